Source: an optimization exercise on an open RTL-to-GDS flow (aim: small area and few clock cycles). Production flows keep margins and buffers that such runs may drop. RTL that was checked went through simulation tests only; none was proved equivalent to the original. The runs stand in the order in which they began. Some may have run side by side, so a run need not build on the results above it, and the first need not be the original design. Some runs may be left out. An edit can pass the tests and still lose a function that they never use. Only the layout flow was run in runs 5 and 6; the RTL was not checked for function there. No activity file was given, so power comes from the tool's default toggle rates.

$ cat flow/run.sh
#!/bin/bash
# synth_recipe.tcl (not shown) runs the flow's synth.tcl, then flattens the netlist and writes it again
# the make line also repeats each setting of config.mk as NAME=value (left out here)
make -C /OpenROAD-flow-scripts/flow DESIGN_CONFIG=/design/flow/config.mk WORK_HOME=/design/flow/orfs CLKGATE_MAP_FILE= SYNTH_SCRIPT=/design/flow/synth_recipe.tcl finish
$ cat flow/config.mk
export PLATFORM = sky130hd
export DESIGN_NAME = framed_gamepad_report_mapper
export DESIGN_NICKNAME = framed_gamepad_report_mapper
export VERILOG_FILES = /design/flow/design.v
export SDC_FILE = /design/flow/constraint.sdc
export NUM_CORES = 4
export LEC_CHECK = 0
export CAP_MARGIN = 20
export CORE_MARGIN = 2
export CORE_UTILIZATION = 40
export SLEW_MARGIN = 20
$ cat flow/constraint.sdc
create_clock -name core_clock -period 13.0 [get_ports {clk}]
set_input_delay 2.6000 -clock core_clock [delete_from_list [all_inputs] [get_ports {clk}]]
set_output_delay 2.6000 -clock core_clock [all_outputs]
set_load 0.01 [all_outputs]
$ cat flow/design.v
`timescale 1ns / 1ps
package gprm_pkg;
	localparam int MaxFrameLen = 32;
	localparam int ReportLen   = 24;
	localparam int LenW        = 6;
	localparam int IdxW        = $clog2(ReportLen);
	localparam int FrameW      = ReportLen * 8;
	localparam int LimW        = 17;
	localparam int DzFull      = 32767;
	localparam int DzPct       = 100;
	localparam int DzReset     = 5;
	localparam int DzShift     = 30;
	localparam longint DzRecip = ((64'd1 << DzShift) + DzPct - 1) / DzPct;
	localparam logic [7:0] START_MARK = 8'hAA;
	localparam logic [7:0] PACK_HALF  = 8'd128;
	localparam logic [1:0] PH_START   = 2'd0;
	localparam logic [1:0] PH_LEN     = 2'd1;
	localparam logic [1:0] PH_PAYLOAD = 2'd2;
	localparam logic [1:0] PH_CHECK   = 2'd3;
	localparam logic [2:0] CFG_DZ_L   = 3'd0;
	localparam logic [2:0] CFG_DZ_R   = 3'd1;
	localparam logic [2:0] CFG_FLIP_LX = 3'd2;
	localparam logic [2:0] CFG_FLIP_LY = 3'd3;
	localparam logic [2:0] CFG_FLIP_RX = 3'd4;
	localparam logic [2:0] CFG_FLIP_RY = 3'd5;
	localparam logic [2:0] CFG_MODE   = 3'd6;
	localparam logic [1:0] MODE_S16  = 2'd0;
	localparam logic [1:0] MODE_HAT  = 2'd1;
	localparam logic [1:0] MODE_PACK = 2'd2;
	localparam logic [1:0] MODE_RSVD = 2'd3;
	localparam logic [3:0] HAT_UP      = 4'd0;
	localparam logic [3:0] HAT_UP_R    = 4'd1;
	localparam logic [3:0] HAT_RIGHT   = 4'd2 + 4'd2;
	localparam logic [3:0] HAT_DN_R    = 4'd3;
	localparam logic [3:0] HAT_DOWN    = 4'd2;
	localparam logic [3:0] HAT_DN_L    = 4'd5;
	localparam logic [3:0] HAT_LEFT    = 4'd6;
	localparam logic [3:0] HAT_UP_L    = 4'd7;
	localparam logic [3:0] HAT_NEUTRAL = 4'd8;
	typedef logic [FrameW-1:0] frame_t;
	typedef struct packed {
		logic [LimW-1:0] lim_l;
		logic [LimW-1:0] lim_r;
		logic            flip_lx;
		logic            flip_ly;
		logic            flip_rx;
		logic            flip_ry;
		logic [1:0]      mode;
	} cfg_t;
endpackage
`timescale 1ns / 1ps
import gprm_pkg::*;
module gprm_front (
	input  logic            clk,
	input  logic            arst_n,
	input  logic            in_valid,
	output logic            in_stall,
	input  logic [7:0]      rx_byte,
	input  logic            full,
	output logic            push,
	output gprm_pkg::frame_t push_frame
);
	logic [1:0]      phase_q;
	logic [LenW-1:0] len_q;
	logic [LenW-1:0] idx_q;
	logic [7:0]      sum_q;
	logic [7:0]      pay_q [ReportLen];
	logic            acc;
	logic            len_ok;
	logic [LenW-1:0] idx_nxt;
	assign in_stall = full;
	assign acc      = in_valid & ~full;
	assign idx_nxt  = idx_q + LenW'(1);
	always_comb begin
		len_ok = (rx_byte >= 8'd1) && (rx_byte <= 8'(MaxFrameLen));
	end
	assign push = acc && (phase_q == PH_CHECK) && (sum_q == rx_byte)
		&& (len_q == LenW'(ReportLen));
	always_comb begin
		for (int i = 0; i < ReportLen; i++)
			push_frame[i*8 +: 8] = pay_q[i];
	end
	always_ff @(posedge clk or negedge arst_n) begin
		if (!arst_n) begin
			phase_q <= PH_START;
			len_q   <= '0;
			idx_q   <= '0;
			sum_q   <= '0;
		end else if (acc) begin
			case (phase_q)
				PH_START: begin
					if (rx_byte == START_MARK)
						phase_q <= PH_LEN;
				end
				PH_LEN: begin
					len_q   <= rx_byte[LenW-1:0];
					idx_q   <= '0;
					sum_q   <= '0;
					phase_q <= len_ok ? PH_PAYLOAD : PH_START;
				end
				PH_PAYLOAD: begin
					sum_q <= sum_q + rx_byte;
					idx_q <= idx_nxt;
					if (idx_nxt == len_q)
						phase_q <= PH_CHECK;
				end
				default: begin
					phase_q <= PH_START;
				end
			endcase
		end
	end
	always_ff @(posedge clk) begin
		if (acc && (phase_q == PH_PAYLOAD) && (idx_q < LenW'(ReportLen)))
			pay_q[idx_q[IdxW-1:0]] <= rx_byte;
	end
endmodule
`timescale 1ns / 1ps
import gprm_pkg::*;
module gprm_fifo (
	input  logic             clk,
	input  logic             arst_n,
	input  logic             push,
	input  gprm_pkg::frame_t push_data,
	output logic             full,
	input  logic             pop,
	output logic             nempty,
	output gprm_pkg::frame_t head
);
	gprm_pkg::frame_t mem_q [2];
	logic       wr_q;
	logic       rd_q;
	logic [1:0] cnt_q;
	assign full   = (cnt_q == 2'd2);
	assign nempty = (cnt_q != 2'd0);
	assign head   = mem_q[rd_q];
	always_ff @(posedge clk or negedge arst_n) begin
		if (!arst_n) begin
			wr_q  <= 1'b0;
			rd_q  <= 1'b0;
			cnt_q <= 2'd0;
		end else begin
			if (push)
				wr_q <= ~wr_q;
			if (pop)
				rd_q <= ~rd_q;
			cnt_q <= cnt_q + 2'(push) - 2'(pop);
		end
	end
	always_ff @(posedge clk) begin
		if (push)
			mem_q[wr_q] <= push_data;
	end
endmodule
`timescale 1ns / 1ps
import gprm_pkg::*;
module gprm_back (
	input  logic             clk,
	input  logic             arst_n,
	input  gprm_pkg::cfg_t   cfg,
	input  logic             head_valid,
	input  gprm_pkg::frame_t head,
	output logic             pop,
	output logic             out_valid,
	input  logic             out_stall,
	output logic [15:0]      lx,
	output logic [15:0]      ly,
	output logic [15:0]      rx,
	output logic [15:0]      ry,
	output logic [7:0]       ltrig,
	output logic [7:0]       rtrig,
	output logic [15:0]      btn,
	output logic [3:0]       hat,
	output logic [47:0]      gyro,
	output logic [47:0]      accel,
	output logic [1:0]       fmt
);
	function automatic logic [3:0] hat_of(input logic [15:0] b);
		logic [3:0] h;
		if (b[4])
			h = b[6] ? HAT_UP_L : (b[7] ? HAT_UP_R : HAT_UP);
		else if (b[5])
			h = b[6] ? HAT_DN_L : (b[7] ? HAT_DN_R : HAT_DOWN);
		else if (b[6])
			h = HAT_LEFT;
		else if (b[7])
			h = HAT_RIGHT;
		else
			h = HAT_NEUTRAL;
		hat_of = h;
	endfunction
	function automatic logic [15:0] dz_apply(input logic [15:0] raw, input logic [LimW-1:0] lim);
		logic [16:0] mag;
		mag = raw[15] ? (17'h1_0000 - {1'b0, raw}) : {1'b0, raw};
		dz_apply = (mag < lim) ? 16'h0000 : raw;
	endfunction
	function automatic logic [15:0] stick_out(input logic [15:0] v, input logic flip,
			input logic [1:0] mode);
		logic [15:0] f;
		logic [16:0] m;
		logic [7:0]  q;
		f = flip ? (16'h0000 - v) : v;
		m = 17'h1_0000 - {1'b0, f};
		if (f[15])
			q = 8'(9'd0 - m[16:8]) + PACK_HALF;
		else
			q = f[15:8] + PACK_HALF;
		stick_out = (mode == MODE_PACK) ? {8'h00, q} : f;
	endfunction
	logic        valid_s1;
	logic [15:0] lx_s1, ly_s1, rx_s1, ry_s1;
	logic [7:0]  ltrig_s1, rtrig_s1;
	logic [15:0] btn_s1;
	logic [3:0]  hat_s1;
	logic [47:0] gyro_s1, accel_s1;
	logic        out_valid_q;
	logic [15:0] lx_q, ly_q, rx_q, ry_q;
	logic [7:0]  ltrig_q, rtrig_q;
	logic [15:0] btn_q;
	logic [3:0]  hat_q;
	logic [47:0] gyro_q, accel_q;
	logic [1:0]  fmt_q;
	logic out_adv;
	logic s1_take;
	assign out_adv = ~out_valid_q | ~out_stall;
	assign s1_take = ~valid_s1 | out_adv;
	assign pop     = head_valid & s1_take;
	always_ff @(posedge clk or negedge arst_n) begin
		if (!arst_n) begin
			valid_s1    <= 1'b0;
			out_valid_q <= 1'b0;
		end else begin
			if (s1_take)
				valid_s1 <= head_valid;
			if (out_adv)
				out_valid_q <= valid_s1;
		end
	end
	always_ff @(posedge clk) begin
		if (pop) begin
			lx_s1    <= dz_apply(head[15:0], cfg.lim_l);
			ly_s1    <= dz_apply(head[31:16], cfg.lim_l);
			rx_s1    <= dz_apply(head[47:32], cfg.lim_r);
			ry_s1    <= dz_apply(head[63:48], cfg.lim_r);
			ltrig_s1 <= head[71:64];
			rtrig_s1 <= head[79:72];
			btn_s1   <= head[95:80];
			hat_s1   <= hat_of(head[95:80]);
			gyro_s1  <= head[143:96];
			accel_s1 <= head[191:144];
		end
	end
	always_ff @(posedge clk) begin
		if (out_adv && valid_s1) begin
			lx_q    <= stick_out(lx_s1, cfg.flip_lx, cfg.mode);
			ly_q    <= stick_out(ly_s1, cfg.flip_ly, cfg.mode);
			rx_q    <= stick_out(rx_s1, cfg.flip_rx, cfg.mode);
			ry_q    <= stick_out(ry_s1, cfg.flip_ry, cfg.mode);
			ltrig_q <= ltrig_s1;
			rtrig_q <= rtrig_s1;
			btn_q   <= btn_s1;
			hat_q   <= hat_s1;
			gyro_q  <= gyro_s1;
			accel_q <= accel_s1;
			fmt_q   <= cfg.mode;
		end
	end
	assign out_valid = out_valid_q;
	assign lx        = lx_q;
	assign ly        = ly_q;
	assign rx        = rx_q;
	assign ry        = ry_q;
	assign ltrig     = ltrig_q;
	assign rtrig     = rtrig_q;
	assign btn       = btn_q;
	assign hat       = hat_q;
	assign gyro      = gyro_q;
	assign accel     = accel_q;
	assign fmt       = fmt_q;
endmodule
`timescale 1ns / 1ps
import gprm_pkg::*;
module framed_gamepad_report_mapper (
	input  logic               clk,
	input  logic               arst_n,
	input  logic               in_valid,
	output logic               in_stall,
	input  logic [7:0]         rx_byte,
	output logic               out_valid,
	input  logic               out_stall,
	output logic signed [15:0] stick_lx,
	output logic signed [15:0] stick_ly,
	output logic signed [15:0] stick_rx,
	output logic signed [15:0] stick_ry,
	output logic [7:0]         left_trigger,
	output logic [7:0]         right_trigger,
	output logic [15:0]        button_bits,
	output logic [3:0]         hat_dir,
	output logic [47:0]        gyro_xyz,
	output logic [47:0]        accel_xyz,
	output logic [1:0]         format_used,
	input  logic               cfg_valid,
	output logic               cfg_ready,
	input  logic [2:0]         cfg_index,
	input  logic [7:0]         cfg_data
);
	function automatic logic [LimW-1:0] dz_limit(input logic [7:0] dz);
		logic [22:0] p;
		logic [46:0] t;
		p = 23'(dz) * 23'(DzFull);
		t = 47'(p) * 47'(DzRecip);
		dz_limit = t[DzShift+LimW-1:DzShift];
	endfunction
	logic [LimW-1:0] lim_l_q, lim_r_q;
	logic            flip_lx_q, flip_ly_q, flip_rx_q, flip_ry_q;
	logic [1:0]      mode_q;
	gprm_pkg::cfg_t  cfg;
	logic   push, full, pop, nempty;
	gprm_pkg::frame_t push_frame, head;
	logic [15:0] lx, ly, rx, ry;
	assign cfg_ready = 1'b1;
	always_ff @(posedge clk or negedge arst_n) begin
		if (!arst_n) begin
			lim_l_q   <= dz_limit(8'(DzReset));
			lim_r_q   <= dz_limit(8'(DzReset));
			flip_lx_q <= 1'b0;
			flip_ly_q <= 1'b1;
			flip_rx_q <= 1'b0;
			flip_ry_q <= 1'b1;
			mode_q    <= MODE_S16;
		end else if (cfg_valid && cfg_ready) begin
			case (cfg_index)
				CFG_DZ_L:    lim_l_q   <= dz_limit(cfg_data);
				CFG_DZ_R:    lim_r_q   <= dz_limit(cfg_data);
				CFG_FLIP_LX: flip_lx_q <= cfg_data[0];
				CFG_FLIP_LY: flip_ly_q <= cfg_data[0];
				CFG_FLIP_RX: flip_rx_q <= cfg_data[0];
				CFG_FLIP_RY: flip_ry_q <= cfg_data[0];
				CFG_MODE:    mode_q    <= cfg_data[1:0];
				default: ;
			endcase
		end
	end
	always_comb begin
		cfg.lim_l   = lim_l_q;
		cfg.lim_r   = lim_r_q;
		cfg.flip_lx = flip_lx_q;
		cfg.flip_ly = flip_ly_q;
		cfg.flip_rx = flip_rx_q;
		cfg.flip_ry = flip_ry_q;
		cfg.mode    = (mode_q == MODE_RSVD) ? MODE_S16 : mode_q;
	end
	gprm_front u_front (
		.clk        (clk),
		.arst_n     (arst_n),
		.in_valid   (in_valid),
		.in_stall   (in_stall),
		.rx_byte    (rx_byte),
		.full       (full),
		.push       (push),
		.push_frame (push_frame)
	);
	gprm_fifo u_fifo (
		.clk       (clk),
		.arst_n    (arst_n),
		.push      (push),
		.push_data (push_frame),
		.full      (full),
		.pop       (pop),
		.nempty    (nempty),
		.head      (head)
	);
	gprm_back u_back (
		.clk        (clk),
		.arst_n     (arst_n),
		.cfg        (cfg),
		.head_valid (nempty),
		.head       (head),
		.pop        (pop),
		.out_valid  (out_valid),
		.out_stall  (out_stall),
		.lx         (lx),
		.ly         (ly),
		.rx         (rx),
		.ry         (ry),
		.ltrig      (left_trigger),
		.rtrig      (right_trigger),
		.btn        (button_bits),
		.hat        (hat_dir),
		.gyro       (gyro_xyz),
		.accel      (accel_xyz),
		.fmt        (format_used)
	);
	assign stick_lx = $signed(lx);
	assign stick_ly = $signed(ly);
	assign stick_rx = $signed(rx);
	assign stick_ry = $signed(ry);
endmodule
==> results of run 1 <==
sequential cells by signal, indices dropped and copies added (netlist names), 17 cells and up:
register and flops:
lim_l_q 17, lim_r_q 17, u_back.accel_q 48, u_back.accel_s1 48
u_back.gyro_q 48, u_back.gyro_s1 48, u_fifo.mem_q 384, u_front.pay_q 192
per-stage QoR:
| step | area, µm² | hold WS [ps] | worst slack [ps] | cells | util [%] |
|---|---|---|---|---|---|
| 6_report | 61600 | 409 | 606 | 6028 | 46.9 |
| 4_1_cts | 61600 | 416 | 417 | 6028 | 46.9 |
| 3_3_place_gp | 58100 | 401 | -105 | 5824 | 44.2 |
| 3_5_place_dp | 58100 | 405 | -322 | 5824 | 44.2 |
| 5_1_grt | 61600 | 421 | 22.4 | 6028 | 46.9 |
| 2_1_floorplan | 52800 | 400 | 281 | 3779 | - |
path summary, 6_finish.rpt:
path / end / slack [ps] / cells past startpoint
worst max-delay path: lim_l_q[16]$_DFFE_PN0P_ / 610 / 41
worst min-delay path: u_back.accel_q[24]$_DFFE_PP_ / 410 / 0
worst max register to register: u_back.ly_s1[13]$_SDFFCE_PN0P_ / 7410 / 12
worst min register to register: u_back.accel_q[24]$_DFFE_PP_ / 410 / 0
max in group asynchronous: u_fifo.rd_q$_DFFE_PN0P_ / 10100 / 2
min in group asynchronous: flip_rx_q$_DFFE_PN0P_ / 1730 / 1
area by class of cell:
type,instances,share of cell area [%]
inverters,467,2.84
flip-flops and latches,1038,50.1
repair buffers,374,5.48
clock buffers,138,4.62
clock inverters,66,1.11
well taps,1755,3.56
multi-input cells,2190,32.3
worst register-to-register path: cells and delay by family (launching register included):
kind,cells,cell delay (ps)
compound gates,4,1510
simple gates,4,1030
flops,1,820
buf+inv,1,820
mux,1,580
fa+ha+maj,1,320
xor+xnor,1,170
cell families after synthesis:
logic type	share of synthesized area (%)
compound gates	5.96
flops	58.4
other cells	0.0142
fa+ha+maj	17.4
buf+inv	3.98
mux	4.43
simple gates	6.20
xor+xnor	3.59
metal layers:
| layer | part of all wire [%] | vias to the layer above |
|---|---|---|
| li1 | - | 14300 |
| met1 | 45 | 14900 |
| met2 | 49 | 470 |
| met3 | 3.5 | 139 |
| met4 | 1.7 | 4 |
| met5 | 0.022 | - |
cells in the final DEF, fill, tap and decap left out, types with 14 or more instances in the layout:
cell / synthesis / final
ha_1: 375 / 375
nand2_1: 159 / 159
edfxtp_1: 970 / 970
a21oi_1: 108 / 107
and3_1: 17 / 16
inv_1: 466 / 466
mux2i_1: 74 / 74
clkinv_2: 0 / 16
dfstp_2: 14 / 14
fa_1: 224 / 224
o21ai_0: 152 / 151
clkinv_1: 0 / 22
dfrtp_1: 54 / 53
nand2b_1: 24 / 24
a21o_1: 41 / 41
clkdlybuf4s50_1: 0 / 214
nand3_1: 51 / 51
xor2_1: 86 / 85
clkbuf_1: 60 / 28
nor2b_1: 24 / 24
or3_1: 18 / 18
mux2_2: 142 / 142
buf_4: 1 / 147
o31ai_1: 32 / 32
a211oi_1: 29 / 29
xnor2_1: 126 / 126
nor3_1: 36 / 35
o21a_1: 16 / 16
nor2_1: 219 / 216
clkbuf_16: 0 / 109
==> flow_summary.json, run 1 <==
{
  "result_of_the_run": "timing/DRC/antenna clean",
  "grtUsageTotal_pct": 17.8,
  "cts.reportedPaths.clkPinSlew_ps": 60,
  "drt_pre_antenna_iters": 7,
  "worstPathArrival_ps": 13010,
  "timing.final.crit_share_pct": 95.3,
  "die_y_um": 367,
  "maxSlewHeadroom_pct": 11.6,
  "synth.cells.most_frequent": "970 x edfxtp_1, 466 x inv_1, 375 x ha_1, 224 x fa_1, 219 x nor2_1",
  "totalWireLength_um": 121000,
  "post-synth-top-area-cell": "edfxtp_1",
  "routabilityCongestion": 0.909,
  "clock.fmax_mhz": 80.7,
  "start_util_pct": 40.2,
  "finClkSkew_ps": 64.9,
  "crit_path_max_fanout": 5,
  "tritoncts_num_sinks": 1038,
  "rows": 133,
  "maximum_number_of_pins_on_one_net_before_global_route_repair": 133,
  "timing.final.max_slew_violations": 0,
  "antenna_violations_before_repair": 6,
  "coreArea_um2": 131000,
  "drive_gt1_share_pct": 12.1,
  "cts.path.max_buffers": 3,
  "ys_async_sr_fraction_pct": 6.55,
  "drt-initial-drc-count": 1874,
  "count_of_synthesis_stage_warnings_from_yosys": 4,
  "critical_path.reg2reg.startpoint": "u_fifo.rd_q$_DFFE_PN0P_",
  "cts_repair_resize_count": 0,
  "synthFlopType": "edfxtp_1",
  "crit_type": "in -> reg",
  "globalRouteMet3Util_pct": 2.48,
  "globalRouteOverflowTotal": 0,
  "ys_types": 87,
  "timing.critical_path.max_delay_family": "adder cells",
  "numPortBuffers": 223,
  "setup_repair_after_global_routing_missed_its_margin": "no",
  "num-nets-final": 4802,
  "place.detailed.hpwl_um": 85200,
  "insertedDiodeCount": 0,
  "cts_setup_buffers": 0,
  "synth_top_area_share_pct": 55.2,
  "synth.top_cells.by_area": "edfxtp_1 55%, ha_1 8.9%, fa_1 8.5%",
  "groute.layer.met1.usage_pct": 23.9,
  "critPathCaptureType": "flip-flop",
  "hold_violations": 0,
  "global_route.peak_usage_layer": "met2",
  "num_vias": 29800,
  "drt-vias-per-instance": 4.94,
  "use_met2_pct": 30.7,
  "multi_input_comb_area_um2": 19900,
  "total_negative_setup_slack_ps": 0,
  "overall_die_area_um2": 135000,
  "min-delay-path-class": "reg -> reg",
  "worstSetupStartpointType": "input port",
  "grt_pass1_vias": 30600,
  "clock_latency_ps": 730,
  "mean_cell_area_of_the_mapped_netlist_um2": 14.0,
  "layout.filler_cells": 11500,
  "syn-instance-count": 3776,
  "tightestPinTransition_ps": 1330,
  "ys_ff_latch": 1038,
  "netlist_area_before_placement_um2": 52800,
  "finalWorstPathRequiredPeriod_ps": 12390,
  "tritoncts.num_buffers": 108,
  "ioPinCount": 225,
  "synth_seq_area_share_pct": 58.4,
  "critical_path.slowest_cell": "fa_1",
  "area_taken_by_flip_flops_and_latches_um2": 30900,
  "average_routed_wire_per_standard_cell_um": 20.0,
  "cts_hold_buffers": 0,
  "area_growth_pct": 16.8,
  "critPathMaxStageDelay_ps": 570,
  "cts.root.buffer_cell": "clkbuf_16",
  "setup_viol_count_final": 0,
  "cts_tree": "done",
  "worstPathBufferInverterCount": 12,
  "required_ps": 13620,
  "synth_enable_flop_cells": 970,
  "drc": 0,
  "critical_path.startpoint": "cfg_data[5]",
  "grt_first_pass_wirelength_um": 184000,
  "antenna_left": 0,
  "die_width_um": 367,
  "worst_hold_startpoint": "u_back.accel_s1[24]$_DFFE_PP_",
  "yosys.cell_count.top_type": "edfxtp_1",
  "cts_htree_levels": 3,
  "drv.max_cap_violation_count": 0
}
Testbench counts, summed over its fixed seeds: cycles 35,094.
Power of run 1 is not shown: default switching activity piles up to over one toggle a cycle in this logic, so the estimate is an artifact.
==> run 2: changes to the inputs <==
==> flow/design.v (replaced) <==
`timescale 1ns / 1ps
module framed_gamepad_report_mapper (
	input  logic               clk,
	input  logic               arst_n,
	input  logic               in_valid,
	output logic               in_stall,
	input  logic [7:0]         rx_byte,
	output logic               out_valid,
	input  logic               out_stall,
	output logic signed [15:0] stick_lx,
	output logic signed [15:0] stick_ly,
	output logic signed [15:0] stick_rx,
	output logic signed [15:0] stick_ry,
	output logic [7:0]         left_trigger,
	output logic [7:0]         right_trigger,
	output logic [15:0]        button_bits,
	output logic [3:0]         hat_dir,
	output logic [47:0]        gyro_xyz,
	output logic [47:0]        accel_xyz,
	output logic [1:0]         format_used,
	input  logic               cfg_valid,
	output logic               cfg_ready,
	input  logic [2:0]         cfg_index,
	input  logic [7:0]         cfg_data
);
	localparam logic [1:0] PH_START   = 2'd0;
	localparam logic [1:0] PH_LEN     = 2'd1;
	localparam logic [1:0] PH_PAYLOAD = 2'd2;
	localparam logic [1:0] PH_CHECK   = 2'd3;
	function automatic logic [14:0] dz_k(input logic [6:0] d);
		case (d)
			7'd0: dz_k = 15'd32767;
			7'd1: dz_k = 15'd32441;
			7'd2: dz_k = 15'd32113;
			7'd3: dz_k = 15'd31785;
			7'd4: dz_k = 15'd31458;
			7'd5: dz_k = 15'd31130;
			7'd6: dz_k = 15'd30802;
			7'd7: dz_k = 15'd30475;
			7'd8: dz_k = 15'd30147;
			7'd9: dz_k = 15'd29819;
			7'd10: dz_k = 15'd29492;
			7'd11: dz_k = 15'd29164;
			7'd12: dz_k = 15'd28836;
			7'd13: dz_k = 15'd28509;
			7'd14: dz_k = 15'd28181;
			7'd15: dz_k = 15'd27853;
			7'd16: dz_k = 15'd27526;
			7'd17: dz_k = 15'd27198;
			7'd18: dz_k = 15'd26870;
			7'd19: dz_k = 15'd26543;
			7'd20: dz_k = 15'd26215;
			7'd21: dz_k = 15'd25887;
			7'd22: dz_k = 15'd25560;
			7'd23: dz_k = 15'd25232;
			7'd24: dz_k = 15'd24904;
			7'd25: dz_k = 15'd24577;
			7'd26: dz_k = 15'd24249;
			7'd27: dz_k = 15'd23921;
			7'd28: dz_k = 15'd23594;
			7'd29: dz_k = 15'd23266;
			7'd30: dz_k = 15'd22938;
			7'd31: dz_k = 15'd22611;
			7'd32: dz_k = 15'd22283;
			7'd33: dz_k = 15'd21955;
			7'd34: dz_k = 15'd21628;
			7'd35: dz_k = 15'd21300;
			7'd36: dz_k = 15'd20972;
			7'd37: dz_k = 15'd20645;
			7'd38: dz_k = 15'd20317;
			7'd39: dz_k = 15'd19989;
			7'd40: dz_k = 15'd19662;
			7'd41: dz_k = 15'd19334;
			7'd42: dz_k = 15'd19006;
			7'd43: dz_k = 15'd18679;
			7'd44: dz_k = 15'd18351;
			7'd45: dz_k = 15'd18023;
			7'd46: dz_k = 15'd17696;
			7'd47: dz_k = 15'd17368;
			7'd48: dz_k = 15'd17040;
			7'd49: dz_k = 15'd16713;
			7'd50: dz_k = 15'd16385;
			7'd51: dz_k = 15'd16057;
			7'd52: dz_k = 15'd15730;
			7'd53: dz_k = 15'd15402;
			7'd54: dz_k = 15'd15074;
			7'd55: dz_k = 15'd14747;
			7'd56: dz_k = 15'd14419;
			7'd57: dz_k = 15'd14091;
			7'd58: dz_k = 15'd13764;
			7'd59: dz_k = 15'd13436;
			7'd60: dz_k = 15'd13108;
			7'd61: dz_k = 15'd12781;
			7'd62: dz_k = 15'd12453;
			7'd63: dz_k = 15'd12125;
			7'd64: dz_k = 15'd11798;
			7'd65: dz_k = 15'd11470;
			7'd66: dz_k = 15'd11142;
			7'd67: dz_k = 15'd10815;
			7'd68: dz_k = 15'd10487;
			7'd69: dz_k = 15'd10159;
			7'd70: dz_k = 15'd9832;
			7'd71: dz_k = 15'd9504;
			7'd72: dz_k = 15'd9176;
			7'd73: dz_k = 15'd8849;
			7'd74: dz_k = 15'd8521;
			7'd75: dz_k = 15'd8193;
			7'd76: dz_k = 15'd7866;
			7'd77: dz_k = 15'd7538;
			7'd78: dz_k = 15'd7210;
			7'd79: dz_k = 15'd6883;
			7'd80: dz_k = 15'd6555;
			7'd81: dz_k = 15'd6227;
			7'd82: dz_k = 15'd5900;
			7'd83: dz_k = 15'd5572;
			7'd84: dz_k = 15'd5244;
			7'd85: dz_k = 15'd4917;
			7'd86: dz_k = 15'd4589;
			7'd87: dz_k = 15'd4261;
			7'd88: dz_k = 15'd3934;
			7'd89: dz_k = 15'd3606;
			7'd90: dz_k = 15'd3278;
			7'd91: dz_k = 15'd2951;
			7'd92: dz_k = 15'd2623;
			7'd93: dz_k = 15'd2295;
			7'd94: dz_k = 15'd1968;
			7'd95: dz_k = 15'd1640;
			7'd96: dz_k = 15'd1312;
			7'd97: dz_k = 15'd985;
			7'd98: dz_k = 15'd657;
			7'd99: dz_k = 15'd329;
			7'd100: dz_k = 15'd1;
			default: dz_k = 15'd0;
		endcase
	endfunction
	function automatic logic [15:0] shape(input logic [15:0] v, input logic [14:0] k,
			input logic all, input logic flip, input logic pack);
		logic [14:0] x;
		logic [15:0] s;
		logic        inz;
		logic [15:0] w;
		logic [7:0]  h, l, up, lo;
		logic        nz, cin;
		x   = v[14:0] ^ {15{v[15]}};
		s   = {1'b0, x} + {1'b0, k} + 16'(v[15]);
		inz = all | ~s[15];
		w   = inz ? 16'h0000 : v;
		h   = w[15:8];
		l   = w[7:0];
		nz  = |l;
		if (pack)
			cin = flip ^ (w[15] & nz);
		else
			cin = flip & ~nz;
		up = (h ^ {8{flip}}) + 8'(cin);
		lo = (l ^ {8{flip}}) + 8'(flip);
		shape = pack ? {8'h00, ~up[7], up[6:0]} : {up, lo};
	endfunction
	logic [1:0]   ph_q;
	logic [4:0]   cnt_q;
	logic         is24_q;
	logic [7:0]   sum_q;
	logic [191:0] sr_q;
	logic         ov_q;
	logic [14:0]  k_l_q, k_r_q;
	logic         all_l_q, all_r_q;
	logic         flip_lx_q, flip_ly_q, flip_rx_q, flip_ry_q;
	logic [1:0]   mode_q;
	logic held, pay, acc, shift, good;
	logic [14:0] k_new;
	logic        all_new;
	assign cfg_ready = 1'b1;
	assign held     = ov_q & out_stall;
	assign pay      = (ph_q == PH_PAYLOAD);
	assign in_stall = held & pay & is24_q;
	assign acc      = in_valid & ~in_stall;
	assign shift    = in_valid & pay & ~held;
	assign good     = acc & (ph_q == PH_CHECK) & is24_q & (sum_q == rx_byte);
	always_ff @(posedge clk or negedge arst_n) begin
		if (!arst_n) begin
			ph_q <= PH_START;
			ov_q <= 1'b0;
		end else begin
			ov_q <= good | held;
			if (acc) begin
				case (ph_q)
					PH_START:   if (rx_byte == 8'hAA) ph_q <= PH_LEN;
					PH_LEN:     ph_q <= (rx_byte >= 8'd1 && rx_byte <= 8'd32) ? PH_PAYLOAD : PH_START;
					PH_PAYLOAD: if (cnt_q == 5'd0) ph_q <= PH_CHECK;
					default:    ph_q <= PH_START;
				endcase
			end
		end
	end
	always_ff @(posedge clk) begin
		if (acc) begin
			if (ph_q == PH_LEN) begin
				cnt_q  <= rx_byte[4:0] - 5'd1;
				is24_q <= (rx_byte == 8'd24);
				sum_q  <= 8'h00;
			end else begin
				cnt_q <= cnt_q - 5'd1;
				sum_q <= sum_q + rx_byte;
			end
		end
		if (shift)
			sr_q <= {rx_byte, sr_q[191:8]};
	end
	assign k_new   = dz_k(cfg_data[6:0]);
	assign all_new = (cfg_data > 8'd100);
	always_ff @(posedge clk or negedge arst_n) begin
		if (!arst_n) begin
			k_l_q     <= 15'd31130;
			k_r_q     <= 15'd31130;
			all_l_q   <= 1'b0;
			all_r_q   <= 1'b0;
			flip_lx_q <= 1'b0;
			flip_ly_q <= 1'b1;
			flip_rx_q <= 1'b0;
			flip_ry_q <= 1'b1;
			mode_q    <= 2'd0;
		end else if (cfg_valid) begin
			case (cfg_index)
				3'd0: begin k_l_q <= k_new; all_l_q <= all_new; end
				3'd1: begin k_r_q <= k_new; all_r_q <= all_new; end
				3'd2: flip_lx_q <= cfg_data[0];
				3'd3: flip_ly_q <= cfg_data[0];
				3'd4: flip_rx_q <= cfg_data[0];
				3'd5: flip_ry_q <= cfg_data[0];
				3'd6: mode_q    <= cfg_data[1:0];
				default: ;
			endcase
		end
	end
	logic pack;
	logic [15:0] btn;
	assign pack = (mode_q == 2'd2);
	assign btn  = sr_q[95:80];
	assign out_valid     = ov_q;
	assign stick_lx      = shape(sr_q[15:0],  k_l_q, all_l_q, flip_lx_q, pack);
	assign stick_ly      = shape(sr_q[31:16], k_l_q, all_l_q, flip_ly_q, pack);
	assign stick_rx      = shape(sr_q[47:32], k_r_q, all_r_q, flip_rx_q, pack);
	assign stick_ry      = shape(sr_q[63:48], k_r_q, all_r_q, flip_ry_q, pack);
	assign left_trigger  = sr_q[71:64];
	assign right_trigger = sr_q[79:72];
	assign button_bits   = btn;
	assign gyro_xyz      = sr_q[143:96];
	assign accel_xyz     = sr_q[191:144];
	assign format_used   = (mode_q == 2'd3) ? 2'd0 : mode_q;
	always_comb begin
		if (btn[4])
			hat_dir = btn[6] ? 4'd7 : (btn[7] ? 4'd1 : 4'd0);
		else if (btn[5])
			hat_dir = btn[6] ? 4'd5 : (btn[7] ? 4'd3 : 4'd2);
		else if (btn[6])
			hat_dir = 4'd6;
		else if (btn[7])
			hat_dir = 4'd4;
		else
			hat_dir = 4'd8;
	end
endmodule
==> run 2 against run 1 <==
Effect of this change:
- utilization down 0.16 points
- global-route usage up 1.4 points
- sequential share of layout area down 12 points
- highest routed layer is now met4
- first-iteration DRC count down 54%
- worst setup slack better by 3900 ps
- critical path type is now reg -> out
- via count down 57%
- critical endpoint is now stick_ry[4]
- still clean
==> flow_summary.json, run 2 <==
{
  "result_of_the_run": "timing/DRC/antenna clean",
  "rows": 74,
  "grtUsageTotal_pct": 19.2,
  "cts_repair_resize_count": 0,
  "cts_setup_buffers": 0,
  "hold_violations": 0,
  "mean_cell_area_of_the_mapped_netlist_um2": 9.49,
  "regMostFlops": "sr_q",
  "crit_path_max_fanout": 28,
  "ioPinCount": 225,
  "clock_latency_ps": 560,
  "synth_enable_flop_cells": 206,
  "area_taken_by_flip_flops_and_latches_um2": 7240,
  "overall_die_area_um2": 43500,
  "worstPathArrival_ps": 5860,
  "drive_gt1_share_pct": 6.55,
  "post-synth-top-area-cell": "edfxtp_1",
  "ys_ff_latch": 247,
  "synth_top_area_share_pct": 37.0,
  "start_util_pct": 40.8,
  "drc": 0,
  "synth_seq_area_share_pct": 43.3,
  "dp_cells": 2283,
  "crit_type": "reg -> out",
  "total_leakage_power_nw": 7.10,
  "globalRouteMet3Util_pct": 4.48,
  "drt_pre_antenna_iters": 5,
  "numPortBuffers": 223,
  "required_ps": 10400,
  "maximum_number_of_pins_on_one_net_before_global_route_repair": 78,
  "clock.fmax_mhz": 118,
  "num_vias": 12800,
  "cts.root.buffer_cell": "clkbuf_16",
  "ys_async_sr_fraction_pct": 16.6,
  "antenna_violations_before_repair": 0,
  "final_common_cell": "clkdlybuf4s50_1",
  "timing.final.max_slew_violations": 0,
  "insertedDiodeCount": 0,
  "timing.reg2reg.setup_slack_ps": 10180,
  "layout.filler_cells": 3863,
  "largest_register_ffs": 192,
  "finalWorstPathRequiredPeriod_ps": 8460,
  "setup_repair_after_global_routing_missed_its_margin": "no",
  "grt_pass1_vias": 12300,
  "timing.critical_path.max_delay_family": "compound AO/OA/AOI/OAI gates",
  "cts.path.max_buffers": 3,
  "layoutNonFillerInstCount": 2333,
  "worst_ir_drop_vdd_v": 0.000113,
  "cts_hold_buffers": 0,
  "average_routed_wire_per_standard_cell_um": 18.3,
  "power.total_mw": 2.59,
  "drt-initial-drc-count": 870,
  "antenna_left": 0,
  "cts_htree_levels": 1,
  "syn-instance-count": 1763,
  "num-nets-final": 1902,
  "use_met2_pct": 30.6,
  "finClkSkew_ps": 8.27,
  "min-delay-path-class": "reg -> reg",
  "netlist_area_before_placement_um2": 16700,
  "routabilityCongestion": 0.840,
  "mostFrequentLayoutCells": "219 x clkdlybuf4s50_1, 206 x edfxtp_1, 201 x nand2_1",
  "area_growth_pct": 14.7,
  "setup_viol_count_final": 0,
  "tightestPinTransition_ps": 1050,
  "synthFlopType": "edfxtp_1",
  "global_route.peak_usage_layer": "met2",
  "multi_input_comb_area_um2": 7940,
  "power_per_cell_area_nw_per_um2": 135,
  "critPathCaptureType": "primary output",
  "groute.layer.met1.usage_pct": 26.2,
  "totalWireLength_um": 42700,
  "maxSlewHeadroom_pct": 28.8,
  "tritoncts_num_sinks": 247,
  "die_width_um": 209,
  "critPathMaxStageDelay_ps": 900,
  "coreArea_um2": 41000,
  "worstPathBufferInverterCount": 1,
  "cts.reportedPaths.clkPinSlew_ps": 60,
  "die_y_um": 209,
  "grt_first_pass_wirelength_um": 68000,
  "critical_path.slowest_cell": "edfxtp_1",
  "worstSetupStartpointType": "flip-flop",
  "ys_types": 86,
  "cts_tree": "done",
  "drt-vias-per-instance": 5.50,
  "count_of_synthesis_stage_warnings_from_yosys": 1,
  "yosys.cell_count.top_type": "edfxtp_1",
  "tritoncts.num_buffers": 27,
  "layout.core_utilization_pct": 46.8,
  "drv.max_cap_violation_count": 0,
  "globalRouteOverflowTotal": 0,
  "place.detailed.hpwl_um": 29600,
  "crit_path_cell_trace": "xor2_1 > ha_1 > nand4_1 > or2_1 > o311ai_2 > o21ba_1 > nand2_1 > o21ai_0 > ha_1 > ha_1 > nand2b_1 > a21oi_1 > nor3_1 > a31oi_1 > a21oi_1 > a21oi_1 > clkdlybuf4s50_1",
  "synth.cells.most_frequent": "206 x edfxtp_1, 201 x nand2_1, 145 x a21oi_1, 130 x buf_4, 126 x nor2_1",
  "synth.top_cells.by_area": "edfxtp_1 37%, ha_1 7.3%, buf_4 5.8%",
  "total_negative_setup_slack_ps": 0,
  "timing.final.crit_share_pct": 65.1
}
## run 2: cell types whose count changed after synthesis, sizes merged, moves of 42 or more
cell | before | now
xnor2 | 126 | 48
ha | 375 | 97
edfxtp | 970 | 206
fa | 224 | 1
mux2i | 74 | 19
inv | 467 | 31
nor2 | 219 | 126
nand2 | 159 | 201
mux2 | 142 | 9
buf | 24 | 173
## run 2: final timing paths
kind,start,endpoint,cells after the start
min in group asynchronous,arst_n,ov_q$_DFF_PN0_,1
worst max-delay path,sr_q[63]$_DFFE_PP_,stick_ry[4],17
max in group asynchronous,arst_n,k_l_q[9]$_DFFE_PN0P_,1
worst min-delay path,sr_q[133]$_DFFE_PP_,sr_q[125]$_DFFE_PP_,0
worst max register to register,ph_q[1]$_DFFE_PN0P_,sr_q[79]$_DFFE_PP_,4
worst min register to register,sr_q[133]$_DFFE_PP_,sr_q[125]$_DFFE_PP_,0
## run 2: cells by family after synthesis
logic type	count (synthesis)	share of synthesized area, %
adder cells (fa/ha/maj)	99	7.43
multiplexers	30	2.01
flip-flops	247	43.3
XOR/XNOR	124	6.49
AND/OR/NAND/NOR	541	15.3
other	1	0.0224
buffers and inverters	284	9.42
AO/OA/AOI/OAI	437	16.1
## run 2: layout make-up
| cell class | count | area share (%) |
|---|---|---|
| multi-input combinational | 1232 | 41.4 |
| timing repair buffer | 239 | 12.2 |
| sequential | 247 | 37.7 |
| inverter | 33 | 0.645 |
| clock inverter | 7 | 0.274 |
| clock buffer | 43 | 4.36 |
| tap | 532 | 3.47 |
## run 2: power breakdown
part,total [mW],leakage (nW),switching [mW],internal (mW)
registers,0.986,2.35,0.0662,0.920
clock network,0.757,0.443,0.316,0.441
logic,0.846,4.31,0.445,0.401
## run 2: metrics by stage
step                setup slack (ps)  hold slack (ps)  area, µm²
global route                    3960              461      19200
CTS                             4560              442      19200
floorplan                       1980              421      16700
finish                          4540              445      19200
detailed placement              5180              433      18300
global placement                5170              428      18300
## run 2: layer usage
layer	wire length (µm)	vias up
met4	1050	0
li1	-	6255
met5	0	-
met3	3020	69
met1	19100	6104
met2	19500	403
Testbench counts for the RTL of run 2, summed over its fixed seeds: cycles 41,880.
==> run 3: changes to the inputs <==
==> flow/flow/run.sh (new file) <==
#!/bin/bash
# Own flow: the standard layout (standard.sh), with the synthesis script swapped for
# flow/my_synth.tcl (same registers, area-oriented mapping of the combinational logic).
set -euo pipefail
W=$(pwd)
sed "s|SYNTH_SCRIPT=[^ ]*|SYNTH_SCRIPT=$W/flow/my_synth.tcl|" standard.sh > my_standard.sh
grep -q "SYNTH_SCRIPT=$W/flow/my_synth.tcl" my_standard.sh
bash my_standard.sh synth > synth.log 2>&1
bash my_standard.sh > layout.log 2>&1
==> flow/flow/area.abc (new file) <==
strash
&get -n
&deepsyn -T 120
&put
&get -n
&dch -f
&nf -R 1000
&put
topo
stime -c
==> flow/flow/my_synth.tcl (new file) <==
# The standard synthesis (synth_recipe.tcl) with two changes that touch only the combinational
# logic: Yosys's full-adder extraction is skipped, and ABC maps with an area-oriented script
# (flow/area.abc). Registers are mapped exactly as in the standard synthesis.
set my_abc_script [file join [file dirname [file normalize [info script]]] area.abc]
proc synth {args} { yosys synth -nofsm -noshare {*}$args }
proc extract_fa {args} { puts "extract_fa skipped" }
proc abc {args} {
  set i [lsearch $args -script]
  if { $i >= 0 } { set args [lreplace $args [expr {$i+1}] [expr {$i+1}] $::my_abc_script] }
  yosys abc {*}$args
}
source $::env(SCRIPTS_DIR)/synth.tcl
# left out here: clear keep_hierarchy, flatten, clean up, hide names made inside functions, write 1_2_yosys.v
==> flow/standard.sh (new file) <==
#!/bin/bash
# synth_recipe.tcl (not shown) runs the flow's synth.tcl, then flattens the netlist and writes it again
# the make line also repeats each setting of config.mk as NAME=value (left out here)
make -C /OpenROAD-flow-scripts/flow DESIGN_CONFIG=/design/flow/config.mk WORK_HOME=/design/flow/orfs CLKGATE_MAP_FILE= SYNTH_SCRIPT=/design/flow/synth_recipe.tcl "${@:-finish}"
removed: flow/run.sh
==> run 3 against run 2 <==
Effect of this change:
- combinational power down 4.4%
- register-to-register slack better by 540 ps
- total power up 7.7%
- clock skew up 2.0 ps
- clock-buffer cell count down 5
- non-clock buffer count down 7
==> flow_summary.json, run 3 <==
{
  "numPortBuffers": 223,
  "drive_gt1_share_pct": 5.59,
  "crit_path_cell_trace": "or4_1 > or2_0 > or4_1 > nand2_1 > nor2_1 > a21oi_1 > o21ai_0 > a21oi_1 > nor3b_1 > o21a_1 > maj3_1 > a21oi_1 > o21bai_1 > and2_0 > o22ai_1 > xor2_1 > o21ai_0 > o21ai_0 > clkdlybuf4s50_1",
  "final_common_cell": "clkdlybuf4s50_1",
  "setup_repair_after_global_routing_missed_its_margin": "no",
  "timing.final.max_slew_violations": 0,
  "start_util_pct": 40.4,
  "drt_pre_antenna_iters": 6,
  "antenna_violations_before_repair": 0,
  "place_ws_ps": 5590,
  "power_per_cell_area_nw_per_um2": 175,
  "ys_ff_latch": 247,
  "power.total_mw": 2.79,
  "critPathMaxStageDelay_ps": 570,
  "mostFrequentLayoutCells": "222 x clkdlybuf4s50_1, 206 x edfxtp_1, 149 x nor2_1",
  "setup_viol_count_final": 0,
  "finalWorstPathRequiredPeriod_ps": 7990,
  "synth.top_cells.by_area": "edfxtp_1 47%, buf_4 7.4%, xor2_1 4.7%",
  "post-synth-top-area-cell": "edfxtp_1",
  "drv.max_cap_violation_count": 0,
  "insertedDiodeCount": 0,
  "tritoncts.num_buffers": 28,
  "num_vias": 9614,
  "placed_cell_area_um2": 15000,
  "finClkSkew_ps": 10.3,
  "min-delay-path-class": "reg -> reg",
  "maxSlewHeadroom_pct": 25.3,
  "grt_first_pass_wirelength_um": 50600,
  "worst_hold_startpoint": "sr_q[167]$_DFFE_PP_",
  "coreArea_um2": 32400,
  "synth_seq_area_share_pct": 55.4,
  "grtUsageTotal_pct": 18.6,
  "num-nets-final": 1380,
  "antenna_left": 0,
  "place.detailed.hpwl_um": 22900,
  "die_width_um": 185,
  "tritoncts_num_sinks": 247,
  "timing.final.crit_share_pct": 61.5,
  "total_leakage_power_nw": 5.39,
  "critical_path.startpoint": "sr_q[2]$_DFFE_PP_",
  "critical_path.reg2reg.startpoint": "sum_q[0]$_SDFFCE_PP0P_",
  "ioPinCount": 225,
  "globalRouteOverflowTotal": 0,
  "cts_hold_buffers": 0,
  "cts.path.max_buffers": 3,
  "synth_enable_flop_cells": 206,
  "worst_ir_drop_vdd_v": 0.000116,
  "crit_path_max_fanout": 6,
  "layout.core_utilization_pct": 49.1,
  "cts_tree": "done",
  "critPathCaptureType": "primary output",
  "required_ps": 10400,
  "largest_register_ffs": 192,
  "average_routed_wire_per_standard_cell_um": 17.8,
  "cts_repair_resize_count": 0,
  "worst_hold_slack_ps": 441,
  "result_of_the_run": "timing/DRC/antenna clean",
  "rows": 66,
  "grt_pass1_vias": 9214,
  "synthFlopType": "edfxtp_1",
  "overall_die_area_um2": 34100,
  "layoutNonFillerInstCount": 1820,
  "mean_cell_area_of_the_mapped_netlist_um2": 10.7,
  "clock.fmax_mhz": 125,
  "routabilityCongestion": 0.933,
  "total_negative_setup_slack_ps": 0,
  "critical_path.slowest_cell": "or4_1",
  "tightestPinTransition_ps": 1110,
  "maximum_number_of_pins_on_one_net_before_global_route_repair": 193,
  "crit_type": "reg -> out",
  "drt-vias-per-instance": 5.28,
  "synth.cells.most_frequent": "206 x edfxtp_1, 150 x nor2_1, 129 x buf_4, 98 x a21oi_1, 92 x nand2_1",
  "worstSetupStartpointType": "flip-flop",
  "endpoint": "stick_lx[7]",
  "drc": 0,
  "regMostFlops": "sr_q",
  "area_growth_pct": 21.6,
  "die_y_um": 185,
  "timing.rr.end": "sum_q[7]$_SDFFCE_PP0P_",
  "dp_cells": 1766,
  "count_of_synthesis_stage_warnings_from_yosys": 1,
  "totalWireLength_um": 32400,
  "worstPathArrival_ps": 5390,
  "ys_async_sr_fraction_pct": 16.6,
  "timing.reg2reg.setup_slack_ps": 10720,
  "cts_setup_buffers": 0,
  "cts.root.buffer_cell": "clkbuf_16",
  "hold_violations": 0,
  "finalInstanceArea_um2": 15900,
  "layout_setup_ws_ps": 5010,
  "worst-r2r-cell-count": 11,
  "cts_htree_levels": 1,
  "drt-initial-drc-count": 654,
  "clock_latency_ps": 540,
  "netlist_area_before_placement_um2": 13100,
  "ys_types": 55,
  "syn-instance-count": 1223,
  "synth_top_area_share_pct": 47.3,
  "cts.reportedPaths.clkPinSlew_ps": 60,
  "yosys.cell_count.top_type": "edfxtp_1"
}
run 3: cells by family after synthesis:
family / count (synthesis) / share of synthesized area, %
fa+ha+maj: 11 / 0.843
flops: 247 / 55.4
xor+xnor: 98 / 6.57
mux: 12 / 0.996
simple gates: 358 / 12.4
compound gates: 322 / 15.1
other cells: 1 / 0.0287
buf+inv: 174 / 8.70
run 3: cell type report:
| class | count | area (µm²) |
|---|---|---|
| Inverter | 45 | 169 |
| Clock inverter | 14 | 120 |
| Tap cell | 442 | 553 |
| Multi-Input combinational cell | 802 | 4710 |
| Clock buffer | 38 | 778 |
| Fill cell | 3011 | 16500 |
| Sequential cell | 247 | 7240 |
| Timing Repair Buffer | 232 | 2320 |
run 3: layer usage:
layer | GRT usage [%] | vias to the layer above | share of wire (%)
li1 | - | 4654 | -
met1 | 24.8 | 4567 | 44
met2 | 30.4 | 337 | 47
met3 | 4.31 | 56 | 6.7
met4 | 5.37 | 0 | 2.8
met5 | 0 | - | 0
run 3: worst min path at each step:
stage / cells past startpoint / endpoint
finish: 0 / sr_q[159]$_DFFE_PP_
global route: 0 / sr_q[159]$_DFFE_PP_
CTS: 0 / sr_q[159]$_DFFE_PP_
detailed placement: 0 / sr_q[68]$_DFFE_PP_
global placement: 0 / sr_q[107]$_DFFE_PP_
floorplan: 0 / sr_q[100]$_DFFE_PP_
run 3: report_power, final:
part | leakage, nW | internal, mW | switching, mW | total, mW
sequential | 2.33 | 1.06 | 0.160 | 1.22
combinational | 2.62 | 0.382 | 0.428 | 0.809
clock | 0.436 | 0.441 | 0.319 | 0.760
total | 5.39 | 1.88 | 0.906 | 2.79
run 3: worst max-delay path, delay by kind of cell (launching register included):
kind,cells,cell delay (ps)
AOI/OAI and AO/OA,9,1420
xor gates and xnor gates,1,220
adders and majority gates,1,420
buffers and inverters,1,560
DFF,1,470
and+or+nand+nor,7,1770
==> run 4: changes to the inputs <==
==> flow/flow/run.sh (replaced) <==
#!/bin/bash
# Own flow: the standard layout (standard.sh), with the synthesis script swapped for
# flow/my_synth.tcl (same registers, area-oriented mapping of the combinational logic) and
# the port buffers made with the smallest buffer cell.
set -euo pipefail
W=$(pwd)
sed "s|SYNTH_SCRIPT=[^ ]*|SYNTH_SCRIPT=$W/flow/my_synth.tcl 'BUFFER_PORTS_ARGS=-buffer_cell sky130_fd_sc_hd__buf_1'|" standard.sh > my_standard.sh
grep -q "SYNTH_SCRIPT=$W/flow/my_synth.tcl" my_standard.sh
bash my_standard.sh synth > synth.log 2>&1
bash my_standard.sh > layout.log 2>&1
--- a/flow/config.mk
+++ b/flow/config.mk
@@ -8,4 +8,5 @@
 export CAP_MARGIN = 20
 export CORE_MARGIN = 2
 export CORE_UTILIZATION = 40
+export CTS_BUF_LIST = sky130_fd_sc_hd__clkbuf_4
 export SLEW_MARGIN = 20
==> run 4 against run 3 <==
Effect of this change:
- critical path depth is the same
- maximum frequency increased by 4.2%
- still clean
- highest routed layer unchanged
- utilization shrank 4.3 points
- global-route usage is 0.38 points lower
- clock skew up 45 ps
- final area fell by 8.7%
- first-iteration DRC count fell by 2.6%
==> flow_summary.json, run 4 <==
{
  "result_of_the_run": "timing/DRC/antenna clean",
  "post_synth_fa_ha_maj_area_fraction_pct": 0.843,
  "drc": 0,
  "cts_repair_resize_count": 0,
  "use_met2_pct": 29.2,
  "synth.top_cells.by_area": "edfxtp_1 47%, buf_4 7.4%, xor2_1 4.7%",
  "totalWireLength_um": 31400,
  "cts_htree_levels": 3,
  "routabilityCongestion": 0.908,
  "tightestPinTransition_ps": 1110,
  "sequentialPowerShare_pct": 46.7,
  "tritoncts.num_buffers": 70,
  "worstPathBufferInverterCount": 1,
  "grtUsageTotal_pct": 18.2,
  "timing.critical_path.max_delay_family": "simple AND/OR/NAND/NOR gates",
  "ioPinCount": 225,
  "globalRouteMet3Util_pct": 5.45,
  "drt-vias-per-instance": 5.24,
  "finalInstanceArea_um2": 14500,
  "largest_register_ffs": 192,
  "critical_path.slowest_cell": "or4_1",
  "synth_enable_flop_cells": 206,
  "cts.reportedPaths.clkPinSlew_ps": 70,
  "synth.cells.most_frequent": "206 x edfxtp_1, 150 x nor2_1, 129 x buf_4, 98 x a21oi_1, 92 x nand2_1",
  "num_vias": 9917,
  "groute.layer.met1.usage_pct": 23.5,
  "count_of_synthesis_stage_warnings_from_yosys": 1,
  "critPathCaptureType": "primary output",
  "total_leakage_power_nw": 4.89,
  "area_growth_pct": 11.0,
  "synth_comb_area_leader": "compound AO/OA/AOI/OAI gates",
  "total_negative_setup_slack_ps": 0,
  "antenna_violations_before_repair": 2,
  "globalRouteOverflowTotal": 0,
  "synthFlopType": "edfxtp_1",
  "worst_ir_drop_vdd_v": 0.0000998,
  "placed_cell_area_um2": 13600,
  "hold_violations": 0,
  "cts_hold_buffers": 0,
  "crit_path_max_fanout": 5,
  "clock_latency_ps": 650,
  "cts_tree": "done",
  "cts.root.buffer_cell": "clkbuf_4",
  "xor_xnor_portion_of_the_synthesized_cell_area_pct": 6.57,
  "clock_power_share_pct": 27.5,
  "required_ps": 10400,
  "die_y_um": 185,
  "power.share.switching_pct": 34.7,
  "cts_setup_buffers": 0,
  "syn-instance-count": 1223,
  "finalWorstPathRequiredPeriod_ps": 7670,
  "yosys-mux-area-fraction_pct": 0.996,
  "mean_cell_area_of_the_mapped_netlist_um2": 10.7,
  "ys_types": 55,
  "power.net_switching_uw": 906,
  "final_common_cell": "buf_1",
  "average_routed_wire_per_standard_cell_um": 16.6,
  "worstPathArrival_ps": 5070,
  "synth_compound_area_share_pct": 15.1,
  "setup_repair_after_global_routing_missed_its_margin": "no",
  "synth_top_area_share_pct": 47.3,
  "clock.fmax_mhz": 130,
  "place.detailed.hpwl_um": 21900,
  "numPortBuffers": 223,
  "cts.path.max_buffers": 3,
  "grt_first_pass_wirelength_um": 49000,
  "netlist_area_before_placement_um2": 13100,
  "layout.core_utilization_pct": 44.8,
  "critPathMaxStageDelay_ps": 570,
  "maxSlewHeadroom_pct": 26.3,
  "rows": 66,
  "drv.max_cap_violation_count": 0,
  "drt_pre_antenna_iters": 5,
  "layout.filler_cells": 3140,
  "drt-initial-drc-count": 637,
  "timing.final.max_slew_violations": 0,
  "finClkSkew_ps": 55.6,
  "crit_path_cell_trace": "or4_1 > or2_0 > or4_1 > nand2_1 > nor2_1 > a21oi_1 > o21ai_0 > a21oi_1 > nor3b_1 > o21a_1 > maj3_1 > a21oi_1 > o21bai_1 > and2_0 > o22ai_1 > xor2_1 > o21ai_0 > o21ai_0 > buf_1",
  "timing.final.crit_share_pct": 59.0,
  "grt_pass1_vias": 9305,
  "die_width_um": 185,
  "setup_viol_count_final": 0,
  "worstSetupStartpointType": "flip-flop",
  "ys_async_sr_fraction_pct": 16.6,
  "post-synth-top-area-cell": "edfxtp_1",
  "antenna_left": 0,
  "synth_seq_area_share_pct": 55.4,
  "global_route.peak_usage_layer": "met2",
  "start_util_pct": 40.4,
  "maximum_number_of_pins_on_one_net_before_global_route_repair": 193,
  "drive_gt1_share_pct": 10.2,
  "tritoncts_num_sinks": 247,
  "yosys.cell_count.top_type": "edfxtp_1",
  "p_int_mw": 1.70,
  "ys_ff_latch": 247,
  "coreArea_um2": 32400,
  "num-nets-final": 1423,
  "min-delay-path-class": "reg -> reg",
  "overall_die_area_um2": 34100,
  "synth_simple_gate_area_share_pct": 12.4,
  "power_per_cell_area_nw_per_um2": 180,
  "mostFrequentLayoutCells": "222 x buf_1, 206 x edfxtp_1, 149 x nor2_1",
  "crit_type": "reg -> out",
  "power.total_mw": 2.61,
  "regMostFlops": "sr_q",
  "share_comb_of_total_power_pct": 25.8
}
## run 4: cell counts after synthesis
Identical to the previous run, type by type.
## run 4: layer usage
layer,part of all wire [%],up-vias
li1,-,4782
met1,43,4704
met2,47,373
met3,7.9,58
met4,2.3,0
met5,0,-
## run 4: layout make-up
| class | count | area, µm² | area share (%) |
|---|---|---|---|
| Sequential cell | 247 | 7240 | 49.9 |
| Clock inverter | 16 | 116 | 0.802 |
| Inverter | 45 | 169 | 1.16 |
| Antenna cell | 2 | 5.00 | 0.0345 |
| Timing Repair Buffer | 233 | 926 | 6.38 |
| Clock buffer | 105 | 788 | 5.43 |
| Multi-Input combinational cell | 802 | 4710 | 32.5 |
| Tap cell | 442 | 553 | 3.81 |
## run 4: cell families (layout without fill, tap and decap cells)
group	after synthesis	count (layout)
AO/OA/AOI/OAI	322	322
XOR/XNOR	98	98
adder cells (fa/ha/maj)	11	11
buffers and inverters	174	399
flip-flops	247	247
multiplexers	12	12
other	1	3
AND/OR/NAND/NOR	358	358
## run 4: final timing paths
kind,start,to,slack [ps],cells past startpoint
max,sr_q[3]$_DFFE_PP_,stick_lx[7],5330,19
min,sr_q[103]$_DFFE_PP_,sr_q[95]$_DFFE_PP_,420,0
max reg2reg,sum_q[0]$_SDFFCE_PP0P_,sum_q[7]$_SDFFCE_PP0P_,10690,11
min reg2reg,sr_q[103]$_DFFE_PP_,sr_q[95]$_DFFE_PP_,420,0
max in group asynchronous,arst_n,k_r_q[11]$_DFFE_PN1P_,10560,2
min in group asynchronous,arst_n,flip_lx_q$_DFFE_PN0P_,2030,2
## run 4: metrics by stage
step	std cells	hold slack [ps]	setup WS, ps
3_3_place_gp	1769	429	6120
4_1_cts	1890	420	5240
3_5_place_dp	1769	431	6010
2_1_floorplan	1223	428	1530
6_report	1892	420	5330
5_1_grt	1892	425	4800
## run 4: power by group through the flow
stage	Combinational, mW	Sequential (mW)	Clock (mW)
detailed placement	0.675	1.23	0
CTS	0.679	1.22	0.750
global placement	0.667	1.23	0
global route	0.758	1.24	0.793
floorplan	0.550	1.21	0
finish	0.674	1.22	0.716
==> run 5: changes to the inputs <==
--- a/flow/design.v
+++ b/flow/design.v
@@ -157,17 +157,20 @@
 		shape = pack ? {8'h00, ~up[7], up[6:0]} : {up, lo};
 	endfunction
 	logic [1:0]   ph_q;
+	logic         rot2_q;
 	logic [4:0]   cnt_q;
 	logic         is24_q;
 	logic [7:0]   sum_q;
 	logic [191:0] sr_q;
 	logic         ov_q;
-	logic [14:0]  k_l_q, k_r_q;
+	logic [6:0]   dz_l_q, dz_r_q;
 	logic         all_l_q, all_r_q;
 	logic         flip_lx_q, flip_ly_q, flip_rx_q, flip_ry_q;
 	logic [1:0]   mode_q;
-	logic held, pay, acc, shift, good;
-	logic [14:0] k_new;
+	logic held, pay, acc, shift, good, rot;
+	logic [14:0] sk;
+	logic        sall, sfa, sfb, pack;
+	logic [15:0] sha, shb;
 	logic        all_new;
 	assign cfg_ready = 1'b1;
 	assign held     = ov_q & out_stall;
@@ -178,10 +181,12 @@
 	assign good     = acc & (ph_q == PH_CHECK) & is24_q & (sum_q == rx_byte);
 	always_ff @(posedge clk or negedge arst_n) begin
 		if (!arst_n) begin
-			ph_q <= PH_START;
-			ov_q <= 1'b0;
+			ph_q   <= PH_START;
+			rot2_q <= 1'b0;
+			ov_q   <= 1'b0;
 		end else begin
-			ov_q <= good | held;
+			rot2_q <= good;
+			ov_q   <= rot2_q | held;
 			if (acc) begin
 				case (ph_q)
 					PH_START:   if (rx_byte == 8'hAA) ph_q <= PH_LEN;
@@ -205,13 +210,21 @@
 		end
 		if (shift)
 			sr_q <= {rx_byte, sr_q[191:8]};
-	end
-	assign k_new   = dz_k(cfg_data[6:0]);
+		else if (rot)
+			sr_q[63:0] <= {shb, sha, sr_q[63:32]};
+	end
+	assign rot  = good | rot2_q;
+	assign sk   = dz_k(rot2_q ? dz_r_q : dz_l_q);
+	assign sall = rot2_q ? all_r_q : all_l_q;
+	assign sfa  = rot2_q ? flip_rx_q : flip_lx_q;
+	assign sfb  = rot2_q ? flip_ry_q : flip_ly_q;
+	assign sha  = shape(sr_q[15:0], sk, sall, sfa, pack);
+	assign shb  = shape(sr_q[31:16], sk, sall, sfb, pack);
 	assign all_new = (cfg_data > 8'd100);
 	always_ff @(posedge clk or negedge arst_n) begin
 		if (!arst_n) begin
-			k_l_q     <= 15'd31130;
-			k_r_q     <= 15'd31130;
+			dz_l_q    <= 7'd5;
+			dz_r_q    <= 7'd5;
 			all_l_q   <= 1'b0;
 			all_r_q   <= 1'b0;
 			flip_lx_q <= 1'b0;
@@ -221,8 +234,8 @@
 			mode_q    <= 2'd0;
 		end else if (cfg_valid) begin
 			case (cfg_index)
-				3'd0: begin k_l_q <= k_new; all_l_q <= all_new; end
-				3'd1: begin k_r_q <= k_new; all_r_q <= all_new; end
+				3'd0: begin dz_l_q <= cfg_data[6:0]; all_l_q <= all_new; end
+				3'd1: begin dz_r_q <= cfg_data[6:0]; all_r_q <= all_new; end
 				3'd2: flip_lx_q <= cfg_data[0];
 				3'd3: flip_ly_q <= cfg_data[0];
 				3'd4: flip_rx_q <= cfg_data[0];
@@ -232,15 +245,14 @@
 			endcase
 		end
 	end
-	logic pack;
 	logic [15:0] btn;
 	assign pack = (mode_q == 2'd2);
 	assign btn  = sr_q[95:80];
 	assign out_valid     = ov_q;
-	assign stick_lx      = shape(sr_q[15:0],  k_l_q, all_l_q, flip_lx_q, pack);
-	assign stick_ly      = shape(sr_q[31:16], k_l_q, all_l_q, flip_ly_q, pack);
-	assign stick_rx      = shape(sr_q[47:32], k_r_q, all_r_q, flip_rx_q, pack);
-	assign stick_ry      = shape(sr_q[63:48], k_r_q, all_r_q, flip_ry_q, pack);
+	assign stick_lx      = sr_q[15:0];
+	assign stick_ly      = sr_q[31:16];
+	assign stick_rx      = sr_q[47:32];
+	assign stick_ry      = sr_q[63:48];
 	assign left_trigger  = sr_q[71:64];
 	assign right_trigger = sr_q[79:72];
 	assign button_bits   = btn;
--- a/flow/config.mk
+++ b/flow/config.mk
@@ -8,5 +8,7 @@
 export CAP_MARGIN = 20
 export CORE_MARGIN = 2
 export CORE_UTILIZATION = 40
-export CTS_BUF_LIST = sky130_fd_sc_hd__clkbuf_4
+export CTS_BUF_LIST = sky130_fd_sc_hd__clkbuf_8
+export CTS_CLUSTER_DIAMETER = 80
+export CTS_CLUSTER_SIZE = 20
 export SLEW_MARGIN = 20
==> run 5 against run 4 <==
Effect of this change:
- flip-flop and latch count shrank 15
- utilization grew 2.1 points
- final cell count shrank 20%
- first-iteration DRC count grew 37%
- global-route usage grew 3.2 points
- die area shrank 17%
- clock-buffer cell count shrank 88
- critical path type is now reg -> reg
- largest cell class unchanged
- highest routed layer unchanged
==> flow_summary.json, run 5 <==
{
  "result_of_the_run": "timing/DRC/antenna clean",
  "coreArea_um2": 26700,
  "antenna_violations_before_repair": 0,
  "worstPathArrival_ps": 8870,
  "layout.filler_cells": 2545,
  "critical_path.slowest_cell": "dfrtp_1",
  "timing.final.crit_share_pct": 65.9,
  "setup_repair_after_global_routing_missed_its_margin": "no",
  "largest_register_ffs": 192,
  "multi_input_comb_area_um2": 3920,
  "total_negative_setup_slack_ps": 0,
  "ys_ff_latch": 232,
  "die_y_um": 168,
  "overall_die_area_um2": 28400,
  "cts_setup_buffers": 0,
  "hold_violations": 0,
  "power.share.switching_pct": 36.5,
  "average_routed_wire_per_standard_cell_um": 20.7,
  "timing.final.max_slew_violations": 0,
  "power.net_switching_uw": 753,
  "synth_top_area_share_pct": 57.2,
  "count_of_synthesis_stage_warnings_from_yosys": 1,
  "finalInstanceArea_um2": 12500,
  "numPortBuffers": 223,
  "cts.path.max_buffers": 3,
  "maxSlewHeadroom_pct": 34.9,
  "num_vias": 8393,
  "p_int_mw": 1.31,
  "routabilityCongestion": 1.01,
  "finalWorstPathRequiredPeriod_ps": 8570,
  "synth_seq_area_share_pct": 63.3,
  "crit_path_max_fanout": 21,
  "drive_gt1_share_pct": 4.03,
  "area_taken_by_flip_flops_and_latches_um2": 6840,
  "antenna_left": 0,
  "critPathCaptureType": "flip-flop",
  "setup_viol_count_final": 0,
  "clock_latency_ps": 530,
  "drc": 0,
  "place.detailed.hpwl_um": 22700,
  "share_comb_of_total_power_pct": 33.5,
  "syn-instance-count": 903,
  "start_util_pct": 40.5,
  "globalRouteOverflowTotal": 0,
  "worst_ir_drop_vdd_v": 0.0000866,
  "ioPinCount": 225,
  "die_width_um": 168,
  "ys_types": 58,
  "synth.cells.most_frequent": "206 x edfxtp_1, 175 x nor2_1, 75 x nand2_1, 58 x o21ai_0, 46 x a21oi_1",
  "power_per_cell_area_nw_per_um2": 164,
  "maximum_number_of_pins_on_one_net_before_global_route_repair": 76,
  "tritoncts_num_sinks": 232,
  "mostFrequentLayoutCells": "223 x buf_1, 206 x edfxtp_1, 175 x nor2_1",
  "grt_pass1_vias": 7965,
  "grtUsageTotal_pct": 21.4,
  "drt-vias-per-instance": 5.57,
  "yosys.cell_count.top_type": "edfxtp_1",
  "clock.fmax_mhz": 117,
  "placed_cell_area_um2": 12200,
  "tightestPinTransition_ps": 949,
  "num-nets-final": 1183,
  "crit_top_cell": "o21ai_0",
  "synth_enable_flop_cells": 206,
  "mean_cell_area_of_the_mapped_netlist_um2": 12.0,
  "regMostFlops": "sr_q",
  "cts.root.buffer_cell": "clkbuf_8",
  "min-delay-path-class": "reg -> reg",
  "total_leakage_power_nw": 4.11,
  "required_ps": 13300,
  "clock_power_share_pct": 19.0,
  "post-synth-top-area-cell": "edfxtp_1",
  "cts_htree_levels": 1,
  "cts_hold_buffers": 0,
  "critPathMaxStageDelay_ps": 930,
  "area_growth_pct": 15.8,
  "drt_pre_antenna_iters": 7,
  "synth.top_cells.by_area": "edfxtp_1 57%, nor2_1 6.1%, dfrtp_1 4.6%",
  "crit_type": "reg -> reg",
  "synthFlopType": "edfxtp_1",
  "cts_repair_resize_count": 0,
  "ys_async_sr_fraction_pct": 11.2,
  "final_common_cell": "buf_1",
  "insertedDiodeCount": 0,
  "cts_tree": "done",
  "sequentialPowerShare_pct": 47.5,
  "grt_first_pass_wirelength_um": 46900,
  "netlist_area_before_placement_um2": 10800,
  "worstSetupStartpointType": "flip-flop",
  "finClkSkew_ps": 23.4,
  "drv.max_cap_violation_count": 0,
  "cts.reportedPaths.clkPinSlew_ps": 110,
  "rows": 60,
  "totalWireLength_um": 31200,
  "drt-initial-drc-count": 873,
  "tritoncts.num_buffers": 17
}
==> run 5: final timing paths <==
path | slack (ps) | start | to | cells after the start
setup / recovery | 4430 | rot2_q$_DFF_PN0_ | sr_q[39]$_DFFE_PP_ | 31
hold / removal | 460 | sr_q[147]$_DFFE_PP_ | sr_q[139]$_DFFE_PP_ | 0
setup reg to reg | 4430 | rot2_q$_DFF_PN0_ | sr_q[39]$_DFFE_PP_ | 31
hold reg to reg | 460 | sr_q[147]$_DFFE_PP_ | sr_q[139]$_DFFE_PP_ | 0
max in group asynchronous | 10660 | arst_n | dz_l_q[0]$_DFFE_PN1P_ | 2
min in group asynchronous | 2040 | arst_n | dz_r_q[5]$_DFFE_PN0P_ | 2
==> run 5: cell type report <==
class | instances | share of cell area, %
clock inverters | 9 | 0.799
clock buffers | 17 | 1.87
inverters | 12 | 0.399
multi-input cells | 658 | 31.3
well taps | 341 | 3.41
flip-flops and latches | 232 | 54.6
repair buffers | 238 | 7.58
==> run 5: cell families (layout without fill, tap and decap cells) <==
| family | after synthesis | after routing | share of synthesized area [%] |
|---|---|---|---|
| and+or+nand+nor | 333 | 333 | 13.4 |
| DFF | 232 | 232 | 63.3 |
| AOI/OAI and AO/OA | 204 | 204 | 12.1 |
| xor gates and xnor gates | 59 | 59 | 4.78 |
| muxes | 44 | 44 | 4.41 |
| adders and majority gates | 17 | 17 | 1.57 |
| buffers and inverters | 13 | 276 | 0.486 |
| other | 1 | 1 | 0.0347 |
==> run 5: power by group through the flow <==
stage | logic, mW | clock network, mW | registers, mW
3_3_place_gp | 0.679 | 0 | 0.992
6_report | 0.691 | 0.392 | 0.978
2_1_floorplan | 0.467 | 0 | 0.999
3_5_place_dp | 0.681 | 0 | 0.995
4_1_cts | 0.684 | 0.410 | 0.978
5_1_grt | 0.763 | 0.432 | 0.987
==> run 5: metrics by stage <==
| step | hold slack (ps) | std cells | utilization [%] | setup slack (ps) | power (mW) |
|---|---|---|---|---|---|
| floorplan | 470 | 903 | - | 2650 | 1.47 |
| global placement | 427 | 1481 | 45.6 | 4820 | 1.67 |
| detailed placement | 429 | 1481 | 45.6 | 4550 | 1.68 |
| CTS | 452 | 1507 | 46.9 | 4520 | 2.07 |
| global route | 464 | 1507 | 46.9 | 3320 | 2.18 |
| finish | 455 | 1507 | 46.9 | 4430 | 2.06 |
==> run 5: metal layers <==
metal	global-route usage [%]	vias up	part of all wire (%)	routed length (µm)
met5	0	-	0	0
met4	7.42	0	3.5	1100
met3	4.00	64	7.7	2390
met2	34.9	364	46	14400
met1	28.9	4056	43	13300
li1	-	3909	-	-
==> run 5: critical path: cells and delay by family, from the launching register on <==
kind,cells,cell delay [ps]
DFF,1,930
xor gates and xnor gates,1,310
AOI/OAI and AO/OA,19,4970
and+or+nand+nor,10,1520
muxes,1,600
==> run 6: changes to the inputs <==
--- a/flow/config.mk
+++ b/flow/config.mk
@@ -8,7 +8,7 @@
 export CAP_MARGIN = 20
 export CORE_MARGIN = 2
 export CORE_UTILIZATION = 40
-export CTS_BUF_LIST = sky130_fd_sc_hd__clkbuf_8
-export CTS_CLUSTER_DIAMETER = 80
-export CTS_CLUSTER_SIZE = 20
+export CTS_BUF_LIST = sky130_fd_sc_hd__clkbuf_16
+export CTS_CLUSTER_DIAMETER = 100
+export CTS_CLUSTER_SIZE = 30
 export SLEW_MARGIN = 20
==> run 6 against run 5 <==
Effect of this change:
- sequential power about the same
- combinational power is essentially flat
- clock skew barely moved
- worst setup slack got worse by 26 ps
- critical endpoint unchanged
- hold slack barely moved
- total power increased by 4.2%
- clock-buffer cell count is 3 lower
- sequential share of layout area down 0.52 points
- final area grew 0.96%
- utilization is 0.45 points higher
- clock power increased by 21%
- largest cell class unchanged
==> flow_summary.json, run 6 <==
{
  "result_of_the_run": "timing/DRC/antenna clean",
  "mostFrequentLayoutCells": "223 x buf_1, 206 x edfxtp_1, 175 x nor2_1",
  "maxSlewHeadroom_pct": 38.3,
  "die_width_um": 168,
  "tritoncts.num_buffers": 13,
  "synth.top_cells.by_area": "edfxtp_1 57%, nor2_1 6.1%, dfrtp_1 4.6%",
  "worstPathArrival_ps": 8840,
  "num_vias": 8388,
  "crit_type": "reg -> reg",
  "critical_path.reg2reg.startpoint": "rot2_q$_DFF_PN0_",
  "grt_first_pass_wirelength_um": 46800,
  "rows": 60,
  "regMostFlops": "sr_q",
  "critPathMaxStageDelay_ps": 930,
  "total_negative_setup_slack_ps": 0,
  "synth_top_area_share_pct": 57.2,
  "worstPathBufferInverterCount": 0,
  "insertedDiodeCount": 0,
  "clock_latency_ps": 490,
  "tightestPinTransition_ps": 900,
  "cts_setup_buffers": 0,
  "hold_path_end": "sr_q[164]$_DFFE_PP_",
  "drive_gt1_share_pct": 3.62,
  "largest_register_ffs": 192,
  "worstSetupStartpointType": "flip-flop",
  "routabilityCongestion": 1.01,
  "post-synth-top-area-cell": "edfxtp_1",
  "timing.hold.worst_path_depth": 0,
  "start_util_pct": 40.5,
  "timing.final.max_slew_violations": 0,
  "cts_tree": "done",
  "cts.root.buffer_cell": "clkbuf_16",
  "timing.reg2reg.setup_slack_ps": 4410,
  "syn-instance-count": 903,
  "critPathCaptureType": "flip-flop",
  "min-delay-path-class": "reg -> reg",
  "timing.rr.end": "sr_q[39]$_DFFE_PP_",
  "use_met2_pct": 35.4,
  "synth_seq_area_share_pct": 63.3,
  "drt-initial-drc-count": 829,
  "worst_ir_drop_vdd_v": 0.000120,
  "grt_pass1_vias": 7918,
  "finClkSkew_ps": 23.9,
  "global_route.peak_usage_layer": "met2",
  "globalRouteMet3Util_pct": 3.69,
  "maximum_number_of_pins_on_one_net_before_global_route_repair": 76,
  "cp.depth": 31,
  "average_routed_wire_per_standard_cell_um": 20.8,
  "cts_repair_resize_count": 0,
  "count_of_synthesis_stage_warnings_from_yosys": 1,
  "timing.critical_path.max_delay_family": "compound AO/OA/AOI/OAI gates",
  "num-nets-final": 1179,
  "netlist_area_before_placement_um2": 10800,
  "die_y_um": 168,
  "total_leakage_power_nw": 4.18,
  "clock.fmax_mhz": 116,
  "drc": 0,
  "critical_path.startpoint": "rot2_q$_DFF_PN0_",
  "crit_path_max_fanout": 21,
  "power_per_cell_area_nw_per_um2": 170,
  "dp_cells": 1481,
  "setup_repair_after_global_routing_missed_its_margin": "no",
  "overall_die_area_um2": 28400,
  "ys_async_sr_fraction_pct": 11.2,
  "worst-r2r-cell-count": 31,
  "coreArea_um2": 26700,
  "yosys.cell_count.top_type": "edfxtp_1",
  "totalWireLength_um": 31200,
  "final_common_cell": "buf_1",
  "timing.final.crit_share_pct": 66.1,
  "cts.path.max_buffers": 3,
  "hold_violations": 0,
  "critical_path.slowest_cell": "dfrtp_1",
  "groute.layer.met1.usage_pct": 28.7,
  "antenna_left": 0,
  "globalRouteOverflowTotal": 0,
  "synthFlopType": "edfxtp_1",
  "place.detailed.hpwl_um": 22700,
  "drv.max_cap_violation_count": 0,
  "tritoncts_num_sinks": 232,
  "ioPinCount": 225,
  "synth_enable_flop_cells": 206,
  "drt_pre_antenna_iters": 6,
  "cts.reportedPaths.clkPinSlew_ps": 110,
  "cts_htree_levels": 1,
  "grtUsageTotal_pct": 21.4,
  "crit_top_cell": "o21ai_0",
  "numPortBuffers": 223,
  "setup_viol_count_final": 0,
  "ys_ff_latch": 232,
  "ys_types": 58,
  "synth.cells.most_frequent": "206 x edfxtp_1, 175 x nor2_1, 75 x nand2_1, 58 x o21ai_0, 46 x a21oi_1",
  "area_growth_pct": 16.9,
  "mean_cell_area_of_the_mapped_netlist_um2": 12.0,
  "required_ps": 13250,
  "antenna_violations_before_repair": 0,
  "drt-vias-per-instance": 5.58,
  "cts_hold_buffers": 0,
  "finalWorstPathRequiredPeriod_ps": 8590,
  "layoutNonFillerInstCount": 1502,
  "worst_hold_startpoint": "sr_q[172]$_DFFE_PP_"
}
==> run 6: worst reg2reg max path: cells and delay by family (launching register included) <==
kind | cells | cell delay (ps)
compound gates | 19 | 4970
xor+xnor | 1 | 310
flops | 1 | 930
mux | 1 | 610
simple gates | 10 | 1540
==> run 6: cell families (layout without fill, tap and decap cells) <==
family	count (synthesis)	after routing	synth area share, %
simple gates	333	333	13.4
flops	232	232	63.3
compound gates	204	204	12.1
xor+xnor	59	59	4.78
mux	44	44	4.41
fa+ha+maj	17	17	1.57
buf+inv	13	271	0.486
other cells	1	1	0.0347
==> run 6: through the flow <==
step / worst slack [ps] / util [%] / hold WS, ps / total power [mW] / instance area (µm²)
floorplan: 2650 / - / 470 / 1.47 / 10800
global placement: 4820 / 45.6 / 427 / 1.67 / 12200
detailed placement: 4550 / 45.6 / 429 / 1.68 / 12200
CTS: 4490 / 47.3 / 457 / 2.15 / 12600
global route: 3310 / 47.3 / 466 / 2.26 / 12600
finish: 4410 / 47.3 / 455 / 2.15 / 12600
==> run 6: how the worst max path moves through the flow <==
| stage | end | slack [ps] |
|---|---|---|
| 2_1_floorplan | sr_q[0]$_DFFE_PP_ | 2650 |
| 3_3_place_gp | sr_q[39]$_DFFE_PP_ | 4820 |
| 3_5_place_dp | sr_q[39]$_DFFE_PP_ | 4550 |
| 4_1_cts | sr_q[39]$_DFFE_PP_ | 4490 |
| 5_1_grt | sr_q[39]$_DFFE_PP_ | 3310 |
| 6_report | sr_q[39]$_DFFE_PP_ | 4410 |
==> run 6: per-layer routing <==
layer | vias up | wire length [µm]
li1 | 3910 | -
met1 | 4073 | 13400
met2 | 349 | 14600
met3 | 56 | 2180
met4 | 0 | 1080
met5 | - | 0
==> run 6: cell type report <==
| type | count | area [µm²] |
|---|---|---|
| fillers | 2518 | 14100 |
| flip-flops and latches | 232 | 6840 |
| multi-input cells | 658 | 3920 |
| repair buffers | 238 | 950 |
| well taps | 341 | 427 |
| clock buffers | 14 | 350 |
| clock inverters | 7 | 104 |
| inverters | 12 | 50.0 |
==> run 6: power by group <==
part	switching [mW]	total [mW]	internal [mW]
logic	0.453	0.692	0.238
clock network	0.251	0.476	0.225
registers	0.0588	0.978	0.919
==> run 7: changes to the inputs <==
==> flow/design.v (replaced) <==
`timescale 1ns / 1ps
module framed_gamepad_report_mapper (
	input  logic               clk,
	input  logic               arst_n,
	input  logic               in_valid,
	output logic               in_stall,
	input  logic [7:0]         rx_byte,
	output logic               out_valid,
	input  logic               out_stall,
	output logic signed [15:0] stick_lx,
	output logic signed [15:0] stick_ly,
	output logic signed [15:0] stick_rx,
	output logic signed [15:0] stick_ry,
	output logic [7:0]         left_trigger,
	output logic [7:0]         right_trigger,
	output logic [15:0]        button_bits,
	output logic [3:0]         hat_dir,
	output logic [47:0]        gyro_xyz,
	output logic [47:0]        accel_xyz,
	output logic [1:0]         format_used,
	input  logic               cfg_valid,
	output logic               cfg_ready,
	input  logic [2:0]         cfg_index,
	input  logic [7:0]         cfg_data
);
	localparam logic [1:0] PH_START   = 2'd0;
	localparam logic [1:0] PH_LEN     = 2'd1;
	localparam logic [1:0] PH_PAYLOAD = 2'd2;
	localparam logic [1:0] PH_CHECK   = 2'd3;
	function automatic logic [14:0] dz_lim1(input logic [6:0] d);
		case (d)
			7'd0: dz_lim1 = 15'd0;
			7'd1: dz_lim1 = 15'd326;
			7'd2: dz_lim1 = 15'd654;
			7'd3: dz_lim1 = 15'd982;
			7'd4: dz_lim1 = 15'd1309;
			7'd5: dz_lim1 = 15'd1637;
			7'd6: dz_lim1 = 15'd1965;
			7'd7: dz_lim1 = 15'd2292;
			7'd8: dz_lim1 = 15'd2620;
			7'd9: dz_lim1 = 15'd2948;
			7'd10: dz_lim1 = 15'd3275;
			7'd11: dz_lim1 = 15'd3603;
			7'd12: dz_lim1 = 15'd3931;
			7'd13: dz_lim1 = 15'd4258;
			7'd14: dz_lim1 = 15'd4586;
			7'd15: dz_lim1 = 15'd4914;
			7'd16: dz_lim1 = 15'd5241;
			7'd17: dz_lim1 = 15'd5569;
			7'd18: dz_lim1 = 15'd5897;
			7'd19: dz_lim1 = 15'd6224;
			7'd20: dz_lim1 = 15'd6552;
			7'd21: dz_lim1 = 15'd6880;
			7'd22: dz_lim1 = 15'd7207;
			7'd23: dz_lim1 = 15'd7535;
			7'd24: dz_lim1 = 15'd7863;
			7'd25: dz_lim1 = 15'd8190;
			7'd26: dz_lim1 = 15'd8518;
			7'd27: dz_lim1 = 15'd8846;
			7'd28: dz_lim1 = 15'd9173;
			7'd29: dz_lim1 = 15'd9501;
			7'd30: dz_lim1 = 15'd9829;
			7'd31: dz_lim1 = 15'd10156;
			7'd32: dz_lim1 = 15'd10484;
			7'd33: dz_lim1 = 15'd10812;
			7'd34: dz_lim1 = 15'd11139;
			7'd35: dz_lim1 = 15'd11467;
			7'd36: dz_lim1 = 15'd11795;
			7'd37: dz_lim1 = 15'd12122;
			7'd38: dz_lim1 = 15'd12450;
			7'd39: dz_lim1 = 15'd12778;
			7'd40: dz_lim1 = 15'd13105;
			7'd41: dz_lim1 = 15'd13433;
			7'd42: dz_lim1 = 15'd13761;
			7'd43: dz_lim1 = 15'd14088;
			7'd44: dz_lim1 = 15'd14416;
			7'd45: dz_lim1 = 15'd14744;
			7'd46: dz_lim1 = 15'd15071;
			7'd47: dz_lim1 = 15'd15399;
			7'd48: dz_lim1 = 15'd15727;
			7'd49: dz_lim1 = 15'd16054;
			7'd50: dz_lim1 = 15'd16382;
			7'd51: dz_lim1 = 15'd16710;
			7'd52: dz_lim1 = 15'd17037;
			7'd53: dz_lim1 = 15'd17365;
			7'd54: dz_lim1 = 15'd17693;
			7'd55: dz_lim1 = 15'd18020;
			7'd56: dz_lim1 = 15'd18348;
			7'd57: dz_lim1 = 15'd18676;
			7'd58: dz_lim1 = 15'd19003;
			7'd59: dz_lim1 = 15'd19331;
			7'd60: dz_lim1 = 15'd19659;
			7'd61: dz_lim1 = 15'd19986;
			7'd62: dz_lim1 = 15'd20314;
			7'd63: dz_lim1 = 15'd20642;
			7'd64: dz_lim1 = 15'd20969;
			7'd65: dz_lim1 = 15'd21297;
			7'd66: dz_lim1 = 15'd21625;
			7'd67: dz_lim1 = 15'd21952;
			7'd68: dz_lim1 = 15'd22280;
			7'd69: dz_lim1 = 15'd22608;
			7'd70: dz_lim1 = 15'd22935;
			7'd71: dz_lim1 = 15'd23263;
			7'd72: dz_lim1 = 15'd23591;
			7'd73: dz_lim1 = 15'd23918;
			7'd74: dz_lim1 = 15'd24246;
			7'd75: dz_lim1 = 15'd24574;
			7'd76: dz_lim1 = 15'd24901;
			7'd77: dz_lim1 = 15'd25229;
			7'd78: dz_lim1 = 15'd25557;
			7'd79: dz_lim1 = 15'd25884;
			7'd80: dz_lim1 = 15'd26212;
			7'd81: dz_lim1 = 15'd26540;
			7'd82: dz_lim1 = 15'd26867;
			7'd83: dz_lim1 = 15'd27195;
			7'd84: dz_lim1 = 15'd27523;
			7'd85: dz_lim1 = 15'd27850;
			7'd86: dz_lim1 = 15'd28178;
			7'd87: dz_lim1 = 15'd28506;
			7'd88: dz_lim1 = 15'd28833;
			7'd89: dz_lim1 = 15'd29161;
			7'd90: dz_lim1 = 15'd29489;
			7'd91: dz_lim1 = 15'd29816;
			7'd92: dz_lim1 = 15'd30144;
			7'd93: dz_lim1 = 15'd30472;
			7'd94: dz_lim1 = 15'd30799;
			7'd95: dz_lim1 = 15'd31127;
			7'd96: dz_lim1 = 15'd31455;
			7'd97: dz_lim1 = 15'd31782;
			7'd98: dz_lim1 = 15'd32110;
			7'd99: dz_lim1 = 15'd32438;
			7'd100: dz_lim1 = 15'd32766;
			7'd101: dz_lim1 = 15'd325;
			7'd102: dz_lim1 = 15'd653;
			7'd103: dz_lim1 = 15'd981;
			7'd104: dz_lim1 = 15'd1308;
			7'd105: dz_lim1 = 15'd1636;
			7'd106: dz_lim1 = 15'd1964;
			7'd107: dz_lim1 = 15'd2291;
			7'd108: dz_lim1 = 15'd2619;
			7'd109: dz_lim1 = 15'd2947;
			7'd110: dz_lim1 = 15'd3274;
			7'd111: dz_lim1 = 15'd3602;
			7'd112: dz_lim1 = 15'd3930;
			7'd113: dz_lim1 = 15'd4257;
			7'd114: dz_lim1 = 15'd4585;
			7'd115: dz_lim1 = 15'd4913;
			7'd116: dz_lim1 = 15'd5240;
			7'd117: dz_lim1 = 15'd5568;
			7'd118: dz_lim1 = 15'd5896;
			7'd119: dz_lim1 = 15'd6223;
			7'd120: dz_lim1 = 15'd6551;
			7'd121: dz_lim1 = 15'd6879;
			7'd122: dz_lim1 = 15'd7206;
			7'd123: dz_lim1 = 15'd7534;
			7'd124: dz_lim1 = 15'd7862;
			7'd125: dz_lim1 = 15'd8189;
			7'd126: dz_lim1 = 15'd8517;
			7'd127: dz_lim1 = 15'd8845;
		endcase
	endfunction
	function automatic logic [15:0] shape(input logic [15:0] v, input logic [14:0] lim1,
			input logic all, input logic flip, input logic pack);
		logic [14:0] x;
		logic [15:0] s;
		logic        inz;
		logic [15:0] w;
		logic [7:0]  h, l, up, lo;
		logic        nz, cin;
		x   = v[14:0] ^ {15{~v[15]}};
		s   = {1'b0, x} + {1'b0, lim1} + {15'd0, ~v[15]};
		inz = all | s[15];
		w   = inz ? 16'h0000 : v;
		h   = w[15:8];
		l   = w[7:0];
		nz  = |l;
		if (pack)
			cin = flip ^ (w[15] & nz);
		else
			cin = flip & ~nz;
		up = (h ^ {8{flip}}) + 8'(cin);
		lo = (l ^ {8{flip}}) + 8'(flip);
		shape = pack ? {8'h00, ~up[7], up[6:0]} : {up, lo};
	endfunction
	logic [1:0]   ph_q;
	logic         rot2_q;
	logic [4:0]   cnt_q;
	logic         is24_q;
	logic [7:0]   sum_q;
	logic [191:0] sr_q;
	logic         ov_q;
	logic [6:0]   dz_l_q, dz_r_q;
	logic         all_l_q, all_r_q;
	logic         flip_lx_q, flip_ly_q, flip_rx_q, flip_ry_q;
	logic [1:0]   mode_q;
	logic held, pay, acc, shift, good, rot;
	logic [14:0] sk;
	logic        sall, sfa, sfb, pack;
	logic [15:0] sha, shb;
	logic        all_new;
	assign cfg_ready = 1'b1;
	assign held     = ov_q & out_stall;
	assign pay      = (ph_q == PH_PAYLOAD);
	assign in_stall = held & pay & is24_q;
	assign acc      = in_valid & ~in_stall;
	assign shift    = in_valid & pay & ~held;
	assign good     = acc & (ph_q == PH_CHECK) & is24_q & (sum_q == rx_byte);
	always_ff @(posedge clk or negedge arst_n) begin
		if (!arst_n) begin
			ph_q   <= PH_START;
			rot2_q <= 1'b0;
			ov_q   <= 1'b0;
		end else begin
			rot2_q <= good;
			ov_q   <= rot2_q | held;
			if (acc) begin
				case (ph_q)
					PH_START:   if (rx_byte == 8'hAA) ph_q <= PH_LEN;
					PH_LEN:     ph_q <= (rx_byte >= 8'd1 && rx_byte <= 8'd32) ? PH_PAYLOAD : PH_START;
					PH_PAYLOAD: if (cnt_q == 5'd1) ph_q <= PH_CHECK;
					default:    ph_q <= PH_START;
				endcase
			end
		end
	end
	always_ff @(posedge clk) begin
		if (acc) begin
			if (ph_q == PH_LEN) begin
				cnt_q  <= rx_byte[4:0];
				is24_q <= (rx_byte == 8'd24);
				sum_q  <= 8'h00;
			end else begin
				cnt_q <= cnt_q - 5'd1;
				sum_q <= sum_q + rx_byte;
			end
		end
		if (shift)
			sr_q <= {rx_byte, sr_q[191:8]};
		else if (rot)
			sr_q[63:0] <= {shb, sha, sr_q[63:32]};
	end
	assign rot  = good | rot2_q;
	assign sk   = dz_lim1(rot2_q ? dz_r_q : dz_l_q);
	assign sall = rot2_q ? all_r_q : all_l_q;
	assign sfa  = rot2_q ? flip_rx_q : flip_lx_q;
	assign sfb  = rot2_q ? flip_ry_q : flip_ly_q;
	assign sha  = shape(sr_q[15:0], sk, sall, sfa, pack);
	assign shb  = shape(sr_q[31:16], sk, sall, sfb, pack);
	assign all_new = (cfg_data > 8'd100);
	always_ff @(posedge clk or negedge arst_n) begin
		if (!arst_n) begin
			dz_l_q    <= 7'd5;
			dz_r_q    <= 7'd5;
			all_l_q   <= 1'b0;
			all_r_q   <= 1'b0;
			flip_lx_q <= 1'b0;
			flip_ly_q <= 1'b1;
			flip_rx_q <= 1'b0;
			flip_ry_q <= 1'b1;
			mode_q    <= 2'd0;
		end else if (cfg_valid) begin
			case (cfg_index)
				3'd0: begin dz_l_q <= cfg_data[6:0]; all_l_q <= all_new; end
				3'd1: begin dz_r_q <= cfg_data[6:0]; all_r_q <= all_new; end
				3'd2: flip_lx_q <= cfg_data[0];
				3'd3: flip_ly_q <= cfg_data[0];
				3'd4: flip_rx_q <= cfg_data[0];
				3'd5: flip_ry_q <= cfg_data[0];
				3'd6: mode_q    <= (cfg_data[1:0] == 2'd3) ? 2'd0 : cfg_data[1:0];
				default: ;
			endcase
		end
	end
	logic [15:0] btn;
	assign pack = mode_q[1];
	assign btn  = sr_q[95:80];
	assign out_valid     = ov_q;
	assign stick_lx      = sr_q[15:0];
	assign stick_ly      = sr_q[31:16];
	assign stick_rx      = sr_q[47:32];
	assign stick_ry      = sr_q[63:48];
	assign left_trigger  = sr_q[71:64];
	assign right_trigger = sr_q[79:72];
	assign button_bits   = btn;
	assign gyro_xyz      = sr_q[143:96];
	assign accel_xyz     = sr_q[191:144];
	assign format_used   = mode_q;
	always_comb begin
		if (btn[4])
			hat_dir = btn[6] ? 4'd7 : (btn[7] ? 4'd1 : 4'd0);
		else if (btn[5])
			hat_dir = btn[6] ? 4'd5 : (btn[7] ? 4'd3 : 4'd2);
		else if (btn[6])
			hat_dir = 4'd6;
		else if (btn[7])
			hat_dir = 4'd4;
		else
			hat_dir = 4'd8;
	end
endmodule
==> flow/flow/area.abc (replaced) <==
strash
&get -n
&deepsyn -T 300
&put
&get -n
&dch -f
&nf -R 1000
&put
topo
stime -c
--- a/flow/config.mk
+++ b/flow/config.mk
@@ -8,7 +8,7 @@
 export CAP_MARGIN = 20
 export CORE_MARGIN = 2
 export CORE_UTILIZATION = 40
-export CTS_BUF_LIST = sky130_fd_sc_hd__clkbuf_16
-export CTS_CLUSTER_DIAMETER = 100
-export CTS_CLUSTER_SIZE = 30
+export CTS_BUF_LIST = sky130_fd_sc_hd__clkbuf_8
+export CTS_CLUSTER_DIAMETER = 60
+export CTS_CLUSTER_SIZE = 16
 export SLEW_MARGIN = 20
==> run 7 against run 6 <==
Effect of this change:
- final cell count up 1.5%
- synthesized cell count up 0.89%
- combinational power down 8.8%
- worst setup slack worse by 980 ps
- largest cell class unchanged
- first-iteration DRC count down 6.6%
- final area down 0.46%
- routed wire length down 2.5%
- via count down 0.85%
- utilization down 0.083 points
- die area down 0.53%
- sequential share of layout area up 0.25 points
- critical endpoint is now sr_q[60]$_DFFE_PP_
- maximum frequency down 10%
==> flow_summary.json, run 7 <==
{
  "start_util_pct": 40.4,
  "worstSetupStartpointType": "flip-flop",
  "tritoncts.num_buffers": 23,
  "cts_setup_buffers": 0,
  "num_vias": 8317,
  "antenna_violations_before_repair": 0,
  "crit_top_cell": "a21oi_1",
  "maximum_number_of_pins_on_one_net_before_global_route_repair": 108,
  "drt-vias-per-instance": 5.45,
  "power_per_cell_area_nw_per_um2": 159,
  "area_growth_pct": 17.0,
  "numPortBuffers": 223,
  "totalWireLength_um": 30500,
  "power.net_switching_uw": 700,
  "result_of_the_run": "timing/DRC/antenna clean",
  "cts.reportedPaths.clkPinSlew_ps": 100,
  "worst_hold_slack_ps": 449,
  "timing.final.max_slew_violations": 0,
  "grt_pass1_vias": 7864,
  "setup_viol_count_final": 0,
  "rows": 60,
  "min-delay-path-class": "reg -> reg",
  "mostFrequentLayoutCells": "223 x buf_1, 206 x edfxtp_1, 174 x nor2_1",
  "ys_ff_latch": 232,
  "coreArea_um2": 26700,
  "netlist_area_before_placement_um2": 10800,
  "drive_gt1_share_pct": 4.90,
  "p_int_mw": 1.30,
  "insertedDiodeCount": 0,
  "average_routed_wire_per_standard_cell_um": 20.0,
  "total_negative_setup_slack_ps": 0,
  "worstPathArrival_ps": 9950,
  "synth_seq_area_share_pct": 63.6,
  "crit_type": "reg -> reg",
  "drt-initial-drc-count": 774,
  "power.total_mw": 2.00,
  "grtUsageTotal_pct": 20.9,
  "synth_compound_area_share_pct": 10.8,
  "regMostFlops": "sr_q",
  "cts.root.buffer_cell": "clkbuf_8",
  "final_common_cell": "buf_1",
  "die_y_um": 168,
  "timing.final.crit_share_pct": 73.6,
  "mean_cell_area_of_the_mapped_netlist_um2": 11.8,
  "synth_top_area_share_pct": 57.5,
  "routabilityCongestion": 0.942,
  "critical_path.slowest_cell": "dfrtp_1",
  "finClkSkew_ps": 29.0,
  "clock.fmax_mhz": 104,
  "synth_enable_flop_cells": 206,
  "synthFlopType": "edfxtp_1",
  "maxSlewHeadroom_pct": 42.2,
  "ys_types": 50,
  "globalRouteOverflowTotal": 0,
  "worst_ir_drop_vdd_v": 0.0000913,
  "largest_register_ffs": 192,
  "finalInstanceArea_um2": 12600,
  "synth.cells.most_frequent": "206 x edfxtp_1, 174 x nor2_1, 93 x nand2_1, 65 x o21ai_0, 48 x a21oi_1",
  "clock_latency_ps": 560,
  "layout.core_utilization_pct": 47.2,
  "die_width_um": 168,
  "overall_die_area_um2": 28200,
  "layout_setup_ws_ps": 3430,
  "cts_repair_resize_count": 0,
  "placed_cell_area_um2": 12100,
  "place.detailed.hpwl_um": 21800,
  "clock_power_share_pct": 23.8,
  "synth_simple_gate_area_share_pct": 14.3,
  "finalWorstPathRequiredPeriod_ps": 9570,
  "post_synth_fa_ha_maj_area_fraction_pct": 2.33,
  "place_ws_ps": 3520,
  "cts_htree_levels": 1,
  "share_comb_of_total_power_pct": 31.6,
  "tritoncts_num_sinks": 232,
  "total_leakage_power_nw": 4.10,
  "hold_violations": 0,
  "post-synth-top-area-cell": "edfxtp_1",
  "yosys-mux-area-fraction_pct": 3.94,
  "layoutNonFillerInstCount": 1525,
  "power.share.switching_pct": 35.0,
  "tightestPinTransition_ps": 843,
  "drc": 0,
  "crit_path_max_fanout": 21,
  "yosys.cell_count.top_type": "edfxtp_1",
  "synth.top_cells.by_area": "edfxtp_1 57%, nor2_1 6.1%, dfrtp_1 4.7%",
  "critPathCaptureType": "flip-flop",
  "ys_async_sr_fraction_pct": 11.2,
  "syn-instance-count": 911,
  "drv.max_cap_violation_count": 0,
  "grt_first_pass_wirelength_um": 45900,
  "setup_repair_after_global_routing_missed_its_margin": "no",
  "sequentialPowerShare_pct": 44.6,
  "count_of_synthesis_stage_warnings_from_yosys": 1,
  "cts_hold_buffers": 0,
  "required_ps": 13380,
  "synth_comb_area_leader": "simple AND/OR/NAND/NOR gates",
  "antenna_left": 0,
  "xor_xnor_portion_of_the_synthesized_cell_area_pct": 4.40,
  "dp_cells": 1487,
  "cts_tree": "done",
  "num-nets-final": 1195,
  "drt_pre_antenna_iters": 5,
  "ioPinCount": 225,
  "cts.path.max_buffers": 3,
  "critPathMaxStageDelay_ps": 920
}
[run 7: changes by cell type in the layout (fill, tap and decap cells not counted), sizes merged, moves of 8 or more]
cell and change:
nand2 +18, a22oi -10, nand2b +8, o221ai +12, clkbuf +9, a22o -8
maj3 +8
[run 7: metal layers]
layer	track usage (%)	part of all wire, %	up-vias
li1	-	-	3904
met2	33.1	45	344
met4	6.81	3.2	0
met3	4.61	8.5	54
met5	0	0	-
met1	28.9	43	4015
[run 7: kinds of logic after synthesis]
family,count (synthesis)
other cells,1
xor+xnor,54
fa+ha+maj,25
buf+inv,16
simple gates,355
flops,232
compound gates,189
mux,39
[run 7: power by group through the flow]
| stage | Clock, mW | Combinational, mW | Sequential [mW] |
|---|---|---|---|
| 6_report | 0.475 | 0.631 | 0.892 |
| 5_1_grt | 0.516 | 0.703 | 0.898 |
| 4_1_cts | 0.489 | 0.629 | 0.893 |
| 3_5_place_dp | 0 | 0.626 | 0.910 |
| 3_3_place_gp | 0 | 0.627 | 0.908 |
| 2_1_floorplan | 0 | 0.457 | 0.908 |
[run 7: final cells by class]
type / count / area (µm²)
fillers: 2504 / 14100
clock inverters: 15 / 150
repair buffers: 237 / 946
multi-input cells: 663 / 3850
flip-flops and latches: 232 / 6840
clock buffers: 23 / 317
well taps: 341 / 427
inverters: 14 / 57.6
[run 7: final timing paths]
check,start,to,slack [ps],depth (start not counted)
min in group asynchronous,arst_n,dz_l_q[3]$_DFFE_PN0P_,2020,2
max in group asynchronous,arst_n,flip_ry_q$_DFFE_PN1P_,10670,2
setup / recovery,rot2_q$_DFF_PN0_,sr_q[60]$_DFFE_PP_,3430,36
hold reg to reg,sr_q[80]$_DFFE_PP_,sr_q[72]$_DFFE_PP_,450,0
hold / removal,sr_q[80]$_DFFE_PP_,sr_q[72]$_DFFE_PP_,450,0
setup reg to reg,rot2_q$_DFF_PN0_,sr_q[60]$_DFFE_PP_,3430,36
[run 7: critical path, delay by kind of cell (launching register included)]
| family | cells | cell delay (ps) |
|---|---|---|
| DFF | 1 | 920 |
| xor gates and xnor gates | 2 | 620 |
| muxes | 1 | 560 |
| AOI/OAI and AO/OA | 19 | 4160 |
| and+or+nand+nor | 13 | 2970 |
| buffers and inverters | 1 | 160 |
Testbench counts for the RTL of run 7, summed over its fixed seeds: cycles 40,727.
==> run 8: changes to the inputs <==
==> flow/flow/area.abc (replaced) <==
strash
&get -n
&deepsyn -T 120 -S @SEED@
&put
&get -n
&dch -f
&nf -R 1000
&put
topo
stime -c
==> flow/flow/my_synth.tcl (replaced) <==
# The standard synthesis (synth_recipe.tcl) with two changes that touch only the combinational
# logic: Yosys's full-adder extraction is skipped, and ABC maps with an area-oriented script
# (flow/area.abc, run with several random seeds for its &deepsyn step; the smallest result is
# kept). Registers are mapped exactly as in the standard synthesis.
set my_dir [file dirname [file normalize [info script]]]
set my_seeds {1 2 3 4}
proc synth {args} { yosys synth -nofsm -noshare {*}$args }
proc extract_fa {args} { puts "extract_fa skipped" }
proc my_area {} {
  set libargs ""
  foreach lib $::env(LIB_FILES) { append libargs "-liberty $lib " }
  set f $::env(OBJECTS_DIR)/my_abc_stat.txt
  yosys tee -q -o $f stat {*}$libargs
  set fh [open $f r]; set txt [read $fh]; close $fh
  if { [regexp {Chip area for module[^:]*:\s*([0-9.]+)} $txt -> a] } { return $a }
  return 1e12
}
proc abc {args} {
  set i [lsearch $args -script]
  set src [open [file join $::my_dir area.abc] r]; set body [read $src]; close $src
  yosys design -save my_pre_abc
  set best 1e12
  foreach seed $::my_seeds {
    yosys design -load my_pre_abc
    set scr $::env(OBJECTS_DIR)/my_area_$seed.abc
    set fh [open $scr w]; puts -nonewline $fh [string map [list @SEED@ $seed] $body]; close $fh
    set a [lreplace $args [expr {$i+1}] [expr {$i+1}] $scr]
    yosys abc {*}$a
    set area [my_area]
    puts "my_abc seed $seed area $area"
    if { $area < $best } { set best $area; yosys design -save my_best_abc }
  }
  yosys design -load my_best_abc
  puts "my_abc kept area $best"
}
source $::env(SCRIPTS_DIR)/synth.tcl
# left out here: clear keep_hierarchy, flatten, clean up, hide names made inside functions, write 1_2_yosys.v
--- a/flow/config.mk
+++ b/flow/config.mk
@@ -7,7 +7,7 @@
 export LEC_CHECK = 0
 export CAP_MARGIN = 20
 export CORE_MARGIN = 2
-export CORE_UTILIZATION = 40
+export CORE_UTILIZATION = 30
 export CTS_BUF_LIST = sky130_fd_sc_hd__clkbuf_8
 export CTS_CLUSTER_DIAMETER = 60
 export CTS_CLUSTER_SIZE = 16
==> run 8 against run 7 <==
Effect of this change:
- clock skew rose by 16 ps
- clock power about the same
- die area rose by 33%
- non-clock buffer count is 2 lower
- total power grew 19%
- register-to-register slack better by 50 ps
- largest cell class unchanged
==> flow_summary.json, run 8 <==
{
  "result_of_the_run": "timing/DRC/antenna clean",
  "sequentialPowerShare_pct": 45.6,
  "totalWireLength_um": 31600,
  "maxSlewHeadroom_pct": 24.9,
  "tightestPinTransition_ps": 1090,
  "required_ps": 13400,
  "clock.fmax_mhz": 105,
  "critPathCaptureType": "flip-flop",
  "drive_gt1_share_pct": 4.90,
  "place_ws_ps": 3400,
  "largest_register_ffs": 192,
  "min-delay-path-class": "reg -> reg",
  "drv.max_cap_violation_count": 0,
  "finalInstanceArea_um2": 12800,
  "crit_top_cell": "o21ai_0",
  "die_width_um": 194,
  "antenna_violations_before_repair": 0,
  "ys_ff_latch": 232,
  "worstPathArrival_ps": 9920,
  "timing.final.crit_share_pct": 73.3,
  "die_y_um": 194,
  "syn-instance-count": 911,
  "globalRouteOverflowTotal": 0,
  "area_growth_pct": 18.3,
  "synth_top_area_share_pct": 57.4,
  "num_vias": 8445,
  "cts.reportedPaths.clkPinSlew_ps": 110,
  "start_util_pct": 30.4,
  "ys_async_sr_fraction_pct": 11.2,
  "layoutNonFillerInstCount": 1645,
  "critPathMaxStageDelay_ps": 980,
  "regMostFlops": "sr_q",
  "cts_htree_levels": 1,
  "insertedDiodeCount": 0,
  "place.detailed.hpwl_um": 22800,
  "layout_setup_ws_ps": 3470,
  "share_comb_of_total_power_pct": 34.5,
  "mostFrequentLayoutCells": "223 x buf_1, 206 x edfxtp_1, 184 x nor2_1",
  "tritoncts.num_buffers": 24,
  "cts.path.max_buffers": 3,
  "power_per_cell_area_nw_per_um2": 186,
  "power.net_switching_uw": 913,
  "drt-initial-drc-count": 712,
  "maximum_number_of_pins_on_one_net_before_global_route_repair": 110,
  "synth.cells.most_frequent": "206 x edfxtp_1, 184 x nor2_1, 91 x nand2_1, 65 x o21ai_0, 49 x a21oi_1",
  "total_negative_setup_slack_ps": 0,
  "mean_cell_area_of_the_mapped_netlist_um2": 11.8,
  "total_leakage_power_nw": 4.13,
  "rows": 69,
  "yosys.cell_count.top_type": "edfxtp_1",
  "power.share.switching_pct": 38.4,
  "finalWorstPathRequiredPeriod_ps": 9530,
  "overall_die_area_um2": 37500,
  "numPortBuffers": 223,
  "drt-vias-per-instance": 5.13,
  "clock_power_share_pct": 20.0,
  "setup_repair_after_global_routing_missed_its_margin": "no",
  "worst_ir_drop_vdd_v": 0.0000936,
  "tritoncts_num_sinks": 232,
  "crit_path_max_fanout": 21,
  "routabilityCongestion": 0.917,
  "cts.root.buffer_cell": "clkbuf_8",
  "num-nets-final": 1194,
  "cts_repair_resize_count": 0,
  "antenna_left": 0,
  "dp_cells": 1605,
  "drt_pre_antenna_iters": 5,
  "p_int_mw": 1.46,
  "setup_viol_count_final": 0,
  "hold_violations": 0,
  "synth_enable_flop_cells": 206,
  "critical_path.slowest_cell": "mux2i_1",
  "ys_types": 52,
  "final_common_cell": "buf_1",
  "grtUsageTotal_pct": 15.9,
  "average_routed_wire_per_standard_cell_um": 19.2,
  "grt_pass1_vias": 7995,
  "synthFlopType": "edfxtp_1",
  "drc": 0,
  "grt_first_pass_wirelength_um": 47200,
  "cts_tree": "done",
  "netlist_area_before_placement_um2": 10800,
  "synth.top_cells.by_area": "edfxtp_1 57%, nor2_1 6.4%, dfrtp_1 4.6%",
  "cts_setup_buffers": 0,
  "timing.final.max_slew_violations": 0,
  "coreArea_um2": 35500,
  "placed_cell_area_um2": 12300,
  "synth_seq_area_share_pct": 63.5,
  "worstSetupStartpointType": "flip-flop",
  "ioPinCount": 225,
  "clock_latency_ps": 580,
  "layout.core_utilization_pct": 36.0,
  "post-synth-top-area-cell": "edfxtp_1",
  "cts_hold_buffers": 0,
  "crit_type": "reg -> reg",
  "finClkSkew_ps": 44.9,
  "count_of_synthesis_stage_warnings_from_yosys": 1
}
run 8: changes by cell type after synthesis, sizes merged, moves of 4 or more:
| cell | delta |
|---|---|
| and2 | -6 |
| nor3 | -5 |
| nor4 | +4 |
| nor2 | +10 |
| clkinv | -5 |
| maj3 | -4 |
| nand2b | -5 |
| o31ai | -4 |
| nor2b | -5 |
| xnor2 | +8 |
| a31oi | +5 |
run 8: logic make-up (layout without fill, tap and decap cells):
group | count (synthesis) | in the layout | share of synthesized area (%)
multiplexers | 41 | 41 | 4.14
flip-flops | 232 | 232 | 63.5
adder cells (fa/ha/maj) | 21 | 21 | 1.95
buffers and inverters | 11 | 284 | 0.452
XOR/XNOR | 63 | 63 | 5.12
other | 1 | 1 | 0.0348
AO/OA/AOI/OAI | 196 | 196 | 11.3
AND/OR/NAND/NOR | 346 | 346 | 13.5
run 8: metal layers:
metal	wire length (µm)	GRT usage, %
met4	920	4.75
met3	2890	4.55
met2	14300	25.3
met5	0	0
met1	13600	21.1
run 8: layout make-up:
class	count	area (µm²)
clock buffer	24	330
clock inverter	16	150
fill	3625	22700
inverter	9	38.8
multi-input combinational	668	3890
sequential	232	6840
tap	461	577
timing repair buffer	235	927
run 8: final timing paths:
check / start / to / slack (ps) / cells past startpoint
setup / recovery: rot2_q$_DFF_PN0_ / sr_q[49]$_DFFE_PP_ / 3470 / 31
hold / removal: sr_q[151]$_DFFE_PP_ / sr_q[143]$_DFFE_PP_ / 450 / 0
setup reg to reg: rot2_q$_DFF_PN0_ / sr_q[49]$_DFFE_PP_ / 3470 / 31
hold reg to reg: sr_q[151]$_DFFE_PP_ / sr_q[143]$_DFFE_PP_ / 450 / 0
max in group asynchronous: arst_n / dz_r_q[0]$_DFFE_PN1P_ / 10690 / 2
min in group asynchronous: arst_n / all_l_q$_DFFE_PN0P_ / 2000 / 2
run 8: power groups by stage:
stage	combinational [mW]	sequential, mW	clock (mW)
after global placement	0.801	1.09	0
after floorplan	0.553	1.10	0
after global routing	0.903	1.10	0.521
after detailed placement	0.811	1.10	0
after CTS	0.813	1.08	0.492
final	0.818	1.08	0.475
run 8: stage by stage:
stage	power, mW	hold WS, ps
3_5_place_dp	1.91	430
5_1_grt	2.52	459
2_1_floorplan	1.66	473
6_report	2.37	446
3_3_place_gp	1.89	428
4_1_cts	2.39	445
run 8: critical path: cells and delay by family (launching register included):
kind	cells	cell delay (ps)
multiplexers	2	1400
XOR/XNOR	1	270
buffers and inverters	1	190
AND/OR/NAND/NOR	8	1620
flip-flops	1	910
AO/OA/AOI/OAI	19	4930
==> run 9: changes to the inputs <==
--- a/flow/config.mk
+++ b/flow/config.mk
@@ -9,6 +9,6 @@
 export CORE_MARGIN = 2
 export CORE_UTILIZATION = 30
 export CTS_BUF_LIST = sky130_fd_sc_hd__clkbuf_8
-export CTS_CLUSTER_DIAMETER = 60
-export CTS_CLUSTER_SIZE = 16
+export CTS_CLUSTER_DIAMETER = 50
+export CTS_CLUSTER_SIZE = 20
 export SLEW_MARGIN = 20
==> run 9 against run 8 <==
Effect of this change:
- still clean on timing, DRC and antenna
- via count shrank 0.76%
- combinational power shrank 27%
- clock power increased by about 20%
- total power shrank 13%
- maximum frequency grew 11%
- sequential share of layout area decreased by 0.73 points
- area after synthesis is 0.23% higher
- non-clock buffer count decreased by 1
- global-route usage about the same
- clock skew down 9.2 ps
- sequential power down 17%
==> flow_summary.json, run 9 <==
{
  "synth_seq_area_share_pct": 63.3,
  "total_negative_setup_slack_ps": 0,
  "start_util_pct": 30.5,
  "drt-initial-drc-count": 645,
  "grt_first_pass_wirelength_um": 47700,
  "globalRouteMet3Util_pct": 3.70,
  "crit_path_max_fanout": 21,
  "cts.reportedPaths.clkPinSlew_ps": 90,
  "worst-r2r-cell-count": 29,
  "drt-vias-per-instance": 5.05,
  "mostFrequentLayoutCells": "223 x buf_1, 206 x edfxtp_1, 153 x nor2_1",
  "maxSlewHeadroom_pct": 33.8,
  "clock_latency_ps": 590,
  "average_routed_wire_per_standard_cell_um": 18.7,
  "cts.path.max_buffers": 3,
  "crit_type": "reg -> reg",
  "regMostFlops": "sr_q",
  "synth.top_cells.by_area": "edfxtp_1 57%, nor2_1 5.3%, dfrtp_1 4.6%",
  "numPortBuffers": 223,
  "tritoncts_num_sinks": 232,
  "tightestPinTransition_ps": 965,
  "crit_top_cell": "nand2_1",
  "ioPinCount": 225,
  "power_per_cell_area_nw_per_um2": 160,
  "ys_types": 50,
  "die_y_um": 194,
  "clock.fmax_mhz": 116,
  "cts_htree_levels": 1,
  "grt_pass1_vias": 8056,
  "critPathCaptureType": "flip-flop",
  "cts.root.buffer_cell": "clkbuf_8",
  "largest_register_ffs": 192,
  "drive_gt1_share_pct": 5.68,
  "cts_repair_resize_count": 0,
  "die_width_um": 194,
  "ys_async_sr_fraction_pct": 11.2,
  "layout.filler_cells": 3536,
  "drc": 0,
  "mean_cell_area_of_the_mapped_netlist_um2": 11.8,
  "final_common_cell": "buf_1",
  "antenna_left": 0,
  "num-nets-final": 1200,
  "critical_path.slowest_cell": "dfrtp_1",
  "num_vias": 8381,
  "synth_enable_flop_cells": 206,
  "globalRouteOverflowTotal": 0,
  "antenna_violations_before_repair": 0,
  "post-synth-top-area-cell": "edfxtp_1",
  "setup_repair_after_global_routing_missed_its_margin": "no",
  "setup_viol_count_final": 0,
  "cts_hold_buffers": 0,
  "use_met2_pct": 26.3,
  "synthFlopType": "edfxtp_1",
  "finClkSkew_ps": 35.7,
  "coreArea_um2": 35500,
  "critPathMaxStageDelay_ps": 940,
  "drt_pre_antenna_iters": 5,
  "hold_violations": 0,
  "synth.cells.most_frequent": "206 x edfxtp_1, 153 x nor2_1, 97 x nand2_1, 75 x o21ai_0, 61 x a21oi_1",
  "finalWorstPathRequiredPeriod_ps": 8600,
  "ys_ff_latch": 232,
  "insertedDiodeCount": 0,
  "required_ps": 13400,
  "drv.max_cap_violation_count": 0,
  "maximum_number_of_pins_on_one_net_before_global_route_repair": 77,
  "timing.final.crit_share_pct": 66.2,
  "multi_input_comb_area_um2": 3880,
  "worstSetupStartpointType": "flip-flop",
  "count_of_synthesis_stage_warnings_from_yosys": 1,
  "timing.hold.worst_path_depth": 0,
  "synth_top_area_share_pct": 57.2,
  "result_of_the_run": "timing/DRC/antenna clean",
  "rows": 69,
  "cts_tree": "done",
  "syn-instance-count": 915,
  "worstPathArrival_ps": 9000,
  "netlist_area_before_placement_um2": 10800,
  "worst_ir_drop_vdd_v": 0.0000849,
  "yosys.cell_count.top_type": "edfxtp_1",
  "place.detailed.hpwl_um": 22600,
  "overall_die_area_um2": 37600,
  "grtUsageTotal_pct": 15.9,
  "cts_setup_buffers": 0,
  "totalWireLength_um": 31000,
  "area_taken_by_flip_flops_and_latches_um2": 6840,
  "power.total_mw": 2.07,
  "routabilityCongestion": 0.870,
  "timing.final.max_slew_violations": 0,
  "groute.layer.met1.usage_pct": 21.4,
  "min-delay-path-class": "reg -> reg",
  "worst_hold_slack_ps": 452,
  "area_growth_pct": 19.7,
  "global_route.peak_usage_layer": "met2",
  "tritoncts.num_buffers": 27,
  "total_leakage_power_nw": 4.19
}
==> run 9: cell count changes in the layout (fill, tap and decap cells not counted), sizes merged, moves of 4 or more <==
cell	previous run	this run
a211oi	6	1
a21o	1	5
a21oi	49	61
clkinv	13	26
inv	9	14
maj3	21	15
nand2	91	97
nor2	184	153
nor4	9	5
o21a	5	1
o21ai	65	75
o221ai	14	10
o31ai	5	10
==> run 9: metrics by stage <==
stage,area (µm²),util (%),cells,setup WS (ps)
CTS,12900,36.5,1658,4530
finish,12900,36.5,1658,4400
detailed placement,12300,34.7,1608,4620
floorplan,10800,-,915,3170
global route,12900,36.5,1658,3400
global placement,12300,34.7,1608,4830
==> run 9: path summary, 6_finish.rpt <==
kind                                           from               endpoint  slack, ps
min in group asynchronous                    arst_n  flip_rx_q$_DFFE_PN0P_       1980
worst min-delay path            sr_q[118]$_DFFE_PP_    sr_q[110]$_DFFE_PP_        450
worst min register to register  sr_q[118]$_DFFE_PP_    sr_q[110]$_DFFE_PP_        450
worst max-delay path               rot2_q$_DFF_PN0_     sr_q[50]$_DFFE_PP_       4400
worst max register to register     rot2_q$_DFF_PN0_     sr_q[50]$_DFFE_PP_       4400
max in group asynchronous                    arst_n  flip_ly_q$_DFFE_PN1P_      10720
==> run 9: cell families (layout without fill, tap and decap cells) <==
family                   count (synthesis)  count (layout)  synth area share [%]
AO/OA/AOI/OAI                          222             222                  12.4
XOR/XNOR                                66              66                  5.35
adder cells (fa/ha/maj)                 15              15                  1.39
buffers and inverters                   20             302                 0.764
flip-flops                             232             232                  63.3
multiplexers                            39              39                  3.92
other                                    1               1                0.0347
AND/OR/NAND/NOR                        320             320                  12.8
==> run 9: worst max-delay path, delay by kind of cell, from the launching register on <==
| family | cells | cell delay, ps |
|---|---|---|
| compound gates | 17 | 3690 |
| xor+xnor | 1 | 470 |
| fa+ha+maj | 1 | 350 |
| flops | 1 | 940 |
| mux | 2 | 1360 |
| simple gates | 8 | 1570 |
==> run 9: area by class of cell <==
class / instances / share of cell area, %
Multi-Input combinational cell: 663 / 30.0
Sequential cell: 232 / 52.9
Clock buffer: 27 / 2.87
Clock inverter: 23 / 2.05
Inverter: 18 / 0.561
Tap cell: 461 / 4.46
Timing Repair Buffer: 234 / 7.11
==> run 9: report_power, final <==
| part | internal [mW] | switching (mW) |
|---|---|---|
| clock network | 0.248 | 0.323 |
| logic | 0.219 | 0.380 |
| registers | 0.863 | 0.0321 |
==> run 9: layer usage <==
layer,part of all wire (%),routed length (µm),up-vias
met5,0,0,-
met4,2.1,641,0
met3,8.3,2590,47
met2,47,14500,343
met1,43,13300,4037
li1,-,-,3954
==> run 10: changes to the inputs <==
--- a/flow/config.mk
+++ b/flow/config.mk
@@ -7,8 +7,8 @@
 export LEC_CHECK = 0
 export CAP_MARGIN = 20
 export CORE_MARGIN = 2
-export CORE_UTILIZATION = 30
+export CORE_UTILIZATION = 40
 export CTS_BUF_LIST = sky130_fd_sc_hd__clkbuf_8
-export CTS_CLUSTER_DIAMETER = 50
-export CTS_CLUSTER_SIZE = 20
+export CTS_CLUSTER_DIAMETER = 60
+export CTS_CLUSTER_SIZE = 18
 export SLEW_MARGIN = 20
==> run 10 against run 9 <==
Effect of this change:
- via count grew 0.26%
- final cell count shrank 8.0%
- critical path depth shrank 1
- worst setup slack lost 160 ps
- area after synthesis is the same
- synthesized cell count is the same
- final area shrank 2.2%
- routed wire length shrank 2.5%
- highest routed layer unchanged
==> flow_summary.json, run 10 <==
{
  "groute.layer.met1.usage_pct": 28.2,
  "result_of_the_run": "timing/DRC/antenna clean",
  "crit_path_max_fanout": 21,
  "mostFrequentLayoutCells": "223 x buf_1, 206 x edfxtp_1, 153 x nor2_1",
  "clock.fmax_mhz": 114,
  "timing.hold.worst_path_depth": 0,
  "drv.max_cap_violation_count": 0,
  "crit_top_cell": "nand2_1",
  "ys_types": 50,
  "maxSlewHeadroom_pct": 31.0,
  "cts_repair_resize_count": 0,
  "worst_hold_slack_ps": 437,
  "tritoncts.num_buffers": 22,
  "totalWireLength_um": 30200,
  "clock_latency_ps": 570,
  "area_taken_by_flip_flops_and_latches_um2": 6840,
  "drt-initial-drc-count": 808,
  "synthFlopType": "edfxtp_1",
  "start_util_pct": 40.4,
  "timing.rr.end": "sr_q[52]$_DFFE_PP_",
  "tightestPinTransition_ps": 1040,
  "rows": 60,
  "cts_tree": "done",
  "required_ps": 13380,
  "drt-vias-per-instance": 5.51,
  "min-delay-path-class": "reg -> reg",
  "num-nets-final": 1195,
  "timing.reg2reg.setup_slack_ps": 4240,
  "maximum_number_of_pins_on_one_net_before_global_route_repair": 112,
  "final_common_cell": "buf_1",
  "setup_repair_after_global_routing_missed_its_margin": "no",
  "globalRouteMet3Util_pct": 4.68,
  "globalRouteOverflowTotal": 0,
  "global_route.peak_usage_layer": "met2",
  "power_per_cell_area_nw_per_um2": 157,
  "ys_ff_latch": 232,
  "drive_gt1_share_pct": 4.73,
  "synth_seq_area_share_pct": 63.3,
  "antenna_left": 0,
  "yosys.cell_count.top_type": "edfxtp_1",
  "largest_register_ffs": 192,
  "worstSetupStartpointType": "flip-flop",
  "cts_htree_levels": 1,
  "post-synth-top-area-cell": "edfxtp_1",
  "cts.reportedPaths.clkPinSlew_ps": 100,
  "power.total_mw": 1.99,
  "hold_violations": 0,
  "syn-instance-count": 915,
  "die_width_um": 168,
  "mean_cell_area_of_the_mapped_netlist_um2": 11.8,
  "grt_pass1_vias": 7918,
  "total_leakage_power_nw": 4.11,
  "finClkSkew_ps": 43.3,
  "area_growth_pct": 17.1,
  "cts_setup_buffers": 0,
  "grtUsageTotal_pct": 20.6,
  "average_routed_wire_per_standard_cell_um": 19.8,
  "numPortBuffers": 223,
  "total_negative_setup_slack_ps": 0,
  "synth_top_area_share_pct": 57.2,
  "worst_hold_startpoint": "sr_q[81]$_DFFE_PP_",
  "ioPinCount": 225,
  "cts_hold_buffers": 0,
  "critPathMaxStageDelay_ps": 950,
  "multi_input_comb_area_um2": 3890,
  "finalWorstPathRequiredPeriod_ps": 8760,
  "layout.filler_cells": 2519,
  "count_of_synthesis_stage_warnings_from_yosys": 1,
  "coreArea_um2": 26700,
  "synth.cells.most_frequent": "206 x edfxtp_1, 153 x nor2_1, 97 x nand2_1, 75 x o21ai_0, 61 x a21oi_1",
  "timing.final.crit_share_pct": 67.4,
  "critPathCaptureType": "flip-flop",
  "place.detailed.hpwl_um": 21900,
  "grt_first_pass_wirelength_um": 45800,
  "cts.path.max_buffers": 3,
  "insertedDiodeCount": 0,
  "overall_die_area_um2": 28400,
  "critical_path.slowest_cell": "dfrtp_1",
  "tritoncts_num_sinks": 232,
  "num_vias": 8403,
  "drt_pre_antenna_iters": 5,
  "crit_type": "reg -> reg",
  "setup_viol_count_final": 0,
  "critical_path.reg2reg.startpoint": "rot2_q$_DFF_PN0_",
  "worst_ir_drop_vdd_v": 0.000109,
  "regMostFlops": "sr_q",
  "worst-r2r-cell-count": 28,
  "die_y_um": 168,
  "synth_enable_flop_cells": 206,
  "routabilityCongestion": 0.925,
  "ys_async_sr_fraction_pct": 11.2,
  "netlist_area_before_placement_um2": 10800,
  "hold_path_end": "sr_q[73]$_DFFE_PP_",
  "synth.top_cells.by_area": "edfxtp_1 57%, nor2_1 5.3%, dfrtp_1 4.6%",
  "use_met2_pct": 33.9,
  "timing.final.max_slew_violations": 0,
  "drc": 0,
  "worstPathArrival_ps": 9140,
  "cts.root.buffer_cell": "clkbuf_8",
  "antenna_violations_before_repair": 0
}
==> run 10: worst max-delay path by stage <==
stage	from	end	slack, ps	cells past startpoint
finish	rot2_q$_DFF_PN0_	sr_q[52]$_DFFE_PP_	4240	28
global route	rot2_q$_DFF_PN0_	sr_q[52]$_DFFE_PP_	3160	28
CTS	rot2_q$_DFF_PN0_	sr_q[52]$_DFFE_PP_	4310	28
detailed placement	rot2_q$_DFF_PN0_	sr_q[52]$_DFFE_PP_	4380	28
global placement	rot2_q$_DFF_PN0_	sr_q[50]$_DFFE_PP_	4730	29
floorplan	in_valid	sr_q[0]$_DFFE_PP_	3170	4
==> run 10: layout make-up <==
type	count	share of cell area [%]
well taps	341	3.37
multi-input cells	663	30.7
flip-flops and latches	232	54.1
inverters	18	0.574
repair buffers	234	7.27
clock inverters	15	1.56
clock buffers	22	2.39
==> run 10: cells by family (layout without fill, tap and decap cells) <==
logic type	after synthesis	in the layout	share of synthesized area, %
AO/OA/AOI/OAI	222	222	12.4
XOR/XNOR	66	66	5.35
adder cells (fa/ha/maj)	15	15	1.39
buffers and inverters	20	289	0.764
flip-flops	232	232	63.3
multiplexers	39	39	3.92
other	1	1	0.0347
AND/OR/NAND/NOR	320	320	12.8
==> run 10: metal layers <==
layer / share of wire, % / wire [µm]
met5: 0 / 0
met4: 1.9 / 575
met3: 7.6 / 2280
met2: 47 / 14300
met1: 43 / 13100
==> run 10: worst max-delay path: cells and delay by family, from the launching register on <==
kind	cells	cell delay, ps
fa+ha+maj	1	350
mux	2	1400
simple gates	7	1320
flops	1	950
compound gates	16	3730
xor+xnor	2	810
==> run 10: per-stage QoR <==
| stage | instances | util [%] | cell area, µm² | setup slack [ps] |
|---|---|---|---|---|
| finish | 1525 | 47.3 | 12700 | 4240 |
| global route | 1525 | 47.3 | 12700 | 3160 |
| CTS | 1525 | 47.3 | 12600 | 4310 |
| detailed placement | 1488 | 45.4 | 12100 | 4380 |
| global placement | 1488 | 45.4 | 12100 | 4730 |
| floorplan | 915 | - | 10800 | 3170 |
==> run 10: report_power, final <==
group	leakage, nW	switching, mW	internal [mW]
Sequential	2.19	0.0331	0.863
Clock	0.241	0.280	0.217
Combinational	1.68	0.380	0.219
==> run 11: changes to the inputs <==
--- a/flow/design.v
+++ b/flow/design.v
@@ -190,14 +190,13 @@
 	logic [191:0] sr_q;
 	logic         ov_q;
 	logic [6:0]   dz_l_q, dz_r_q;
-	logic         all_l_q, all_r_q;
 	logic         flip_lx_q, flip_ly_q, flip_rx_q, flip_ry_q;
 	logic [1:0]   mode_q;
 	logic held, pay, acc, shift, good, rot;
 	logic [14:0] sk;
 	logic        sall, sfa, sfb, pack;
 	logic [15:0] sha, shb;
-	logic        all_new;
+	logic [6:0]  dz_new, dz_sel;
 	assign cfg_ready = 1'b1;
 	assign held     = ov_q & out_stall;
 	assign pay      = (ph_q == PH_PAYLOAD);
@@ -240,19 +239,18 @@
 			sr_q[63:0] <= {shb, sha, sr_q[63:32]};
 	end
 	assign rot  = good | rot2_q;
-	assign sk   = dz_lim1(rot2_q ? dz_r_q : dz_l_q);
-	assign sall = rot2_q ? all_r_q : all_l_q;
+	assign sk   = dz_lim1(dz_sel);
+	assign dz_sel = rot2_q ? dz_r_q : dz_l_q;
+	assign sall   = (dz_sel > 7'd100);
 	assign sfa  = rot2_q ? flip_rx_q : flip_lx_q;
 	assign sfb  = rot2_q ? flip_ry_q : flip_ly_q;
 	assign sha  = shape(sr_q[15:0], sk, sall, sfa, pack);
 	assign shb  = shape(sr_q[31:16], sk, sall, sfb, pack);
-	assign all_new = (cfg_data > 8'd100);
+	assign dz_new = (cfg_data > 8'd100) ? 7'd127 : cfg_data[6:0];
 	always_ff @(posedge clk or negedge arst_n) begin
 		if (!arst_n) begin
 			dz_l_q    <= 7'd5;
 			dz_r_q    <= 7'd5;
-			all_l_q   <= 1'b0;
-			all_r_q   <= 1'b0;
 			flip_lx_q <= 1'b0;
 			flip_ly_q <= 1'b1;
 			flip_rx_q <= 1'b0;
@@ -260,8 +258,8 @@
 			mode_q    <= 2'd0;
 		end else if (cfg_valid) begin
 			case (cfg_index)
-				3'd0: begin dz_l_q <= cfg_data[6:0]; all_l_q <= all_new; end
-				3'd1: begin dz_r_q <= cfg_data[6:0]; all_r_q <= all_new; end
+				3'd0: dz_l_q <= dz_new;
+				3'd1: dz_r_q <= dz_new;
 				3'd2: flip_lx_q <= cfg_data[0];
 				3'd3: flip_ly_q <= cfg_data[0];
 				3'd4: flip_rx_q <= cfg_data[0];
--- a/flow/config.mk
+++ b/flow/config.mk
@@ -10,5 +10,5 @@
 export CORE_UTILIZATION = 40
 export CTS_BUF_LIST = sky130_fd_sc_hd__clkbuf_8
 export CTS_CLUSTER_DIAMETER = 60
-export CTS_CLUSTER_SIZE = 18
+export CTS_CLUSTER_SIZE = 16
 export SLEW_MARGIN = 20
==> run 11 against run 10 <==
Effect of this change:
- still clean on timing, DRC and antenna
- worst setup slack improved by 2000 ps
- sequential power down 2%
- first-iteration DRC count shrank 15%
- total power shrank 8.9%
- register-to-register slack improved by 2000 ps
- maximum frequency up 29%
- final area fell by 3.2%
- final cell count decreased by 2.6%
- sequential share of layout area rose by 1.4 points
- non-clock buffer count is the same
- largest power group unchanged
==> flow_summary.json, run 11 <==
{
  "result_of_the_run": "timing/DRC/antenna clean",
  "total_negative_setup_slack_ps": 0,
  "worst_ir_drop_vdd_v": 0.0000890,
  "tritoncts_num_sinks": 230,
  "die_width_um": 166,
  "timing.reg2reg.setup_slack_ps": 6230,
  "mostFrequentLayoutCells": "223 x buf_1, 206 x edfxtp_1, 160 x nor2_1",
  "finalWorstPathRequiredPeriod_ps": 6770,
  "rows": 59,
  "cts_tree": "done",
  "worstPathArrival_ps": 7140,
  "synth.cells.most_frequent": "206 x edfxtp_1, 160 x nor2_1, 100 x nand2_1, 66 x o21ai_0, 54 x a21oi_1",
  "finClkSkew_ps": 25.0,
  "synth_seq_area_share_pct": 65.1,
  "maximum_number_of_pins_on_one_net_before_global_route_repair": 77,
  "grtUsageTotal_pct": 20.0,
  "drt-initial-drc-count": 688,
  "start_util_pct": 40.4,
  "insertedDiodeCount": 0,
  "synthFlopType": "edfxtp_1",
  "coreArea_um2": 25800,
  "required_ps": 13370,
  "drv.max_cap_violation_count": 0,
  "hold_violations": 0,
  "worst_hold_startpoint": "sr_q[91]$_DFFE_PP_",
  "area_growth_pct": 17.4,
  "cts_htree_levels": 1,
  "setup_viol_count_final": 0,
  "largest_register_ffs": 192,
  "synth_top_area_share_pct": 59.2,
  "drt_pre_antenna_iters": 5,
  "routabilityCongestion": 0.898,
  "grt_pass1_vias": 7393,
  "count_of_synthesis_stage_warnings_from_yosys": 1,
  "crit_path_max_fanout": 19,
  "setup_repair_after_global_routing_missed_its_margin": "no",
  "crit_type": "reg -> reg",
  "ys_async_sr_fraction_pct": 10.4,
  "tritoncts.num_buffers": 23,
  "post-synth-top-area-cell": "edfxtp_1",
  "ys_ff_latch": 230,
  "mean_cell_area_of_the_mapped_netlist_um2": 11.9,
  "cts.reportedPaths.clkPinSlew_ps": 100,
  "ioPinCount": 225,
  "cts.root.buffer_cell": "clkbuf_8",
  "totalWireLength_um": 28300,
  "power_per_cell_area_nw_per_um2": 148,
  "synth.top_cells.by_area": "edfxtp_1 59%, nor2_1 5.8%, dfrtp_1 4.3%",
  "synth_enable_flop_cells": 206,
  "die_y_um": 166,
  "maxSlewHeadroom_pct": 37.5,
  "num_vias": 7896,
  "final_common_cell": "buf_1",
  "netlist_area_before_placement_um2": 10400,
  "timing.final.max_slew_violations": 0,
  "cts_setup_buffers": 0,
  "numPortBuffers": 223,
  "ys_types": 51,
  "min-delay-path-class": "reg -> reg",
  "regMostFlops": "sr_q",
  "cts.path.max_buffers": 3,
  "num-nets-final": 1158,
  "cts_repair_resize_count": 0,
  "overall_die_area_um2": 27400,
  "place.detailed.hpwl_um": 20300,
  "tightestPinTransition_ps": 911,
  "clock_latency_ps": 560,
  "antenna_left": 0,
  "antenna_violations_before_repair": 1,
  "hold_path_end": "sr_q[83]$_DFFE_PP_",
  "place_ws_ps": 6360,
  "grt_first_pass_wirelength_um": 42100,
  "worstSetupStartpointType": "flip-flop",
  "critPathCaptureType": "flip-flop",
  "globalRouteOverflowTotal": 0,
  "drt-vias-per-instance": 5.32,
  "critical_path.reg2reg.startpoint": "rot2_q$_DFF_PN0_",
  "drive_gt1_share_pct": 4.61,
  "yosys.cell_count.top_type": "edfxtp_1",
  "timing.final.crit_share_pct": 52.1,
  "worst-r2r-cell-count": 26,
  "layout_setup_ws_ps": 6230,
  "cts_hold_buffers": 0,
  "average_routed_wire_per_standard_cell_um": 19.1,
  "timing.rr.end": "sr_q[49]$_DFFE_PP_",
  "syn-instance-count": 877,
  "total_leakage_power_nw": 3.99,
  "drc": 0,
  "clock.fmax_mhz": 148,
  "timing.hold.worst_path_depth": 0
}
run 11: cell types whose count changed in the layout (fill, tap and decap cells not counted), moves of 6 or more:
| cell | delta |
|---|---|
| mux2_1 | -15 |
| o21ai_0 | -9 |
| maj3_1 | -8 |
| o22a_1 | +8 |
| a21oi_1 | -7 |
| nor2_1 | +7 |
| inv_1 | +6 |
| o31ai_1 | -6 |
run 11: power breakdown:
| group | switching (mW) | internal [mW] |
|---|---|---|
| clock | 0.278 | 0.201 |
| sequential | 0.0282 | 0.848 |
| combinational | 0.293 | 0.164 |
| total | 0.600 | 1.21 |
run 11: worst max path at each step:
stage,start,end,slack [ps],cells after the start
2_1_floorplan,out_stall,sr_q[0]$_DFFE_PP_,3340,4
3_3_place_gp,rot2_q$_DFF_PN0_,sr_q[48]$_DFFE_PP_,6500,26
3_5_place_dp,rot2_q$_DFF_PN0_,sr_q[49]$_DFFE_PP_,6360,26
4_1_cts,rot2_q$_DFF_PN0_,sr_q[49]$_DFFE_PP_,6290,26
5_1_grt,rot2_q$_DFF_PN0_,sr_q[49]$_DFFE_PP_,5360,26
6_report,rot2_q$_DFF_PN0_,sr_q[49]$_DFFE_PP_,6230,26
run 11: metrics by stage:
step	std cells	cell area, µm²	utilization (%)	power, mW	hold WS, ps
2_1_floorplan	877	10400	-	1.22	442
3_3_place_gp	1444	11800	45.6	1.34	426
3_5_place_dp	1444	11800	45.6	1.35	429
4_1_cts	1485	12300	47.4	1.83	446
5_1_grt	1485	12300	47.4	1.92	453
6_report	1485	12300	47.4	1.81	440
run 11: cell families after synthesis:
family / after synthesis / synth area share [%]
flip-flops: 230 / 65.1
multiplexers: 21 / 2.16
buffers and inverters: 19 / 0.755
XOR/XNOR: 69 / 5.79
adder cells (fa/ha/maj): 7 / 0.671
AO/OA/AOI/OAI: 207 / 12.4
other: 1 / 0.0359
AND/OR/NAND/NOR: 323 / 13.1
run 11: critical path: stages, from the launching register on:
cell and delay, ps:
dfrtp_1 860, mux2i_1 630, nor2_1 230, nor2_1 180, a21oi_1 70, a222oi_1 500, o21ai_0 200, nand2_1 120
nor2_1 50, xor2_1 510, o31ai_1 280, a211oi_1 280, o22ai_1 220, a21oi_1 190, a21oi_1 60, maj3_1 360
o21ai_0 70, o221ai_1 120, o21ai_0 130, a21oi_1 60, a2111oi_0 400, nor2_1 90, a211oi_1 160, o21ai_0 120
clkinv_1 110, nand2_1 280, o221ai_1 300
run 11: final cells by class:
| cell class | instances | area, µm² |
|---|---|---|
| fill | 2442 | 13600 |
| sequential | 230 | 6790 |
| multi-input combinational | 628 | 3570 |
| timing repair buffer | 234 | 920 |
| tap | 335 | 419 |
| clock buffer | 23 | 317 |
| clock inverter | 18 | 165 |
| inverter | 17 | 68.8 |
run 11: routing by layer:
metal,track usage (%),vias up,part of all wire [%]
li1,-,3779,-
met1,26.9,3788,44
met2,32.6,285,46
met3,4.45,44,7.4
met4,5.64,0,2.7
met5,0,-,0
Testbench counts for the RTL of run 11, summed over its fixed seeds: cycles 40,727.
==> run 12: changes to the inputs <==
--- a/flow/design.v
+++ b/flow/design.v
@@ -130,33 +130,33 @@
 			7'd98: dz_lim1 = 15'd32110;
 			7'd99: dz_lim1 = 15'd32438;
 			7'd100: dz_lim1 = 15'd32766;
-			7'd101: dz_lim1 = 15'd325;
-			7'd102: dz_lim1 = 15'd653;
-			7'd103: dz_lim1 = 15'd981;
-			7'd104: dz_lim1 = 15'd1308;
-			7'd105: dz_lim1 = 15'd1636;
-			7'd106: dz_lim1 = 15'd1964;
-			7'd107: dz_lim1 = 15'd2291;
-			7'd108: dz_lim1 = 15'd2619;
-			7'd109: dz_lim1 = 15'd2947;
-			7'd110: dz_lim1 = 15'd3274;
-			7'd111: dz_lim1 = 15'd3602;
-			7'd112: dz_lim1 = 15'd3930;
-			7'd113: dz_lim1 = 15'd4257;
-			7'd114: dz_lim1 = 15'd4585;
-			7'd115: dz_lim1 = 15'd4913;
-			7'd116: dz_lim1 = 15'd5240;
-			7'd117: dz_lim1 = 15'd5568;
-			7'd118: dz_lim1 = 15'd5896;
-			7'd119: dz_lim1 = 15'd6223;
-			7'd120: dz_lim1 = 15'd6551;
-			7'd121: dz_lim1 = 15'd6879;
-			7'd122: dz_lim1 = 15'd7206;
-			7'd123: dz_lim1 = 15'd7534;
-			7'd124: dz_lim1 = 15'd7862;
-			7'd125: dz_lim1 = 15'd8189;
-			7'd126: dz_lim1 = 15'd8517;
-			7'd127: dz_lim1 = 15'd8845;
+			7'd101: dz_lim1 = 15'd0;
+			7'd102: dz_lim1 = 15'd0;
+			7'd103: dz_lim1 = 15'd0;
+			7'd104: dz_lim1 = 15'd0;
+			7'd105: dz_lim1 = 15'd0;
+			7'd106: dz_lim1 = 15'd0;
+			7'd107: dz_lim1 = 15'd0;
+			7'd108: dz_lim1 = 15'd0;
+			7'd109: dz_lim1 = 15'd0;
+			7'd110: dz_lim1 = 15'd0;
+			7'd111: dz_lim1 = 15'd0;
+			7'd112: dz_lim1 = 15'd0;
+			7'd113: dz_lim1 = 15'd0;
+			7'd114: dz_lim1 = 15'd0;
+			7'd115: dz_lim1 = 15'd0;
+			7'd116: dz_lim1 = 15'd0;
+			7'd117: dz_lim1 = 15'd0;
+			7'd118: dz_lim1 = 15'd0;
+			7'd119: dz_lim1 = 15'd0;
+			7'd120: dz_lim1 = 15'd0;
+			7'd121: dz_lim1 = 15'd0;
+			7'd122: dz_lim1 = 15'd0;
+			7'd123: dz_lim1 = 15'd0;
+			7'd124: dz_lim1 = 15'd0;
+			7'd125: dz_lim1 = 15'd0;
+			7'd126: dz_lim1 = 15'd0;
+			7'd127: dz_lim1 = 15'd0;
 		endcase
 	endfunction
 	function automatic logic [15:0] shape(input logic [15:0] v, input logic [14:0] lim1,
@@ -241,7 +241,7 @@
 	assign rot  = good | rot2_q;
 	assign sk   = dz_lim1(dz_sel);
 	assign dz_sel = rot2_q ? dz_r_q : dz_l_q;
-	assign sall   = (dz_sel > 7'd100);
+	assign sall   = &dz_sel;   
 	assign sfa  = rot2_q ? flip_rx_q : flip_lx_q;
 	assign sfb  = rot2_q ? flip_ry_q : flip_ly_q;
 	assign sha  = shape(sr_q[15:0], sk, sall, sfa, pack);
==> run 12 against run 11 <==
Effect of this change:
- still clean on timing, DRC and antenna
- combinational power rose by 64%
- clock-buffer cell count shrank 1
- die area is 2.9% higher
- critical path depth increased by 10
- sequential share of layout area fell by 1.2 points
- non-clock buffer count is 1 higher
- area after synthesis grew 3.0%
- hold slack improved by 8.7 ps
- final area up 2.2%
- final cell count is 3.6% higher
- largest power group unchanged
==> flow_summary.json, run 12 <==
{
  "result_of_the_run": "timing/DRC/antenna clean",
  "regMostFlops": "sr_q",
  "timing.final.max_slew_violations": 0,
  "drt_pre_antenna_iters": 6,
  "crit_type": "reg -> reg",
  "setup_viol_count_final": 0,
  "ioPinCount": 225,
  "rows": 60,
  "timing.hold.worst_path_depth": 0,
  "synth_enable_flop_cells": 206,
  "total_leakage_power_nw": 4.16,
  "required_ps": 13290,
  "largest_register_ffs": 192,
  "min-delay-path-class": "reg -> reg",
  "average_routed_wire_per_standard_cell_um": 19.7,
  "layout.core_utilization_pct": 47.0,
  "drv.max_cap_violation_count": 0,
  "timing.final.crit_share_pct": 62.1,
  "worst_ir_drop_vdd_v": 0.000129,
  "power_per_cell_area_nw_per_um2": 179,
  "ys_async_sr_fraction_pct": 10.4,
  "detail_route.wirelength.met1_um": 12800,
  "hold_path_end": "sr_q[73]$_DFFE_PP_",
  "setup_repair_after_global_routing_missed_its_margin": "no",
  "netlist_area_before_placement_um2": 10800,
  "drt-initial-drc-count": 786,
  "wl_met3_um": 2250,
  "finClkSkew_ps": 33.9,
  "die_y_um": 168,
  "post-synth-top-area-cell": "edfxtp_1",
  "synth_top_area_share_pct": 57.5,
  "cts_hold_buffers": 0,
  "cts_setup_buffers": 0,
  "num-nets-final": 1207,
  "coreArea_um2": 26700,
  "clock_latency_ps": 550,
  "cts.reportedPaths.clkPinSlew_ps": 90,
  "finalWorstPathRequiredPeriod_ps": 8070,
  "syn-instance-count": 926,
  "grt_first_pass_wirelength_um": 46900,
  "cts_tree": "done",
  "timing.reg2reg.setup_slack_ps": 4930,
  "critPathMaxStageDelay_ps": 920,
  "overall_die_area_um2": 28200,
  "top_layer": "met4",
  "final_common_cell": "buf_1",
  "drt-vias-per-instance": 5.51,
  "worst_hold_startpoint": "sr_q[81]$_DFFE_PP_",
  "critical_path.slowest_cell": "mux2i_1",
  "tritoncts.num_buffers": 22,
  "crit_path_max_fanout": 19,
  "num_vias": 8485,
  "synth_seq_area_share_pct": 63.2,
  "mostFrequentLayoutCells": "223 x buf_1, 206 x edfxtp_1, 186 x nand2_1",
  "ys_ff_latch": 230,
  "critPathCaptureType": "flip-flop",
  "cts_repair_resize_count": 0,
  "antenna_violations_before_repair": 0,
  "tritoncts_num_sinks": 230,
  "start_util_pct": 40.4,
  "maximum_number_of_pins_on_one_net_before_global_route_repair": 111,
  "place.detailed.hpwl_um": 21800,
  "ys_types": 53,
  "timing.rr.end": "sr_q[38]$_DFFE_PP_",
  "maxSlewHeadroom_pct": 30.1,
  "worst-r2r-cell-count": 36,
  "critical_path.reg2reg.startpoint": "rot2_q$_DFF_PN0_",
  "die_width_um": 168,
  "yosys.cell_count.top_type": "edfxtp_1",
  "hold_violations": 0,
  "grtUsageTotal_pct": 21.2,
  "synth.cells.most_frequent": "206 x edfxtp_1, 186 x nand2_1, 81 x nor2_1, 64 x o21ai_0, 59 x a21oi_1",
  "globalRouteOverflowTotal": 0,
  "antenna_left": 0,
  "clock.fmax_mhz": 124,
  "crit_top_cell": "o21ai_0",
  "worstPathArrival_ps": 8360,
  "insertedDiodeCount": 0,
  "worstSetupStartpointType": "flip-flop",
  "routabilityCongestion": 0.917,
  "routed-wl-met2_um": 14400,
  "cts.path.max_buffers": 3,
  "cts.root.buffer_cell": "clkbuf_8",
  "synthFlopType": "edfxtp_1",
  "mean_cell_area_of_the_mapped_netlist_um2": 11.6,
  "drive_gt1_share_pct": 4.51,
  "drc": 0,
  "area_growth_pct": 16.5,
  "grt_pass1_vias": 8177,
  "count_of_synthesis_stage_warnings_from_yosys": 1,
  "synth.top_cells.by_area": "edfxtp_1 58%, nand2_1 6.5%, dfrtp_1 4.2%",
  "tightestPinTransition_ps": 1020,
  "cts_htree_levels": 1,
  "total_negative_setup_slack_ps": 0,
  "totalWireLength_um": 30400,
  "numPortBuffers": 223
}
[run 12: cell types whose count changed in the layout (fill, tap and decap cells not counted), moves of 7 or more]
cell,change
maj3_1,+8
nand2b_1,+7
xnor2_1,-8
nand2_1,+86
a22o_1,+7
nor2_1,-79
o22ai_1,+9
[run 12: worst max path at each step]
stage                                 from                  to  slack [ps]  cells after the start
after floorplan                  out_stall  sr_q[38]$_DFFE_PP_        2470                     10
after global placement    rot2_q$_DFF_PN0_  sr_q[38]$_DFFE_PP_        5300                     36
after detailed placement  rot2_q$_DFF_PN0_  sr_q[38]$_DFFE_PP_        5070                     36
after CTS                 rot2_q$_DFF_PN0_  sr_q[38]$_DFFE_PP_        5000                     36
after global routing      rot2_q$_DFF_PN0_  sr_q[38]$_DFFE_PP_        3840                     36
final                     rot2_q$_DFF_PN0_  sr_q[38]$_DFFE_PP_        4930                     36
[run 12: stage by stage]
step	hold slack (ps)	cell area, µm²	std cells	setup WS [ps]	power [mW]
2_1_floorplan	454	10800	926	2470	1.59
3_3_place_gp	425	12100	1500	5300	1.82
3_5_place_dp	429	12100	1500	5070	1.82
4_1_cts	452	12500	1539	5000	2.26
5_1_grt	451	12500	1539	3840	2.39
6_report	449	12500	1539	4930	2.25
[run 12: cells by family after synthesis]
family          synth area share [%]
flops                           63.2
simple gates                    13.8
fa+ha+maj                       1.40
xor+xnor                        4.72
other cells                   0.0349
compound gates                  14.2
mux                             2.11
buf+inv                        0.663
[run 12: final cells by class]
class / count / area (µm²)
fill: 2496 / 14100
sequential: 230 / 6790
multi-input combinational: 679 / 3900
timing repair buffer: 235 / 927
tap: 341 / 427
clock buffer: 22 / 303
clock inverter: 17 / 119
inverter: 15 / 61.3
[run 12: where the power goes]
part | switching (mW) | internal, mW
logic | 0.484 | 0.266
clock network | 0.261 | 0.172
registers | 0.0906 | 0.973
[run 12: critical path, delay by kind of cell, from the launching register on]
| kind | cells | cell delay, ps |
|---|---|---|
| AO/OA/AOI/OAI | 21 | 3760 |
| multiplexers | 1 | 920 |
| flip-flops | 1 | 870 |
| AND/OR/NAND/NOR | 12 | 1680 |
| XOR/XNOR | 2 | 570 |
[run 12: routing by layer]
layer	vias to the layer above	global-route usage, %
met2	342	34.9
met3	53	4.65
met5	-	0
li1	4009	-
met1	4081	28.3
met4	0	6.28
Testbench counts for the RTL of run 12, summed over its fixed seeds: cycles 40,727.
==> run 13: changes to the inputs <==
==> flow/flow/area.abc (replaced) <==
strash
&get -n
&deepsyn -T 200 -S @SEED@
&put
&get -n
&dch -f
&nf -R 1000
&put
topo
stime -c
==> run 13 against run 12 <==
Effect of this change:
- highest routed layer unchanged
- register-to-register slack worse by 1200 ps
- clock skew down 17 ps
- critical endpoint is now sr_q[56]$_DFFE_PP_
- still clean
- routed wire length down 0.92%
- first-iteration DRC count down 2.4%
- non-clock buffer count up 2
==> flow_summary.json, run 13 <==
{
  "result_of_the_run": "timing/DRC/antenna clean",
  "globalRouteMet3Util_pct": 4.75,
  "rows": 59,
  "p_int_mw": 1.42,
  "largest_register_ffs": 192,
  "synth_top_area_share_pct": 58.1,
  "worst_ir_drop_vdd_v": 0.0000919,
  "synth.top_cells.by_area": "edfxtp_1 58%, nor2_1 6.3%, dfrtp_1 4.2%",
  "required_ps": 13290,
  "critPathCaptureType": "flip-flop",
  "cts_htree_levels": 1,
  "cts.path.max_buffers": 3,
  "finClkSkew_ps": 17.0,
  "cts_repair_resize_count": 0,
  "routabilityCongestion": 0.910,
  "antenna_violations_before_repair": 0,
  "groute.layer.met1.usage_pct": 28.8,
  "overall_die_area_um2": 28000,
  "drv.max_cap_violation_count": 0,
  "area_taken_by_flip_flops_and_latches_um2": 6790,
  "critical_path.slowest_cell": "dfrtp_1",
  "synth_seq_area_share_pct": 63.8,
  "crit_path_max_fanout": 20,
  "place.detailed.hpwl_um": 21600,
  "area_growth_pct": 16.6,
  "synth_enable_flop_cells": 206,
  "antenna_left": 0,
  "clock_latency_ps": 570,
  "yosys.cell_count.top_type": "edfxtp_1",
  "maxSlewHeadroom_pct": 38.7,
  "num_vias": 8428,
  "sequentialPowerShare_pct": 46.6,
  "totalWireLength_um": 30100,
  "numPortBuffers": 223,
  "maximum_number_of_pins_on_one_net_before_global_route_repair": 71,
  "ys_async_sr_fraction_pct": 10.4,
  "cts_tree": "done",
  "timing.reg2reg.setup_slack_ps": 3700,
  "crit_type": "reg -> reg",
  "insertedDiodeCount": 0,
  "die_width_um": 167,
  "worstSetupStartpointType": "flip-flop",
  "crit_top_cell": "o21ai_0",
  "syn-instance-count": 918,
  "layout.filler_cells": 2520,
  "regMostFlops": "sr_q",
  "worst-r2r-cell-count": 32,
  "hold_path_end": "sr_q[67]$_DFFE_PP_",
  "clock.fmax_mhz": 108,
  "tritoncts.num_buffers": 21,
  "power.total_mw": 2.29,
  "total_negative_setup_slack_ps": 0,
  "num-nets-final": 1200,
  "drt-vias-per-instance": 5.52,
  "setup_repair_after_global_routing_missed_its_margin": "no",
  "hold_violations": 0,
  "global_route.peak_usage_layer": "met2",
  "worst_hold_startpoint": "sr_q[75]$_DFFE_PP_",
  "power.share.switching_pct": 38.2,
  "layoutNonFillerInstCount": 1526,
  "post-synth-top-area-cell": "edfxtp_1",
  "cts.reportedPaths.clkPinSlew_ps": 100,
  "cts.root.buffer_cell": "clkbuf_8",
  "grt_first_pass_wirelength_um": 46800,
  "drc": 0,
  "grtUsageTotal_pct": 21.2,
  "timing.final.crit_share_pct": 71.5,
  "total_leakage_power_nw": 4.05,
  "clock_power_share_pct": 18.9,
  "final_common_cell": "buf_1",
  "tritoncts_num_sinks": 230,
  "ys_types": 58,
  "drt-initial-drc-count": 767,
  "worst_hold_slack_ps": 440,
  "mostFrequentLayoutCells": "223 x buf_1, 206 x edfxtp_1, 179 x nor2_1",
  "globalRouteOverflowTotal": 0,
  "timing.final.max_slew_violations": 0,
  "share_comb_of_total_power_pct": 34.5,
  "tightestPinTransition_ps": 894,
  "netlist_area_before_placement_um2": 10700,
  "synthFlopType": "edfxtp_1",
  "start_util_pct": 40.8,
  "dp_cells": 1488,
  "grt_pass1_vias": 8030,
  "finalWorstPathRequiredPeriod_ps": 9300,
  "drive_gt1_share_pct": 4.62,
  "synth.cells.most_frequent": "206 x edfxtp_1, 179 x nor2_1, 89 x nand2_1, 70 x o21ai_0, 60 x a21oi_1",
  "cts_hold_buffers": 0,
  "mean_cell_area_of_the_mapped_netlist_um2": 11.6,
  "min-delay-path-class": "reg -> reg",
  "timing.rr.end": "sr_q[56]$_DFFE_PP_",
  "worstPathArrival_ps": 9590,
  "use_met2_pct": 34.3,
  "timing.hold.worst_path_depth": 0,
  "multi_input_comb_area_um2": 3800,
  "ys_ff_latch": 230,
  "count_of_synthesis_stage_warnings_from_yosys": 1,
  "critPathMaxStageDelay_ps": 890,
  "power_per_cell_area_nw_per_um2": 184,
  "drt_pre_antenna_iters": 18,
  "setup_viol_count_final": 0,
  "power.net_switching_uw": 873,
  "cts_setup_buffers": 0,
  "die_y_um": 167,
  "average_routed_wire_per_standard_cell_um": 19.7,
  "coreArea_um2": 26100,
  "critical_path.reg2reg.startpoint": "rot2_q$_DFF_PN0_",
  "ioPinCount": 225
}
[run 13: cell count changes after synthesis, sizes merged, moves of 5 or more]
cell,previous run,this run
nor3,11,22
a31oi,11,3
nor2,81,179
maj3,15,9
o211ai,10,2
nand3,15,10
nand2,186,89
xnor2,33,24
o21ai,64,70
[run 13: area by class of cell]
cell class	count	share of cell area, %
sequential	230	54.7
multi-input combinational	673	30.6
timing repair buffer	237	7.59
tap	335	3.37
clock buffer	23	2.55
clock inverter	15	0.766
inverter	13	0.433
[run 13: worst max-delay path by stage]
| stage | from | end | slack, ps | cells after the start |
|---|---|---|---|---|
| 2_1_floorplan | out_stall | sr_q[0]$_DFFE_PP_ | 3310 | 4 |
| 3_3_place_gp | rot2_q$_DFF_PN0_ | sr_q[51]$_DFFE_PP_ | 4060 | 32 |
| 3_5_place_dp | rot2_q$_DFF_PN0_ | sr_q[49]$_DFFE_PP_ | 3890 | 32 |
| 4_1_cts | rot2_q$_DFF_PN0_ | sr_q[56]$_DFFE_PP_ | 3860 | 32 |
| 5_1_grt | rot2_q$_DFF_PN0_ | sr_q[58]$_DFFE_PP_ | 2750 | 32 |
| 6_report | rot2_q$_DFF_PN0_ | sr_q[56]$_DFFE_PP_ | 3700 | 32 |
[run 13: worst max-delay path: cells and delay by family, from the launching register on]
| family | cells | cell delay (ps) |
|---|---|---|
| muxes | 1 | 830 |
| adders and majority gates | 2 | 740 |
| DFF | 1 | 890 |
| AOI/OAI and AO/OA | 18 | 3940 |
| buffers and inverters | 1 | 150 |
| and+or+nand+nor | 10 | 2480 |
[run 13: logic make-up (layout without fill, tap and decap cells)]
group / Yosys count / count (layout) / synth area share (%)
simple gates: 354 / 354 / 14.4
other cells: 1 / 1 / 0.0352
compound gates: 234 / 234 / 13.8
flops: 230 / 230 / 63.8
buf+inv: 15 / 288 / 0.599
xor+xnor: 53 / 53 / 4.36
mux: 22 / 22 / 2.21
fa+ha+maj: 9 / 9 / 0.846
[run 13: layer usage]
| layer | part of all wire [%] | up-vias |
|---|---|---|
| li1 | - | 3975 |
| met1 | 43 | 4020 |
| met2 | 46 | 374 |
| met3 | 8.1 | 59 |
| met4 | 2.7 | 0 |
| met5 | 0 | - |
[run 13: power by group through the flow]
stage | combinational [mW] | sequential, mW | clock, mW
6_report | 0.789 | 1.07 | 0.434
5_1_grt | 0.880 | 1.08 | 0.477
4_1_cts | 0.784 | 1.07 | 0.452
3_5_place_dp | 0.781 | 1.08 | 0
3_3_place_gp | 0.785 | 1.08 | 0
2_1_floorplan | 0.523 | 1.09 | 0
[run 13: metrics by stage]
| stage | setup WS, ps | cell area (µm²) | util [%] |
|---|---|---|---|
| final | 3700 | 12400 | 47.5 |
| after global routing | 2750 | 12400 | 47.5 |
| after CTS | 3860 | 12400 | 47.5 |
| after detailed placement | 3890 | 12000 | 45.9 |
| after global placement | 4060 | 12000 | 45.9 |
| after floorplan | 3310 | 10700 | - |
==> run 14: changes to the inputs <==
==> flow/flow/area.abc (replaced) <==
strash
&get -n
&deepsyn -T 100 -S @SEED@
&put
&get -n
&dch -f
&nf -R 1000
&put
topo
stime -c
--- a/flow/flow/my_synth.tcl
+++ b/flow/flow/my_synth.tcl
@@ -3,7 +3,7 @@
 # (flow/area.abc, run with several random seeds for its &deepsyn step; the smallest result is
 # kept). Registers are mapped exactly as in the standard synthesis.
 set my_dir [file dirname [file normalize [info script]]]
-set my_seeds {1 2 3 4}
+set my_seeds {1 2 3 4 5 6 7 8}
 proc synth {args} { yosys synth -nofsm -noshare {*}$args }
 proc extract_fa {args} { puts "extract_fa skipped" }
 proc my_area {} {
==> run 14 against run 13 <==
Effect of this change:
- largest power group unchanged
- clock-buffer cell count is the same
- first-iteration DRC count increased by 16%
- area after synthesis grew 1.3%
==> flow_summary.json, run 14 <==
{
  "critPathMaxStageDelay_ps": 870,
  "cts_tree": "done",
  "hold_violations": 0,
  "finalWorstPathRequiredPeriod_ps": 7200,
  "cts.path.max_buffers": 3,
  "drt-initial-drc-count": 891,
  "drt_pre_antenna_iters": 5,
  "grt_first_pass_wirelength_um": 48700,
  "power.total_mw": 2.47,
  "worstSetupStartpointType": "flip-flop",
  "area_growth_pct": 17.5,
  "maximum_number_of_pins_on_one_net_before_global_route_repair": 124,
  "antenna_left": 0,
  "total_negative_setup_slack_ps": 0,
  "num-nets-final": 1226,
  "cts_hold_buffers": 0,
  "critical_path.slowest_cell": "dfrtp_1",
  "required_ps": 13320,
  "routed-wl-met2_um": 14400,
  "wl_met3_um": 2600,
  "setup_repair_after_global_routing_missed_its_margin": "no",
  "worst_ir_drop_vdd_v": 0.000114,
  "crit_type": "reg -> reg",
  "total_leakage_power_nw": 4.12,
  "tightestPinTransition_ps": 947,
  "setup_viol_count_final": 0,
  "min-delay-path-class": "reg -> reg",
  "numPortBuffers": 223,
  "post-synth-top-area-cell": "edfxtp_1",
  "overall_die_area_um2": 28300,
  "clock_latency_ps": 560,
  "drive_gt1_share_pct": 4.85,
  "antenna_violations_before_repair": 0,
  "timing.reg2reg.setup_slack_ps": 5800,
  "ys_ff_latch": 230,
  "average_routed_wire_per_standard_cell_um": 20.7,
  "drc": 0,
  "timing.rr.end": "sr_q[47]$_DFFE_PP_",
  "synthFlopType": "edfxtp_1",
  "tritoncts.num_buffers": 23,
  "layout.core_utilization_pct": 47.5,
  "die_width_um": 168,
  "start_util_pct": 40.4,
  "insertedDiodeCount": 0,
  "globalRouteOverflowTotal": 0,
  "count_of_synthesis_stage_warnings_from_yosys": 1,
  "worst-r2r-cell-count": 29,
  "totalWireLength_um": 32200,
  "ys_types": 51,
  "grtUsageTotal_pct": 22.1,
  "timing.hold.worst_path_depth": 0,
  "maxSlewHeadroom_pct": 35.1,
  "detail_route.wirelength.met1_um": 14100,
  "tritoncts_num_sinks": 230,
  "dp_cells": 1518,
  "ioPinCount": 225,
  "top_layer": "met4",
  "synth_seq_area_share_pct": 62.9,
  "die_y_um": 168,
  "place.detailed.hpwl_um": 23300,
  "netlist_area_before_placement_um2": 10800,
  "cts_setup_buffers": 0,
  "crit_top_cell": "nor2_1",
  "cts.root.buffer_cell": "clkbuf_8",
  "mean_cell_area_of_the_mapped_netlist_um2": 11.4,
  "synth.cells.most_frequent": "206 x edfxtp_1, 189 x nor2_1, 100 x nand2_1, 75 x o21ai_0, 58 x a21oi_1",
  "cts.reportedPaths.clkPinSlew_ps": 100,
  "yosys.cell_count.top_type": "edfxtp_1",
  "layout_setup_ws_ps": 5800,
  "rows": 60,
  "final_common_cell": "buf_1",
  "power_per_cell_area_nw_per_um2": 194,
  "synth_enable_flop_cells": 206,
  "coreArea_um2": 26700,
  "regMostFlops": "sr_q",
  "critPathCaptureType": "flip-flop",
  "timing.final.max_slew_violations": 0,
  "grt_pass1_vias": 8018,
  "syn-instance-count": 945,
  "finClkSkew_ps": 16.0,
  "cts_repair_resize_count": 0,
  "drt-vias-per-instance": 5.59,
  "mostFrequentLayoutCells": "223 x buf_1, 206 x edfxtp_1, 189 x nor2_1",
  "ys_async_sr_fraction_pct": 10.4,
  "clock.fmax_mhz": 139,
  "drv.max_cap_violation_count": 0,
  "layoutNonFillerInstCount": 1557,
  "critical_path.reg2reg.startpoint": "rot2_q$_DFF_PN0_",
  "place_ws_ps": 5750,
  "routabilityCongestion": 0.932,
  "crit_path_max_fanout": 19,
  "hold_path_end": "sr_q[126]$_DFFE_PP_",
  "synth.top_cells.by_area": "edfxtp_1 57%, nor2_1 6.6%, dfrtp_1 4.2%",
  "result_of_the_run": "timing/DRC/antenna clean",
  "timing.final.crit_share_pct": 55.4,
  "cts_htree_levels": 1,
  "worst_hold_startpoint": "sr_q[134]$_DFFE_PP_",
  "synth_top_area_share_pct": 57.3,
  "worstPathArrival_ps": 7520,
  "largest_register_ffs": 192,
  "num_vias": 8704
}
[run 14: cell count changes after synthesis, sizes merged, moves of 8 or more]
cell	previous run	this run
nor3	22	12
a211oi	3	11
nor2	179	189
nand2	89	100
o22ai	16	6
xnor2	24	36
[run 14: power breakdown]
part           total [mW]  internal (mW)  switching, mW
combinational       0.814          0.270          0.544
sequential           1.12           1.01          0.105
clock               0.535          0.259          0.277
total                2.47           1.54          0.925
[run 14: how the worst max path moves through the flow]
stage / end / cells after the start / start / slack, ps
final: sr_q[47]$_DFFE_PP_ / 29 / rot2_q$_DFF_PN0_ / 5800
after global routing: sr_q[47]$_DFFE_PP_ / 28 / rot2_q$_DFF_PN0_ / 5260
after CTS: sr_q[47]$_DFFE_PP_ / 27 / rot2_q$_DFF_PN0_ / 5680
after detailed placement: sr_q[47]$_DFFE_PP_ / 27 / rot2_q$_DFF_PN0_ / 5750
after global placement: sr_q[47]$_DFFE_PP_ / 26 / rot2_q$_DFF_PN0_ / 5870
after floorplan: sr_q[0]$_DFFE_PP_ / 4 / in_valid / 3090
[run 14: cells by family after synthesis]
family,after synthesis,synth area share (%)
XOR/XNOR,61,4.95
AO/OA/AOI/OAI,229,13.3
flip-flops,230,62.9
AND/OR/NAND/NOR,373,14.8
other,1,0.0347
adder cells (fa/ha/maj),8,0.742
buffers and inverters,17,0.660
multiplexers,26,2.60
[run 14: through the flow]
stage          cell area [µm²]  hold slack, ps
2_1_floorplan            10800             473
3_3_place_gp             12100             427
3_5_place_dp             12100             430
4_1_cts                  12700             451
5_1_grt                  12700             458
6_report                 12700             451
[run 14: critical path: cells and delay by family (launching register included)]
kind / cells / cell delay, ps
AOI/OAI and AO/OA: 15 / 2990
DFF: 1 / 870
muxes: 2 / 960
and+or+nand+nor: 12 / 2150
[run 14: layout make-up]
type | count | area (µm²)
clock buffer | 23 | 317
clock inverter | 16 | 231
fill | 2518 | 14000
inverter | 15 | 63.8
multi-input combinational | 698 | 3940
sequential | 230 | 6790
tap | 341 | 427
timing repair buffer | 234 | 920
[run 14: metal layers]
metal | global-route usage, % | vias up
li1 | - | 4054
met1 | 31.9 | 4193
met2 | 33.8 | 395
met3 | 4.21 | 62
met4 | 7.53 | 0
met5 | 0 | -

separate check: timing with driven ports:
The flow's constraints put no driver on any port. The routed layouts listed below were extracted and timed again, unchanged, in two steps. Step 1 (the two cells are an assumption about what drives the block):
set clk [get_ports {clk}]
set_driving_cell -lib_cell sky130_fd_sc_hd__clkbuf_16 $clk
set_driving_cell -lib_cell sky130_fd_sc_hd__buf_2 [delete_from_list [all_inputs] $clk]
Step 2 moves the port delays by t, midway between the first and last clock arrival at a register: inputs arrive t later, outputs are due t later. That takes back most of the time a late clock gives input paths. Slacks: no drivers / after step 1 / after step 2; pairs: no drivers / after step 1.
run	t (ns)	slack for setup (ns)	hold WS [ns]	worst setup path after step 2	worst register clock-pin slew, ns
run 1	0.774	0.606 / 0.662 / -0.113	0.409 / 0.409 / 0.409	input to register	0.06 / 0.06
run 2	0.603	4.542 / 4.494 / 5.096	0.445 / 0.445 / 0.445	register to output	0.06 / 0.06
run 3	0.581	5.008 / 4.961 / 5.543	0.441 / 0.441 / 0.441	register to output	0.06 / 0.06
run 4	0.666	5.331 / 5.287 / 5.953	0.420 / 0.420 / 0.420	register to output	0.07 / 0.07
run 5	0.571	4.435 / 4.435 / 4.435	0.455 / 0.455 / 0.455	register to register	0.12 / 0.12
run 6	0.524	4.409 / 4.409 / 4.409	0.455 / 0.455 / 0.455	register to register	0.11 / 0.11
run 7	0.583	3.426 / 3.426 / 3.426	0.449 / 0.449 / 0.449	register to register	0.10 / 0.10
run 8	0.595	3.473 / 3.473 / 3.473	0.446 / 0.446 / 0.446	register to register	0.11 / 0.11
run 9	0.615	4.399 / 4.399 / 4.399	0.452 / 0.452 / 0.452	register to register	0.11 / 0.11
run 10	0.584	4.241 / 4.241 / 4.241	0.437 / 0.437 / 0.437	register to register	0.11 / 0.11
run 11	0.589	6.227 / 6.227 / 6.227	0.440 / 0.440 / 0.440	register to register	0.11 / 0.11
run 12	0.573	4.933 / 4.933 / 4.933	0.449 / 0.449 / 0.449	register to register	0.10 / 0.10
run 13	0.598	3.699 / 3.699 / 3.699	0.440 / 0.440 / 0.440	register to register	0.10 / 0.10
run 14	0.601	5.799 / 5.799 / 5.799	0.451 / 0.451 / 0.451	register to register	0.10 / 0.10
With both steps, setup timing fails in run 1, where it was met with ideal ports. For run 1, which loses most, drivers alone change the setup slack by +0.056 ns; drivers and shift together by -0.719 ns.
